Background: an optimization exercise with open tools, aiming at small area. Do not read the settings as production practice.
Where RTL was checked, it was by simulation tests only, not by an equivalence proof against the original.
The runs stand in the order in which they began. Some may have run side by side, so a run need not build on the results above it, and the first need not be the original design.
Not every run is shown, and edits may drop behaviour that the tests do not exercise.
The RTL of run 5 was laid out without a check of its function.
No activity file was given, so power comes from the tool's default toggle rates. The clock port is modelled as an ideal driver; clocking choices that lean on that would not hold on a real chip.

==> design/flow/design.v <==
module avg_line_sink #(
    parameter int PIXEL_WIDTH  = 8,
    parameter int IMAGE_WIDTH  = 128,
    parameter int IMAGE_HEIGHT = 4,
    parameter int SUM_WIDTH    = PIXEL_WIDTH + $clog2(IMAGE_WIDTH)
) (
    input  logic                              clk,
    input  logic                              arstn,
    input  logic [PIXEL_WIDTH-1:0]            din_data,
    input  logic                              din_valid,
    output logic [$clog2(IMAGE_WIDTH)-1:0]    col,
    output logic [$clog2(IMAGE_HEIGHT+1)-1:0] row,
    output logic                              line_done,
    output logic [SUM_WIDTH-1:0]              line_sum,
    output logic                              frame_done,
    output logic                              rd_avail,
    output logic                              rd_bank,
    input  logic                              rd_en,
    input  logic [$clog2(IMAGE_WIDTH)-1:0]    rd_addr,
    output logic [PIXEL_WIDTH-1:0]            rd_data,
    input  logic                              rd_release,
    output logic                              overflow
);
    localparam int CW = $clog2(IMAGE_WIDTH);
    localparam int RW = $clog2(IMAGE_HEIGHT + 1);
    localparam logic [CW-1:0] COL_LAST = CW'(IMAGE_WIDTH - 1);
    localparam logic [RW-1:0] ROW_LAST = RW'(IMAGE_HEIGHT - 1);
    localparam logic [CW:0]   ADDR_LIM = (CW + 1)'(IMAGE_WIDTH);
    typedef enum logic [1:0] {
        BANK_EMPTY   = 2'd0,
        BANK_FILLING = 2'd1,
        BANK_FULL    = 2'd2
    } bank_state_t;
    bank_state_t bank_st     [2];
    bank_state_t bank_st_nxt [2];
    logic [1:0]  bank_full;
    logic [PIXEL_WIDTH-1:0] mem [0:1][0:IMAGE_WIDTH-1];
    logic                 wbank;
    logic [SUM_WIDTH-1:0] acc;
    logic [SUM_WIDTH-1:0] pix_ext;
    logic                 accept;
    logic                 drop;
    logic                 last_col;
    logic                 commit;
    logic                 release_ok;
    assign pix_ext    = {{(SUM_WIDTH - PIXEL_WIDTH){1'b0}}, din_data};
    assign accept     = din_valid && !bank_full[wbank];
    assign drop       = din_valid &&  bank_full[wbank];
    assign last_col   = (col == COL_LAST);
    assign commit     = accept && last_col;
    assign release_ok = rd_release && rd_avail;
    always_ff @(posedge clk or negedge arstn) begin
        if (!arstn) begin
            bank_st[0] <= BANK_EMPTY;
            bank_st[1] <= BANK_EMPTY;
        end else begin
            bank_st[0] <= bank_st_nxt[0];
            bank_st[1] <= bank_st_nxt[1];
        end
    end
    always_comb begin
        for (int b = 0; b < 2; b++) begin
            bank_st_nxt[b] = bank_st[b];
            if (release_ok && (rd_bank == 1'(b))) begin
                bank_st_nxt[b] = BANK_EMPTY;
            end
            if (accept && (wbank == 1'(b))) begin
                bank_st_nxt[b] = last_col ? BANK_FULL : BANK_FILLING;
            end
        end
    end
    always_comb begin
        for (int b = 0; b < 2; b++) begin
            bank_full[b] = (bank_st[b] == BANK_FULL);
        end
    end
    assign rd_avail = |bank_full;
    always_ff @(posedge clk) begin
        if (accept) begin
            mem[wbank][col] <= din_data;
        end
    end
    always_ff @(posedge clk or negedge arstn) begin
        if (!arstn) begin
            col        <= '0;
            row        <= '0;
            acc        <= '0;
            line_done  <= 1'b0;
            frame_done <= 1'b0;
            line_sum   <= '0;
            wbank      <= 1'b0;
            rd_bank    <= 1'b0;
            rd_data    <= '0;
            overflow   <= 1'b0;
        end else begin
            line_done  <= commit;
            frame_done <= commit && (row == ROW_LAST);
            if (accept) begin
                if (last_col) begin
                    col      <= '0;
                    acc      <= '0;
                    line_sum <= acc + pix_ext;
                    wbank    <= ~wbank;
                    row      <= (row == ROW_LAST) ? '0 : row + RW'(1);
                end else begin
                    col <= col + CW'(1);
                    acc <= acc + pix_ext;
                end
            end
            if (drop) begin
                overflow <= 1'b1;
            end
            if (release_ok) begin
                rd_bank <= ~rd_bank;
            end
            if (rd_en) begin
                if ({1'b0, rd_addr} < ADDR_LIM) begin
                    rd_data <= mem[rd_bank][rd_addr];
                end else begin
                    rd_data <= '0;
                end
            end
        end
    end
endmodule
==> design/flow/run.sh <==
#!/bin/bash
# synth_recipe.tcl (not shown) runs the flow's synth.tcl, then flattens the netlist and writes it again
# the make line also repeats each setting of config.mk as NAME=value (left out here)
make -C /OpenROAD-flow-scripts/flow DESIGN_CONFIG=/design/flow/config.mk WORK_HOME=/design/flow/orfs CLKGATE_MAP_FILE= SYNTH_SCRIPT=/design/flow/synth_recipe.tcl finish
==> design/flow/config.mk <==
export PLATFORM = sky130hd
export DESIGN_NAME = avg_line_sink
export DESIGN_NICKNAME = avg_line_sink
export VERILOG_FILES = /design/flow/design.v
export SDC_FILE = /design/flow/constraint.sdc
export NUM_CORES = 4
export LEC_CHECK = 0
export CAP_MARGIN = 20
export CORE_MARGIN = 2
export CORE_UTILIZATION = 40
export SLEW_MARGIN = 20
==> design/flow/constraint.sdc <==
create_clock -name core_clock -period 4.0 [get_ports {clk}]
set_input_delay 0.8000 -clock core_clock [delete_from_list [all_inputs] [get_ports {clk}]]
set_output_delay 0.8000 -clock core_clock [all_outputs]
set_load 0.01 [all_outputs]
==> summary.md, run 1 <==
| Metric | Value |
|---|---|
| Top-count cell post-synth | edfxtp_1 |
| Fraction of layout cells with a size suffix above 1 | 28.8% |
| Power Density | approximately 500 nW/µm² |
| Sequential Area | about 63000 µm² |
| Number of synthesized flops with an enable pin | 2048 |
| Final wirelength | about 220000 µm |
| H-tree depth | 4 |
| Longest Clk Path Bufs | 3 |
| Clock Latency Late Sink | between 0.8 and 0.9 ns |
| Area leader, netlist | edfxtp_1 |
| Initial core utilization | between 40 and 50% |
| Min Tclk post-route | around 3.4 ns |
| Critical path's slowest cell | a2111oi_0 |
| Flop2flop setup slack | roughly 0.81 ns |
| Number of remaining DRC errors | 0 |
| Number of top-level pins | between 50 and 60 |
| Setup Skew | 0.0457 ns |
| Ys Warns | 3 |
| Worst path required time | 4.70 ns |
| Max-slew violation count | 0 |
| Fin Setup TNS | 0 ns |
| Synth Area per Inst | approximately 21 µm² |
| Worst Setup SP | rd_addr[0] |
| DP Worst Slack | -0.318 ns |
| IO buf count | between 50 and 60 |
| CP max stage delay | between 0.7 and 0.8 ns |
| Clock Pin Slew Worst Setup and Hold Paths | approximately 0.060 ns |
| Sequential share of the synthesized area | between 70% and 80% |
| GP Congestion | a little under 0.9 |
| Pin count of the biggest net entering global routing | 207 |
| Main synth FF type | edfxtp_1 |
| Status | timing/DRC/antenna clean |
| Reg2Reg Depth | 7 |
| Final Hold Viols | 0 |
| CTS tree | built |
| Crit. End Element | flop |
| Slew HR | 24.0% |
| Synth unique cells | 54 |
| RSZ-0062 raised after global routing | no |
| Leakage Power | between 0.03 and 0.04 µW |
| Worst R2R End | rd_data[7] |
| Endpoints failing setup | 0 |
| VDD IR-drop max | 497 µV |
| Post_cts resized | 0 |
| Initial antenna violation count | 6 |
| Critical-path cell list | buf_8 > buf_12 > mux4_2 > mux2i_1 > nor2_1 > a2111oi_0 > buf_4 > nor4_1 > a41oi_1 > buf_4 > o2111ai_1 |
| Cell Area, Synth | 81900 µm² |
| CP arrival | approximately 4.1 ns |
| Avg WL per Cell | just under 30 µm |
| Worst setup SP type | input pin |
| Number of fill cells | between 15k and 20k |
| Most frequent CP cell | buf_4 |
| Final WS setup | roughly 0.57 ns |
| Synth cell count leaders | edfxtp_1 (2048), mux4_2 (473), nor2_1 (301), mux2i_1 (193), clkbuf_1 (103) |
| Avg Vias per Cell | approximately 5.7 |
| Mapped Cells | just under 4k |
| Final net count | around 4.5k |
| Synth top area cells | edfxtp_1 (75%), mux4_2 (13%), mux2i_1 (2.4%) |
| Multi-input logic area | approximately 18000 µm² |
| Post-synth ARST share | between 2 and 3% |
| Worst setup path class | in -> reg |
| Critical path capture point | rd_data[2] |
| Worst hold margin | between 0.2 and 0.3 ns |
| Antenna-violating nets left | 0 |
| Delay-heaviest family, CP | compound AO/OA/AOI/OAI gates |
| TritonCTS buffer count | about 210 |
| Die ar. | about 210000 µm² |
| Vias in the first global route | just over 40k |
| Root buffer cell | clkbuf_16 |
| Area growth syn-to-layout | 17.1% |
| First-pass GRT wire length | about 300000 µm |
| Tot GR Track Use | between 20% and 30% |
| Hold Path Class | in -> reg |
| Worst Path Max Fanout | 17 |
| HPWL after DPL | 139000 µm |
| Number of max-cap violations | 0 |
| Core ar. | between 200000 and 250000 µm² |
| Drt first-iter violations | between 5k and 6k |
| Die Ht | around 460 µm |
| Worst flop-to-flop path startpoint | mem[210][7] |
| Worst path depth | 11 |
| Tcrit/Tclk final | roughly 86% |
| Fmax | roughly 290 MHz |
| Post-CTS setup buffers | 0 |
| Die W | roughly 460 µm |
| Worst Path Buf+Inv | 4 |
| Util after Layout | 47.0% |
| Total gr overflow | 0 |
| Via count | 41.4k |
| TritonRoute pass-1 iters | 6 |
| Post-synth top area share | between 70% and 80% |
| Sink Count | 2105 |
| Rows | 166 |
| Worst-Margin Slew | between 1 and 1.5 ns |
| #FFs+latches synth | between 2k and 2.5k |
state kept, by name, summed over array words and instances (netlist names):
signal,flops
rd_data,8
rd_bank,1
acc,15
bank_st,4
frame_done,1
overflow,1
wbank,1
line_done,1
col,7
mem,2048
line_sum,15
row,3
cell usage in the layout (no fill, tap or decap), types with 32 or more instances in the layout:
| cell | Yosys | layout |
|---|---|---|
| o22ai_1 | 49 | 49 |
| clkdlybuf4s50_1 | 0 | 44 |
| buf_12 | 0 | 41 |
| edfxtp_1 | 2048 | 2048 |
| clkinv_2 | 0 | 32 |
| dfrtp_1 | 57 | 57 |
| nor2_1 | 301 | 300 |
| mux2i_1 | 193 | 193 |
| mux2_2 | 37 | 37 |
| clkbuf_16 | 0 | 211 |
| nand2_1 | 74 | 72 |
| mux4_2 | 473 | 473 |
| o21ai_0 | 52 | 52 |
| clkbuf_1 | 103 | 58 |
| buf_4 | 34 | 444 |
| o221ai_1 | 44 | 44 |
| a21oi_1 | 60 | 60 |
| clkinv_1 | 1 | 45 |
layout make-up:
| type | instances | share of cell area, % |
|---|---|---|
| clock inverters | 123 | 1.41 |
| well taps | 2688 | 3.51 |
| inverters | 14 | 0.0548 |
| flip-flops and latches | 2105 | 65.6 |
| diodes | 3 | 0.00783 |
| clock buffers | 274 | 5.80 |
| repair buffers | 544 | 5.02 |
| multi-input cells | 1562 | 18.6 |
worst reg2reg max path: stages, from the launching register on:
cell	delay, ns
edfxtp_1	0.37
mux4_2	0.47
mux4_2	0.49
o22ai_1	0.60
nor4_1	0.10
a41oi_1	0.69
buf_4	0.22
o2111ai_1	0.09
per-stage QoR:
stage / cell area (µm²) / power [µW] / instances
6_report: 95900 / 47900 / 7313
4_1_cts: 95900 / 48200 / 7309
5_1_grt: 95900 / 49200 / 7311
3_5_place_dp: 88900 / 28600 / 6911
3_3_place_gp: 88900 / 28600 / 6911
2_1_floorplan: 81900 / 26800 / 3912
worst min path at each step:
stage	startpoint	to	slack (ns)	cells after the start
3_5_place_dp	line_sum[1]	line_sum[1]	0.47	2
2_1_floorplan	acc[2]	acc[2]	0.45	2
6_report	din_data[2]	mem[98][2]	0.29	1
5_1_grt	din_data[3]	mem[8][3]	0.28	1
3_3_place_gp	acc[2]	acc[2]	0.47	2
4_1_cts	din_data[3]	mem[8][3]	0.25	1
kinds of logic after synthesis:
logic type | share of synthesized area (%)
compound gates | 2.72
buf+inv | 1.49
xor+xnor | 0.193
simple gates | 2.66
mux | 15.9
fa+ha+maj | 0.223
flops | 76.8
timing repair:
action                                  in CTS  in global routing
endpoints found under the setup margin       0                  0
hold buffers                                 1                  0
endpoints found under the hold margin       18                  0
routing by layer:
metal / GRT usage (%) / part of all wire, % / wire [µm] / up-vias
met3: 3.46 / 7.0 / 15200 / 312
li1: - / - / - / 17300
met5: 0 / 0 / 0 / -
met2: 33.0 / 48 / 104000 / 1643
met1: 28.7 / 42 / 89700 / 22200
met4: 6.35 / 3.0 / 6400 / 0
power breakdown:
part / switching [µW] / internal, µW / leakage, µW
logic: 2300 / 1240 / 0.00858
clock network: 8350 / 11400 / 0.00335
registers: 179 / 24500 / 0.0191
total: 10800 / 37100 / 0.0311
==> run 2: changes to the inputs <==
==> design/flow/design.v (replaced) <==
module avg_line_sink #(
    parameter int PIXEL_WIDTH  = 8,
    parameter int IMAGE_WIDTH  = 128,
    parameter int IMAGE_HEIGHT = 4,
    parameter int SUM_WIDTH    = PIXEL_WIDTH + $clog2(IMAGE_WIDTH)
) (
    input  logic                              clk,
    input  logic                              arstn,
    input  logic [PIXEL_WIDTH-1:0]            din_data,
    input  logic                              din_valid,
    output logic [$clog2(IMAGE_WIDTH)-1:0]    col,
    output logic [$clog2(IMAGE_HEIGHT+1)-1:0] row,
    output logic                              line_done,
    output logic [SUM_WIDTH-1:0]              line_sum,
    output logic                              frame_done,
    output logic                              rd_avail,
    output logic                              rd_bank,
    input  logic                              rd_en,
    input  logic [$clog2(IMAGE_WIDTH)-1:0]    rd_addr,
    output logic [PIXEL_WIDTH-1:0]            rd_data,
    input  logic                              rd_release,
    output logic                              overflow
);
    localparam int CW = $clog2(IMAGE_WIDTH);
    localparam int RW = $clog2(IMAGE_HEIGHT + 1);
    localparam int HW = $clog2(IMAGE_HEIGHT);
    localparam logic [CW-1:0] COL_LAST = CW'(IMAGE_WIDTH - 1);
    localparam logic [HW-1:0] ROW_LAST = HW'(IMAGE_HEIGHT - 1);
    logic [1:0]             bank_full;
    logic                   wbank;
    logic [HW-1:0]          row_q;
    logic [SUM_WIDTH-1:0]   acc;
    logic [SUM_WIDTH-1:0]   acc_base;
    logic                   accept;
    logic                   drop;
    logic                   last_col;
    logic                   commit;
    logic                   release_ok;
    logic                   load_r;
    logic [PIXEL_WIDTH-1:0] wline [0:IMAGE_WIDTH-2];
    logic [PIXEL_WIDTH-1:0] xpix;
    logic [PIXEL_WIDTH-1:0] rline [0:IMAGE_WIDTH-1];
    assign accept     = din_valid && !bank_full[wbank];
    assign drop       = din_valid &&  bank_full[wbank];
    assign last_col   = (col == COL_LAST);
    assign commit     = accept && last_col;
    assign rd_avail   = |bank_full;
    assign release_ok = rd_release && rd_avail;
    assign load_r     = (commit && (!rd_avail || release_ok)) ||
                        (release_ok && (&bank_full));
    assign row = RW'(row_q);
    always_ff @(posedge clk or negedge arstn) begin
        if (!arstn) begin
            bank_full <= 2'b00;
        end else begin
            for (int b = 0; b < 2; b++) begin
                if (release_ok && (rd_bank == 1'(b))) bank_full[b] <= 1'b0;
                if (commit && (wbank == 1'(b)))       bank_full[b] <= 1'b1;
            end
        end
    end
    always_ff @(posedge clk) begin
        if (accept && !last_col) begin
            wline[0] <= din_data;
            for (int k = 1; k < IMAGE_WIDTH - 1; k++) wline[k] <= wline[k-1];
        end
        if (commit) begin
            xpix <= din_data;
        end
        if (load_r) begin
            rline[0] <= commit ? din_data : xpix;
            for (int k = 1; k < IMAGE_WIDTH; k++) rline[k] <= wline[k-1];
        end
    end
    assign acc_base = (col == '0) ? '0 : acc;
    always_ff @(posedge clk) begin
        if (accept) begin
            acc <= acc_base + SUM_WIDTH'(din_data);
        end
    end
    always_ff @(posedge clk or negedge arstn) begin
        if (!arstn) begin
            col        <= '0;
            row_q      <= '0;
            line_done  <= 1'b0;
            frame_done <= 1'b0;
            line_sum   <= '0;
            wbank      <= 1'b0;
            rd_bank    <= 1'b0;
            rd_data    <= '0;
            overflow   <= 1'b0;
        end else begin
            line_done  <= commit;
            frame_done <= commit && (row_q == ROW_LAST);
            if (accept) begin
                col <= col + CW'(1);
            end
            if (commit) begin
                line_sum <= acc_base + SUM_WIDTH'(din_data);
                wbank    <= ~wbank;
                row_q    <= row_q + HW'(1);
            end
            if (drop) begin
                overflow <= 1'b1;
            end
            if (release_ok) begin
                rd_bank <= ~rd_bank;
            end
            if (rd_en) begin
                rd_data <= rline[COL_LAST - rd_addr];
            end
        end
    end
endmodule
==> summary.md, run 2 <==
| Metric | Value |
|---|---|
| Worst path required time | 4.60 ns (-0.10 ns) |
| Final net count | 3815 (-15%) |
| Synth Area per Inst | 20.8 µm² (-0.72%) |
| Post-CTS setup buffers | 0 (unchanged) |
| Worst-Margin Slew | 1.25 ns (+0.108 ns) |
| Fmax | 282 MHz (-3.0%) |
| Largest regs | rline: 1024 flops, wline: 1016 flops |
| TritonCTS buffer count | 196 (-6.2%) |
| Mapped Cells | 3452 (-12%) |
| GP Congestion | 0.921 (+6.2%) |
| Pin count of the biggest net entering global routing | 113 (-45%) |
| CTS tree | built |
| Post-synth top area share | 86.0% (+11 points) |
| Crit. End Element | flop |
| Top-count cell post-synth | edfxtp_1 |
| Die Ht | 427 µm (-6.3%) |
| Clock Latency Late Sink | 0.86 ns (about the same) |
| Number of top-level pins | 58 (unchanged) |
| Reg2Reg Depth | 11 (+4) |
| Status | timing/DRC/antenna clean |
| Sink Count | 2102 (-0.14%) |
| Power Density | 545 nW/µm² (+9.2%) |
| RSZ-0062 raised after global routing | no |
| Final wirelength | 198000 µm (-8.2%) |
| Worst setup path class | reg -> reg |
| Endpoints failing setup | 0 (unchanged) |
| Worst setup SP type | flop |
| Vias in the first global route | 36.1k (-13%) |
| IO buf count | 56 (-1.8%) |
| Fraction of layout cells with a size suffix above 1 | 15.1% (-14 points) |
| Worst R2R End | acc[13] |
| Biggest register | rline |
| #FFs+latches synth | 2102 (-0.14%) |
| Area growth syn-to-layout | 16.7% |
| First-pass GRT wire length | 274000 µm (-11%) |
| Hold Path Class | reg -> reg |
| Rows | 155 (-6.6%) |
| Max reg flops | 1024 (-50%) |
| Delay-heaviest family, CP | simple AND/OR/NAND/NOR gates |
| Core ar. | 178000 µm² (-13%) |
| Sequential share of the synthesized area | 87.6% (+11 points) |
| Area leader, netlist | edfxtp_1 |
| Synth unique cells | 78 (+44%) |
| Avg WL per Cell | 31.3 µm (+6.4%) |
| Number of synthesized flops with an enable pin | 2055 (+0.34%) |
| Number of max-cap violations | 0 (unchanged) |
| Synth top area cells | edfxtp_1 (86%), a22oi_1 (2.3%), dfrtp_1 (1.4%) |
| Cell Area, Placed | 77100 µm² (-13%) |
| HPWL after DPL | 126000 µm (-9.2%) |
| Die ar. | 183000 µm² (-12%) |
| Critical-path cell list | nor4_1 > nand3b_1 > buf_4 > and2_1 > ha_1 > inv_1 > o21a_1 > o21ai_0 > or4b_2 > xor2_1 > nor2_1 |
| Longest Clk Path Bufs | 3 (unchanged) |
| Initial core utilization | 40.3% (+0.10 points) |
| Critical path's slowest cell | or4b_2 |
| TritonRoute pass-1 iters | 6 (unchanged) |
| Min Tclk post-route | 3.54 ns (+0.107 ns) |
| Die W | 427 µm (-6.3%) |
| Tcrit/Tclk final | 88.5% (+2.7 points) |
| Max-slew violation count | 0 (unchanged) |
| VDD IR-drop max | 395 µV (-20%) |
| CP arrival | 4.14 ns (about the same) |
| Root buffer cell | clkbuf_16 |
| Post-synth ARST share | 1.86% (-0.85 points) |
| Worst Setup SP | col[2] |
| Commonest non-fill, non-tap cell in the layout | edfxtp_1 |
| Setup Skew | 0.0340 ns (-0.0116 ns) |
| Worst Path Max Fanout | 9 (-8) |
| Number of remaining DRC errors | 0 (unchanged) |
| Via count | 37.4k (-9.7%) |
| Leakage Power | 0.0230 µW (-26%) |
| Clock Pin Slew Worst Setup and Hold Paths | 0.06 ns (about the same) |
| Ys Warns | 3 (unchanged) |
| Fin Setup TNS | 0 ns (unchanged) |
| Tot GR Track Use | 21.3% (+0.83 points) |
| Worst flop-to-flop path startpoint | col[2] |
| Avg Vias per Cell | 5.93 (+4.7%) |
| Worst Path Buf+Inv | 2 (-2) |
| Final Hold Viols | 0 (unchanged) |
| Drt first-iter violations | 6697 (+33%) |
| CP max stage delay | 0.64 ns (-0.09 ns) |
| Critical path capture point | acc[13] |
| Cell Area, Synth | 71700 µm² (-12%) |
| Antenna-violating nets left | 0 (unchanged) |
| Flop2flop setup slack | 0.46 ns (-0.35 ns) |
| Final Cell Area | 83700 µm² (-13%) |
| H-tree depth | 4 (unchanged) |
| Slew HR | 16.5% (-7.5 points) |
| Initial antenna violation count | 10 (+4) |
| Main synth FF type | edfxtp_1 |
| Synth cell count leaders | edfxtp_1 (2055), a22oi_1 (220), nand3_1 (147), nand2_1 (95), o22ai_1 (82) |
| Most frequent cells in the layout | edfxtp_1 (2055), a22oi_1 (220), clkbuf_16 (198), buf_4 (193), nand3_1 (145) |
| Worst path depth | 11 (unchanged) |
| Total gr overflow | 0 (unchanged) |
==> run 2: changes by cell type after synthesis, sizes merged, moves of 28 or more <==
| cell | delta |
|---|---|
| mux4 | -473 |
| clkbuf | -46 |
| mux2i | -188 |
| a32oi | +66 |
| nand3 | +111 |
| a22oi | +211 |
| o22ai | +33 |
| o221ai | -41 |
| mux2 | -34 |
| a222oi | +47 |
| nor2 | -236 |
| nor4 | +29 |
| nand4 | +28 |
==> run 2: final cells by class <==
| type | instances | area (µm²) |
|---|---|---|
| Clock inverter | 131 | 1450 |
| Tap cell | 2355 | 2950 |
| Sequential cell | 2102 | 62800 |
| Clock buffer | 238 | 5100 |
| Timing Repair Buffer | 306 | 3130 |
| Antenna cell | 4 | 10.0 |
| Multi-Input combinational cell | 1165 | 8160 |
| Fill cell | 14500 | 94500 |
| Inverter | 12 | 57.6 |
==> run 2: worst min path at each step <==
stage,slack [ns],depth (start not counted),start,end
floorplan,0.40,0,wline[126][0],rline[127][0]
global placement,0.40,0,wline[126][0],rline[127][0]
global route,0.42,0,wline[126][5],rline[127][5]
finish,0.41,0,wline[126][5],rline[127][5]
CTS,0.16,1,arstn,line_sum[1]
detailed placement,0.41,0,wline[126][2],rline[127][2]
==> run 2: layer usage <==
| metal | vias to the layer above | global-route usage [%] | part of all wire (%) |
|---|---|---|---|
| li1 | 15000 | - | - |
| met1 | 19400 | 31.0 | 40 |
| met2 | 2553 | 30.9 | 44 |
| met3 | 456 | 4.98 | 11 |
| met4 | 6 | 9.05 | 4.3 |
| met5 | - | 0 | 0.020 |
==> run 2: timing repair <==
| action | 4_1_cts | 5_1_grt |
|---|---|---|
| endpoints found under the setup margin | 0 | 2 |
| hold buffers | 0 | 1 |
| hold endpoints to repair | 0 | 14 |
| resized for setup | 0 | 1 |
==> run 2: per-stage QoR <==
step                cells  utilization (%)  setup WS, ns  total power (µW)  hold WS (ns)
finish               6313             47.0         0.458             45600         0.413
detailed placement   5939             43.3        0.0863             27100         0.408
global route         6311             47.0        0.0896             46900         0.420
global placement     5939             43.3         0.169             27100         0.402
CTS                  6308             47.0         0.349             45900         0.158
floorplan            3452                -        -14.67             26400         0.400
==> run 2: kinds of logic (layout without fill, tap and decap cells) <==
family / Yosys count / after routing / share of synthesized area (%)
flip-flops: 2102 / 2102 / 87.6
AO/OA/AOI/OAI: 623 / 623 / 6.59
AND/OR/NAND/NOR: 495 / 495 / 3.84
buffers and inverters: 185 / 687 / 1.30
XOR/XNOR: 26 / 26 / 0.317
adder cells (fa/ha/maj): 12 / 12 / 0.220
multiplexers: 8 / 8 / 0.117
other: 1 / 5 / 0.00523
==> run 2: where the power goes <==
group / internal (µW) / switching [µW] / leakage (µW)
sequential: 24500 / 278 / 0.0159
combinational: 701 / 1230 / 0.00395
clock: 10800 / 8200 / 0.00318
==> run 2: worst reg2reg max path, cell delays in order, from the launching register on <==
cell	delay (ns)
dfrtp_1	0.44
nor4_1	0.40
nand3b_1	0.24
buf_4	0.23
and2_1	0.16
ha_1	0.32
inv_1	0.07
o21a_1	0.20
o21ai_0	0.35
or4b_2	0.64
xor2_1	0.20
nor2_1	0.06
==> run 3: changes to the inputs <==
--- a/design/flow/design.v
+++ b/design/flow/design.v
@@ -74,2 +74,24 @@
     end
+    localparam int NGRP = (IMAGE_WIDTH + 2) / 3;
+    logic [3*NGRP-1:0]      rd_sel;
+    logic [PIXEL_WIDTH-1:0] rd_word;
+    always_comb begin
+        rd_sel = '0;
+        for (int k = 0; k < IMAGE_WIDTH; k++) rd_sel[k] = (rd_addr == CW'(COL_LAST - k));
+    end
+    for (genvar b = 0; b < PIXEL_WIDTH; b++) begin : g_rd_bit
+        logic [NGRP-1:0] grp_n;
+        for (genvar j = 0; j < NGRP; j++) begin : g_grp
+            logic [2:0] d;
+            for (genvar i = 0; i < 3; i++) begin : g_in
+                if (3 * j + i < IMAGE_WIDTH) begin : g_pix
+                    assign d[i] = rline[3 * j + i][b];
+                end else begin : g_pad
+                    assign d[i] = 1'b0;
+                end
+            end
+            avg_line_sink_aoi3 u_aoi (.s(rd_sel[3 * j +: 3]), .d(d), .y(grp_n[j]));
+        end
+        assign rd_word[b] = ~&grp_n;
+    end
     assign acc_base = (col == '0) ? '0 : acc;
@@ -109,3 +131,3 @@
             if (rd_en) begin
-                rd_data <= rline[COL_LAST - rd_addr];
+                rd_data <= rd_word;
             end
@@ -114 +136,8 @@
 endmodule
+module avg_line_sink_aoi3 (
+    input  logic [2:0] s,
+    input  logic [2:0] d,
+    output logic       y
+);
+    assign y = ~((s[0] & d[0]) | (s[1] & d[1]) | (s[2] & d[2]));
+endmodule
--- a/design/flow/config.mk
+++ b/design/flow/config.mk
@@ -11 +11,3 @@
 export SLEW_MARGIN = 20
+export SYNTH_HIERARCHICAL = 1
+export SYNTH_MINIMUM_KEEP_SIZE = 0
==> summary.md, run 3 <==
| Metric | Value |
|---|---|
| Number of synthesized flops with an enable pin | 2055 (unchanged) |
| Fmax | 263 MHz (-6.9%) |
| Synth unique cells | 47 (-40%) |
| Number of remaining DRC errors | 0 (unchanged) |
| Worst-Margin Slew | 1.10 ns (-0.151 ns) |
| Power Density | 549 nW/µm² (+0.78%) |
| Post-synth ARST share | 1.86% (unchanged) |
| Synth cell count leaders | edfxtp_1 (2055), a222oi_1 (344), nor2_1 (150), nand4_1 (91), dfrtp_1 (39) |
| Vias in the first global route | 31.1k (-14%) |
| Worst setup SP type | input pin |
| Met1 WL | 61100 µm (-24%) |
| Top-count cell post-synth | edfxtp_1 |
| Clock Pin Slew Worst Setup and Hold Paths | 0.06 ns (about the same) |
| Status | timing/DRC/antenna clean |
| Delay-heaviest family, CP | simple AND/OR/NAND/NOR gates |
| Crit. End Element | flop |
| RSZ-0062 raised after global routing | no |
| Synth Area per Inst | 23.7 µm² (+14%) |
| Critical path's slowest cell | nor4_1 |
| Synth top area cells | edfxtp_1 (90%), a222oi_1 (5.0%), dfrtp_1 (1.4%) |
| DP Worst Slack | -0.774 ns (-0.861 ns) |
| Hold Crit Depth | 0 (unchanged) |
| Ys Warns | 9 (+6) |
| Cell Area, Synth | 68900 µm² (-3.9%) |
| CTS tree | built |
| Die W | 419 µm (-2.0%) |
| Core ar. | 171000 µm² (-3.9%) |
| Detail Route met2 WL | 68000 µm (-21%) |
| Post-CTS setup buffers | 0 (unchanged) |
| Final WS setup | 0.198 ns (-0.261 ns) |
| Reg2Reg Depth | 13 (+2) |
| Biggest register | rline |
| H-tree depth | 4 (unchanged) |
| Tcrit/Tclk final | 95.1% (+6.5 points) |
| Wire length on met3 | 11800 µm (-47%) |
| TritonRoute pass-1 iters | 9 (+3) |
| Antenna-violating nets left | 0 (unchanged) |
| Endpoints failing setup | 0 (unchanged) |
| #FFs+latches synth | 2102 (unchanged) |
| Max Used Layer | met4 |
| Worst Path Max Fanout | 8 (-1) |
| Final net count | 3383 (-11%) |
| Leakage Power | 0.0221 µW (-4.1%) |
| Mapped Cells | 2902 (-16%) |
| Avg Vias per Cell | 5.42 (-8.7%) |
| Root buffer cell | clkbuf_16 |
| Area leader, netlist | edfxtp_1 |
| Rows | 152 (-1.9%) |
| Number of fill cells | 13.9k (-4.6%) |
| Number of top-level pins | 58 (unchanged) |
| Final wirelength | 144000 µm (-27%) |
| Number of max-cap violations | 0 (unchanged) |
| Worst path depth | 9 (-2) |
| Area growth syn-to-layout | 17.1% |
| Die ar. | 176000 µm² (-3.9%) |
| Die Ht | 419 µm (-2.0%) |
| Longest Clk Path Bufs | 3 (unchanged) |
| Sink Count | 2102 (unchanged) |
| Sequential share of the synthesized area | 91.2% (+3.6 points) |
| Tot GR Track Use | 16.3% (-5.1 points) |
| Max-slew violation count | 0 (unchanged) |
| Total gr overflow | 0 (unchanged) |
| Slew HR | 26.7% (+10 points) |
| CP arrival | 4.46 ns (+0.32 ns) |
| TritonCTS buffer count | 199 (+1.5%) |
| Hold Path Class | reg -> reg |
| Initial antenna violation count | 6 (-4) |
| Critical-path cell list | clkdlybuf4s50_1 > nor2b_1 > nand2_1 > buf_4 > nor2_1 > a222oi_1 > nand4_1 > nor4_1 > a31oi_1 |
| Pin count of the biggest net entering global routing | 126 (+12%) |
| HPWL after DPL | 96000 µm (-24%) |
| Via count | 31.5k (-16%) |
| IO buf count | 56 (unchanged) |
| Most frequent cells in the layout | edfxtp_1 (2055), a222oi_1 (344), clkbuf_16 (201), buf_4 (160), nor2_1 (149) |
| Worst path required time | 4.66 ns (+0.06 ns) |
| Initial core utilization | 40.2% (about the same) |
| Fraction of layout cells with a size suffix above 1 | 14.8% (-0.35 points) |
| GP Congestion | 0.836 (-9.2%) |
| Setup Skew | 0.0503 ns (+0.0162 ns) |
| Multi-input logic area | 6070 µm² (-26%) |
| Drt first-iter violations | 4999 (-25%) |
| CP max stage delay | 0.86 ns (+0.22 ns) |
| Main synth FF type | edfxtp_1 |
| Largest regs | rline: 1024 flops, wline: 1016 flops |
| Max reg flops | 1024 (unchanged) |
| Final Hold Viols | 0 (unchanged) |
| Commonest non-fill, non-tap cell in the layout | edfxtp_1 |
| First-pass GRT wire length | 210000 µm (-23%) |
| Fin Setup TNS | 0 ns (unchanged) |
| Worst setup path class | in -> reg |
| Avg WL per Cell | 24.8 µm (-21%) |
| Min Tclk post-route | 3.80 ns (+0.261 ns) |
| Clock Latency Late Sink | 0.83 ns (-0.03 ns) |
| VDD IR-drop max | 485 µV (+23%) |
| Post-synth top area share | 89.5% (+3.5 points) |
| Sequential Area | 62800 µm² (unchanged) |
| Worst Path Buf+Inv | 2 (unchanged) |
run 3: changes by cell type in the layout (fill, tap and decap cells not counted), moves of 33 or more:
cell      delta
a222oi_1   +297
a22oi_1    -220
nand3_1    -129
nor2_1      +86
o22ai_1     -81
nand2_1     -72
a32oi_1     -66
nand4_1     +48
a22o_1      -39
buf_4       -33
run 3: cell families (layout without fill, tap and decap cells):
group	Yosys count	after routing	synth area share, %
flip-flops	2102	2102	91.2
adder cells (fa/ha/maj)	12	12	0.229
XOR/XNOR	21	21	0.267
AO/OA/AOI/OAI	378	378	5.31
buffers and inverters	28	615	0.196
other	1	18	0.00544
multiplexers	23	23	0.374
AND/OR/NAND/NOR	337	337	2.43
run 3: final cells by class:
cell class / count / area share [%]
Antenna cell: 1 / 0.00310
Tap cell: 2310 / 3.58
Inverter: 6 / 0.0279
Multi-Input combinational cell: 788 / 7.52
Sequential cell: 2102 / 77.9
Clock inverter: 105 / 1.30
Timing Repair Buffer: 254 / 3.13
Clock buffer: 250 / 6.56
run 3: worst register-to-register path: stages, from the launching register on:
cell      delay, ns
dfrtp_1        0.40
inv_1          0.12
ha_1           0.17
nor2b_1        0.16
nand3_1        0.14
and2_1         0.19
ha_1           0.22
fa_1           0.42
a21oi_1        0.26
o211ai_1       0.20
o31a_1         0.35
nand4_1        0.14
xor2_1         0.08
mux2_2         0.26
run 3: worst paths after layout:
path | end | slack (ns) | start
setup / recovery | rd_data[3] | 0.20 | rd_addr[1]
hold / removal | wline[97][2] | 0.41 | wline[96][2]
setup reg to reg | line_sum[14] | 0.81 | col[0]
hold reg to reg | wline[97][2] | 0.41 | wline[96][2]
max in group asynchronous | col[2] | 2.95 | arstn
min in group asynchronous | line_sum[11] | 0.57 | arstn
run 3: per-layer routing:
metal / up-vias / GRT usage, %
met5: - / 0
met4: 0 / 4.77
met3: 212 / 3.53
met2: 1263 / 25.3
met1: 16400 / 23.2
li1: 13600 / -
run 3: modules after synthesis (local to each module, per instance):
| module | times used | area [µm²] | cells | flip-flops and latches |
|---|---|---|---|---|
| avg_line_sink | 1 | 65500 | 2558 | 2102 |
| avg_line_sink_aoi3 | 344 | 10.0 | 1 | 0 |
run 3: timing repair:
item | 4_1_cts | 5_1_grt
resized for setup | 0 | 0
hold endpoints to repair | 31 | 0
hold buffers | 1 | 0
run 3: power breakdown:
part	total (µW)	switching [µW]	internal, µW
sequential	24700	244	24500
clock	18200	7870	10400
combinational	1410	882	529
total	44300	9000	35300
run 3: through the flow:
stage               std cells  area, µm²  util, %  power (µW)  hold slack [ns]
floorplan                2918      69000        -       26100            0.400
CTS                      5815      80700     47.1       44800            0.406
global route             5816      80700     47.1       45800            0.424
finish                   5816      80700     47.1       44300            0.415
detailed placement       5459      74300     43.4       26600            0.405
global placement         5459      74300     43.4       26500            0.403
==> run 4: changes to the inputs <==
==> design/flow/flow/run.sh (new file) <==
#!/bin/bash
# Own flow: the standard layout (standard.sh), with a clock tree whose
# root and trunk use clkbuf_16 and whose leaves use small clkbuf_4 clusters,
# without dummy loads. make's full output goes to standard.log here; ORFS
# keeps each step's log under orfs/logs/.
set -euo pipefail
CTS_ARGS="-sink_clustering_enable -repair_clock_nets -dont_use_dummy_load"
CTS_ARGS+=" -buf_list sky130_fd_sc_hd__clkbuf_4"
CTS_ARGS+=" -root_buf sky130_fd_sc_hd__clkbuf_16 -tree_buf sky130_fd_sc_hd__clkbuf_16"
CTS_ARGS+=" -sink_clustering_size 10 -sink_clustering_max_diameter 30"
bash standard.sh "CTS_ARGS=$CTS_ARGS" finish > standard.log 2>&1
==> design/flow/standard.sh (new file) <==
#!/bin/bash
# synth_recipe.tcl (not shown) runs the flow's synth.tcl, then flattens the netlist and writes it again
# the make line also repeats each setting of config.mk as NAME=value (left out here)
make -C /OpenROAD-flow-scripts/flow DESIGN_CONFIG=/design/flow/config.mk WORK_HOME=/design/flow/orfs CLKGATE_MAP_FILE= SYNTH_SCRIPT=/design/flow/synth_recipe.tcl "${@:-finish}"
removed: design/flow/run.sh
==> summary.md, run 4 <==
| Metric | Value |
|---|---|
| Initial core utilization | 40.2% (unchanged) |
| Switching portion of total power | 20.6% (+0.33 points) |
| Fin Setup TNS | 0 ns (unchanged) |
| Number of synthesized flops with an enable pin | 2055 (unchanged) |
| Pin count of the biggest net entering global routing | 126 (unchanged) |
| Post_cts resized | 0 (unchanged) |
| Area growth syn-to-layout | 13.3% |
| Worst setup path class | in -> reg |
| Final Cell Area | 78100 µm² (-3.3%) |
| Worst-Margin Slew | 1.12 ns (+0.0203 ns) |
| Worst Path Buf+Inv | 2 (unchanged) |
| Main synth FF type | edfxtp_1 |
| Worst path depth | 9 (unchanged) |
| IO buf count | 56 (unchanged) |
| Worst Setup SP | rd_addr[1] |
| Post-synth top area share | 89.5% (unchanged) |
| Psw | 8040 µW (-11%) |
| Leakage Power | 0.0211 µW (-4.4%) |
| Critical path's slowest cell | nor4_1 |
| Antenna-violating nets left | 0 (unchanged) |
| Cell Area, Synth | 68900 µm² (unchanged) |
| Number of max-cap violations | 0 (unchanged) |
| Final net count | 3563 (+5.3%) |
| Tot GR Track Use | 16.4% (+0.10 points) |
| Worst setup SP type | input pin |
| Cell Area, Placed | 74300 µm² (unchanged) |
| Post-synth ARST share | 1.86% (unchanged) |
| Min Tclk post-route | 3.78 ns (-0.0231 ns) |
| Sink Count | 2102 (unchanged) |
| TritonCTS buffer count | 379 (+90%) |
| Worst flop-to-flop path startpoint | col[0] |
| Avg WL per Cell | 24.8 µm (about the same) |
| Synth top area cells | edfxtp_1 (90%), a222oi_1 (5.0%), dfrtp_1 (1.4%) |
| Synth unique cells | 47 (unchanged) |
| Tcrit/Tclk final | 94.5% (-0.58 points) |
| Status | timing/DRC/antenna clean |
| Cell-internal power | 30900 µW (-12%) |
| Worst Path Max Fanout | 8 (unchanged) |
| First-pass GRT wire length | 212000 µm (+0.70%) |
| Number of top-level pins | 58 (unchanged) |
| Endpoints failing setup | 0 (unchanged) |
| Max-slew violation count | 0 (unchanged) |
| Longest Clk Path Bufs | 4 (+1) |
| Worst hold margin | 0.355 ns (-0.0598 ns) |
| Top-count cell post-synth | edfxtp_1 |
| Reg2Reg Depth | 13 (unchanged) |
| Critical path capture point | rd_data[3] |
| Avg Vias per Cell | 5.50 (+1.7%) |
| Max reg flops | 1024 (unchanged) |
| TritonRoute pass-1 iters | 8 (-1) |
| Crit. End Element | flop |
| Clock Latency Late Sink | 0.90 ns (+0.07 ns) |
| Setup Skew | 0.0927 ns (+0.0424 ns) |
| Clock Pin Slew Worst Setup and Hold Paths | 0.09 ns (+0.03 ns) |
| Final wirelength | 145000 µm (+0.54%) |
| GP Congestion | 0.836 (unchanged) |
| Gate power share | 3.6% (+0.4 points) |
| Commonest non-fill, non-tap cell in the layout | edfxtp_1 |
| Via count | 32.2k (+2.1%) |
| CTS tree | built |
| Core ar. | 171000 µm² (unchanged) |
| Ys Warns | 9 (unchanged) |
| Sequential share of the synthesized area | 91.2% (unchanged) |
| Worst path required time | 4.69 ns (+0.03 ns) |
| Mapped Cells | 2902 (unchanged) |
| Initial antenna violation count | 8 (+2) |
| Power Density | 499 nW/µm² (-9.2%) |
| Die Ht | 419 µm (unchanged) |
| Critical-path cell list | clkdlybuf4s50_1 > nor2b_1 > nand2_1 > buf_4 > nor2_1 > a222oi_1 > nand4_1 > nor4_1 > a31oi_1 |
| Vias in the first global route | 32.4k (+4.1%) |
| Synth cell count leaders | edfxtp_1 (2055), a222oi_1 (344), nor2_1 (150), nand4_1 (91), dfrtp_1 (39) |
| Total gr overflow | 0 (unchanged) |
| Slew HR | 25.3% (-1.4 points) |
| Area leader, netlist | edfxtp_1 |
| #FFs+latches synth | 2102 (unchanged) |
| Synth Area per Inst | 23.7 µm² (unchanged) |
| Rows | 152 (unchanged) |
| HPWL after DPL | 96000 µm (unchanged) |
| CP max stage delay | 0.83 ns (-0.03 ns) |
| H-tree depth | 5 (+1) |
| Hold Path Class | reg -> reg |
| Number of remaining DRC errors | 0 (unchanged) |
| Die W | 419 µm (unchanged) |
| Worst R2R End | line_sum[14] |
| VDD IR-drop max | 480 µV (-1.0%) |
| Die ar. | 176000 µm² (unchanged) |
| Most frequent cells in the layout | edfxtp_1 (2055), a222oi_1 (344), clkbuf_4 (330), buf_4 (160), nor2_1 (149) |
| Fmax | 265 MHz (+0.61%) |
| Drt first-iter violations | 4970 (-0.58%) |
| Biggest register | rline |
| Root buffer cell | clkbuf_16 |
| Final Hold Viols | 0 (unchanged) |
| Delay-heaviest family, CP | simple AND/OR/NAND/NOR gates |
| Clock group share of total power | 33.1% (-8.0 points) |
| Largest regs | rline: 1024 flops, wline: 1016 flops |
| Sequential share of power | 63.3% (+7.6 points) |
| Flop2flop setup slack | 0.83 ns (+0.02 ns) |
| Fraction of layout cells with a size suffix above 1 | 17.4% (+2.6 points) |
| RSZ-0062 raised after global routing | no |
| CP arrival | 4.47 ns (about the same) |
-- run 4: cell counts after synthesis --
Identical to the previous run, type by type.
-- run 4: timing repair --
item	CTS	global route
endpoints found under the hold margin	39	0
hold buffers	1	0
setup buffers	0	0
-- run 4: kinds of logic (layout without fill, tap and decap cells) --
logic type,count (synthesis),in the layout,share of synthesized area (%)
flops,2102,2102,91.2
compound gates,378,378,5.31
simple gates,337,337,2.43
buf+inv,28,639,0.196
mux,23,23,0.374
xor+xnor,21,21,0.267
fa+ha+maj,12,12,0.229
other cells,1,21,0.00544
-- run 4: Yosys stat by module (local to each module, per instance) --
module	cells	area [µm²]	flops+latches	times used
avg_line_sink	2558	65500	2102	1
avg_line_sink_aoi3	1	10.0	0	344
-- run 4: metrics by stage --
step | instances | setup WS (ns) | util (%) | total power (µW)
detailed placement | 5459 | -0.774 | 43.4 | 26600
global route | 5840 | 0.257 | 45.6 | 40500
global placement | 5459 | -0.846 | 43.4 | 26500
floorplan | 2918 | -15.02 | - | 26100
finish | 5843 | 0.221 | 45.6 | 39000
CTS | 5839 | 0.180 | 45.6 | 39500
-- run 4: worst min-delay path by stage --
stage / cells after the start / from / slack (ns) / to
detailed placement: 0 / wline[126][2] / 0.40 / rline[127][2]
finish: 0 / wline[9][2] / 0.35 / rline[10][2]
CTS: 0 / wline[9][2] / 0.34 / rline[10][2]
floorplan: 0 / wline[126][0] / 0.40 / rline[127][0]
global route: 0 / wline[122][0] / 0.35 / wline[123][0]
global placement: 0 / wline[126][1] / 0.40 / rline[127][1]
-- run 4: final cells by class --
| class | count | area [µm²] |
|---|---|---|
| diodes | 4 | 10.0 |
| repair buffers | 254 | 2520 |
| inverters | 6 | 22.5 |
| flip-flops and latches | 2102 | 62800 |
| well taps | 2310 | 2890 |
| clock buffers | 379 | 3700 |
| multi-input cells | 788 | 6070 |
| fillers | 14200 | 93300 |
-- run 4: per-layer routing --
| layer | part of all wire, % | up-vias | track usage [%] |
|---|---|---|---|
| met1 | 42 | 16500 | 22.9 |
| li1 | - | 13900 | - |
| met4 | 2.6 | 0 | 6.00 |
| met3 | 8.7 | 266 | 3.99 |
| met5 | 0 | - | 0 |
| met2 | 47 | 1446 | 25.1 |
-- run 4: power groups by stage --
stage / logic, µW / clock network (µW) / registers [µW]
2_1_floorplan: 770 / 0 / 25400
3_3_place_gp: 1390 / 0 / 25100
3_5_place_dp: 1410 / 0 / 25200
4_1_cts: 1420 / 13400 / 24700
5_1_grt: 1530 / 14300 / 24700
6_report: 1410 / 12900 / 24700
==> run 5: changes to the inputs <==
--- a/design/flow/design.v
+++ b/design/flow/design.v
@@ -61,6 +61,24 @@
     end
+    localparam int NSEG = 8;
+    localparam int SEGW = IMAGE_WIDTH / NSEG;
+    logic            wfull;
+    logic            load_commit;
+    logic            load_release;
+    logic [NSEG-1:0] shift_seg;
+    logic [NSEG-1:0] load_seg;
+    assign wfull        = bank_full[wbank];
+    assign load_commit  = last_col && (!rd_avail || release_ok);
+    assign load_release = release_ok && (&bank_full);
+    for (genvar g = 0; g < NSEG; g++) begin : g_seg
+        avg_line_sink_en u_shift (
+            .valid(din_valid), .full(wfull), .last(last_col), .en(shift_seg[g])
+        );
+        avg_line_sink_ld u_load (
+            .valid(din_valid), .full(wfull), .commit_ok(load_commit),
+            .release_full(load_release), .en(load_seg[g])
+        );
+    end
     always_ff @(posedge clk) begin
-        if (accept && !last_col) begin
-            wline[0] <= din_data;
-            for (int k = 1; k < IMAGE_WIDTH - 1; k++) wline[k] <= wline[k-1];
+        for (int k = 0; k < IMAGE_WIDTH - 1; k++) begin
+            if (shift_seg[k / SEGW]) wline[k] <= (k == 0) ? din_data : wline[k == 0 ? 0 : k-1];
         end
@@ -69,5 +87,4 @@
         end
-        if (load_r) begin
-            rline[0] <= commit ? din_data : xpix;
-            for (int k = 1; k < IMAGE_WIDTH; k++) rline[k] <= wline[k-1];
+        for (int k = 0; k < IMAGE_WIDTH; k++) begin
+            if (load_seg[k / SEGW]) rline[k] <= (k == 0) ? (commit ? din_data : xpix) : wline[k == 0 ? 0 : k-1];
         end
@@ -143 +160,18 @@
 endmodule
+module avg_line_sink_en (
+    input  logic valid,
+    input  logic full,
+    input  logic last,
+    output logic en
+);
+    assign en = valid && !full && !last;
+endmodule
+module avg_line_sink_ld (
+    input  logic valid,
+    input  logic full,
+    input  logic commit_ok,
+    input  logic release_full,
+    output logic en
+);
+    assign en = (valid && !full && commit_ok) || release_full;
+endmodule
--- a/design/flow/flow/run.sh
+++ b/design/flow/flow/run.sh
@@ -9,3 +9,3 @@
 CTS_ARGS+=" -root_buf sky130_fd_sc_hd__clkbuf_16 -tree_buf sky130_fd_sc_hd__clkbuf_16"
-CTS_ARGS+=" -sink_clustering_size 10 -sink_clustering_max_diameter 30"
+CTS_ARGS+=" -sink_clustering_size 10 -sink_clustering_max_diameter 40"
 bash standard.sh "CTS_ARGS=$CTS_ARGS" finish > standard.log 2>&1
--- a/design/flow/config.mk
+++ b/design/flow/config.mk
@@ -10,2 +10,3 @@
 export CORE_UTILIZATION = 40
+export SETUP_SLACK_MARGIN = 0.2
 export SLEW_MARGIN = 20
==> summary.md, run 5 <==
| Metric | Value |
|---|---|
| Status | timing/DRC/antenna clean |
| Fraction of layout cells with a size suffix above 1 | 15.0% (-2.4 points) |
| Max-slew violation count | 0 (unchanged) |
| Ys Warns | 9 (unchanged) |
| Reg2Reg Depth | 12 (-1) |
| TritonCTS buffer count | 287 (-24%) |
| Post-Place Cells | 5525 (+1.2%) |
| Slew HR | 24.5% (-0.79 points) |
| Largest regs | rline: 1024 flops, wline: 1016 flops |
| Number of top-level pins | 58 (unchanged) |
| Sequential share of the synthesized area | 90.9% (-0.33 points) |
| Worst setup SP type | input pin |
| Number of synthesized flops with an enable pin | 2055 (unchanged) |
| Flop2flop setup slack | 0.42 ns (-0.41 ns) |
| Final Hold Viols | 0 (unchanged) |
| Top-count cell post-synth | edfxtp_1 |
| Leakage Power | 0.0247 µW (+17%) |
| Number of remaining DRC errors | 0 (unchanged) |
| Max reg flops | 1024 (unchanged) |
| RSZ-0062 raised after global routing | no |
| Tcrit/Tclk final | 93.4% (-1.1 points) |
| Root buffer cell | clkbuf_16 |
| Initial antenna violation count | 6 (-2) |
| Area leader, netlist | edfxtp_1 |
| Drt first-iter violations | 5143 (+3.5%) |
| Worst Path Max Fanout | 8 (unchanged) |
| Hold Path Class | reg -> reg |
| Synth cell count leaders | edfxtp_1 (2055), a222oi_1 (344), nor2_1 (151), nand4_1 (93), nand2_1 (86) |
| Tot GR Track Use | 16.4% (-0.031 points) |
| Final non-filler cell total | 5815 (-0.48%) |
| Final wirelength | 146000 µm (+0.79%) |
| Worst R2R End | acc[11] |
| Area growth syn-to-layout | 12.5% |
| Clock Latency Late Sink | 0.85 ns (-0.05 ns) |
| TritonRoute pass-1 iters | 7 (-1) |
| Worst setup path class | in -> reg |
| Avg Vias per Cell | 5.56 (+0.94%) |
| Die W | 420 µm (+0.18%) |
| #FFs+latches synth | 2102 (unchanged) |
| CTS tree | built |
| Crit. End Element | flop |
| Hold Crit Depth | 0 (unchanged) |
| VDD IR-drop max | 394 µV (-18%) |
| Avg WL per Cell | 25.1 µm (+1.3%) |
| Max Used Layer | met4 |
| Initial core utilization | 40.3% (+0.056 points) |
| HPWL after DPL | 96600 µm (+0.63%) |
| Sink Count | 2102 (unchanged) |
| Min Tclk post-route | 3.73 ns (-0.0447 ns) |
| Vias in the first global route | 32.3k (-0.40%) |
| Commonest non-fill, non-tap cell in the layout | edfxtp_1 |
| Clock Pin Slew Worst Setup and Hold Paths | 0.10 ns (about the same) |
| Mapped Cells | 2972 (+2.4%) |
| Worst flop-to-flop path startpoint | col[0] |
| Cell Area, Synth | 69200 µm² (+0.36%) |
| Fmax | 268 MHz (+1.2%) |
| H-tree depth | 5 (unchanged) |
| Wire length on met3 | 11600 µm (-8.5%) |
| GP Congestion | 0.855 (+2.2%) |
| Synth top area cells | edfxtp_1 (89%), a222oi_1 (5.0%), dfrtp_1 (1.4%) |
| Worst-Margin Slew | 1.13 ns (+0.0118 ns) |
| Hold worst-path end | rline[127][1] |
| Core ar. | 172000 µm² (+0.22%) |
| Die ar. | 176000 µm² (+0.36%) |
| Post-synth top area share | 89.2% (-0.32 points) |
| Met1 WL | 61100 µm (+0.48%) |
| Worst path required time | 4.73 ns (+0.04 ns) |
| Rows | 152 (unchanged) |
| Die Ht | 420 µm (+0.18%) |
| Most frequent cells in the layout | edfxtp_1 (2055), a222oi_1 (344), clkbuf_4 (238), buf_4 (154), nor2_1 (150) |
| Synth unique cells | 52 (+11%) |
| First-pass GRT wire length | 212000 µm (+0.11%) |
| Setup Skew | 0.0605 ns (-0.0322 ns) |
| IO buf count | 56 (unchanged) |
| Total gr overflow | 0 (unchanged) |
| Number of max-cap violations | 0 (unchanged) |
| Antenna-violating nets left | 0 (unchanged) |
| Endpoints failing setup | 0 (unchanged) |
| Synth Area per Inst | 23.3 µm² (-2.0%) |
| Hold_sp | wline[126][1] |
| Worst hold margin | 0.384 ns (+0.0295 ns) |
| Pin count of the biggest net entering global routing | 114 (-9.5%) |
| Longest Clk Path Bufs | 4 (unchanged) |
| Biggest register | rline |
| Post-synth ARST share | 1.86% (unchanged) |
| Final net count | 3537 (-0.73%) |
| Via count | 32.3k (+0.45%) |
| Main synth FF type | edfxtp_1 |
| CP arrival | 4.46 ns (about the same) |
| Detail Route met2 WL | 68200 µm (+0.80%) |
| Power Density | 494 nW/µm² (-0.99%) |
-- run 5: cell count changes after synthesis, sizes merged, moves of 9 or more --
cell / previous run / this run
nand2: 23 / 87
o21bai: 1 / 10
mux2: 22 / 4
nor3b: 0 / 9
-- run 5: stage by stage --
| step | worst slack (ns) | area (µm²) | setup TNS, ns | power [µW] | utilization, % |
|---|---|---|---|---|---|
| after floorplan | -0.669 | 69400 | -655.88 | 26500 | - |
| after global placement | -0.678 | 74700 | -3.00 | 27200 | 43.5 |
| after detailed placement | -0.666 | 74700 | -2.91 | 27300 | 43.5 |
| after CTS | 0.243 | 77700 | 0 | 38900 | 45.3 |
| after global routing | 0.220 | 77800 | 0 | 39900 | 45.3 |
| final | 0.265 | 77800 | 0 | 38400 | 45.3 |
-- run 5: area by class of cell --
cell class                 instances  area (µm²)
sequential                      2102       62800
tap                             2310        2890
clock buffer                     287        3010
fill                           14300       94000
antenna                            2        5.00
multi-input combinational        855        6430
timing repair buffer             253        2580
inverter                           6        22.5
-- run 5: repair_timing --
action / in CTS / in global routing
setup buffers: 0 / 0
hold buffers: 0 / 1
cloned: 0 / 0
pin swaps: 0 / 1
gates resized for setup: 2 / 5
endpoints found under the hold margin: 0 / 39
endpoints found under the setup margin: 6 / 12
-- run 5: worst max-delay path: stages --
cell	delay, ns
clkdlybuf4s50_1	0.78
nor2_1	0.16
nand2_1	0.26
buf_4	0.22
nor2_1	0.19
a222oi_1	0.75
nand4_1	0.17
buf_4	0.18
nor4_1	0.59
buf_4	0.26
a31oi_1	0.08
-- run 5: routing by layer --
| layer | GRT usage, % | vias to the layer above |
|---|---|---|
| li1 | - | 13900 |
| met1 | 22.5 | 16700 |
| met3 | 3.64 | 327 |
| met5 | 0 | - |
| met4 | 6.46 | 0 |
| met2 | 25.4 | 1403 |
-- run 5: how the worst max path moves through the flow --
stage,from,slack [ns],to
3_3_place_gp,rd_addr[2],-0.68,rd_data[0]
5_1_grt,col[0],0.22,line_sum[12]
4_1_cts,col[0],0.24,acc[11]
6_report,rd_addr[3],0.27,rd_data[6]
3_5_place_dp,rd_addr[2],-0.67,rd_data[0]
2_1_floorplan,col[1],-0.67,wline[0][0]
-- run 5: power breakdown --
group          switching (µW)  total [µW]  internal [µW]  leakage (µW)
Sequential                472       25500          25000        0.0199
Clock                    6700       11600           4930       0.00170
Combinational             844        1350            510       0.00316
-- run 5: kinds of logic after synthesis --
| logic type | Yosys count | synth area share (%) |
|---|---|---|
| flip-flops | 2102 | 90.9 |
| AND/OR/NAND/NOR | 410 | 2.91 |
| AO/OA/AOI/OAI | 391 | 5.44 |
| buffers and inverters | 31 | 0.199 |
| XOR/XNOR | 20 | 0.275 |
| adder cells (fa/ha/maj) | 12 | 0.228 |
| multiplexers | 5 | 0.0796 |
| other | 1 | 0.00542 |
-- run 5: modules after synthesis (local to each module, per instance) --
module,area (µm²),times used
avg_line_sink_en,12.5,8
avg_line_sink_ld,11.3,8
avg_line_sink_aoi3,10.0,344
avg_line_sink,65500,1
==> run 6: changes to the inputs <==
--- a/design/flow/design.v
+++ b/design/flow/design.v
@@ -61,24 +61,6 @@
     end
-    localparam int NSEG = 8;
-    localparam int SEGW = IMAGE_WIDTH / NSEG;
-    logic            wfull;
-    logic            load_commit;
-    logic            load_release;
-    logic [NSEG-1:0] shift_seg;
-    logic [NSEG-1:0] load_seg;
-    assign wfull        = bank_full[wbank];
-    assign load_commit  = last_col && (!rd_avail || release_ok);
-    assign load_release = release_ok && (&bank_full);
-    for (genvar g = 0; g < NSEG; g++) begin : g_seg
-        avg_line_sink_en u_shift (
-            .valid(din_valid), .full(wfull), .last(last_col), .en(shift_seg[g])
-        );
-        avg_line_sink_ld u_load (
-            .valid(din_valid), .full(wfull), .commit_ok(load_commit),
-            .release_full(load_release), .en(load_seg[g])
-        );
-    end
     always_ff @(posedge clk) begin
-        for (int k = 0; k < IMAGE_WIDTH - 1; k++) begin
-            if (shift_seg[k / SEGW]) wline[k] <= (k == 0) ? din_data : wline[k == 0 ? 0 : k-1];
+        if (accept && !last_col) begin
+            wline[0] <= din_data;
+            for (int k = 1; k < IMAGE_WIDTH - 1; k++) wline[k] <= wline[k-1];
         end
@@ -87,4 +69,5 @@
         end
-        for (int k = 0; k < IMAGE_WIDTH; k++) begin
-            if (load_seg[k / SEGW]) rline[k] <= (k == 0) ? (commit ? din_data : xpix) : wline[k == 0 ? 0 : k-1];
+        if (load_r) begin
+            rline[0] <= commit ? din_data : xpix;
+            for (int k = 1; k < IMAGE_WIDTH; k++) rline[k] <= wline[k-1];
         end
@@ -160,18 +143 @@
 endmodule
-module avg_line_sink_en (
-    input  logic valid,
-    input  logic full,
-    input  logic last,
-    output logic en
-);
-    assign en = valid && !full && !last;
-endmodule
-module avg_line_sink_ld (
-    input  logic valid,
-    input  logic full,
-    input  logic commit_ok,
-    input  logic release_full,
-    output logic en
-);
-    assign en = (valid && !full && commit_ok) || release_full;
-endmodule
==> summary.md, run 6 <==
| Metric | Value |
|---|---|
| Endpoints failing setup | 0 (unchanged) |
| GP Congestion | 0.836 (-2.1%) |
| Power Density | 487 nW/µm² (-1.4%) |
| Synth cell count leaders | edfxtp_1 (2055), a222oi_1 (344), nor2_1 (150), nand4_1 (91), dfrtp_1 (39) |
| Hold_sp | wline[91][0] |
| RSZ-0062 raised after global routing | no |
| Longest Clk Path Bufs | 4 (unchanged) |
| Largest regs | rline: 1024 flops, wline: 1016 flops |
| Setup Skew | 0.0912 ns (+0.0307 ns) |
| Biggest register | rline |
| Synth top area cells | edfxtp_1 (90%), a222oi_1 (5.0%), dfrtp_1 (1.4%) |
| Commonest non-fill, non-tap cell in the layout | edfxtp_1 |
| Main synth FF type | edfxtp_1 |
| Hold Crit Depth | 0 (unchanged) |
| Area leader, netlist | edfxtp_1 |
| H-tree depth | 5 (unchanged) |
| Via count | 31.8k (-1.6%) |
| Number of fill cells | 14.2k (-0.028%) |
| Final net count | 3474 (-1.8%) |
| Adder-Cell Fraction of Synth Area | 0.229% (+0.00082 points) |
| Worst Path Buf+Inv | 3 (-1) |
| Complex-gate fraction of the synthesized area | 5.31% (-0.13 points) |
| Leakage Power | 0.0207 µW (-16%) |
| Hold worst-path end | wline[92][0] |
| #FFs+latches synth | 2102 (unchanged) |
| Worst setup SP type | input pin |
| Fraction of layout cells with a size suffix above 1 | 15.3% (+0.33 points) |
| Worst path required time | 4.71 ns (-0.02 ns) |
| Reg2Reg Depth | 13 (+1) |
| Tcrit/Tclk final | 88.8% (-4.6 points) |
| Number of max-cap violations | 0 (unchanged) |
| Cell Area, Synth | 68900 µm² (-0.36%) |
| Worst-Margin Slew | 1.11 ns (-0.0146 ns) |
| Clock Latency Late Sink | 0.88 ns (+0.03 ns) |
| First-pass GRT wire length | 211000 µm (-0.45%) |
| Avg WL per Cell | 25.1 µm (about the same) |
| Drt first-iter violations | 4931 (-4.1%) |
| Die ar. | 176000 µm² (-0.36%) |
| Sequential share of the synthesized area | 91.2% (+0.33 points) |
| Rows | 152 (unchanged) |
| Number of synthesized flops with an enable pin | 2055 (unchanged) |
| TritonCTS buffer count | 290 (+1.0%) |
| Util after Layout | 45.2% (-0.12 points) |
| Status | timing/DRC/antenna clean |
| Core ar. | 171000 µm² (-0.22%) |
| Flop2flop setup slack | 0.85 ns (+0.43 ns) |
| CTS tree | built |
| Max reg flops | 1024 (unchanged) |
| Top-count cell post-synth | edfxtp_1 |
| Synth unique cells | 47 (-9.6%) |
| Worst flop-to-flop path startpoint | col[0] |
| Xor/xnor cell area share of the yosys netlist | 0.267% (-0.0081 points) |
| Clock Pin Slew Worst Setup and Hold Paths | 0.10 ns (about the same) |
| Number of remaining DRC errors | 0 (unchanged) |
| IO buf count | 56 (unchanged) |
| Fmax | 282 MHz (+5.2%) |
| CP arrival | 4.26 ns (-0.20 ns) |
| Final Hold Viols | 0 (unchanged) |
| Ys Warns | 9 (unchanged) |
| Die Ht | 419 µm (-0.18%) |
| Worst R2R End | line_sum[14] |
| Hold Path Class | reg -> reg |
| Most frequent cells in the layout | edfxtp_1 (2055), a222oi_1 (344), clkbuf_4 (241), buf_4 (160), nor2_1 (149) |
| Delay-heaviest family, CP | simple AND/OR/NAND/NOR gates |
| Critical path's slowest cell | nor3_1 |
| TritonRoute pass-1 iters | 10 (+3) |
| Largest family of logic cells by synthesized area | compound AO/OA/AOI/OAI gates |
| Avg Vias per Cell | 5.53 (-0.48%) |
| Critical-path cell list | clkdlybuf4s50_1 > nor2b_1 > nand2_1 > buf_4 > nor2_1 > a222oi_1 > nand4_1 > nor3_1 > buf_4 > a31oi_1 |
| Max-slew violation count | 0 (unchanged) |
| Crit. End Element | flop |
| Root buffer cell | clkbuf_16 |
| Min Tclk post-route | 3.55 ns (-0.183 ns) |
| CP max stage delay | 0.64 ns (-0.14 ns) |
| Area growth syn-to-layout | 12.3% |
| Worst setup path class | in -> reg |
| Total gr overflow | 0 (unchanged) |
| Tot GR Track Use | 16.4% (about the same) |
| Multiplexer area fraction after synthesis | 0.374% (+0.29 points) |
| Pin count of the biggest net entering global routing | 126 (+11%) |
| Sink Count | 2102 (unchanged) |
| Final wirelength | 145000 µm (-0.99%) |
| Fin Setup TNS | 0 ns (unchanged) |
| Antenna-violating nets left | 0 (unchanged) |
| Number of top-level pins | 58 (unchanged) |
| Die W | 419 µm (-0.18%) |
| Synth Area per Inst | 23.7 µm² (+2.0%) |
| Most frequent CP cell | buf_4 |
| VDD IR-drop max | 519 µV (+32%) |
| Vias in the first global route | 31.7k (-1.8%) |
| Simple-gate portion of the synthesized area | 2.43% (-0.48 points) |
| Post-synth ARST share | 1.86% (unchanged) |
| Post-CTS setup buffers | 0 (unchanged) |
| Initial core utilization | 40.2% (-0.056 points) |
| Initial antenna violation count | 6 (unchanged) |
| Slew HR | 25.5% (+0.98 points) |
| Post-synth top area share | 89.5% (+0.32 points) |
| HPWL after DPL | 96000 µm (-0.63%) |
| Mapped Cells | 2902 (-2.4%) |
| Worst Path Max Fanout | 8 (unchanged) |
run 6: changes by cell type after synthesis, moves of 3 or more:
| cell | change |
|---|---|
| nand3_1 | +3 |
| and2_1 | +4 |
| nand2_1 | -64 |
| o21bai_1 | -9 |
| xor2_1 | +5 |
| nor3b_2 | -8 |
| nor3_1 | -4 |
| clkbuf_1 | -3 |
| mux2_2 | +16 |
| o21ai_0 | -4 |
| nor2b_1 | +3 |
run 6: logic make-up (layout without fill, tap and decap cells):
kind of cell,count (synthesis),after routing
adders and majority gates,12,12
AOI/OAI and AO/OA,378,378
DFF,2102,2102
other,1,19
buffers and inverters,28,550
xor gates and xnor gates,21,21
muxes,23,23
and+or+nand+nor,337,337
run 6: layout make-up:
type                       count  area (µm²)  area share, %
inverter                       6        22.5         0.0291
sequential                  2102       62800           81.2
multi-input combinational    788        6080           7.85
timing repair buffer         254        2520           3.26
antenna                        2        5.00        0.00647
clock buffer                 290        3040           3.92
tap                         2310        2890           3.73
run 6: repair_timing:
action,4_1_cts,5_1_grt
setup endpoints to repair,1,0
resized for setup,1,0
hold endpoints to repair,39,0
hold buffers,1,0
run 6: routing by layer:
layer | routed length [µm] | share of wire (%) | GRT usage, %
met1 | 61300 | 42 | 23.0
met2 | 67100 | 46 | 25.0
met3 | 12200 | 8.4 | 3.94
met4 | 4080 | 2.8 | 5.78
met5 | 0 | 0 | 0
run 6: worst reg2reg max path, delay by kind of cell (launching register included):
| family | cells | cell delay [ns] |
|---|---|---|
| adders and majority gates | 3 | 0.81 |
| xor gates and xnor gates | 1 | 0.08 |
| DFF | 1 | 0.40 |
| muxes | 1 | 0.26 |
| and+or+nand+nor | 4 | 0.62 |
| buffers and inverters | 1 | 0.12 |
| AOI/OAI and AO/OA | 3 | 0.79 |
run 6: metrics by stage:
step | cells | total power, µW | hold WS [ns] | worst slack [ns] | instance area, µm²
CTS | 5750 | 38200 | 0.370 | 0.400 | 77400
global placement | 5459 | 26500 | 0.403 | -0.846 | 74300
global route | 5751 | 39200 | 0.377 | 0.364 | 77400
finish | 5752 | 37700 | 0.367 | 0.448 | 77400
floorplan | 2918 | 26100 | 0.400 | -15.02 | 69000
detailed placement | 5459 | 26600 | 0.405 | -0.774 | 74300
run 6: worst max-delay path by stage:
| stage | from | endpoint | slack (ns) | cells after the start |
|---|---|---|---|---|
| 6_report | rd_addr[0] | rd_data[2] | 0.45 | 10 |
| 5_1_grt | rd_addr[0] | rd_data[2] | 0.36 | 10 |
| 4_1_cts | rd_addr[0] | rd_data[2] | 0.40 | 10 |
| 3_5_place_dp | rd_addr[1] | rd_data[3] | -0.77 | 9 |
| 3_3_place_gp | rd_addr[1] | rd_data[7] | -0.85 | 9 |
| 2_1_floorplan | din_valid | rline[0][0] | -15.02 | 7 |
run 6: report_power, final:
| part | leakage (µW) | internal (µW) | total [µW] | switching [µW] |
|---|---|---|---|---|
| logic | 0.00314 | 529 | 1410 | 878 |
| registers | 0.0158 | 24400 | 24700 | 240 |
| clock network | 0.00171 | 4960 | 11700 | 6700 |
| total | 0.0207 | 29900 | 37700 | 7810 |
run 6: Yosys stat by module, one instance, submodules excluded:
module / flops+latches / times used / cell area, µm² / cells
avg_line_sink: 2102 / 1 / 65500 / 2558
avg_line_sink_aoi3: 0 / 344 / 10.0 / 1
==> run 7: changes to the inputs <==
==> design/flow/flow/run.sh (replaced) <==
#!/bin/bash
# Own flow: the standard layout (standard.sh), with a clock tree whose
# root and trunk use clkbuf_16 and whose leaves drive small clusters through
# clkbuf_8, without dummy loads. make's full output goes to standard.log here;
# ORFS keeps each step's log under orfs/logs/.
set -euo pipefail
CTS_ARGS="-sink_clustering_enable -repair_clock_nets -dont_use_dummy_load"
CTS_ARGS+=" -buf_list sky130_fd_sc_hd__clkbuf_8"
CTS_ARGS+=" -root_buf sky130_fd_sc_hd__clkbuf_16 -tree_buf sky130_fd_sc_hd__clkbuf_16"
CTS_ARGS+=" -sink_clustering_size 16 -sink_clustering_max_diameter 50"
bash standard.sh "CTS_ARGS=$CTS_ARGS" finish > standard.log 2>&1
==> summary.md, run 7 <==
| Metric | Value |
|---|---|
| Status | timing/DRC/antenna clean |
| TritonCTS buffer count | 168 (-42%) |
| Final net count | 3351 (-3.5%) |
| Avg WL per Cell | 25.4 µm (+0.81%) |
| Tot GR Track Use | 16.1% (-0.29 points) |
| Max reg flops | 1024 (unchanged) |
| Grt peak-use layer | met2 |
| CTS tree | built |
| HPWL after DPL | 96000 µm (unchanged) |
| CP arrival | 4.26 ns (about the same) |
| Xor/xnor cell area share of the yosys netlist | 0.267% (unchanged) |
| GP Congestion | 0.836 (unchanged) |
| VDD IR-drop max | 474 µV (-8.7%) |
| Critical-path cell list | clkdlybuf4s50_1 > nor2b_1 > nand2_1 > buf_4 > nor2_1 > a222oi_1 > nand4_1 > nor3_1 > buf_4 > a31oi_1 |
| Core ar. | 171000 µm² (unchanged) |
| Number of max-cap violations | 0 (unchanged) |
| Post_cts resized | 1 (unchanged) |
| Tot Pwr | 36500 µW (-3.3%) |
| Crit. End Element | flop |
| Area leader, netlist | edfxtp_1 |
| Met1 Usage GRT | 22.9% (-0.094 points) |
| Final non-filler cell total | 5628 (-2.2%) |
| Initial antenna violation count | 6 (unchanged) |
| Worst Setup SP | rd_addr[0] |
| Die ar. | 176000 µm² (unchanged) |
| Worst setup SP type | input pin |
| TritonRoute pass-1 iters | 7 (-3) |
| Most frequent CP cell | buf_4 |
| Avg Vias per Cell | 5.51 (-0.40%) |
| H-tree depth | 4 (-1) |
| Hold Buf Count CTS | 0 (-1) |
| Worst path required time | 4.60 ns (-0.11 ns) |
| Biggest register | rline |
| Root buffer cell | clkbuf_16 |
| Ys Warns | 9 (unchanged) |
| Power Density | 475 nW/µm² (-2.6%) |
| Longest Clk Path Bufs | 3 (-1) |
| Number of fill cells | 14.2k (unchanged) |
| Top-count cell post-synth | edfxtp_1 |
| Worst flop-to-flop path startpoint | col[0] |
| Rows | 152 (unchanged) |
| Final wirelength | 143000 µm (-1.4%) |
| IO buf count | 56 (unchanged) |
| Clock Pin Slew Worst Setup and Hold Paths | 0.08 ns (-0.02 ns) |
| Number of synthesized flops with an enable pin | 2055 (unchanged) |
| Leakage Power | 0.0203 µW (-2.0%) |
| Flop2flop setup slack | 0.74 ns (-0.11 ns) |
| Worst Path Max Fanout | 8 (unchanged) |
| Fraction of layout cells with a size suffix above 1 | 12.2% (-3.1 points) |
| Critical path's slowest cell | nor3_1 |
| Simple-gate portion of the synthesized area | 2.43% (unchanged) |
| Final Cell Area | 76900 µm² (-0.70%) |
| Complex-gate fraction of the synthesized area | 5.31% (unchanged) |
| Mapped Cells | 2902 (unchanged) |
| #FFs+latches synth | 2102 (unchanged) |
| Fmax | 273 MHz (-3.0%) |
| Cell Area, Synth | 68900 µm² (unchanged) |
| Post-CTS setup buffers | 0 (unchanged) |
| Cell Area, Placed | 74300 µm² (unchanged) |
| Worst-Margin Slew | 1.11 ns (-0.00293 ns) |
| Number of remaining DRC errors | 0 (unchanged) |
| Largest regs | rline: 1024 flops, wline: 1016 flops |
| Worst R2R End | line_sum[14] |
| Min Tclk post-route | 3.66 ns (+0.112 ns) |
| Largest family of logic cells by synthesized area | compound AO/OA/AOI/OAI gates |
| Via count | 31.0k (-2.5%) |
| RSZ-0062 raised after global routing | no |
| DP Worst Slack | -0.774 ns (unchanged) |
| Synth unique cells | 47 (unchanged) |
| Endpoints failing setup | 0 (unchanged) |
| Number of top-level pins | 58 (unchanged) |
| Commonest non-fill, non-tap cell in the layout | edfxtp_1 |
| Hold Path Class | in -> async |
| Clock Latency Late Sink | 0.78 ns (-0.10 ns) |
| Post-synth top area share | 89.5% (unchanged) |
| Die Ht | 419 µm (unchanged) |
| Worst setup path class | in -> reg |
| Multiplexer area fraction after synthesis | 0.374% (unchanged) |
| CP max stage delay | 0.63 ns (about the same) |
| Met2 GRT Util | 24.9% (-0.073 points) |
| Sink Count | 2102 (unchanged) |
| Post-Place Cells | 5459 (unchanged) |
| Reg2Reg Depth | 13 (unchanged) |
| Synth cell count leaders | edfxtp_1 (2055), a222oi_1 (344), nor2_1 (150), nand4_1 (91), dfrtp_1 (39) |
| Final WS setup | 0.336 ns (-0.112 ns) |
| Drt first-iter violations | 5170 (+4.8%) |
| Antenna-violating nets left | 0 (unchanged) |
| Synth Area per Inst | 23.7 µm² (unchanged) |
| Adder-Cell Fraction of Synth Area | 0.229% (unchanged) |
| Initial core utilization | 40.2% (unchanged) |
| Main synth FF type | edfxtp_1 |
| Total gr overflow | 0 (unchanged) |
| Slew HR | 25.7% (+0.20 points) |
| First-pass GRT wire length | 207000 µm (-1.8%) |
| Sequential share of the synthesized area | 91.2% (unchanged) |
| Pin count of the biggest net entering global routing | 126 (unchanged) |
| Tcrit/Tclk final | 91.6% (+2.8 points) |
| Area growth syn-to-layout | 11.5% |
| Synth top area cells | edfxtp_1 (90%), a222oi_1 (5.0%), dfrtp_1 (1.4%) |
| GR Util met3 | 3.28% (-0.67 points) |
| Post-synth ARST share | 1.86% (unchanged) |
| Setup Skew | 0.0838 ns (-0.00739 ns) |
| Final Hold Viols | 0 (unchanged) |
| Vias in the first global route | 30.6k (-3.4%) |
| Most frequent cells in the layout | edfxtp_1 (2055), a222oi_1 (344), buf_4 (160), clkbuf_8 (151), nor2_1 (149) |
| Max-slew violation count | 0 (unchanged) |
| Die W | 419 µm (unchanged) |
-- run 7: report_power, final --
part	total (µW)	internal, µW	switching (µW)	leakage [µW]
Combinational	1410	528	879	0.00313
Sequential	24700	24400	241	0.0158
Clock	10400	4150	6280	0.00130
Total	36500	29100	7400	0.0203
-- run 7: area by class of cell --
class | instances | area, µm² | share of cell area, %
Antenna cell | 1 | 2.50 | 0.00326
Clock buffer | 168 | 2500 | 3.26
Timing Repair Buffer | 253 | 2510 | 3.27
Tap cell | 2310 | 2890 | 3.76
Multi-Input combinational cell | 788 | 6080 | 7.91
Sequential cell | 2102 | 62800 | 81.8
Inverter | 6 | 22.5 | 0.0293
-- run 7: worst max-delay path: cells and delay by family --
family                 cells  cell delay [ns]
buffers and inverters      3             1.08
AO/OA/AOI/OAI              2             0.67
AND/OR/NAND/NOR            5             1.69
-- run 7: how the worst max path moves through the flow --
stage,endpoint,slack [ns],cells past startpoint
after global routing,rd_data[2],0.25,10
after floorplan,rline[0][0],-15.02,7
after CTS,rd_data[2],0.28,10
after detailed placement,rd_data[3],-0.77,9
after global placement,rd_data[7],-0.85,9
final,rd_data[2],0.34,10
-- run 7: logic make-up (layout without fill, tap and decap cells) --
logic type                 after synthesis  in the layout
other                                    1             18
AOI/OAI and AO/OA                      378            378
muxes                                   23             23
adders and majority gates               12             12
and+or+nand+nor                        337            337
DFF                                   2102           2102
buffers and inverters                   28            427
xor gates and xnor gates                21             21
-- run 7: metrics by stage --
stage	hold WS, ns	setup TNS [ns]	util, %
2_1_floorplan	0.400	-	-
3_3_place_gp	0.403	-5.01	43.4
3_5_place_dp	0.405	-3.44	43.4
4_1_cts	0.0272	0	44.8
5_1_grt	0.0584	0	44.9
6_report	0.0684	0	44.9
-- run 7: per-layer routing --
metal | vias up | routed length (µm)
li1 | 13300 | -
met1 | 16200 | 61000
met2 | 1233 | 66500
met3 | 222 | 11400
met4 | 0 | 3860
met5 | - | 0
-- run 7: modules after synthesis (local to each module, per instance) --
module              copies in the design  area, µm²  flops+latches
avg_line_sink_aoi3                   344       10.0              0
avg_line_sink                          1      65500           2102
==> run 8: changes to the inputs <==
--- a/design/flow/flow/run.sh
+++ b/design/flow/flow/run.sh
@@ -9,3 +9,3 @@
 CTS_ARGS+=" -root_buf sky130_fd_sc_hd__clkbuf_16 -tree_buf sky130_fd_sc_hd__clkbuf_16"
-CTS_ARGS+=" -sink_clustering_size 16 -sink_clustering_max_diameter 50"
+CTS_ARGS+=" -sink_clustering_size 18 -sink_clustering_max_diameter 55"
 bash standard.sh "CTS_ARGS=$CTS_ARGS" finish > standard.log 2>&1
==> summary.md, run 8 <==
| Metric | Value |
|---|---|
| Root buffer cell | clkbuf_16 |
| Post-synth top area share | 89.5% (unchanged) |
| Initial core utilization | 40.2% (unchanged) |
| Worst Path Max Fanout | 8 (unchanged) |
| Crit. End Element | flop |
| Tcrit/Tclk final | 92.0% (+0.38 points) |
| Commonest non-fill, non-tap cell in the layout | edfxtp_1 |
| Multiplexer area fraction after synthesis | 0.374% (unchanged) |
| Complex-gate fraction of the synthesized area | 5.31% (unchanged) |
| Number of top-level pins | 58 (unchanged) |
| Worst setup SP type | input pin |
| Main synth FF type | edfxtp_1 |
| Switching portion of total power | 20.3% (+0.032 points) |
| TritonCTS buffer count | 151 (-10%) |
| Clock group share of total power | 27.7% (-0.9 points) |
| Cell Area, Synth | 68900 µm² (unchanged) |
| Slew HR | 28.6% (+2.9 points) |
| Initial antenna violation count | 5 (-1) |
| Worst path required time | 4.59 ns (about the same) |
| GP Congestion | 0.836 (unchanged) |
| Worst hold margin | 0.0665 ns (-0.00192 ns) |
| Final Hold Viols | 0 (unchanged) |
| Max reg flops | 1024 (unchanged) |
| #FFs+latches synth | 2102 (unchanged) |
| Final wirelength | 142000 µm (-0.19%) |
| Number of max-cap violations | 0 (unchanged) |
| Via count | 30.9k (-0.35%) |
| Psw | 7320 µW (-1.1%) |
| Final net count | 3334 (-0.51%) |
| CP max stage delay | 0.62 ns (about the same) |
| Delay-heaviest family, CP | simple AND/OR/NAND/NOR gates |
| Antenna-violating nets left | 0 (unchanged) |
| Sequential share of the synthesized area | 91.2% (unchanged) |
| Die ar. | 176000 µm² (unchanged) |
| Pin count of the biggest net entering global routing | 126 (unchanged) |
| Gate power share | 3.9% (about the same) |
| Leakage Power | 0.0202 µW (-0.60%) |
| Min Tclk post-route | 3.68 ns (+0.0154 ns) |
| Fraction of layout cells with a size suffix above 1 | 11.7% (-0.45 points) |
| Ys Warns | 9 (unchanged) |
| Number of remaining DRC errors | 0 (unchanged) |
| Simple-gate portion of the synthesized area | 2.43% (unchanged) |
| VDD IR-drop max | 471 µV (-0.66%) |
| RSZ-0062 raised after global routing | no |
| Hold Buf Count CTS | 0 (unchanged) |
| Setup Skew | 0.0820 ns (-0.00179 ns) |
| Avg Vias per Cell | 5.50 (about the same) |
| Max-slew violation count | 0 (unchanged) |
| Cell-internal power | 28700 µW (-1.3%) |
| Clock Pin Slew Worst Setup and Hold Paths | 0.09 ns (about the same) |
| Synth top area cells | edfxtp_1 (90%), a222oi_1 (5.0%), dfrtp_1 (1.4%) |
| Xor/xnor cell area share of the yosys netlist | 0.267% (unchanged) |
| Synth Area per Inst | 23.7 µm² (unchanged) |
| Avg WL per Cell | 25.4 µm (about the same) |
| Clock Latency Late Sink | 0.76 ns (-0.02 ns) |
| CTS tree | built |
| Worst path depth | 10 (unchanged) |
| Synth cell count leaders | edfxtp_1 (2055), a222oi_1 (344), nor2_1 (150), nand4_1 (91), dfrtp_1 (39) |
| Endpoints failing setup | 0 (unchanged) |
| Die Ht | 419 µm (unchanged) |
| Area growth syn-to-layout | 11.2% |
| Rows | 152 (unchanged) |
| Number of synthesized flops with an enable pin | 2055 (unchanged) |
| Total gr overflow | 0 (unchanged) |
| Worst setup path class | in -> reg |
| Tot Pwr | 36000 µW (-1.2%) |
| Die W | 419 µm (unchanged) |
| Largest family of logic cells by synthesized area | compound AO/OA/AOI/OAI gates |
| Sequential share of power | 68.4% (+0.8 points) |
| Adder-Cell Fraction of Synth Area | 0.229% (unchanged) |
| Synth unique cells | 47 (unchanged) |
| Largest regs | rline: 1024 flops, wline: 1016 flops |
| CP arrival | 4.27 ns (about the same) |
| Power Density | 470 nW/µm² (-0.92%) |
| Most frequent cells in the layout | edfxtp_1 (2055), a222oi_1 (344), buf_4 (160), nor2_1 (149), clkbuf_8 (134) |
| Critical path's slowest cell | clkdlybuf4s50_1 |
| TritonRoute pass-1 iters | 8 (+1) |
| Vias in the first global route | 30.5k (-0.39%) |
| First-pass GRT wire length | 207000 µm (-0.19%) |
| Critical-path cell list | clkdlybuf4s50_1 > nor2b_1 > nand2_1 > buf_4 > nor2_1 > a222oi_1 > nand4_1 > nor3_1 > buf_4 > a31oi_1 |
| Fmax | 272 MHz (-0.42%) |
| IO buf count | 56 (unchanged) |
| Hold Path Class | in -> async |
| Longest Clk Path Bufs | 3 (unchanged) |
| Drt first-iter violations | 5053 (-2.3%) |
| H-tree depth | 4 (unchanged) |
| Reg2Reg Depth | 13 (unchanged) |
| Mapped Cells | 2902 (unchanged) |
| HPWL after DPL | 96000 µm (unchanged) |
| Worst-Margin Slew | 1.07 ns (-0.0434 ns) |
| Top-count cell post-synth | edfxtp_1 |
| Tot GR Track Use | 16.0% (-0.035 points) |
| Biggest register | rline |
| Core ar. | 171000 µm² (unchanged) |
| Area leader, netlist | edfxtp_1 |
| Post-synth ARST share | 1.86% (unchanged) |
| Worst Path Buf+Inv | 3 (unchanged) |
| Most frequent CP cell | buf_4 |
| Status | timing/DRC/antenna clean |
| Sink Count | 2102 (unchanged) |
==> run 8: cell counts after synthesis <==
No cell type changed its count.
==> run 8: area by class of cell <==
cell class	count	area (µm²)
fill	14200	94700
clock buffer	151	2270
antenna	3	7.51
tap	2310	2890
inverter	6	22.5
multi-input combinational	788	6080
sequential	2102	62800
timing repair buffer	253	2510
==> run 8: logic make-up (layout without fill, tap and decap cells) <==
kind of cell	after synthesis	in the layout
muxes	23	23
adders and majority gates	12	12
xor gates and xnor gates	21	21
buffers and inverters	28	410
and+or+nand+nor	337	337
DFF	2102	2102
AOI/OAI and AO/OA	378	378
other	1	20
==> run 8: timing repair <==
action	4_1_cts	5_1_grt
setup endpoints to repair	1	0
setup buffers	0	0
gates resized for setup	1	0
==> run 8: metrics by stage <==
stage               cells  util, %  setup slack [ns]  cell area (µm²)  TNS (ns)
floorplan            2918        -            -15.02            69000         -
global placement     5459     43.4            -0.846            74300     -5.01
detailed placement   5459     43.4            -0.774            74300     -3.44
CTS                  5610     44.7             0.273            76600         0
global route         5612     44.7             0.252            76600         0
finish               5613     44.7             0.321            76600         0
==> run 8: modules after synthesis (local to each module, per instance) <==
| module | flops+latches | cells | times used | cell area [µm²] |
|---|---|---|---|---|
| avg_line_sink | 2102 | 2558 | 1 | 65500 |
| avg_line_sink_aoi3 | 0 | 1 | 344 | 10.0 |
==> run 8: final timing paths <==
path                               from            to  slack (ns)
setup / recovery             rd_addr[0]    rd_data[2]        0.32
hold / removal                    arstn  line_sum[13]        0.07
setup reg to reg                 col[0]  line_sum[14]        0.82
hold reg to reg            wline[83][0]  wline[84][0]        0.38
max in group asynchronous         arstn        col[2]        3.43
min in group core_clock    wline[83][0]  wline[84][0]        0.38
==> run 8: power by group through the flow <==
stage / logic [µW] / registers (µW) / clock network [µW]
final: 1410 / 24700 / 9980
after global routing: 1530 / 24700 / 11100
after CTS: 1420 / 24700 / 10400
after detailed placement: 1410 / 25200 / 0
after global placement: 1390 / 25100 / 0
after floorplan: 770 / 25400 / 0
==> run 8: per-layer routing <==
metal	up-vias	GRT usage, %	wire length, µm
met1	16200	22.8	61300
met2	1137	24.8	66600
met4	0	5.07	3500
met3	208	3.50	11000
li1	13300	-	-
met5	-	0	0
==> run 9: changes to the inputs <==
==> design/flow/flow/run.sh (replaced) <==
#!/bin/bash
# Own flow: the standard layout (standard.sh) with two changes:
#  * after global placement, flow/rebuf.tcl rebuilds the buffer trees of the
#    two enables that reach about a thousand flip-flops each: one buf_8 per
#    compact group of about 128 loads;
#  * the clock tree's root and trunk use clkbuf_16, its leaves drive small
#    clusters through clkbuf_8, without dummy loads.
# make's full output goes to standard.log here; ORFS keeps each step's log
# under orfs/logs/.
set -euo pipefail
CTS_ARGS="-sink_clustering_enable -repair_clock_nets -dont_use_dummy_load"
CTS_ARGS+=" -buf_list sky130_fd_sc_hd__clkbuf_8"
CTS_ARGS+=" -root_buf sky130_fd_sc_hd__clkbuf_16 -tree_buf sky130_fd_sc_hd__clkbuf_16"
CTS_ARGS+=" -sink_clustering_size 16 -sink_clustering_max_diameter 50"
bash standard.sh "CTS_ARGS=$CTS_ARGS" "POST_GLOBAL_PLACE_TCL=$PWD/flow/rebuf.tcl" finish > standard.log 2>&1
==> design/flow/flow/rebuf.tcl (new file) <==
# Rebuild the buffer trees of very high-fanout signal nets: remove the
# buffers that placement put on them, then drive the loads through one buffer
# per compact group of loads.
proc rb_is_buf {inst} {
  set m [[$inst getMaster] getName]
  return [regexp {__(buf_[0-9]+|clkbuf_[0-9]+)$} $m]
}
proc rb_out_net {inst} {
  foreach it [$inst getITerms] { if {[$it isOutputSignal]} { return [$it getNet] } }
  return "NULL"
}
proc rb_driver {net} {
  foreach it [$net getITerms] { if {[$it isOutputSignal]} { return [$it getInst] } }
  return "NULL"
}
# loads of net through buffers: returns {bufs sinks}
proc rb_tree {net} {
  set bufs {}; set sinks {}
  set todo [list $net]
  while {[llength $todo]} {
    set n [lindex $todo 0]; set todo [lrange $todo 1 end]
    foreach it [$n getITerms] {
      if {![$it isInputSignal]} continue
      set inst [$it getInst]
      if {[rb_is_buf $inst]} {
        lappend bufs $inst
        set o [rb_out_net $inst]
        if {$o ne "NULL"} { lappend todo $o }
      } else { lappend sinks $it }
    }
    if {[llength [$n getBTerms]]} { return {} }
  }
  return [list $bufs $sinks]
}
proc rb_rebuffer {min_sinks group buf_cell} {
  set block [ord::get_db_block]
  set done 0
  set roots {}
  foreach net [$block getNets] {
    if {[$net getSigType] ne "SIGNAL"} continue
    set drv [rb_driver $net]
    if {$drv eq "NULL" || [rb_is_buf $drv]} continue
    set t [rb_tree $net]
    if {![llength $t]} continue
    if {[llength [lindex $t 1]] >= $min_sinks} { lappend roots [$net getName] }
  }
  foreach nname $roots {
    set net [$block findNet $nname]
    set drv [rb_driver $net]
    if {$drv eq "NULL" || [rb_is_buf $drv]} continue
    set t [rb_tree $net]
    if {![llength $t]} continue
    lassign $t bufs sinks
    if {[llength $sinks] < $min_sinks} continue
    set nname [$net getName]
    puts "rebuffer: net $nname driver [$drv getName] sinks [llength $sinks] buffers [llength $bufs]"
    if {[llength $bufs]} {
      set cells {}
      foreach b $bufs { lappend cells [get_cells [$b getName]] }
      rsz::remove_buffers_cmd $cells
    }
    # the root net now drives every sink; group sinks by location
    set pts {}
    foreach pin [get_pins -of_objects [get_nets $nname]] {
      if {[get_property $pin direction] ne "input"} continue
      set it [sta::sta_to_db_pin $pin]
      if {$it eq "NULL" || $it eq ""} continue
      lassign [[$it getInst] getLocation] x y
      lappend pts [list $pin $x $y]
    }
    set n [llength $pts]
    set ng [expr {int(ceil(double($n) / $group))}]
    set ncol [expr {int(ceil(sqrt($ng)))}]
    set pts [lsort -integer -index 1 $pts]
    set percol [expr {int(ceil(double($n) / $ncol))}]
    set net [$block findNet $nname]
    set k 0
    for {set c 0} {$c < $ncol} {incr c} {
      set col [lsort -integer -index 2 [lrange $pts [expr {$c*$percol}] [expr {($c+1)*$percol-1}]]]
      set nin [expr {int(ceil(double([llength $col]) / $group))}]
      if {$nin < 1} continue
      set per [expr {int(ceil(double([llength $col]) / $nin))}]
      for {set g 0} {$g < $nin} {incr g} {
        set grp [lrange $col [expr {$g*$per}] [expr {($g+1)*$per-1}]]
        if {![llength $grp]} continue
        if {[llength $grp] < 1} continue
        set sx 0; set sy 0; set lp {}
        foreach q $grp { set sx [expr {$sx + [lindex $q 1]}]; set sy [expr {$sy + [lindex $q 2]}]; lappend lp [lindex $q 0] }
        set cx [expr {$sx / [llength $grp] / 1000.0}]; set cy [expr {$sy / [llength $grp] / 1000.0}]
        insert_buffer -buffer_cell $buf_cell -net [get_nets $nname] -load_pins $lp -location [list $cx $cy] -buffer_name "rebuf_${done}_$k"
        incr k
      }
    }
    puts "rebuffer: net $nname now $k buffers"
    incr done
  }
}

# Nets with at least 300 loads (the line store's shift and load enables):
# one buf_8 per group of about 128 loads.
rb_rebuffer 300 128 sky130_fd_sc_hd__buf_8
==> summary.md, run 9 <==
| Metric | Value |
|---|---|
| Status | timing/DRC/antenna clean |
| Drt first-iter violations | 5732 (+13%) |
| First-pass GRT wire length | 204000 µm (-1.4%) |
| HPWL after DPL | 91200 µm (-5.0%) |
| Antenna-violating nets left | 0 (unchanged) |
| Synth unique cells | 47 (unchanged) |
| Flop2flop setup slack | 0.61 ns (-0.21 ns) |
| Top-count cell post-synth | edfxtp_1 |
| #FFs+latches synth | 2102 (unchanged) |
| Longest Clk Path Bufs | 3 (unchanged) |
| Worst path required time | 4.59 ns (about the same) |
| Rows | 152 (unchanged) |
| Reg2Reg Depth | 8 (-5) |
| Endpoints failing setup | 0 (unchanged) |
| Complex-gate fraction of the synthesized area | 5.31% (unchanged) |
| Worst setup SP type | input pin |
| Slew HR | 25.9% (-2.7 points) |
| Avg WL per Cell | 25.4 µm (+0.22%) |
| Die ar. | 176000 µm² (unchanged) |
| Most frequent cells in the layout | edfxtp_1 (2055), a222oi_1 (344), nor2_1 (149), clkbuf_8 (149), buf_4 (119) |
| Largest regs | rline: 1024 flops, wline: 1016 flops |
| Hold Path Class | in -> async |
| Commonest non-fill, non-tap cell in the layout | edfxtp_1 |
| Final net count | 3292 (-1.3%) |
| TritonCTS buffer count | 166 (+9.9%) |
| Post-synth top area share | 89.5% (unchanged) |
| Post-synth ARST share | 1.86% (unchanged) |
| Number of max-cap violations | 0 (unchanged) |
| Tot Pwr | 36400 µW (+1.1%) |
| Cell Area, Synth | 68900 µm² (unchanged) |
| Root buffer cell | clkbuf_16 |
| Worst Path Max Fanout | 8 (unchanged) |
| Adder-Cell Fraction of Synth Area | 0.229% (unchanged) |
| Max reg flops | 1024 (unchanged) |
| Clock Latency Late Sink | 0.79 ns (+0.03 ns) |
| Area growth syn-to-layout | 10.4% |
| Final Hold Viols | 0 (unchanged) |
| Synth cell count leaders | edfxtp_1 (2055), a222oi_1 (344), nor2_1 (150), nand4_1 (91), dfrtp_1 (39) |
| Worst flop-to-flop path startpoint | wbank |
| Leakage Power | 0.0199 µW (-1.3%) |
| Initial core utilization | 40.2% (unchanged) |
| CP arrival | 4.42 ns (+0.15 ns) |
| Avg Vias per Cell | 5.50 (about the same) |
| Crit. End Element | flop |
| RSZ-0062 raised after global routing | no |
| Power Density | 479 nW/µm² (+1.8%) |
| TritonRoute pass-1 iters | 9 (+1) |
| Vias in the first global route | 30.1k (-1.2%) |
| VDD IR-drop max | 466 µV (-1.0%) |
| Synth top area cells | edfxtp_1 (90%), a222oi_1 (5.0%), dfrtp_1 (1.4%) |
| Clock Pin Slew Worst Setup and Hold Paths | 0.09 ns (about the same) |
| Sequential share of the synthesized area | 91.2% (unchanged) |
| Total gr overflow | 0 (unchanged) |
| Main synth FF type | edfxtp_1 |
| Cell Area, Placed | 73600 µm² (-0.97%) |
| Final Cell Area | 76100 µm² (-0.67%) |
| Final non-filler cell total | 5570 (-0.77%) |
| Simple-gate portion of the synthesized area | 2.43% (unchanged) |
| Fmax | 261 MHz (-3.9%) |
| Worst setup path class | in -> reg |
| Worst-Margin Slew | 1.11 ns (+0.0407 ns) |
| Core ar. | 171000 µm² (unchanged) |
| Xor/xnor cell area share of the yosys netlist | 0.267% (unchanged) |
| Number of top-level pins | 58 (unchanged) |
| Fraction of layout cells with a size suffix above 1 | 10.6% (-1.1 points) |
| Hold Buf Count CTS | 0 (unchanged) |
| Ys Warns | 9 (unchanged) |
| Biggest register | rline |
| Pin count of the biggest net entering global routing | 115 (-8.7%) |
| Min Tclk post-route | 3.83 ns (+0.148 ns) |
| Synth Area per Inst | 23.7 µm² (unchanged) |
| Sink Count | 2102 (unchanged) |
| Via count | 30.6k (-0.77%) |
| H-tree depth | 4 (unchanged) |
| Die Ht | 419 µm (unchanged) |
| Tcrit/Tclk final | 95.7% (+3.7 points) |
| Worst R2R End | rline[47][4] |
| Initial antenna violation count | 7 (+2) |
| Die W | 419 µm (unchanged) |
| CTS tree | built |
| Largest family of logic cells by synthesized area | compound AO/OA/AOI/OAI gates |
| Final wirelength | 142000 µm (-0.55%) |
| Mapped Cells | 2902 (unchanged) |
| Tot GR Track Use | 15.9% (-0.18 points) |
| Post-Place Cells | 5402 (-1.0%) |
| Setup Skew | 0.112 ns (+0.0295 ns) |
| Number of synthesized flops with an enable pin | 2055 (unchanged) |
| IO buf count | 56 (unchanged) |
| DP Worst Slack | -0.775 ns (-0.000636 ns) |
| Number of remaining DRC errors | 0 (unchanged) |
| Max-slew violation count | 0 (unchanged) |
| Multiplexer area fraction after synthesis | 0.374% (unchanged) |
| Area leader, netlist | edfxtp_1 |
| Final WS setup | 0.173 ns (-0.148 ns) |
[run 9: cell counts after synthesis]
No cell type changed its count.
[run 9: critical path, stage by stage]
cell and delay, ns:
clkdlybuf4s50_1 0.62, nor2b_1 0.28, nand2_1 0.41, buf_4 0.21
nor2_1 0.17, a222oi_1 0.63, nand4_1 0.21, nor3_1 0.72
buf_4 0.26, a31oi_1 0.07
[run 9: modules after synthesis, one instance, submodules excluded]
module / copies in the design / flops+latches / cells inside
avg_line_sink: 1 / 2102 / 2558
avg_line_sink_aoi3: 344 / 0 / 1
[run 9: worst max path at each step]
stage | from | to | slack, ns | depth (start not counted)
after floorplan | din_valid | rline[0][0] | -15.02 | 7
after global placement | rd_addr[1] | rd_data[7] | -0.85 | 9
after detailed placement | rd_addr[1] | rd_data[3] | -0.78 | 9
after CTS | rd_addr[0] | rd_data[2] | 0.26 | 10
after global routing | rd_addr[0] | rd_data[2] | 0.23 | 10
final | rd_addr[0] | rd_data[2] | 0.17 | 10
[run 9: metrics by stage]
step           hold slack [ns]  utilization, %  TNS, ns
2_1_floorplan            0.400               -        -
3_3_place_gp             0.403            43.4    -5.01
3_5_place_dp             0.411            43.0   -18.30
4_1_cts                 0.0284            44.4        0
5_1_grt                 0.0558            44.4        0
6_report                0.0562            44.4        0
[run 9: kinds of logic after synthesis]
kind of cell    count (synthesis)
fa+ha+maj                      12
flops                        2102
compound gates                378
xor+xnor                       21
other cells                     1
mux                            23
simple gates                  337
buf+inv                        28
[run 9: what timing repair did]
item / in CTS / in global routing
setup buffers: 0 / 0
setup endpoints to repair: 1 / 0
resized for setup: 1 / 0
[run 9: cell type report]
class / instances / area, µm²
Multi-Input combinational cell: 788 / 6080
Timing Repair Buffer: 196 / 1790
Antenna cell: 2 / 5.00
Clock buffer: 166 / 2480
Tap cell: 2310 / 2890
Sequential cell: 2102 / 62800
Inverter: 6 / 22.5
Fill cell: 14200 / 95200
[run 9: report_power, final]
group          switching, µW  internal [µW]
sequential               238          24400
combinational            869            497
clock                   6310           4100
[run 9: per-layer routing]
layer / share of wire [%] / vias to the layer above / GRT usage [%] / routed length (µm)
li1: - / 13200 / - / -
met1: 43 / 16000 / 22.8 / 61000
met2: 47 / 1252 / 24.6 / 66000
met3: 7.6 / 237 / 3.03 / 10700
met4: 2.7 / 0 / 4.95 / 3890
met5: 0 / - / 0 / 0
==> run 10: changes to the inputs <==
==> design/flow/flow/run.sh (replaced) <==
#!/bin/bash
# Own flow: the standard layout (standard.sh) with these changes:
#  * after global placement, flow/rebuf.tcl rebuilds the buffer trees of the
#    two enables that reach about a thousand flip-flops each: one buf_8 per
#    compact group of about 128 loads;
#  * the clock tree's root and trunk use clkbuf_16, its leaves drive small
#    clusters through clkbuf_8, without dummy loads;
#  * every input and output port is buffered with buf_1.
# make's full output goes to standard.log here; ORFS keeps each step's log
# under orfs/logs/.
set -euo pipefail
CTS_ARGS="-sink_clustering_enable -repair_clock_nets -dont_use_dummy_load"
CTS_ARGS+=" -buf_list sky130_fd_sc_hd__clkbuf_8"
CTS_ARGS+=" -root_buf sky130_fd_sc_hd__clkbuf_16 -tree_buf sky130_fd_sc_hd__clkbuf_16"
CTS_ARGS+=" -sink_clustering_size 18 -sink_clustering_max_diameter 55"
bash standard.sh "CTS_ARGS=$CTS_ARGS" "POST_GLOBAL_PLACE_TCL=$PWD/flow/rebuf.tcl" \
    "BUFFER_PORTS_ARGS=-buffer_cell sky130_fd_sc_hd__buf_1" finish > standard.log 2>&1
==> summary.md, run 10 <==
| Metric | Value |
|---|---|
| HPWL after DPL | 94200 µm (+3.3%) |
| Die ar. | 176000 µm² (unchanged) |
| Fmax | 262 MHz (+0.30%) |
| Final Cell Area | 75600 µm² (-0.61%) |
| RSZ-0062 raised after global routing | yes |
| Post-synth top area share | 89.5% (unchanged) |
| Main synth FF type | edfxtp_1 |
| Avg WL per Cell | 26.3 µm (+3.4%) |
| Endpoints failing setup | 0 (unchanged) |
| Cell Area, Synth | 68900 µm² (unchanged) |
| Number of remaining DRC errors | 0 (unchanged) |
| Cell-internal power | 28600 µW (-1.3%) |
| Most frequent cells in the layout | edfxtp_1 (2055), a222oi_1 (344), nor2_1 (150), clkbuf_8 (135), buf_4 (131) |
| Longest Clk Path Bufs | 3 (unchanged) |
| Sequential share of the synthesized area | 91.2% (unchanged) |
| Vias in the first global route | 30.0k (-0.32%) |
| Post-synth ARST share | 1.86% (unchanged) |
| Worst-Margin Slew | 1.14 ns (+0.0298 ns) |
| Gate power share | 3.5% (-0.2 points) |
| TritonCTS buffer count | 152 (-8.4%) |
| Synth Area per Inst | 23.7 µm² (unchanged) |
| TritonRoute pass-1 iters | 7 (-2) |
| Ys Warns | 9 (unchanged) |
| #FFs+latches synth | 2102 (unchanged) |
| Final net count | 3291 (-0.030%) |
| Synth top area cells | edfxtp_1 (90%), a222oi_1 (5.0%), dfrtp_1 (1.4%) |
| Core ar. | 171000 µm² (unchanged) |
| Tot GR Track Use | 16.4% (+0.51 points) |
| Synth cell count leaders | edfxtp_1 (2055), a222oi_1 (344), nor2_1 (150), nand4_1 (91), dfrtp_1 (39) |
| Biggest register | rline |
| Tcrit/Tclk final | 95.4% (-0.28 points) |
| Number of top-level pins | 58 (unchanged) |
| Max reg flops | 1024 (unchanged) |
| Critical path's slowest cell | nor4_1 |
| Top-count cell post-synth | edfxtp_1 |
| Fraction of layout cells with a size suffix above 1 | 10.4% (-0.21 points) |
| Clock group share of total power | 27.9% (-0.7 points) |
| Worst Path Max Fanout | 8 (unchanged) |
| VDD IR-drop max | 421 µV (-9.6%) |
| H-tree depth | 4 (unchanged) |
| Slew HR | 23.9% (-2.0 points) |
| Most frequent CP cell | buf_4 |
| Worst path required time | 4.61 ns (+0.02 ns) |
| Total gr overflow | 0 (unchanged) |
| Worst setup SP type | input pin |
| Largest regs | rline: 1024 flops, wline: 1016 flops |
| Antenna-violating nets left | 0 (unchanged) |
| Initial antenna violation count | 7 (unchanged) |
| Pin count of the biggest net entering global routing | 115 (unchanged) |
| Drt first-iter violations | 6623 (+16%) |
| Final Hold Viols | 0 (unchanged) |
| Area leader, netlist | edfxtp_1 |
| IO buf count | 56 (unchanged) |
| Setup Skew | 0.0817 ns (-0.0299 ns) |
| Number of fill cells | 14.3k (+0.36%) |
| Commonest non-fill, non-tap cell in the layout | edfxtp_1 |
| Root buffer cell | clkbuf_16 |
| Clock Latency Late Sink | 0.80 ns (about the same) |
| Avg Vias per Cell | 5.57 (+1.2%) |
| Power Density | 476 nW/µm² (-0.59%) |
| Mapped Cells | 2902 (unchanged) |
| Sink Count | 2102 (unchanged) |
| Psw | 7360 µW (-0.67%) |
| CTS tree | built |
| Initial core utilization | 40.2% (unchanged) |
| Number of max-cap violations | 0 (unchanged) |
| Critical-path cell list | buf_1 > nor2b_1 > nand2_1 > buf_4 > nor2_1 > buf_4 > a222oi_1 > nand4_1 > buf_4 > nor4_1 > buf_4 > a31oi_1 |
| Via count | 31.0k (+1.2%) |
| Rows | 152 (unchanged) |
| Leakage Power | 0.0197 µW (-0.78%) |
| CP arrival | 4.42 ns (about the same) |
| Post-CTS setup buffers | 0 (unchanged) |
| First-pass GRT wire length | 209000 µm (+2.2%) |
| Max-slew violation count | 0 (unchanged) |
| Crit. End Element | flop |
| Hold Path Class | in -> async |
| Min Tclk post-route | 3.82 ns (-0.0114 ns) |
| Worst setup path class | in -> reg |
| Cell Area, Placed | 73300 µm² (-0.38%) |
| Switching portion of total power | 20.5% (+0.11 points) |
| Die Ht | 419 µm (unchanged) |
| Sequential share of power | 68.5% (+0.8 points) |
| Util after Layout | 44.1% (-0.27 points) |
| CP max stage delay | 0.70 ns (-0.02 ns) |
| Clock Pin Slew Worst Setup and Hold Paths | 0.10 ns (about the same) |
| Final wirelength | 146000 µm (+3.4%) |
| Synth unique cells | 47 (unchanged) |
| Die W | 419 µm (unchanged) |
| Status | timing/DRC/antenna clean |
| Number of synthesized flops with an enable pin | 2055 (unchanged) |
| Area growth syn-to-layout | 9.76% |
[run 10: layout make-up]
cell class / count / area [µm²] / area share [%]
clock buffers: 152 / 2280 / 3.02
repair buffers: 209 / 1550 / 2.05
flip-flops and latches: 2102 / 62800 / 83.1
well taps: 2310 / 2890 / 3.82
multi-input cells: 788 / 6040 / 7.99
diodes: 3 / 7.51 / 0.00992
inverters: 6 / 22.5 / 0.0298
[run 10: stage by stage]
stage	TNS [ns]	setup WS (ns)	hold slack (ns)	instances	power [µW]
floorplan	-	-15.02	0.400	2918	26100
CTS	0	0.249	0.0595	5567	36400
detailed placement	-2.47	-0.595	0.405	5415	26500
global route	0	0.155	0.128	5568	37200
finish	0	0.185	0.116	5570	36000
global placement	-2.03	-0.613	0.404	5458	26400
[run 10: layer usage]
metal,global-route usage [%],up-vias,wire [µm]
li1,-,13200,-
met4,5.18,2,4190
met1,24.2,16100,62500
met2,24.4,1485,66100
met5,0,-,10
met3,3.39,201,13600
[run 10: power groups by stage]
stage                     registers, µW  logic, µW  clock network, µW
after floorplan                   25400        770                  0
after global placement            25200       1290                  0
after detailed placement          25200       1280                  0
after CTS                         24700       1290              10400
after global routing              24700       1400              11100
final                             24700       1270              10100
[run 10: cell families (layout without fill, tap and decap cells)]
kind of cell | count (synthesis) | after routing | share of synthesized area, %
mux | 23 | 23 | 0.374
compound gates | 378 | 378 | 5.31
buf+inv | 28 | 367 | 0.196
other cells | 1 | 20 | 0.00544
flops | 2102 | 2102 | 91.2
fa+ha+maj | 12 | 12 | 0.229
simple gates | 337 | 337 | 2.43
xor+xnor | 21 | 21 | 0.267
[run 10: critical path, delay by kind of cell]
family / cells / cell delay [ns]
and+or+nand+nor: 5 / 1.75
buffers and inverters: 5 / 1.30
AOI/OAI and AO/OA: 2 / 0.55
[run 10: Yosys stat by module, one instance, submodules excluded]
module	flops+latches	times used	cells
avg_line_sink	2102	1	2558
avg_line_sink_aoi3	0	344	1
[run 10: final timing paths]
check / slack [ns] / endpoint / cells past startpoint / from
setup reg to reg: 0.32 / rline[39][4] / 8 / wbank
max in group asynchronous: 3.09 / col[2] / 2 / arstn
hold reg to reg: 0.37 / rline[21][1] / 0 / wline[20][1]
min in group core_clock: 0.31 / overflow / 3 / din_valid
hold / removal: 0.12 / line_sum[3] / 1 / arstn
setup / recovery: 0.18 / rd_data[6] / 12 / rd_addr[2]
[run 10: timing repair]
| item | 4_1_cts | 5_1_grt |
|---|---|---|
| setup endpoints to repair | 0 | 125 |
| resized for setup | 0 | 2 |
| hold buffers | 0 | 0 |
==> run 11: changes to the inputs <==
--- a/design/flow/flow/run.sh
+++ b/design/flow/flow/run.sh
@@ -7,3 +7,3 @@
 #    clusters through clkbuf_8, without dummy loads;
-#  * every input and output port is buffered with buf_1.
+#  * every input and output port is buffered with buf_2.
 # make's full output goes to standard.log here; ORFS keeps each step's log
@@ -16,2 +16,2 @@
 bash standard.sh "CTS_ARGS=$CTS_ARGS" "POST_GLOBAL_PLACE_TCL=$PWD/flow/rebuf.tcl" \
-    "BUFFER_PORTS_ARGS=-buffer_cell sky130_fd_sc_hd__buf_1" finish > standard.log 2>&1
+    "BUFFER_PORTS_ARGS=-buffer_cell sky130_fd_sc_hd__buf_2" finish > standard.log 2>&1
==> summary.md, run 11 <==
| Metric | Value |
|---|---|
| Slew HR | 10.4% (-14 points) |
| Met2 GRT Util | 24.7% (+0.35 points) |
| Max-slew violation count | 0 (unchanged) |
| TritonCTS buffer count | 149 (-2.0%) |
| Avg WL per Cell | 26.0 µm (-1.3%) |
| Via count | 31.1k (+0.20%) |
| Most frequent cells in the layout | edfxtp_1 (2055), a222oi_1 (344), nor2_1 (147), buf_4 (147), clkbuf_8 (132) |
| Pin count of the biggest net entering global routing | 115 (unchanged) |
| VDD IR-drop max | 475 µV (+13%) |
| Tcrit/Tclk final | 92.2% (-3.2 points) |
| CTS tree | built |
| Post-Place Cells | 5430 (+0.28%) |
| Area leader, netlist | edfxtp_1 |
| Multiplexer area fraction after synthesis | 0.374% (unchanged) |
| Worst Path Max Fanout | 9 (+1) |
| Fraction of layout cells with a size suffix above 1 | 12.5% (+2.2 points) |
| Post-synth ARST share | 1.86% (unchanged) |
| Worst path required time | 4.63 ns (+0.02 ns) |
| Synth unique cells | 47 (unchanged) |
| Largest family of logic cells by synthesized area | compound AO/OA/AOI/OAI gates |
| Biggest register | rline |
| Number of top-level pins | 58 (unchanged) |
| First-pass GRT wire length | 207000 µm (-0.63%) |
| Clock Pin Slew Worst Setup and Hold Paths | 0.11 ns (about the same) |
| Worst R2R End | rline[24][5] |
| Synth top area cells | edfxtp_1 (90%), a222oi_1 (5.0%), dfrtp_1 (1.4%) |
| Min Tclk post-route | 3.69 ns (-0.127 ns) |
| Worst Setup SP | rd_addr[5] |
| Clock Latency Late Sink | 0.77 ns (-0.03 ns) |
| #FFs+latches synth | 2102 (unchanged) |
| Final non-filler cell total | 5582 (+0.22%) |
| Longest Clk Path Bufs | 3 (unchanged) |
| Xor/xnor cell area share of the yosys netlist | 0.267% (unchanged) |
| Adder-Cell Fraction of Synth Area | 0.229% (unchanged) |
| GR Util met3 | 2.77% (-0.62 points) |
| Fin Setup TNS | 0 ns (unchanged) |
| Core ar. | 171000 µm² (unchanged) |
| Die ar. | 176000 µm² (unchanged) |
| CP arrival | 4.32 ns (-0.10 ns) |
| Max reg flops | 1024 (unchanged) |
| Area growth syn-to-layout | 9.98% |
| Number of remaining DRC errors | 0 (unchanged) |
| Number of max-cap violations | 0 (unchanged) |
| Number of synthesized flops with an enable pin | 2055 (unchanged) |
| Final Hold Viols | 0 (unchanged) |
| Fmax | 271 MHz (+3.5%) |
| Root buffer cell | clkbuf_16 |
| Synth cell count leaders | edfxtp_1 (2055), a222oi_1 (344), nor2_1 (150), nand4_1 (91), dfrtp_1 (39) |
| Synth Area per Inst | 23.7 µm² (unchanged) |
| Final wirelength | 145000 µm (-1.0%) |
| Ys Warns | 9 (unchanged) |
| Sink Count | 2102 (unchanged) |
| Hold Path Class | in -> reg |
| Worst flop-to-flop path startpoint | wbank |
| Post-synth top area share | 89.5% (unchanged) |
| Antenna-violating nets left | 0 (unchanged) |
| Worst setup path class | in -> reg |
| Reg2Reg Depth | 8 (unchanged) |
| Setup Skew | 0.0902 ns (+0.00849 ns) |
| Main synth FF type | edfxtp_1 |
| Worst-Margin Slew | 1.34 ns (+0.202 ns) |
| Initial antenna violation count | 6 (-1) |
| Simple-gate portion of the synthesized area | 2.43% (unchanged) |
| Total gr overflow | 0 (unchanged) |
| Util after Layout | 44.2% (+0.091 points) |
| Initial core utilization | 40.2% (unchanged) |
| Post-CTS setup buffers | 0 (unchanged) |
| Cell Area, Synth | 68900 µm² (unchanged) |
| Met1 Usage GRT | 23.8% (-0.42 points) |
| Complex-gate fraction of the synthesized area | 5.31% (unchanged) |
| Die W | 419 µm (unchanged) |
| Drt first-iter violations | 5757 (-13%) |
| HPWL after DPL | 93300 µm (-0.93%) |
| Final net count | 3304 (+0.40%) |
| Tot GR Track Use | 16.2% (-0.20 points) |
| IO buf count | 56 (unchanged) |
| Worst setup SP type | input pin |
| Top-count cell post-synth | edfxtp_1 |
| Largest regs | rline: 1024 flops, wline: 1016 flops |
| Endpoints failing setup | 0 (unchanged) |
| Tot Pwr | 35900 µW (-0.29%) |
| Flop2flop setup slack | 0.38 ns (+0.06 ns) |
| Power Density | 474 nW/µm² (-0.49%) |
| Sequential share of the synthesized area | 91.2% (unchanged) |
| Crit. End Element | flop |
| Leakage Power | 0.0200 µW (+1.3%) |
| Status | timing/DRC/antenna clean |
| H-tree depth | 4 (unchanged) |
| RSZ-0062 raised after global routing | yes |
| Commonest non-fill, non-tap cell in the layout | edfxtp_1 |
| Vias in the first global route | 30.2k (+0.60%) |
| TritonRoute pass-1 iters | 9 (+2) |
| Rows | 152 (unchanged) |
| Grt peak-use layer | met2 |
| Mapped Cells | 2902 (unchanged) |
| Critical path capture point | rd_data[7] |
| Avg Vias per Cell | 5.57 (about the same) |
| Die Ht | 419 µm (unchanged) |
==> run 11: timing repair <==
action                     4_1_cts  5_1_grt
gates resized for setup          1        1
hold buffers                     1        0
hold endpoints to repair        15        0
setup endpoints to repair        1       11
==> run 11: stage by stage <==
step | cell area, µm² | hold slack [ns] | worst slack [ns]
after detailed placement | 73500 | 0.411 | -0.728
after global placement | 74200 | 0.401 | -0.681
after floorplan | 69000 | 0.400 | -15.02
final | 75800 | 0.280 | 0.312
after CTS | 75800 | 0.215 | 0.326
after global routing | 75800 | 0.224 | 0.196
==> run 11: cell type report <==
| cell class | instances | area, µm² |
|---|---|---|
| fill | 14300 | 95600 |
| sequential | 2102 | 62800 |
| multi-input combinational | 788 | 6060 |
| tap | 2310 | 2890 |
| clock buffer | 149 | 2240 |
| timing repair buffer | 225 | 1730 |
| inverter | 6 | 22.5 |
| antenna | 2 | 5.00 |
==> run 11: logic make-up after synthesis <==
group	Yosys count
multiplexers	23
XOR/XNOR	21
AO/OA/AOI/OAI	378
other	1
buffers and inverters	28
AND/OR/NAND/NOR	337
flip-flops	2102
adder cells (fa/ha/maj)	12
==> run 11: worst min path at each step <==
| stage | from | endpoint | slack, ns | cells past startpoint |
|---|---|---|---|---|
| floorplan | wline[126][0] | rline[127][0] | 0.40 | 0 |
| global placement | wline[126][6] | rline[127][6] | 0.40 | 0 |
| detailed placement | wline[126][6] | rline[127][6] | 0.41 | 0 |
| CTS | din_data[5] | wline[0][5] | 0.22 | 1 |
| global route | din_data[5] | wline[0][5] | 0.22 | 1 |
| finish | din_data[5] | wline[0][5] | 0.28 | 1 |
==> run 11: power breakdown <==
| group | switching, µW | internal (µW) | total (µW) |
|---|---|---|---|
| sequential | 230 | 24400 | 24700 |
| combinational | 886 | 431 | 1320 |
| clock | 6190 | 3740 | 9930 |
| total | 7300 | 28600 | 35900 |
==> run 11: modules after synthesis (local to each module, per instance) <==
module / cells inside / flip-flops and latches
avg_line_sink: 2558 / 2102
avg_line_sink_aoi3: 1 / 0
==> run 11: worst max-delay path, stage by stage <==
cell	delay, ns
buf_2	0.28
or3_1	0.61
buf_4	0.30
nor2_1	0.22
a222oi_1	0.58
nand4_1	0.42
nor4_1	0.92
a31oi_1	0.17
==> run 11: metal layers <==
| layer | share of wire, % | up-vias |
|---|---|---|
| li1 | - | 13200 |
| met1 | 43 | 16200 |
| met2 | 46 | 1413 |
| met3 | 8.1 | 205 |
| met4 | 2.8 | 0 |
| met5 | 0 | - |
==> run 12: changes to the inputs <==
--- a/design/flow/config.mk
+++ b/design/flow/config.mk
@@ -10,3 +10,2 @@
 export CORE_UTILIZATION = 40
-export SETUP_SLACK_MARGIN = 0.2
 export SLEW_MARGIN = 20
==> summary.md, run 12 <==
| Metric | Value |
|---|---|
| Status | timing/DRC/antenna clean |
| Area growth syn-to-layout | 9.96% (about the same) |
| Most frequent cells in the layout | edfxtp_1 (2055), a222oi_1 (344), nor2_1 (147), buf_4 (147), clkbuf_8 (132) |
| Number of synthesized flops with an enable pin | 2055 (unchanged) |
| Post-synth ARST share | 1.86% (unchanged) |
| Setup Skew | 0.0888 ns (-0.00137 ns) |
| Clock Pin Slew Worst Setup and Hold Paths | 0.11 ns (about the same) |
| Max reg flops | 1024 (unchanged) |
| RSZ-0062 raised after global routing | no |
| Post-Place Cells | 5430 (unchanged) |
| Synth top area cells | edfxtp_1 (90%), a222oi_1 (5.0%), dfrtp_1 (1.4%) |
| Hold_sp | din_data[5] |
| Synth cell count leaders | edfxtp_1 (2055), a222oi_1 (344), nor2_1 (150), nand4_1 (91), dfrtp_1 (39) |
| Area leader, netlist | edfxtp_1 |
| Sequential share of the synthesized area | 91.2% (unchanged) |
| Pin count of the biggest net entering global routing | 115 (unchanged) |
| Multi-input logic area | 6060 µm² (-0.10%) |
| VDD IR-drop max | 473 µV (-0.49%) |
| Drt first-iter violations | 5817 (+1.0%) |
| Main synth FF type | edfxtp_1 |
| Fraction of layout cells with a size suffix above 1 | 12.5% (-0.031 points) |
| Ys Warns | 9 (unchanged) |
| Die W | 419 µm (unchanged) |
| Synth Area per Inst | 23.7 µm² (unchanged) |
| Xor/xnor cell area share of the yosys netlist | 0.267% (unchanged) |
| CP arrival | 4.51 ns (+0.19 ns) |
| Delay-heaviest family, CP | simple AND/OR/NAND/NOR gates |
| Worst setup SP type | input pin |
| Commonest non-fill, non-tap cell in the layout | edfxtp_1 |
| Root buffer cell | clkbuf_16 |
| Number of max-cap violations | 0 (unchanged) |
| Via count | 30.9k (-0.49%) |
| Core ar. | 171000 µm² (unchanged) |
| Worst hold margin | 0.281 ns (+0.000957 ns) |
| Worst flop-to-flop path startpoint | wbank |
| CP max stage delay | 0.93 ns (about the same) |
| Worst path required time | 4.65 ns (+0.02 ns) |
| Antenna-violating nets left | 0 (unchanged) |
| Max-slew violation count | 0 (unchanged) |
| Avg WL per Cell | 25.9 µm (about the same) |
| Die Ht | 419 µm (unchanged) |
| TritonCTS buffer count | 149 (unchanged) |
| Worst setup path class | in -> reg |
| Avg Vias per Cell | 5.54 (-0.47%) |
| Synth unique cells | 47 (unchanged) |
| Tcrit/Tclk final | 96.6% (+4.4 points) |
| Post-synth top area share | 89.5% (unchanged) |
| Total gr overflow | 0 (unchanged) |
| Most frequent CP cell | buf_4 |
| Hold Path Class | in -> reg |
| Simple-gate portion of the synthesized area | 2.43% (unchanged) |
| Final Hold Viols | 0 (unchanged) |
| Multiplexer area fraction after synthesis | 0.374% (unchanged) |
| Sequential Area | 62800 µm² (unchanged) |
| Final net count | 3304 (unchanged) |
| Cell Area, Placed | 73500 µm² (unchanged) |
| Longest Clk Path Bufs | 3 (unchanged) |
| Critical path's slowest cell | nor4_1 |
| Worst Path Buf+Inv | 4 (+2) |
| Number of top-level pins | 58 (unchanged) |
| Largest family of logic cells by synthesized area | compound AO/OA/AOI/OAI gates |
| Min Tclk post-route | 3.87 ns (+0.177 ns) |
| Fmax | 259 MHz (-4.6%) |
| Die ar. | 176000 µm² (unchanged) |
| Power Density | 474 nW/µm² (about the same) |
| Number of remaining DRC errors | 0 (unchanged) |
| Clock Latency Late Sink | 0.77 ns (about the same) |
| Number of fill cells | 14.3k (unchanged) |
| Vias in the first global route | 30.2k (unchanged) |
| CTS tree | built |
| Rows | 152 (unchanged) |
| IO buf count | 56 (unchanged) |
| Mapped Cells | 2902 (unchanged) |
| Sink Count | 2102 (unchanged) |
| Final non-filler cell total | 5581 (-0.018%) |
| Final Cell Area | 75800 µm² (about the same) |
| Endpoints failing setup | 0 (unchanged) |
| Slew HR | 17.2% (+6.8 points) |
| #FFs+latches synth | 2102 (unchanged) |
| Tot Pwr | 35900 µW (about the same) |
| TritonRoute pass-1 iters | 9 (unchanged) |
| Top-count cell post-synth | edfxtp_1 |
| Cell Area, Synth | 68900 µm² (unchanged) |
| Fin Setup TNS | 0 ns (unchanged) |
| Tot GR Track Use | 16.2% (about the same) |
| H-tree depth | 4 (unchanged) |
| Largest regs | rline: 1024 flops, wline: 1016 flops |
| Worst Path Max Fanout | 9 (unchanged) |
| Initial core utilization | 40.2% (unchanged) |
| Biggest register | rline |
| Final wirelength | 145000 µm (about the same) |
| Worst Setup SP | rd_addr[5] |
| Initial antenna violation count | 6 (unchanged) |
| Complex-gate fraction of the synthesized area | 5.31% (unchanged) |
| Leakage Power | 0.0200 µW (about the same) |
| Post-CTS setup buffers | 0 (unchanged) |
| HPWL after DPL | 93300 µm (unchanged) |
| Adder-Cell Fraction of Synth Area | 0.229% (unchanged) |
| Crit. End Element | flop |
| Critical-path cell list | buf_2 > nor2_1 > nand2_1 > buf_4 > nor2_1 > buf_4 > a222oi_1 > nand4_1 > nor4_1 > buf_4 > a31oi_1 |
| First-pass GRT wire length | 207000 µm (about the same) |
| Worst-Margin Slew | 1.24 ns (-0.102 ns) |
[run 12: cell count changes in the layout (fill, tap and decap cells not counted)]
cell	before	now
diode_2	2	1
nor4_1	13	14
nor4_2	3	2
buf_8	17	18
buf_12	4	3
[run 12: per-module statistics from Yosys, one instance, submodules excluded]
module / flops+latches / cell area [µm²] / copies in the design
avg_line_sink_aoi3: 0 / 10.0 / 344
avg_line_sink: 2102 / 65500 / 1
[run 12: power by group]
| group | internal (µW) | switching, µW | total (µW) |
|---|---|---|---|
| clock network | 3740 | 6190 | 9920 |
| registers | 24400 | 232 | 24700 |
| logic | 431 | 886 | 1320 |
[run 12: repair_timing]
item / in CTS / in global routing
resized for setup: 0 / 0
endpoints found under the hold margin: 15 / 0
hold buffers: 1 / 0
[run 12: layout make-up]
class,count,share of cell area (%)
sequential,2102,82.9
multi-input combinational,788,7.99
tap,2310,3.81
clock buffer,149,2.96
timing repair buffer,225,2.28
inverter,6,0.0297
antenna,1,0.00330
[run 12: final timing paths]
check	endpoint	slack, ns	cells after the start
worst max-delay path	rd_data[4]	0.13	11
worst min-delay path	wline[0][5]	0.28	1
worst max register to register	rline[24][5]	0.37	8
worst min register to register	wline[24][2]	0.36	0
max in group asynchronous	col[2]	2.69	3
min in group asynchronous	rd_data[4]	0.55	2
[run 12: worst register-to-register path, stage by stage (launching register included)]
cell     delay, ns
dfrtp_1       0.43
mux2i_1       0.26
and2_4        0.37
nand2_4       0.11
nor3_4        0.32
inv_1         0.14
o22ai_4       0.51
buf_12        0.28
buf_8         0.70
[run 12: kinds of logic after synthesis]
kind of cell | count (synthesis)
xor+xnor | 21
flops | 2102
compound gates | 378
simple gates | 337
other cells | 1
mux | 23
buf+inv | 28
fa+ha+maj | 12
[run 12: per-stage QoR]
stage               utilization [%]  worst slack (ns)
floorplan                         -            -15.02
global placement               43.3            -0.681
detailed placement             42.9            -0.728
CTS                            44.2             0.115
global route                   44.2             0.154
finish                         44.2             0.135
[run 12: per-layer routing]
metal | wire [µm] | GRT usage, % | vias to the layer above
met5 | 0 | 0 | -
met1 | 63200 | 23.8 | 16200
li1 | - | - | 13200
met4 | 4090 | 4.99 | 0
met2 | 66800 | 24.7 | 1313
met3 | 10700 | 2.77 | 199
==> run 13: changes to the inputs <==
--- a/design/flow/config.mk
+++ b/design/flow/config.mk
@@ -10,2 +10,4 @@
 export CORE_UTILIZATION = 40
+export PLACE_DENSITY = 0.8
+export SETUP_SLACK_MARGIN = 0.2
 export SLEW_MARGIN = 20
==> summary.md, run 13 <==
| Metric | Value |
|---|---|
| Sink Count | 2102 (unchanged) |
| Final wirelength | 138000 µm (-5.0%) |
| Synth unique cells | 47 (unchanged) |
| Cell Area, Placed | 72900 µm² (-0.85%) |
| Fraction of layout cells with a size suffix above 1 | 9.93% (-2.6 points) |
| Tot GR Track Use | 15.3% (-0.92 points) |
| Die ar. | 176000 µm² (unchanged) |
| Most frequent cells in the layout | edfxtp_1 (2055), a222oi_1 (344), nor2_1 (150), clkbuf_8 (123), nand4_1 (91) |
| First-pass GRT wire length | 198000 µm (-4.5%) |
| Ys Warns | 9 (unchanged) |
| Clock group share of total power | 26.9% (-0.7 points) |
| Sequential share of the synthesized area | 91.2% (unchanged) |
| Worst Path Max Fanout | 114 (+105) |
| Util after Layout | 43.8% (-0.43 points) |
| Number of top-level pins | 58 (unchanged) |
| Avg WL per Cell | 25.0 µm (-3.5%) |
| Tcrit/Tclk final | 89.2% (-7.4 points) |
| Power Density | 473 nW/µm² (-0.12%) |
| Area leader, netlist | edfxtp_1 |
| Biggest register | rline |
| Gate power share | 3.6% (about the same) |
| Clock Latency Late Sink | 0.78 ns (about the same) |
| DP Worst Slack | -0.216 ns (+0.511 ns) |
| Fmax | 280 MHz (+8.3%) |
| Vias in the first global route | 30.3k (+0.44%) |
| Leakage Power | 0.0195 µW (-2.5%) |
| Pin count of the biggest net entering global routing | 115 (unchanged) |
| Crit. End Element | flop |
| HPWL after DPL | 89800 µm (-3.8%) |
| Cell-internal power | 28400 µW (-0.76%) |
| Longest Clk Path Bufs | 3 (unchanged) |
| Die Ht | 419 µm (unchanged) |
| Worst setup SP type | flop |
| Endpoints failing setup | 0 (unchanged) |
| Die W | 419 µm (unchanged) |
| Post-CTS setup buffers | 0 (unchanged) |
| VDD IR-drop max | 420 µV (-11%) |
| Initial antenna violation count | 8 (+2) |
| Status | timing/DRC/antenna clean |
| Worst path required time | 4.36 ns (-0.29 ns) |
| Slew HR | 28.9% (+12 points) |
| Total gr overflow | 0 (unchanged) |
| Worst-Margin Slew | 1.06 ns (-0.174 ns) |
| Core ar. | 171000 µm² (unchanged) |
| Initial core utilization | 40.2% (unchanged) |
| Antenna-violating nets left | 0 (unchanged) |
| IO buf count | 56 (unchanged) |
| Max reg flops | 1024 (unchanged) |
| TritonRoute pass-1 iters | 10 (+1) |
| Hold Buf Count CTS | 0 (-1) |
| Cell Area, Synth | 68900 µm² (unchanged) |
| Commonest non-fill, non-tap cell in the layout | edfxtp_1 |
| Worst flop-to-flop path startpoint | wbank |
| Top-count cell post-synth | edfxtp_1 |
| Post-Place Cells | 5351 (-1.5%) |
| Number of fill cells | 13.8k (-3.6%) |
| Min Tclk post-route | 3.57 ns (-0.297 ns) |
| Synth cell count leaders | edfxtp_1 (2055), a222oi_1 (344), nor2_1 (150), nand4_1 (91), dfrtp_1 (39) |
| Clock Pin Slew Worst Setup and Hold Paths | 0.11 ns (about the same) |
| #FFs+latches synth | 2102 (unchanged) |
| Final Cell Area | 75000 µm² (-0.98%) |
| TritonCTS buffer count | 140 (-6.0%) |
| Switching portion of total power | 20.1% (-0.28 points) |
| Post_cts resized | 0 (unchanged) |
| Flop2flop setup slack | 0.43 ns (+0.06 ns) |
| Number of synthesized flops with an enable pin | 2055 (unchanged) |
| Largest regs | rline: 1024 flops, wline: 1016 flops |
| RSZ-0062 raised after global routing | no |
| Worst R2R End | rline[102][6] |
| Drt first-iter violations | 6468 (+11%) |
| Via count | 31.2k (+0.89%) |
| Reg2Reg Depth | 8 (unchanged) |
| Sequential share of power | 69.5% (+0.8 points) |
| Setup Skew | 0.101 ns (+0.0122 ns) |
| Synth top area cells | edfxtp_1 (90%), a222oi_1 (5.0%), dfrtp_1 (1.4%) |
| Psw | 7120 µW (-2.5%) |
| CP arrival | 3.93 ns (-0.58 ns) |
| Area growth syn-to-layout | 8.88% |
| Hold Path Class | in -> async |
| Rows | 152 (unchanged) |
| Number of remaining DRC errors | 0 (unchanged) |
| Root buffer cell | clkbuf_16 |
| Worst Setup SP | wbank |
| Synth Area per Inst | 23.7 µm² (unchanged) |
| Worst setup path class | reg -> reg |
| Post-synth top area share | 89.5% (unchanged) |
| Avg Vias per Cell | 5.68 (+2.4%) |
| Final WS setup | 0.431 ns (+0.297 ns) |
| H-tree depth | 4 (unchanged) |
| Mapped Cells | 2902 (unchanged) |
| Post-synth ARST share | 1.86% (unchanged) |
| Final net count | 3215 (-2.7%) |
| Max-slew violation count | 0 (unchanged) |
| Final Hold Viols | 0 (unchanged) |
| Main synth FF type | edfxtp_1 |
| CTS tree | built |
| Number of max-cap violations | 0 (unchanged) |
| Worst hold margin | 0.0408 ns (-0.240 ns) |
| Final non-filler cell total | 5497 (-1.5%) |
-- run 13: changes by cell type in the layout (fill, tap and decap cells not counted), sizes merged --
| cell | previous run | this run |
|---|---|---|
| dlygate4sd3 | 1 | 0 |
| diode | 1 | 6 |
| clkbuf | 149 | 140 |
| buf | 224 | 145 |
-- run 13: logic make-up (layout without fill, tap and decap cells) --
group | Yosys count | after routing | synth area share (%)
adders and majority gates | 12 | 12 | 0.229
xor gates and xnor gates | 21 | 21 | 0.267
AOI/OAI and AO/OA | 378 | 378 | 5.31
other | 1 | 23 | 0.00544
and+or+nand+nor | 337 | 337 | 2.43
DFF | 2102 | 2102 | 91.2
buffers and inverters | 28 | 291 | 0.196
muxes | 23 | 23 | 0.374
-- run 13: power groups by stage --
stage               logic [µW]  registers, µW  clock network [µW]
floorplan                  770          25400                   0
global placement          1230          25100                   0
detailed placement        1260          25200                   0
CTS                       1270          24700                9760
global route              1380          24700               10400
finish                    1270          24700                9550
-- run 13: worst max-delay path by stage --
stage / cells after the start / end
6_report: 8 / rline[102][6]
4_1_cts: 8 / rline[53][0]
5_1_grt: 8 / rline[53][2]
3_5_place_dp: 8 / rd_data[2]
3_3_place_gp: 8 / rd_data[2]
2_1_floorplan: 7 / rline[0][0]
-- run 13: cell type report --
class	count	area [µm²]	area share, %
Antenna cell	6	15.0	0.0200
Clock buffer	140	2120	2.82
Inverter	6	22.5	0.0300
Multi-Input combinational cell	788	6040	8.04
Sequential cell	2102	62800	83.8
Tap cell	2310	2890	3.85
Timing Repair Buffer	145	1110	1.48
-- run 13: critical path, stage by stage (launching register included) --
cell and delay, ns:
dfrtp_1 0.43, mux2i_1 0.26, and2_4 0.38, nand2_4 0.11, nor3_4 0.33, inv_1 0.15, o22ai_4 0.51, buf_12 0.28
buf_8 0.67
-- run 13: per-layer routing --
metal,share of wire [%],vias up,wire (µm),global-route usage [%]
li1,-,13100,-,-
met1,37,15800,50300,19.9
met2,48,2053,66000,24.6
met3,11,300,14900,3.09
met4,4.6,2,6390,7.28
met5,0.0080,-,11,0
-- run 13: per-module statistics from Yosys, one instance, submodules excluded --
module              copies in the design  flops+latches
avg_line_sink_aoi3                   344              0
avg_line_sink                          1           2102
-- run 13: per-stage QoR --
step           TNS, ns  power [µW]
3_5_place_dp    -0.590       26400
3_3_place_gp    -0.227       26400
4_1_cts              0       35700
6_report             0       35500
2_1_floorplan        -       26100
5_1_grt              0       36500
==> run 14: changes to the inputs <==
--- a/design/flow/flow/rebuf.tcl
+++ b/design/flow/flow/rebuf.tcl
@@ -98,2 +98,16 @@
 
+# Drop the other buffers that timing-driven placement added; later repair
+# steps size gates and buffer only where slew, load or timing need it.
+proc rb_drop_placement_buffers {} {
+  set cells {}
+  foreach inst [[ord::get_db_block] getInsts] {
+    set n [$inst getName]
+    if {[rb_is_buf $inst] && ![regexp {^(input|output|rebuf_)} $n]} {
+      lappend cells [get_cells $n]
+    }
+  }
+  puts "rebuffer: dropping [llength $cells] placement buffers"
+  if {[llength $cells]} { rsz::remove_buffers_cmd $cells }
+}
+
 # Nets with at least 300 loads (the line store's shift and load enables):
@@ -101 +115,2 @@
 rb_rebuffer 300 128 sky130_fd_sc_hd__buf_8
+rb_drop_placement_buffers
--- a/design/flow/config.mk
+++ b/design/flow/config.mk
@@ -10,3 +10,2 @@
 export CORE_UTILIZATION = 40
-export PLACE_DENSITY = 0.8
 export SETUP_SLACK_MARGIN = 0.2
==> summary.md, run 14 <==
| Metric | Value |
|---|---|
| Post-synth ARST share | 1.86% (unchanged) |
| Worst Path Buf+Inv | 1 (-2) |
| Main synth FF type | edfxtp_1 |
| Hold Path Class | in -> async |
| Worst setup SP type | input pin |
| Vias in the first global route | 29.6k (-2.6%) |
| Avg WL per Cell | 26.3 µm (+5.3%) |
| Final net count | 3159 (-1.7%) |
| Adder-Cell Fraction of Synth Area | 0.229% (unchanged) |
| Synth Area per Inst | 23.7 µm² (unchanged) |
| Most frequent cells in the layout | edfxtp_1 (2055), a222oi_1 (344), nor2_1 (146), clkbuf_8 (133), nand4_1 (91) |
| Area leader, netlist | edfxtp_1 |
| Fmax | 264 MHz (-5.7%) |
| Die ar. | 176000 µm² (unchanged) |
| Hold Buf Count CTS | 0 (unchanged) |
| Xor/xnor cell area share of the yosys netlist | 0.267% (unchanged) |
| Sequential share of the synthesized area | 91.2% (unchanged) |
| Number of synthesized flops with an enable pin | 2055 (unchanged) |
| Delay-heaviest family, CP | simple AND/OR/NAND/NOR gates |
| Sink Count | 2102 (unchanged) |
| CTS tree | built |
| Initial core utilization | 40.2% (unchanged) |
| IO buf count | 56 (unchanged) |
| Drt first-iter violations | 5607 (-13%) |
| Number of fill cells | 14.4k (+4.3%) |
| Min Tclk post-route | 3.78 ns (+0.214 ns) |
| Critical-path cell list | buf_2 > nor2b_1 > nand2_1 > nor2_1 > a222oi_1 > nand4_1 > nor4_1 > a31oi_1 |
| Avg Vias per Cell | 5.60 (-1.4%) |
| Multiplexer area fraction after synthesis | 0.374% (unchanged) |
| Setup Skew | 0.0596 ns (-0.0415 ns) |
| Max-slew violation count | 0 (unchanged) |
| CP arrival | 4.40 ns (+0.47 ns) |
| Util after Layout | 43.7% (-0.14 points) |
| Largest family of logic cells by synthesized area | compound AO/OA/AOI/OAI gates |
| Via count | 30.4k (-2.5%) |
| Slew HR | 15.8% (-13 points) |
| Antenna-violating nets left | 0 (unchanged) |
| HPWL after DPL | 91400 µm (+1.8%) |
| Max reg flops | 1024 (unchanged) |
| Worst setup path class | in -> reg |
| First-pass GRT wire length | 205000 µm (+3.5%) |
| Clock Latency Late Sink | 0.77 ns (about the same) |
| Area growth syn-to-layout | 8.54% |
| Top-count cell post-synth | edfxtp_1 |
| Ys Warns | 9 (unchanged) |
| Synth top area cells | edfxtp_1 (90%), a222oi_1 (5.0%), dfrtp_1 (1.4%) |
| Number of remaining DRC errors | 0 (unchanged) |
| Mapped Cells | 2902 (unchanged) |
| Final Hold Viols | 0 (unchanged) |
| Complex-gate fraction of the synthesized area | 5.31% (unchanged) |
| Crit. End Element | flop |
| Number of top-level pins | 58 (unchanged) |
| Final wirelength | 143000 µm (+4.1%) |
| Number of max-cap violations | 0 (unchanged) |
| H-tree depth | 4 (unchanged) |
| VDD IR-drop max | 435 µV (+3.6%) |
| Power Density | 480 nW/µm² (+1.4%) |
| Worst path required time | 4.62 ns (+0.26 ns) |
| TritonRoute pass-1 iters | 9 (-1) |
| CP max stage delay | 0.90 ns (+0.23 ns) |
| Simple-gate portion of the synthesized area | 2.43% (unchanged) |
| Fraction of layout cells with a size suffix above 1 | 8.61% (-1.3 points) |
| Core ar. | 171000 µm² (unchanged) |
| Tcrit/Tclk final | 94.6% (+5.4 points) |
| Die W | 419 µm (unchanged) |
| Commonest non-fill, non-tap cell in the layout | edfxtp_1 |
| Leakage Power | 0.0193 µW (-0.96%) |
| Rows | 152 (unchanged) |
| Status | timing/DRC/antenna clean |
| Longest Clk Path Bufs | 3 (unchanged) |
| Largest regs | rline: 1024 flops, wline: 1016 flops |
| Flop2flop setup slack | 0.55 ns (+0.12 ns) |
| Pin count of the biggest net entering global routing | 115 (unchanged) |
| Cell Area, Synth | 68900 µm² (unchanged) |
| Tot GR Track Use | 16.0% (+0.77 points) |
| Biggest register | rline |
| Post-synth top area share | 89.5% (unchanged) |
| Die Ht | 419 µm (unchanged) |
| #FFs+latches synth | 2102 (unchanged) |
| Final WS setup | 0.217 ns (-0.214 ns) |
| Initial antenna violation count | 4 (-4) |
| Worst Path Max Fanout | 8 (-93%) |
| Clock Pin Slew Worst Setup and Hold Paths | 0.11 ns (about the same) |
| RSZ-0062 raised after global routing | no |
| Synth cell count leaders | edfxtp_1 (2055), a222oi_1 (344), nor2_1 (150), nand4_1 (91), dfrtp_1 (39) |
| Total gr overflow | 0 (unchanged) |
| DP Worst Slack | -0.696 ns (-0.480 ns) |
| Endpoints failing setup | 0 (unchanged) |
| Root buffer cell | clkbuf_16 |
| Synth unique cells | 47 (unchanged) |
| Critical path's slowest cell | nor4_1 |
| TritonCTS buffer count | 150 (+7.1%) |
| Worst-Margin Slew | 1.26 ns (+0.195 ns) |
-- run 14: cell count changes in the layout (fill, tap and decap cells not counted), moves of 3 or more --
cell	previous run	this run
buf_16	0	6
buf_4	70	2
buf_8	18	13
clkbuf_8	123	133
diode_2	6	1
nor2_1	150	146
nor2_2	0	4
nor4_1	16	12
nor4_2	0	3
-- run 14: Yosys stat by module (local to each module, per instance) --
module	area [µm²]	cells inside	flip-flops and latches
avg_line_sink	65500	2558	2102
avg_line_sink_aoi3	10.0	1	0
-- run 14: worst paths after layout --
kind / startpoint / endpoint / cells after the start
min reg2reg: wline[0][2] / rline[1][2] / 0
min in group core_clock: din_data[5] / wline[0][5] / 1
max reg2reg: wbank / rline[118][7] / 9
max in group asynchronous: arstn / col[2] / 1
max: rd_addr[3] / rd_data[5] / 8
min: arstn / line_sum[13] / 1
-- run 14: kinds of logic after synthesis --
logic type      Yosys count
flops                  2102
compound gates          378
simple gates            337
buf+inv                  28
mux                      23
xor+xnor                 21
fa+ha+maj                12
other cells               1
-- run 14: where the power goes --
group	switching (µW)	internal (µW)	leakage, µW
sequential	231	24400	0.0158
combinational	879	386	0.00230
clock	6190	3760	0.00117
total	7300	28600	0.0193
-- run 14: metrics by stage --
stage,power (µW),hold WS [ns],instance area (µm²),std cells,TNS [ns]
after CTS,36300,0.188,74800,5434,0
after global placement,26500,0.401,74200,5485,-2.44
after floorplan,26100,0.400,69000,2918,-
after detailed placement,26400,0.410,72400,5284,-139.89
final,35900,0.0383,74800,5436,0
after global routing,37100,0.0216,74800,5435,0
-- run 14: cell type report --
type	instances	area [µm²]	share of cell area, %
repair buffers	79	702	0.938
multi-input cells	788	6080	8.13
flip-flops and latches	2102	62800	84.0
diodes	1	2.50	0.00335
clock buffers	150	2260	3.02
inverters	6	22.5	0.0301
well taps	2310	2890	3.86
-- run 14: layer usage --
layer	share of wire [%]	global-route usage, %	vias up	wire [µm]
li1	-	-	12900	-
met1	43	23.5	16000	61900
met2	46	24.6	1332	66400
met3	7.7	2.87	209	11000
met4	2.7	4.82	0	3910
met5	0	0	-	0
-- run 14: timing repair --
item	4_1_cts	5_1_grt
setup buffers	0	1
setup endpoints to repair	685	1027
gates resized for setup	13	1
pin swaps	1	1
==> run 15: changes to the inputs <==
--- a/design/flow/flow/run.sh
+++ b/design/flow/flow/run.sh
@@ -14,3 +14,3 @@
 CTS_ARGS+=" -root_buf sky130_fd_sc_hd__clkbuf_16 -tree_buf sky130_fd_sc_hd__clkbuf_16"
-CTS_ARGS+=" -sink_clustering_size 18 -sink_clustering_max_diameter 55"
+CTS_ARGS+=" -sink_clustering_size 20 -sink_clustering_max_diameter 60"
 bash standard.sh "CTS_ARGS=$CTS_ARGS" "POST_GLOBAL_PLACE_TCL=$PWD/flow/rebuf.tcl" \
==> summary.md, run 15 <==
| Metric | Value |
|---|---|
| Final net count | 3146 (-0.41%) |
| Die ar. | 176000 µm² (unchanged) |
| Synth cell count leaders | edfxtp_1 (2055), a222oi_1 (344), nor2_1 (150), nand4_1 (91), dfrtp_1 (39) |
| Number of remaining DRC errors | 0 (unchanged) |
| #FFs+latches synth | 2102 (unchanged) |
| IO buf count | 56 (unchanged) |
| Pin count of the biggest net entering global routing | 115 (unchanged) |
| Sink Count | 2102 (unchanged) |
| CP arrival | 4.35 ns (-0.05 ns) |
| HPWL after DPL | 91400 µm (unchanged) |
| Largest regs | rline: 1024 flops, wline: 1016 flops |
| Gate power share | 3.6% (about the same) |
| Cell-internal power | 28300 µW (-0.98%) |
| Worst Setup SP | rd_addr[2] |
| Initial antenna violation count | 4 (unchanged) |
| Worst setup path class | in -> reg |
| Slew HR | 19.4% (+3.6 points) |
| Post-synth top area share | 89.5% (unchanged) |
| Tot GR Track Use | 16.0% (-0.031 points) |
| Core ar. | 171000 µm² (unchanged) |
| Total gr overflow | 0 (unchanged) |
| Power Density | 476 nW/µm² (-0.74%) |
| Sequential share of power | 69.4% (+0.7 points) |
| Final Hold Viols | 0 (unchanged) |
| Synth unique cells | 47 (unchanged) |
| Crit. End Element | flop |
| Longest Clk Path Bufs | 3 (unchanged) |
| Status | timing/DRC/antenna clean |
| CTS tree | built |
| Clock group share of total power | 27.0% (-0.7 points) |
| Worst path required time | 4.62 ns (about the same) |
| Via count | 30.4k (-0.023%) |
| Multi-input logic area | 6080 µm² (unchanged) |
| Number of synthesized flops with an enable pin | 2055 (unchanged) |
| Worst-Margin Slew | 1.20 ns (-0.0541 ns) |
| TritonCTS buffer count | 137 (-8.7%) |
| Antenna-violating nets left | 0 (unchanged) |
| Synth Area per Inst | 23.7 µm² (unchanged) |
| Final wirelength | 143000 µm (about the same) |
| Die W | 419 µm (unchanged) |
| Final non-filler cell total | 5425 (-0.20%) |
| Worst setup SP type | input pin |
| Main synth FF type | edfxtp_1 |
| Worst hold margin | 0.0303 ns (-0.00796 ns) |
| Drt first-iter violations | 5646 (+0.70%) |
| Avg WL per Cell | 26.4 µm (+0.11%) |
| Max reg flops | 1024 (unchanged) |
| Min Tclk post-route | 3.73 ns (-0.0533 ns) |
| Leakage Power | 0.0192 µW (-0.48%) |
| Area growth syn-to-layout | 8.29% |
| Sequential share of the synthesized area | 91.2% (unchanged) |
| Hold Buf Count CTS | 0 (unchanged) |
| Vias in the first global route | 29.4k (-0.51%) |
| Avg Vias per Cell | 5.61 (+0.18%) |
| Clock Latency Late Sink | 0.77 ns (about the same) |
| Fmax | 268 MHz (+1.4%) |
| Sequential Area | 62800 µm² (unchanged) |
| Setup Skew | 0.0676 ns (+0.00803 ns) |
| VDD IR-drop max | 417 µV (-4.2%) |
| Cell Area, Synth | 68900 µm² (unchanged) |
| Endpoints failing setup | 0 (unchanged) |
| Fraction of layout cells with a size suffix above 1 | 8.23% (-0.38 points) |
| Rows | 152 (unchanged) |
| First-pass GRT wire length | 205000 µm (-0.19%) |
| Psw | 7230 µW (-0.93%) |
| Biggest register | rline |
| H-tree depth | 4 (unchanged) |
| Area leader, netlist | edfxtp_1 |
| Util after Layout | 43.6% (-0.10 points) |
| Top-count cell post-synth | edfxtp_1 |
| RSZ-0062 raised after global routing | no |
| Commonest non-fill, non-tap cell in the layout | edfxtp_1 |
| Root buffer cell | clkbuf_16 |
| Post-synth ARST share | 1.86% (unchanged) |
| Hold Path Class | in -> async |
| Ys Warns | 9 (unchanged) |
| Most frequent cells in the layout | edfxtp_1 (2055), a222oi_1 (344), nor2_1 (146), clkbuf_8 (120), nand4_1 (91) |
| Tcrit/Tclk final | 93.2% (-1.3 points) |
| Mapped Cells | 2902 (unchanged) |
| Worst flop-to-flop path startpoint | wbank |
| Switching portion of total power | 20.4% (about the same) |
| Post-Place Cells | 5284 (unchanged) |
| Number of fill cells | 14.4k (+0.097%) |
| Initial core utilization | 40.2% (unchanged) |
| Number of max-cap violations | 0 (unchanged) |
| Synth top area cells | edfxtp_1 (90%), a222oi_1 (5.0%), dfrtp_1 (1.4%) |
| Worst Path Max Fanout | 8 (unchanged) |
| Clock Pin Slew Worst Setup and Hold Paths | 0.12 ns (about the same) |
| Fin Setup TNS | 0 ns (unchanged) |
| TritonRoute pass-1 iters | 7 (-2) |
| Max-slew violation count | 0 (unchanged) |
| Die Ht | 419 µm (unchanged) |
| Number of top-level pins | 58 (unchanged) |
## run 15: changes by cell type in the layout (fill, tap and decap cells not counted)
cell,change
clkbuf_8,-13
diode_2,+2
## run 15: timing repair
action,in CTS,in global routing
pin swaps,1,1
endpoints found under the setup margin,688,1025
setup buffers,0,1
resized for setup,13,1
## run 15: kinds of logic after synthesis
logic type	Yosys count	share of synthesized area [%]
flops	2102	91.2
compound gates	378	5.31
simple gates	337	2.43
buf+inv	28	0.196
mux	23	0.374
xor+xnor	21	0.267
fa+ha+maj	12	0.229
other cells	1	0.00544
## run 15: path summary, 6_finish.rpt
kind	cells past startpoint	to	slack, ns
worst min-delay path	1	line_sum[13]	0.03
worst max-delay path	8	rd_data[1]	0.27
worst max register to register	9	rline[52][7]	0.57
min in group core_clock	1	wline[0][5]	0.26
worst min register to register	0	rline[24][2]	0.37
max in group asynchronous	1	col[2]	3.47
## run 15: critical path, stage by stage
cell and delay [ns]:
buf_2 0.16, nor2b_1 0.18, nand2_1 0.53, nor2_1 0.42, a222oi_1 0.56, nand4_1 0.43, nor4_1 1.04, a31oi_1 0.20
## run 15: per-module statistics from Yosys, one instance, submodules excluded
module              flops+latches  area, µm²
avg_line_sink_aoi3              0       10.0
avg_line_sink                2102      65500
## run 15: metrics by stage
stage                     total power (µW)  cell area [µm²]  setup WS (ns)
after floorplan                      26100            69000         -15.02
after global placement               26500            74200         -0.681
after detailed placement             26400            72400         -0.696
after CTS                            35900            74600          0.203
after global routing                 36700            74600          0.250
final                                35500            74600          0.271
## run 15: layout make-up
type / instances / share of cell area, %
inverters: 6 / 0.0302
repair buffers: 79 / 0.941
well taps: 2310 / 3.87
diodes: 3 / 0.0101
flip-flops and latches: 2102 / 84.2
clock buffers: 137 / 2.78
multi-input cells: 788 / 8.15
## run 15: layer usage
metal | GRT usage, % | vias up | part of all wire [%]
li1 | - | 12900 | -
met1 | 23.6 | 16000 | 44
met2 | 24.4 | 1353 | 46
met3 | 2.81 | 206 | 7.6
met4 | 4.98 | 0 | 2.9
met5 | 0 | - | 0
## run 15: power by group through the flow
| stage | clock network [µW] | logic (µW) | registers, µW |
|---|---|---|---|
| 2_1_floorplan | 0 | 770 | 25400 |
| 3_3_place_gp | 0 | 1360 | 25100 |
| 3_5_place_dp | 0 | 1270 | 25200 |
| 4_1_cts | 9990 | 1280 | 24700 |
| 5_1_grt | 10700 | 1390 | 24700 |
| 6_report | 9600 | 1260 | 24700 |
==> run 16: changes to the inputs <==
--- a/design/flow/flow/run.sh
+++ b/design/flow/flow/run.sh
@@ -4,5 +4,7 @@
 #    two enables that reach about a thousand flip-flops each: one buf_8 per
-#    compact group of about 128 loads;
+#    compact group of about 128 loads, and drops the other buffers that
+#    timing-driven placement added (later repair steps size and buffer
+#    where slew, load or timing need it);
 #  * the clock tree's root and trunk use clkbuf_16, its leaves drive small
-#    clusters through clkbuf_8, without dummy loads;
+#    clusters through clkbuf_4, without dummy loads;
 #  * every input and output port is buffered with buf_2.
@@ -12,5 +14,5 @@
 CTS_ARGS="-sink_clustering_enable -repair_clock_nets -dont_use_dummy_load"
-CTS_ARGS+=" -buf_list sky130_fd_sc_hd__clkbuf_8"
+CTS_ARGS+=" -buf_list sky130_fd_sc_hd__clkbuf_4"
 CTS_ARGS+=" -root_buf sky130_fd_sc_hd__clkbuf_16 -tree_buf sky130_fd_sc_hd__clkbuf_16"
-CTS_ARGS+=" -sink_clustering_size 20 -sink_clustering_max_diameter 60"
+CTS_ARGS+=" -sink_clustering_size 11 -sink_clustering_max_diameter 40"
 bash standard.sh "CTS_ARGS=$CTS_ARGS" "POST_GLOBAL_PLACE_TCL=$PWD/flow/rebuf.tcl" \
==> summary.md, run 16 <==
| Metric | Value |
|---|---|
| Status | timing/DRC/antenna clean |
| Biggest register | rline |
| Fin Setup TNS | 0 ns (unchanged) |
| HPWL after DPL | 91400 µm (unchanged) |
| Root buffer cell | clkbuf_16 |
| Max-slew violation count | 0 (unchanged) |
| Synth top area cells | edfxtp_1 (90%), a222oi_1 (5.0%), dfrtp_1 (1.4%) |
| Antenna-violating nets left | 0 (unchanged) |
| Endpoints failing setup | 0 (unchanged) |
| Synth cell count leaders | edfxtp_1 (2055), a222oi_1 (344), nor2_1 (150), nand4_1 (91), dfrtp_1 (39) |
| Slew HR | 16.4% (-3.0 points) |
| Worst path required time | 4.72 ns (+0.10 ns) |
| Via count | 31.2k (+2.4%) |
| Number of synthesized flops with an enable pin | 2055 (unchanged) |
| Avg WL per Cell | 26.2 µm (-0.53%) |
| Largest regs | rline: 1024 flops, wline: 1016 flops |
| Critical path's slowest cell | nor4_1 |
| Pin count of the biggest net entering global routing | 115 (unchanged) |
| Final wirelength | 146000 µm (+2.1%) |
| Tcrit/Tclk final | 93.8% (+0.56 points) |
| Clock Pin Slew Worst Setup and Hold Paths | 0.12 ns (about the same) |
| Final Hold Viols | 0 (unchanged) |
| Crit. End Element | flop |
| Top-count cell post-synth | edfxtp_1 |
| Antenna cells | 0 (-3) |
| Worst setup path class | in -> reg |
| Avg Vias per Cell | 5.60 (-0.17%) |
| Core ar. | 171000 µm² (unchanged) |
| Fmax | 267 MHz (-0.60%) |
| TritonRoute pass-1 iters | 10 (+3) |
| Synth Area per Inst | 23.7 µm² (unchanged) |
| First-pass GRT wire length | 210000 µm (+2.5%) |
| Hold_sp | din_data[3] |
| Post-synth top area share | 89.5% (unchanged) |
| Hold Path Class | in -> reg |
| Worst flop-to-flop path startpoint | col[0] |
| Fraction of layout cells with a size suffix above 1 | 12.3% (+4.0 points) |
| IO buf count | 56 (unchanged) |
| DP Worst Slack | -0.696 ns (unchanged) |
| Sequential share of the synthesized area | 91.2% (unchanged) |
| Ys Warns | 9 (unchanged) |
| Cell Area, Synth | 68900 µm² (unchanged) |
| Flop2flop setup slack | 0.56 ns (about the same) |
| Post-Place Cells | 5284 (unchanged) |
| Main synth FF type | edfxtp_1 |
| Die Ht | 419 µm (unchanged) |
| Worst-Margin Slew | 1.25 ns (+0.0453 ns) |
| Delay-heaviest family, CP | simple AND/OR/NAND/NOR gates |
| Most frequent cells in the layout | edfxtp_1 (2055), a222oi_1 (344), clkbuf_4 (228), nor2_1 (146), nand4_1 (91) |
| CP arrival | 4.47 ns (+0.12 ns) |
| Worst setup SP type | input pin |
| Initial antenna violation count | 4 (unchanged) |
| Rows | 152 (unchanged) |
| Final non-filler cell total | 5566 (+2.6%) |
| Die W | 419 µm (unchanged) |
| Util after Layout | 44.1% (+0.56 points) |
| Number of remaining DRC errors | 0 (unchanged) |
| Longest Clk Path Bufs | 4 (+1) |
| Vias in the first global route | 30.8k (+4.9%) |
| Worst Path Max Fanout | 8 (unchanged) |
| Mapped Cells | 2902 (unchanged) |
| Critical-path cell list | buf_2 > nor2b_1 > nand2_1 > nor2_1 > a222oi_1 > nand4_1 > nor4_1 > a31oi_1 |
| Sink Count | 2102 (unchanged) |
| Final WS setup | 0.248 ns (-0.0226 ns) |
| Number of fill cells | 14.4k (unchanged) |
| Commonest non-fill, non-tap cell in the layout | edfxtp_1 |
| Setup Skew | 0.0850 ns (+0.0174 ns) |
| TritonCTS buffer count | 277 (+100%) |
| Tot GR Track Use | 16.4% (+0.40 points) |
| Leakage Power | 0.0198 µW (+3.3%) |
| Sequential Area | 62800 µm² (unchanged) |
| Total gr overflow | 0 (unchanged) |
| RSZ-0062 raised after global routing | no |
| Post-synth ARST share | 1.86% (unchanged) |
| Area leader, netlist | edfxtp_1 |
| Clock Latency Late Sink | 0.86 ns (+0.09 ns) |
| Die ar. | 176000 µm² (unchanged) |
| Worst Setup SP | rd_addr[3] |
| Area growth syn-to-layout | 9.67% |
| Worst Path Buf+Inv | 1 (unchanged) |
| Initial core utilization | 40.2% (unchanged) |
| H-tree depth | 5 (+1) |
| Synth unique cells | 47 (unchanged) |
| Power Density | 495 nW/µm² (+3.9%) |
| Number of max-cap violations | 0 (unchanged) |
| CTS tree | built |
| Multi-input logic area | 6080 µm² (-0.14%) |
| CP max stage delay | 1.10 ns (+0.06 ns) |
| Final net count | 3290 (+4.6%) |
| #FFs+latches synth | 2102 (unchanged) |
| Min Tclk post-route | 3.75 ns (+0.0226 ns) |
| Tot Pwr | 37400 µW (+5.2%) |
| Max reg flops | 1024 (unchanged) |
| VDD IR-drop max | 363 µV (-13%) |
| Drt first-iter violations | 5736 (+1.6%) |
| Number of top-level pins | 58 (unchanged) |
-- run 16: cell counts after synthesis --
No cell type changed its count.
-- run 16: worst register-to-register path: stages, from the launching register on --
cell      delay [ns]
dfrtp_1         0.41
inv_1           0.13
ha_1            0.17
nor2b_1         0.20
nand3_2         0.27
and2_1          0.26
ha_1            0.21
fa_1            0.41
a21oi_1         0.25
o211ai_1        0.18
o31a_1          0.35
nand4_1         0.14
xor2_1          0.08
mux2_2          0.26
-- run 16: modules after synthesis, one instance, submodules excluded --
module	flops+latches	cell area, µm²	times used	cells
avg_line_sink	2102	65500	1	2558
avg_line_sink_aoi3	0	10.0	344	1
-- run 16: per-stage QoR --
stage | hold slack (ns) | cell area (µm²)
after floorplan | 0.400 | 69000
after global placement | 0.401 | 74200
after detailed placement | 0.410 | 72400
after CTS | 0.0813 | 75600
after global routing | 0.141 | 75600
final | 0.194 | 75600
-- run 16: area by class of cell --
type	instances	share of cell area, %
tap	2310	3.82
timing repair buffer	83	1.07
clock buffer	277	3.89
multi-input combinational	788	8.04
inverter	6	0.0298
sequential	2102	83.1
-- run 16: layer usage --
metal  wire length (µm)  vias to the layer above  track usage, %
met3              12200                      249            3.64
met5                  0                        -               0
met1              62700                    16200            23.7
met4               4260                        0            5.59
met2              66900                     1453            24.7
li1                   -                    13300               -
-- run 16: kinds of logic after synthesis --
kind of cell | Yosys count | share of synthesized area, %
and+or+nand+nor | 337 | 2.43
AOI/OAI and AO/OA | 378 | 5.31
xor gates and xnor gates | 21 | 0.267
DFF | 2102 | 91.2
adders and majority gates | 12 | 0.229
muxes | 23 | 0.374
other | 1 | 0.00544
buffers and inverters | 28 | 0.196
-- run 16: power breakdown --
group / internal, µW / total (µW) / switching (µW) / leakage, µW
Sequential: 24400 / 24700 / 232 / 0.0158
Clock: 4810 / 11500 / 6640 / 0.00165
Combinational: 386 / 1260 / 879 / 0.00234
-- run 16: worst paths after layout --
check,depth (start not counted),end
min in group asynchronous,2,rd_data[6]
max in group asynchronous,2,line_sum[3]
min,1,wline[0][3]
max reg2reg,13,line_sum[14]
max,8,rd_data[1]
min reg2reg,0,rline[9][0]
-- run 16: repair_timing --
item / 4_1_cts / 5_1_grt
setup buffers: 0 / 1
endpoints found under the setup margin: 684 / 856
cloned: 3 / 0
hold buffers: 0 / 1
endpoints found under the hold margin: 0 / 39
pin swaps: 0 / 1
gates resized for setup: 12 / 1
==> run 17: changes to the inputs <==
--- a/design/flow/flow/run.sh
+++ b/design/flow/flow/run.sh
@@ -8,3 +8,3 @@
 #  * the clock tree's root and trunk use clkbuf_16, its leaves drive small
-#    clusters through clkbuf_4, without dummy loads;
+#    clusters through clkbuf_8, without dummy loads;
 #  * every input and output port is buffered with buf_2.
@@ -14,5 +14,5 @@
 CTS_ARGS="-sink_clustering_enable -repair_clock_nets -dont_use_dummy_load"
-CTS_ARGS+=" -buf_list sky130_fd_sc_hd__clkbuf_4"
+CTS_ARGS+=" -buf_list sky130_fd_sc_hd__clkbuf_8"
 CTS_ARGS+=" -root_buf sky130_fd_sc_hd__clkbuf_16 -tree_buf sky130_fd_sc_hd__clkbuf_16"
-CTS_ARGS+=" -sink_clustering_size 11 -sink_clustering_max_diameter 40"
+CTS_ARGS+=" -sink_clustering_size 18 -sink_clustering_max_diameter 55"
 bash standard.sh "CTS_ARGS=$CTS_ARGS" "POST_GLOBAL_PLACE_TCL=$PWD/flow/rebuf.tcl" \
--- a/design/flow/config.mk
+++ b/design/flow/config.mk
@@ -10,2 +10,3 @@
 export CORE_UTILIZATION = 40
+export PLACE_DENSITY = 0.8
 export SETUP_SLACK_MARGIN = 0.2
==> summary.md, run 17 <==
| Metric | Value |
|---|---|
| Status | timing/DRC/antenna clean |
| Vias in the first global route | 29.8k (-3.4%) |
| HPWL after DPL | 88100 µm (-3.6%) |
| Critical path's slowest cell | a222oi_1 |
| Synth top area cells | edfxtp_1 (90%), a222oi_1 (5.0%), dfrtp_1 (1.4%) |
| CP max stage delay | 0.96 ns (-0.14 ns) |
| VDD IR-drop max | 493 µV (+36%) |
| Setup Skew | 0.0754 ns (-0.00958 ns) |
| Die W | 419 µm (unchanged) |
| Worst setup SP type | input pin |
| IO buf count | 56 (unchanged) |
| Core ar. | 171000 µm² (unchanged) |
| Synth unique cells | 47 (unchanged) |
| Post-synth top area share | 89.5% (unchanged) |
| Pin count of the biggest net entering global routing | 115 (unchanged) |
| Final Hold Viols | 0 (unchanged) |
| Longest Clk Path Bufs | 3 (-1) |
| Max-slew violation count | 0 (unchanged) |
| Final net count | 3150 (-4.3%) |
| Number of top-level pins | 58 (unchanged) |
| Clock Latency Late Sink | 0.77 ns (-0.09 ns) |
| Worst setup path class | in -> reg |
| Biggest register | rline |
| Post-synth ARST share | 1.86% (unchanged) |
| Max reg flops | 1024 (unchanged) |
| First-pass GRT wire length | 196000 µm (-6.5%) |
| Die Ht | 419 µm (unchanged) |
| Synth cell count leaders | edfxtp_1 (2055), a222oi_1 (344), nor2_1 (150), nand4_1 (91), dfrtp_1 (39) |
| RSZ-0062 raised after global routing | yes |
| Hold Buf Count CTS | 0 (unchanged) |
| Final wirelength | 136000 µm (-6.8%) |
| Fmax | 265 MHz (-0.55%) |
| Clock Pin Slew Worst Setup and Hold Paths | 0.11 ns (about the same) |
| Fraction of layout cells with a size suffix above 1 | 8.09% (-4.2 points) |
| Final WS setup | 0.227 ns (-0.0206 ns) |
| Final non-filler cell total | 5430 (-2.4%) |
| Largest regs | rline: 1024 flops, wline: 1016 flops |
| DP Worst Slack | -0.361 ns (+0.335 ns) |
| Area leader, netlist | edfxtp_1 |
| #FFs+latches synth | 2102 (unchanged) |
| Delay-heaviest family, CP | simple AND/OR/NAND/NOR gates |
| Worst Path Max Fanout | 8 (unchanged) |
| Cell Area, Synth | 68900 µm² (unchanged) |
| Min Tclk post-route | 3.77 ns (+0.0206 ns) |
| Hold Path Class | in -> async |
| Number of max-cap violations | 0 (unchanged) |
| Avg Vias per Cell | 5.68 (+1.5%) |
| Leakage Power | 0.0192 µW (-3.1%) |
| H-tree depth | 4 (-1) |
| Power Density | 476 nW/µm² (-3.7%) |
| Post-Place Cells | 5284 (unchanged) |
| Avg WL per Cell | 25.1 µm (-4.4%) |
| CTS tree | built |
| Ys Warns | 9 (unchanged) |
| Slew HR | 28.1% (+12 points) |
| Worst Path Buf+Inv | 1 (unchanged) |
| Number of remaining DRC errors | 0 (unchanged) |
| Die ar. | 176000 µm² (unchanged) |
| Psw | 7150 µW (-7.9%) |
| Tot GR Track Use | 15.1% (-1.3 points) |
| Gate power share | 3.5% (about the same) |
| Initial antenna violation count | 11 (+7) |
| Clock group share of total power | 27.1% (-3.5 points) |
| Root buffer cell | clkbuf_16 |
| Most frequent cells in the layout | edfxtp_1 (2055), a222oi_1 (344), nor2_1 (150), clkbuf_8 (125), nand4_1 (91) |
| Drt first-iter violations | 6470 (+13%) |
| Tcrit/Tclk final | 94.3% (+0.52 points) |
| Via count | 30.9k (-0.96%) |
| Total gr overflow | 0 (unchanged) |
| Synth Area per Inst | 23.7 µm² (unchanged) |
| Cell-internal power | 28400 µW (-4.2%) |
| Area growth syn-to-layout | 8.24% |
| Endpoints failing setup | 0 (unchanged) |
| Sequential share of power | 69.5% (+3.5 points) |
| Worst path required time | 4.59 ns (-0.13 ns) |
| Antenna-violating nets left | 0 (unchanged) |
| Sink Count | 2102 (unchanged) |
| Number of fill cells | 13.8k (-4.1%) |
| Critical-path cell list | buf_2 > nor2b_1 > nand2_1 > nor2_1 > a222oi_1 > nand4_1 > nor3_1 > a31oi_1 |
| Top-count cell post-synth | edfxtp_1 |
| Number of synthesized flops with an enable pin | 2055 (unchanged) |
| Switching portion of total power | 20.1% (-0.64 points) |
| Sequential Area | 62800 µm² (unchanged) |
| Multi-input logic area | 6040 µm² (-0.58%) |
| TritonRoute pass-1 iters | 10 (unchanged) |
| Mapped Cells | 2902 (unchanged) |
| TritonCTS buffer count | 142 (-49%) |
| Commonest non-fill, non-tap cell in the layout | edfxtp_1 |
| Main synth FF type | edfxtp_1 |
| Initial core utilization | 40.2% (unchanged) |
| Sequential share of the synthesized area | 91.2% (unchanged) |
| Worst-Margin Slew | 1.07 ns (-0.175 ns) |
| Rows | 152 (unchanged) |
| Crit. End Element | flop |
| CP arrival | 4.36 ns (-0.11 ns) |
| Post-CTS setup buffers | 0 (unchanged) |
run 17: cell count changes in the layout (fill, tap and decap cells not counted), sizes merged:
cell and change:
clkbuf -135, diode +4, bufbuf -3, buf -1
dlygate4sd3 -1
run 17: layer usage:
metal	vias to the layer above	global-route usage, %	share of wire, %	wire length [µm]
met4	0	6.63	4.5	6100
met5	-	0	0	0
li1	12900	-	-	-
met1	15600	20.1	37	50000
met2	2007	24.0	47	64600
met3	301	3.42	11	15400
run 17: through the flow:
| stage | hold WS (ns) | power, µW | util (%) | TNS (ns) | instance area, µm² |
|---|---|---|---|---|---|
| 3_3_place_gp | 0.404 | 26400 | 42.8 | -0.227 | 73300 |
| 2_1_floorplan | 0.400 | 26100 | - | - | 69000 |
| 5_1_grt | 0.0513 | 36600 | 43.5 | 0 | 74600 |
| 6_report | 0.0580 | 35500 | 43.5 | 0 | 74600 |
| 3_5_place_dp | 0.407 | 26400 | 42.3 | -1.37 | 72400 |
| 4_1_cts | 0.208 | 35800 | 43.5 | 0 | 74600 |
run 17: kinds of logic after synthesis:
kind of cell | count (synthesis) | share of synthesized area, %
other cells | 1 | 0.00544
simple gates | 337 | 2.43
fa+ha+maj | 12 | 0.229
xor+xnor | 21 | 0.267
flops | 2102 | 91.2
compound gates | 378 | 5.31
mux | 23 | 0.374
buf+inv | 28 | 0.196
run 17: layout make-up:
type | instances | share of cell area, %
diodes | 4 | 0.0134
well taps | 2310 | 3.87
inverters | 6 | 0.0302
clock buffers | 142 | 2.88
flip-flops and latches | 2102 | 84.2
repair buffers | 78 | 0.862
multi-input cells | 788 | 8.10
run 17: worst paths after layout:
kind,depth (start not counted),slack (ns),from,to
min,1,0.06,arstn,line_sum[13]
max,8,0.23,rd_addr[3],rd_data[4]
min in group core_clock,1,0.29,din_data[3],wline[0][3]
max reg2reg,9,0.29,wbank,rline[126][1]
max in group asynchronous,1,3.45,arstn,col[2]
min reg2reg,0,0.39,wline[67][4],rline[68][4]
run 17: worst reg2reg max path, cell delays in order (launching register included):
cell	delay [ns]
dfrtp_1	0.42
mux2i_1	0.27
and2_4	0.37
nand2_4	0.11
nor3_4	0.35
buf_8	0.22
inv_1	0.10
o22ai_4	0.50
buf_12	0.29
buf_8	0.69
run 17: power by group through the flow:
stage	Combinational (µW)	Sequential, µW	Clock (µW)
floorplan	770	25400	0
global placement	1230	25100	0
detailed placement	1220	25200	0
CTS	1230	24700	9850
global route	1350	24700	10500
finish	1230	24700	9620
run 17: timing repair:
item,CTS,global route
gates resized for setup,0,5
endpoints found under the setup margin,11,686
hold endpoints to repair,0,0
run 17: per-module statistics from Yosys (local to each module, per instance):
module | cell area [µm²] | times used | flip-flops and latches | cells
avg_line_sink_aoi3 | 10.0 | 344 | 0 | 1
avg_line_sink | 65500 | 1 | 2102 | 2558
==> run 18: changes to the inputs <==
--- a/design/flow/config.mk
+++ b/design/flow/config.mk
@@ -10,3 +10,3 @@
 export CORE_UTILIZATION = 40
-export PLACE_DENSITY = 0.8
+export PLACE_DENSITY = 0.9
 export SETUP_SLACK_MARGIN = 0.2
==> summary.md, run 18 <==
| Metric | Value |
|---|---|
| Status | timing/DRC/antenna clean |
| Max-slew violation count | 0 (unchanged) |
| Final net count | 3144 (-0.19%) |
| Most frequent cells in the layout | edfxtp_1 (2055), a222oi_1 (344), nor2_1 (148), clkbuf_8 (119), nand4_1 (91) |
| Die ar. | 176000 µm² (unchanged) |
| Die Ht | 419 µm (unchanged) |
| CP max stage delay | 0.90 ns (-0.06 ns) |
| Endpoints failing setup | 0 (unchanged) |
| Sink Count | 2102 (unchanged) |
| Synth Area per Inst | 23.7 µm² (unchanged) |
| TritonRoute pass-1 iters | 14 (+4) |
| Post-synth top area share | 89.5% (unchanged) |
| Vias in the first global route | 30.9k (+3.9%) |
| Worst path required time | 4.58 ns (about the same) |
| DP Worst Slack | -0.623 ns (-0.262 ns) |
| Synth cell count leaders | edfxtp_1 (2055), a222oi_1 (344), nor2_1 (150), nand4_1 (91), dfrtp_1 (39) |
| Fin Setup TNS | 0 ns (unchanged) |
| Clock Latency Late Sink | 0.75 ns (-0.02 ns) |
| Core ar. | 171000 µm² (unchanged) |
| Area leader, netlist | edfxtp_1 |
| Antenna-violating nets left | 0 (unchanged) |
| Final non-filler cell total | 5421 (-0.17%) |
| Fmax | 262 MHz (-1.3%) |
| Gate power share | 3.8% (+0.3 points) |
| Synth unique cells | 47 (unchanged) |
| Max reg flops | 1024 (unchanged) |
| Initial antenna violation count | 1 (-10) |
| Hold Path Class | in -> async |
| Number of max-cap violations | 0 (unchanged) |
| Critical-path cell list | buf_2 > nor2b_1 > nand3_1 > nor2_1 > a222oi_1 > nand4_1 > nor4_1 > a31oi_1 |
| Leakage Power | 0.0192 µW (-0.18%) |
| Ys Warns | 9 (unchanged) |
| IO buf count | 56 (unchanged) |
| Number of fill cells | 13.4k (-2.7%) |
| Fraction of layout cells with a size suffix above 1 | 8.14% (+0.048 points) |
| Via count | 32.4k (+5.0%) |
| TritonCTS buffer count | 136 (-4.2%) |
| Top-count cell post-synth | edfxtp_1 |
| Avg WL per Cell | 27.5 µm (+9.5%) |
| Commonest non-fill, non-tap cell in the layout | edfxtp_1 |
| Critical path's slowest cell | a222oi_1 |
| Worst-Margin Slew | 1.20 ns (+0.122 ns) |
| #FFs+latches synth | 2102 (unchanged) |
| Worst setup SP type | input pin |
| Pin count of the biggest net entering global routing | 115 (unchanged) |
| Die W | 419 µm (unchanged) |
| Final WS setup | 0.177 ns (-0.0501 ns) |
| Tot GR Track Use | 16.4% (+1.2 points) |
| Delay-heaviest family, CP | simple AND/OR/NAND/NOR gates |
| Slew HR | 19.9% (-8.2 points) |
| Post-CTS setup buffers | 0 (unchanged) |
| Final Hold Viols | 0 (unchanged) |
| Main synth FF type | edfxtp_1 |
| Tcrit/Tclk final | 95.6% (+1.3 points) |
| Clock Pin Slew Worst Setup and Hold Paths | 0.11 ns (about the same) |
| Post-Place Cells | 5284 (unchanged) |
| Total gr overflow | 0 (unchanged) |
| Mapped Cells | 2902 (unchanged) |
| Drt first-iter violations | 8450 (+31%) |
| Worst hold margin | 0.0704 ns (+0.0124 ns) |
| Min Tclk post-route | 3.82 ns (+0.0501 ns) |
| Switching portion of total power | 20.3% (+0.24 points) |
| Avg Vias per Cell | 5.98 (+5.2%) |
| CP arrival | 4.40 ns (+0.04 ns) |
| Setup Skew | 0.0649 ns (-0.0106 ns) |
| Biggest register | rline |
| Worst Path Buf+Inv | 1 (unchanged) |
| RSZ-0062 raised after global routing | yes |
| Root buffer cell | clkbuf_16 |
| Initial core utilization | 40.2% (unchanged) |
| Hold Buf Count CTS | 0 (unchanged) |
| Sequential share of power | 69.5% (about the same) |
| Cell-internal power | 28300 µW (-0.42%) |
| Largest regs | rline: 1024 flops, wline: 1016 flops |
| CTS tree | built |
| VDD IR-drop max | 492 µV (-0.21%) |
| Number of remaining DRC errors | 0 (unchanged) |
| HPWL after DPL | 95200 µm (+8.0%) |
| Worst Path Max Fanout | 9 (+1) |
| Crit. End Element | flop |
| Sequential share of the synthesized area | 91.2% (unchanged) |
| Psw | 7220 µW (+1.1%) |
| Longest Clk Path Bufs | 3 (unchanged) |
| Number of synthesized flops with an enable pin | 2055 (unchanged) |
| Rows | 152 (unchanged) |
| Synth top area cells | edfxtp_1 (90%), a222oi_1 (5.0%), dfrtp_1 (1.4%) |
| H-tree depth | 4 (unchanged) |
| Worst setup path class | in -> reg |
| Post-synth ARST share | 1.86% (unchanged) |
| Final wirelength | 149000 µm (+9.3%) |
| Area growth syn-to-layout | 8.18% (about the same) |
| Number of top-level pins | 58 (unchanged) |
| Cell Area, Synth | 68900 µm² (unchanged) |
| Power Density | 476 nW/µm² (about the same) |
| Clock group share of total power | 26.7% (-0.4 points) |
| First-pass GRT wire length | 210000 µm (+6.9%) |
[run 18: metrics by stage]
step | total power, µW | area, µm² | util, %
final | 35500 | 74600 | 43.5
after global routing | 36400 | 74600 | 43.5
after CTS | 35500 | 74500 | 43.5
after detailed placement | 26400 | 72400 | 42.3
after global placement | 26400 | 73700 | 43.0
after floorplan | 26100 | 69000 | -
[run 18: worst paths after layout]
check / start / to / slack (ns) / cells past startpoint
worst max-delay path: rd_addr[0] / rd_data[1] / 0.18 / 8
worst min-delay path: arstn / rd_data[2] / 0.07 / 1
worst max register to register: col[0] / line_sum[14] / 0.31 / 13
worst min register to register: wline[48][5] / wline[49][5] / 0.42 / 0
max in group asynchronous: arstn / col[2] / 3.48 / 1
min in group core_clock: din_data[0] / wline[0][0] / 0.29 / 1
[run 18: area by class of cell]
type | instances | area, µm² | share of cell area, %
inverters | 6 | 22.5 | 0.0302
well taps | 2310 | 2890 | 3.88
multi-input cells | 788 | 6080 | 8.16
diodes | 1 | 2.50 | 0.00336
repair buffers | 78 | 648 | 0.869
flip-flops and latches | 2102 | 62800 | 84.3
clock buffers | 136 | 2060 | 2.77
[run 18: repair_timing]
item / in CTS / in global routing
gates resized for setup: 2 / 8
setup endpoints to repair: 3 / 268
pin swaps: 0 / 0
[run 18: power by group through the flow]
| stage | clock network (µW) | logic, µW | registers [µW] |
|---|---|---|---|
| after global placement | 0 | 1300 | 25100 |
| after CTS | 9570 | 1310 | 24700 |
| final | 9480 | 1340 | 24700 |
| after global routing | 10200 | 1420 | 24700 |
| after floorplan | 0 | 770 | 25400 |
| after detailed placement | 0 | 1290 | 25200 |
[run 18: cell families after synthesis]
logic type	synth area share [%]
fa+ha+maj	0.229
buf+inv	0.196
xor+xnor	0.267
simple gates	2.43
mux	0.374
compound gates	5.31
other cells	0.00544
flops	91.2
[run 18: modules after synthesis (local to each module, per instance)]
| module | area, µm² | flip-flops and latches | copies in the design | cells |
|---|---|---|---|---|
| avg_line_sink | 65500 | 2102 | 1 | 2558 |
| avg_line_sink_aoi3 | 10.0 | 0 | 344 | 1 |
[run 18: layer usage]
layer | global-route usage (%) | part of all wire, %
met2 | 26.0 | 47
met4 | 6.54 | 4.6
met3 | 4.45 | 15
met1 | 21.4 | 34
met5 | 0 | 0
==> run 19: changes to the inputs <==
--- a/design/flow/design.v
+++ b/design/flow/design.v
@@ -75,6 +75,5 @@
     localparam int NGRP = (IMAGE_WIDTH + 2) / 3;
-    logic [3*NGRP-1:0]      rd_sel;
+    logic [IMAGE_WIDTH-1:0] rd_sel;
     logic [PIXEL_WIDTH-1:0] rd_word;
     always_comb begin
-        rd_sel = '0;
         for (int k = 0; k < IMAGE_WIDTH; k++) rd_sel[k] = (rd_addr == CW'(COL_LAST - k));
@@ -84,11 +83,10 @@
         for (genvar j = 0; j < NGRP; j++) begin : g_grp
+            logic [2:0] s;
             logic [2:0] d;
             for (genvar i = 0; i < 3; i++) begin : g_in
-                if (3 * j + i < IMAGE_WIDTH) begin : g_pix
-                    assign d[i] = rline[3 * j + i][b];
-                end else begin : g_pad
-                    assign d[i] = 1'b0;
-                end
+                localparam int K = (3 * j + i < IMAGE_WIDTH) ? 3 * j + i : IMAGE_WIDTH - 1;
+                assign s[i] = rd_sel[K];
+                assign d[i] = rline[K][b];
             end
-            avg_line_sink_aoi3 u_aoi (.s(rd_sel[3 * j +: 3]), .d(d), .y(grp_n[j]));
+            avg_line_sink_aoi3 u_aoi (.s(s), .d(d), .y(grp_n[j]));
         end
--- a/design/flow/config.mk
+++ b/design/flow/config.mk
@@ -10,3 +10,3 @@
 export CORE_UTILIZATION = 40
-export PLACE_DENSITY = 0.9
+export PLACE_DENSITY = 0.8
 export SETUP_SLACK_MARGIN = 0.2
==> summary.md, run 19 <==
| Metric | Value |
|---|---|
| Max reg flops | 1024 (unchanged) |
| Max-slew violation count | 0 (unchanged) |
| Most frequent cells in the layout | edfxtp_1 (2055), a222oi_1 (344), nor2_1 (145), clkbuf_8 (123), nand4_1 (91) |
| Hold Buf Count CTS | 0 (unchanged) |
| Top-count cell post-synth | edfxtp_1 |
| Slew HR | 19.5% (-0.41 points) |
| Synth unique cells | 47 (unchanged) |
| TritonRoute pass-1 iters | 12 (-2) |
| Clock Latency Late Sink | 0.76 ns (about the same) |
| Critical path capture point | rd_data[6] |
| Rows | 152 (unchanged) |
| Multi-input logic area | 6000 µm² (-1.4%) |
| VDD IR-drop max | 463 µV (-5.9%) |
| H-tree depth | 4 (unchanged) |
| Biggest register | rline |
| Fraction of layout cells with a size suffix above 1 | 8.26% (+0.13 points) |
| Area growth syn-to-layout | 8.12% (about the same) |
| Final WS setup | 0.179 ns (+0.00199 ns) |
| Number of top-level pins | 58 (unchanged) |
| Worst setup path class | in -> reg |
| Clock Pin Slew Worst Setup and Hold Paths | 0.11 ns (about the same) |
| Sink Count | 2102 (unchanged) |
| Number of max-cap violations | 0 (unchanged) |
| Number of synthesized flops with an enable pin | 2055 (unchanged) |
| Commonest non-fill, non-tap cell in the layout | edfxtp_1 |
| Sequential Area | 62800 µm² (unchanged) |
| Antenna-violating nets left | 0 (unchanged) |
| Die ar. | 176000 µm² (unchanged) |
| Number of remaining DRC errors | 0 (unchanged) |
| Final non-filler cell total | 5409 (-0.22%) |
| Synth top area cells | edfxtp_1 (90%), a222oi_1 (5.0%), dfrtp_1 (1.4%) |
| Initial antenna violation count | 0 (-1) |
| Post-synth top area share | 89.5% (unchanged) |
| Root buffer cell | clkbuf_16 |
| First-pass GRT wire length | 194000 µm (-7.3%) |
| Setup Skew | 0.0772 ns (+0.0123 ns) |
| Avg Vias per Cell | 5.74 (-4.0%) |
| Worst path required time | 4.57 ns (about the same) |
| Sequential share of the synthesized area | 91.2% (unchanged) |
| Post-Place Cells | 5268 (-0.30%) |
| Ys Warns | 9 (unchanged) |
| Endpoints failing setup | 0 (unchanged) |
| Worst setup SP type | input pin |
| Critical-path cell list | buf_2 > nor2b_1 > nand3_1 > nor2_1 > a222oi_1 > nand4_1 > nor4_1 > a31oi_1 |
| Worst flop-to-flop path startpoint | wbank |
| Die Ht | 419 µm (unchanged) |
| Largest regs | rline: 1024 flops, wline: 1016 flops |
| Final net count | 3132 (-0.38%) |
| TritonCTS buffer count | 140 (+2.9%) |
| Flop2flop setup slack | 0.39 ns (+0.08 ns) |
| Power Density | 475 nW/µm² (-0.19%) |
| Crit. End Element | flop |
| Synth cell count leaders | edfxtp_1 (2055), a222oi_1 (344), nor2_1 (150), nand4_1 (91), dfrtp_1 (39) |
| Final Hold Viols | 0 (unchanged) |
| Min Tclk post-route | 3.82 ns (-0.00199 ns) |
| Worst Setup SP | rd_addr[0] |
| Reg2Reg Depth | 8 (-5) |
| Main synth FF type | edfxtp_1 |
| Vias in the first global route | 29.8k (-3.7%) |
| Worst Path Max Fanout | 8 (-1) |
| Core ar. | 171000 µm² (unchanged) |
| Worst Path Buf+Inv | 1 (unchanged) |
| Delay-heaviest family, CP | simple AND/OR/NAND/NOR gates |
| HPWL after DPL | 87300 µm (-8.3%) |
| Util after Layout | 43.5% (about the same) |
| #FFs+latches synth | 2102 (unchanged) |
| Avg WL per Cell | 25.1 µm (-8.7%) |
| Hold Path Class | in -> async |
| Number of fill cells | 13.8k (+2.8%) |
| Fmax | 262 MHz (about the same) |
| Drt first-iter violations | 6805 (-19%) |
| Post-synth ARST share | 1.86% (unchanged) |
| IO buf count | 56 (unchanged) |
| Critical path's slowest cell | nor4_1 |
| Mapped Cells | 2902 (unchanged) |
| Total gr overflow | 0 (unchanged) |
| Worst path depth | 8 (unchanged) |
| Final wirelength | 136000 µm (-8.9%) |
| CP max stage delay | 0.89 ns (about the same) |
| Area leader, netlist | edfxtp_1 |
| DP Worst Slack | -0.537 ns (+0.0862 ns) |
| Tcrit/Tclk final | 95.5% (about the same) |
| Status | timing/DRC/antenna clean |
| RSZ-0062 raised after global routing | no |
| CTS tree | built |
| Via count | 31.0k (-4.2%) |
| Die W | 419 µm (unchanged) |
| Tot Pwr | 35400 µW (-0.24%) |
| Synth Area per Inst | 23.7 µm² (unchanged) |
| Worst R2R End | rline[77][2] |
| Leakage Power | 0.0192 µW (about the same) |
| Initial core utilization | 40.2% (unchanged) |
| Tot GR Track Use | 14.9% (-1.4 points) |
| Worst-Margin Slew | 1.20 ns (+0.00616 ns) |
| Pin count of the biggest net entering global routing | 115 (unchanged) |
| Longest Clk Path Bufs | 3 (unchanged) |
| Cell Area, Synth | 68900 µm² (unchanged) |
| CP arrival | 4.39 ns (about the same) |
==> run 19: cell counts after synthesis <==
Identical to the previous run, type by type.
==> run 19: final cells by class <==
class / instances / share of cell area [%]
Inverter: 6 / 0.0302
Clock buffer: 140 / 2.84
Sequential cell: 2102 / 84.3
Tap cell: 2310 / 3.88
Multi-Input combinational cell: 772 / 8.05
Timing Repair Buffer: 78 / 0.853
Antenna cell: 1 / 0.00336
==> run 19: timing repair <==
item	4_1_cts	5_1_grt
gates resized for setup	0	1
setup buffers	0	0
setup endpoints to repair	0	6
==> run 19: cells by family (layout without fill, tap and decap cells) <==
group,after synthesis,after routing,share of synthesized area (%)
muxes,23,23,0.374
AOI/OAI and AO/OA,378,378,5.31
other,1,2,0.00544
adders and majority gates,12,12,0.229
DFF,2102,2102,91.2
xor gates and xnor gates,21,21,0.267
and+or+nand+nor,337,337,2.43
buffers and inverters,28,224,0.196
==> run 19: how the worst min path moves through the flow <==
stage,cells after the start,end,startpoint
floorplan,0,rline[127][0],wline[126][0]
global placement,0,rline[127][3],wline[126][3]
detailed placement,0,rline[127][3],wline[126][3]
CTS,1,line_sum[8],arstn
global route,1,line_sum[8],arstn
finish,1,rd_data[3],arstn
==> run 19: power breakdown <==
part	internal [µW]	total, µW	switching, µW
Sequential	24400	24700	230
Clock	3540	9490	5950
Combinational	384	1260	879
Total	28400	35400	7060
==> run 19: worst register-to-register path: cells and delay by family (launching register included) <==
kind,cells,cell delay (ns)
compound gates,1,0.48
buf+inv,3,1.06
flops,1,0.43
mux,1,0.26
simple gates,3,0.88
==> run 19: modules after synthesis, one instance, submodules excluded <==
module              cells  copies in the design  flip-flops and latches  area, µm²
avg_line_sink_aoi3      1                   344                       0       10.0
avg_line_sink        2558                     1                    2102      65500
==> run 19: per-stage QoR <==
step	hold slack [ns]	setup TNS [ns]	area [µm²]
after floorplan	0.400	-	69000
after global placement	0.402	-0.316	74100
after detailed placement	0.411	-2.47	72400
after CTS	0.205	0	74500
after global routing	0.0698	0	74500
final	0.0684	0	74500
==> run 19: per-layer routing <==
layer  up-vias  wire length [µm]  track usage [%]
met1     15800             51300             20.4
met4         0              4410             5.26
li1      12900                 -                -
met2      2094             64300             23.8
met5         -                 0                0
met3       281             15600             3.20
==> run 20: changes to the inputs <==
--- a/design/flow/flow/run.sh
+++ b/design/flow/flow/run.sh
@@ -8,4 +8,4 @@
 #  * the clock tree's root and trunk use clkbuf_16, its leaves drive small
-#    clusters through clkbuf_8, without dummy loads;
-#  * every input and output port is buffered with buf_2.
+#    clusters through clkbuf_16, without dummy loads;
+#  * every input and output port is buffered with buf_1.
 # make's full output goes to standard.log here; ORFS keeps each step's log
@@ -14,6 +14,6 @@
 CTS_ARGS="-sink_clustering_enable -repair_clock_nets -dont_use_dummy_load"
-CTS_ARGS+=" -buf_list sky130_fd_sc_hd__clkbuf_8"
+CTS_ARGS+=" -buf_list sky130_fd_sc_hd__clkbuf_16"
 CTS_ARGS+=" -root_buf sky130_fd_sc_hd__clkbuf_16 -tree_buf sky130_fd_sc_hd__clkbuf_16"
-CTS_ARGS+=" -sink_clustering_size 18 -sink_clustering_max_diameter 55"
+CTS_ARGS+=" -sink_clustering_size 32 -sink_clustering_max_diameter 70"
 bash standard.sh "CTS_ARGS=$CTS_ARGS" "POST_GLOBAL_PLACE_TCL=$PWD/flow/rebuf.tcl" \
-    "BUFFER_PORTS_ARGS=-buffer_cell sky130_fd_sc_hd__buf_2" finish > standard.log 2>&1
+    "BUFFER_PORTS_ARGS=-buffer_cell sky130_fd_sc_hd__buf_1" finish > standard.log 2>&1
==> summary.md, run 20 <==
| Metric | Value |
|---|---|
| Status | timing/DRC/antenna clean |
| Pin count of the biggest net entering global routing | 115 (unchanged) |
| Synth Area per Inst | 23.7 µm² (unchanged) |
| Sink Count | 2102 (unchanged) |
| VDD IR-drop max | 359 µV (-22%) |
| Synth cell count leaders | edfxtp_1 (2055), a222oi_1 (344), nor2_1 (150), nand4_1 (91), dfrtp_1 (39) |
| Final net count | 3077 (-1.8%) |
| Worst Path Max Fanout | 8 (unchanged) |
| Fraction of layout cells with a size suffix above 1 | 4.96% (-3.3 points) |
| Drt first-iter violations | 7244 (+6.5%) |
| Post-synth ARST share | 1.86% (unchanged) |
| Area growth syn-to-layout | 8.07% (about the same) |
| Avg Vias per Cell | 5.75 (+0.13%) |
| First-pass GRT wire length | 195000 µm (+0.47%) |
| Final Cell Area | 74500 µm² (about the same) |
| Die Ht | 419 µm (unchanged) |
| Fin Setup TNS | 0 ns (unchanged) |
| Cell Area, Synth | 68900 µm² (unchanged) |
| #FFs+latches synth | 2102 (unchanged) |
| IO buf count | 56 (unchanged) |
| Rows | 152 (unchanged) |
| Worst Path Buf+Inv | 1 (unchanged) |
| Ys Warns | 9 (unchanged) |
| Clock Pin Slew Worst Setup and Hold Paths | 0.11 ns (about the same) |
| Worst-Margin Slew | 1.13 ns (-0.0720 ns) |
| Fmax | 261 MHz (-0.11%) |
| Post_cts resized | 0 (unchanged) |
| Cell Area, Placed | 72300 µm² (about the same) |
| Via count | 30.8k (-0.83%) |
| Delay-heaviest family, CP | simple AND/OR/NAND/NOR gates |
| TritonCTS buffer count | 84 (-40%) |
| Power Density | 477 nW/µm² (+0.42%) |
| Min Tclk post-route | 3.82 ns (+0.00411 ns) |
| Commonest non-fill, non-tap cell in the layout | edfxtp_1 |
| Largest family of logic cells by synthesized area | compound AO/OA/AOI/OAI gates |
| Initial core utilization | 40.2% (unchanged) |
| Setup Skew | 0.0645 ns (-0.0127 ns) |
| Main synth FF type | edfxtp_1 |
| Complex-gate fraction of the synthesized area | 5.31% (unchanged) |
| Longest Clk Path Bufs | 3 (unchanged) |
| H-tree depth | 3 (-1) |
| Hold Buf Count CTS | 0 (unchanged) |
| Hold Path Class | in -> async |
| CP max stage delay | 0.71 ns (-0.18 ns) |
| Number of top-level pins | 58 (unchanged) |
| Tcrit/Tclk final | 95.6% (+0.10 points) |
| Tot Pwr | 35500 µW (+0.38%) |
| Max reg flops | 1024 (unchanged) |
| Final wirelength | 137000 µm (+0.82%) |
| Most frequent CP cell | nor2_1 |
| Top-count cell post-synth | edfxtp_1 |
| CTS tree | built |
| Number of max-cap violations | 0 (unchanged) |
| Worst setup SP type | input pin |
| Antenna-violating nets left | 0 (unchanged) |
| Crit. End Element | flop |
| Root buffer cell | clkbuf_16 |
| Total gr overflow | 0 (unchanged) |
| Die ar. | 176000 µm² (unchanged) |
| CP arrival | 4.34 ns (-0.05 ns) |
| Synth top area cells | edfxtp_1 (90%), a222oi_1 (5.0%), dfrtp_1 (1.4%) |
| Mapped Cells | 2902 (unchanged) |
| Vias in the first global route | 29.6k (-0.66%) |
| Max-slew violation count | 0 (unchanged) |
| Xor/xnor cell area share of the yosys netlist | 0.267% (unchanged) |
| Multiplexer area fraction after synthesis | 0.374% (unchanged) |
| Final Hold Viols | 0 (unchanged) |
| Leakage Power | 0.0189 µW (-1.2%) |
| Critical path's slowest cell | nor4_1 |
| DP Worst Slack | -0.561 ns (-0.0236 ns) |
| Post-synth top area share | 89.5% (unchanged) |
| Initial antenna violation count | 7 (+7) |
| Core ar. | 171000 µm² (unchanged) |
| Worst path required time | 4.52 ns (-0.05 ns) |
| RSZ-0062 raised after global routing | yes |
| Biggest register | rline |
| Critical-path cell list | buf_1 > nor2_1 > nand2_1 > nor2_1 > a222oi_1 > nand4_1 > nor4_1 > a31oi_1 |
| Number of synthesized flops with an enable pin | 2055 (unchanged) |
| Simple-gate portion of the synthesized area | 2.43% (unchanged) |
| Clock Latency Late Sink | 0.70 ns (-0.06 ns) |
| HPWL after DPL | 86600 µm (-0.81%) |
| Tot GR Track Use | 15.0% (+0.040 points) |
| Slew HR | 24.3% (+4.8 points) |
| Die W | 419 µm (unchanged) |
| Post-CTS setup buffers | 0 (unchanged) |
| Synth unique cells | 47 (unchanged) |
| Largest regs | rline: 1024 flops, wline: 1016 flops |
| Final WS setup | 0.175 ns (-0.00411 ns) |
| Worst setup path class | in -> reg |
| Number of remaining DRC errors | 0 (unchanged) |
| Avg WL per Cell | 25.5 µm (+1.8%) |
| TritonRoute pass-1 iters | 9 (-3) |
| Adder-Cell Fraction of Synth Area | 0.229% (unchanged) |
| Area leader, netlist | edfxtp_1 |
| Most frequent cells in the layout | edfxtp_1 (2055), a222oi_1 (344), nor2_1 (146), nand4_1 (91), clkbuf_16 (84) |
| Endpoints failing setup | 0 (unchanged) |
| Sequential share of the synthesized area | 91.2% (unchanged) |
==> run 20: final cells by class <==
| type | count | area (µm²) |
|---|---|---|
| Fill cell | 13900 | 96900 |
| Sequential cell | 2102 | 62800 |
| Multi-Input combinational cell | 772 | 6020 |
| Tap cell | 2310 | 2890 |
| Clock buffer | 84 | 2100 |
| Timing Repair Buffer | 79 | 589 |
| Inverter | 6 | 22.5 |
| Antenna cell | 4 | 10.0 |
==> run 20: cells by family after synthesis <==
kind of cell             count (synthesis)
XOR/XNOR                                21
other                                    1
multiplexers                            23
buffers and inverters                   28
AO/OA/AOI/OAI                          378
flip-flops                            2102
adder cells (fa/ha/maj)                 12
AND/OR/NAND/NOR                        337
==> run 20: Yosys stat by module (local to each module, per instance) <==
module | flip-flops and latches | times used | cells | cell area, µm²
avg_line_sink | 2102 | 1 | 2558 | 65500
avg_line_sink_aoi3 | 0 | 344 | 1 | 10.0
==> run 20: worst paths after layout <==
check                           slack [ns]             to  depth (start not counted)    startpoint
worst min-delay path                  0.09    line_sum[8]                          1         arstn
worst min register to register        0.41   rline[62][4]                          0  wline[61][4]
worst max-delay path                  0.18     rd_data[1]                          8    rd_addr[3]
max in group asynchronous             3.44     rd_data[1]                          1         arstn
worst max register to register        0.39  rline[117][4]                          8         wbank
min in group core_clock               0.33       overflow                          3     din_valid
==> run 20: stage by stage <==
step                utilization (%)  hold WS (ns)  instances
floorplan                         -         0.400       2902
global placement               42.8         0.404       5380
detailed placement             42.2         0.405       5269
CTS                            43.4         0.296       5353
global route                   43.5         0.101       5355
finish                         43.5        0.0897       5357
==> run 20: routing by layer <==
layer	routed length, µm	track usage [%]	vias up
met4	4570	5.04	2
met5	13	0	-
met1	50900	20.3	15600
li1	-	-	12800
met2	66300	24.4	2143
met3	14900	2.86	243
==> run 20: power by group <==
| group | switching [µW] | internal, µW | leakage (µW) |
|---|---|---|---|
| Sequential | 267 | 24400 | 0.0158 |
| Clock | 5850 | 3790 | 0.00104 |
| Combinational | 849 | 368 | 0.00206 |
| Total | 6960 | 28600 | 0.0189 |

separate check: timing with driven ports:
No port has a modelled driver above. Below, the same layouts with a new extraction and two added sets of constraints.
Step 1: set_driving_cell puts a clkbuf_16 on clk and a buf_2 on each other input, an assumption about the parent block.
Step 2 adds t to the input delays and takes it off the output delays; t is the mean of the earliest and latest rising clock arrival at the registers after step 1. Input paths then give back, and output paths get back, about the clock's delay inside the block.
Three values: ideal, step 1, step 2; two values: the first two.
| run | t, ns | setup WS [ns] | worst hold slack (ns) | worst setup path after step 2 | latest minus earliest clock arrival (ns) | pins driven straight from the clock port |
|---|---|---|---|---|---|---|
| run 1 | 0.913 | 0.565 / 0.595 / -0.318 | 0.290 / 0.260 / 0.487 | input to register | 0.062 / 0.062 | 1 |
| run 2 | 0.909 | 0.458 / 0.458 / -0.016 | 0.413 / 0.413 / 0.413 | input to register | 0.047 / 0.047 | 1 |
| run 3 | 0.885 | 0.198 / 0.251 / -0.634 | 0.415 / 0.415 / 0.415 | input to register | 0.061 / 0.061 | 1 |
| run 4 | 0.931 | 0.221 / 0.273 / -0.658 | 0.355 / 0.355 / 0.355 | input to register | 0.106 / 0.105 | 1 |
| run 5 | 0.903 | 0.265 / 0.314 / -0.589 | 0.384 / 0.384 / 0.384 | input to register | 0.075 / 0.074 | 1 |
| run 6 | 0.908 | 0.448 / 0.503 / -0.405 | 0.367 / 0.367 / 0.367 | input to register | 0.104 / 0.105 | 1 |
| run 7 | 0.820 | 0.336 / 0.392 / -0.428 | 0.068 / 0.014 / 0.397 | input to register | 0.096 / 0.096 | 1 |
| run 8 | 0.811 | 0.321 / 0.376 / -0.436 | 0.067 / 0.013 / 0.380 | input to register | 0.111 / 0.111 | 1 |
| run 9 | 0.814 | 0.173 / 0.228 / -0.586 | 0.056 / 0.003 / 0.393 | input to register | 0.111 / 0.112 | 1 |
| run 10 | 0.816 | 0.185 / 0.237 / -0.579 | 0.116 / 0.066 / 0.369 | input to register | 0.122 / 0.122 | 1 |
| run 11 | 0.799 | 0.312 / 0.353 / -0.447 | 0.280 / 0.234 / 0.358 | input to register | 0.095 / 0.095 | 1 |
| run 12 | 0.797 | 0.135 / 0.176 / -0.622 | 0.281 / 0.235 / 0.360 | input to register | 0.095 / 0.095 | 1 |
| run 13 | 0.804 | 0.431 / 0.431 / -0.306 | 0.041 / -0.014 / 0.393 | input to register | 0.103 / 0.102 | 1 |
| run 14 | 0.823 | 0.217 / 0.277 / -0.546 | 0.038 / -0.015 / 0.392 | input to register | 0.065 / 0.065 | 1 |
| run 15 | 0.813 | 0.271 / 0.320 / -0.493 | 0.030 / -0.018 / 0.373 | input to register | 0.092 / 0.092 | 1 |
| run 16 | 0.904 | 0.248 / 0.298 / -0.607 | 0.194 / 0.150 / 0.371 | input to register | 0.119 / 0.119 | 1 |
| run 17 | 0.807 | 0.227 / 0.268 / -0.540 | 0.058 / 0.004 / 0.389 | input to register | 0.081 / 0.081 | 1 |
| run 18 | 0.804 | 0.177 / 0.220 / -0.584 | 0.070 / 0.025 / 0.424 | input to register | 0.084 / 0.084 | 1 |
| run 19 | 0.784 | 0.179 / 0.230 / -0.554 | 0.068 / 0.020 / 0.386 | input to register | 0.100 / 0.100 | 1 |
| run 20 | 0.756 | 0.175 / 0.228 / -0.528 | 0.090 / 0.037 / 0.408 | input to register | 0.082 / 0.083 | 1 |
With both steps, setup timing fails in every run listed, where it was met with ideal ports. The setup slack of run 1, which loses most, moves by +0.030 ns with the drivers and by -0.883 ns with both steps.
